Context: an optimization exercise on an open-source flow, tuned for small area. The choices shown serve that exercise and are no tape-out recipe.
The RTL was checked by simulation tests, not by an equivalence proof against the original design.
The runs stand in the order in which they began. Some may have run side by side, so a run need not build on the results above it, and the first need not be the original design.
Not every run is shown, and edits may drop behaviour that the tests do not exercise.
No activity file was given, so power comes from the tool's default toggle rates.

==> design/flow/design.v <==
module fast_ring_thresholder #(
  parameter int PIXEL_WIDTH = 8,
  parameter int RING_SIZE   = 16,
  parameter int ARC_LEN     = 9,
  parameter int DIFF_WIDTH  = PIXEL_WIDTH + 2
) (
  input  logic                              clk,
  input  logic                              rst,
  input  logic                              ce,
  input  logic                              in_valid,
  input  logic [RING_SIZE*PIXEL_WIDTH-1:0]  ring,
  input  logic [PIXEL_WIDTH-1:0]            center,
  input  logic [PIXEL_WIDTH-1:0]            thresh,
  output logic                              out_valid,
  output logic [RING_SIZE*DIFF_WIDTH-1:0]   bright_score,
  output logic [RING_SIZE*DIFF_WIDTH-1:0]   dark_score,
  output logic [RING_SIZE-1:0]              bright_mask,
  output logic [RING_SIZE-1:0]              dark_mask,
  output logic                              bright_corner,
  output logic                              dark_corner,
  output logic                              is_corner
);
  localparam int PW = PIXEL_WIDTH;
  localparam int RW = RING_SIZE * PIXEL_WIDTH;
  logic [RW-1:0] ring_s1, ring_s2, ring_s3, ring_s4;
  logic [PW-1:0] center_s1, center_s2, center_s3, center_s4;
  logic [PW-1:0] thresh_s1, thresh_s2, thresh_s3, thresh_s4;
  logic          valid_s1, valid_s2, valid_s3, valid_s4;
  always_ff @(posedge clk) begin
    if (ce) begin
      ring_s1   <= ring;
      ring_s2   <= ring_s1;
      ring_s3   <= ring_s2;
      ring_s4   <= ring_s3;
      center_s1 <= center;
      center_s2 <= center_s1;
      center_s3 <= center_s2;
      center_s4 <= center_s3;
    end
  end
  always_ff @(posedge clk or posedge rst) begin
    if (rst) begin
      thresh_s1 <= '1;
      thresh_s2 <= '1;
      thresh_s3 <= '1;
      thresh_s4 <= '1;
      valid_s1  <= 1'b0;
      valid_s2  <= 1'b0;
      valid_s3  <= 1'b0;
      valid_s4  <= 1'b0;
    end else if (ce) begin
      thresh_s1 <= thresh;
      thresh_s2 <= thresh_s1;
      thresh_s3 <= thresh_s2;
      thresh_s4 <= thresh_s3;
      valid_s1  <= in_valid;
      valid_s2  <= valid_s1;
      valid_s3  <= valid_s2;
      valid_s4  <= valid_s3;
    end
  end
  function automatic logic arc_hit(input logic [RING_SIZE-1:0] m);
    logic [2*RING_SIZE-1:0] dbl;
    logic                   hit;
    dbl = {m, m};
    hit = 1'b0;
    for (int s = 0; s < RING_SIZE; s++) begin
      if (&dbl[s +: ARC_LEN]) hit = 1'b1;
    end
    arc_hit = hit;
  endfunction
  logic [PW:0]   hi_bound;    
  logic [PW+1:0] lo_bound;    
  always_comb begin
    hi_bound = {1'b0, center_s4} + {1'b0, thresh_s4};
    lo_bound = {2'b00, center_s4} - {2'b00, thresh_s4};
  end
  always_comb begin
    for (int i = 0; i < RING_SIZE; i++) begin
      logic [PW+1:0] b, k;
      logic [PW-1:0] p;
      p = ring_s4[i*PW +: PW];
      b = {2'b00, p} - {1'b0, hi_bound};
      k = lo_bound - {2'b00, p};
      bright_mask[i] = !b[PW+1] && (b[PW-1:0] != '0);
      dark_mask[i]   = !k[PW+1] && (k[PW-1:0] != '0);
      bright_score[i*DIFF_WIDTH +: DIFF_WIDTH] = {2'b00, bright_mask[i] ? b[PW-1:0] : {PW{1'b0}}};
      dark_score[i*DIFF_WIDTH +: DIFF_WIDTH]   = {2'b00, dark_mask[i]   ? k[PW-1:0] : {PW{1'b0}}};
    end
    out_valid     = valid_s4;
    bright_corner = arc_hit(bright_mask);
    dark_corner   = arc_hit(dark_mask);
    is_corner     = bright_corner | dark_corner;
  end
endmodule
==> design/flow/run.sh <==
#!/bin/bash
# synth_recipe.tcl (not shown) runs the flow's synth.tcl, then flattens the netlist and writes it again
# the make line also repeats each setting of config.mk as NAME=value (left out here)
make -C /OpenROAD-flow-scripts/flow DESIGN_CONFIG=/design/flow/config.mk WORK_HOME=/design/flow/orfs CLKGATE_MAP_FILE= SYNTH_SCRIPT=/design/flow/synth_recipe.tcl finish
==> design/flow/config.mk <==
export PLATFORM = sky130hd
export DESIGN_NAME = fast_ring_thresholder
export DESIGN_NICKNAME = fast_ring_thresholder
export VERILOG_FILES = /design/flow/design.v
export SDC_FILE = /design/flow/constraint.sdc
export NUM_CORES = 4
export LEC_CHECK = 0
export CAP_MARGIN = 20
export CORE_MARGIN = 2
export CORE_UTILIZATION = 40
export SLEW_MARGIN = 20
==> design/flow/constraint.sdc <==
create_clock -name core_clock -period 4.0 [get_ports {clk}]
set_input_delay 0.8000 -clock core_clock [delete_from_list [all_inputs] [get_ports {clk}]]
set_output_delay 0.8000 -clock core_clock [all_outputs]
set_load 0.01 [all_outputs]
==> impl_metrics.toml, run 1 <==
[yosys]
async_flop_share_pct = 6.21
synthesis.area_um2 = 32000
yosys.area_share.simple_pct = 10.7
ys_warn_count = 1
synth_comb_area_leader = "adder cells"
synth_mux_area_share_pct = 1.41
synth_adder_area_share_pct = 11.8
ys.flop_type = "edfxtp_1"
post_synth.cell_area_avg_um2 = 11.9
seq_area_frac_synth_pct = 53.9
synth_xor_area_share_pct = 6.47
synth_seq_cells = 580
synth_compound_area_share_pct = 10.3
synth_edf_count = 544
syn_inst = 2681
synth_cell_types = 98

[cells_and_area]
seq_area_um2 = 17300
drive_gt1_share_pct = 55.7
multi_input_area_um2 = 18100
fillerInstances = 5787
nets = 4705
post-route-util_pct = 68.8
syn2layout_area_growth_pct = 69.9

[cts]
cts.clk_slew.worst_paths_ns = 0.07
cts_tree = "done"
insertion_delay_ns = 0.64
cts_buffer_depth = 3
cts_sinks = 580
cts_buffers = 61
ctsRootBufferMaster = "clkbuf_16"
htreeDepth = 2

[status]
so.violations = "setup timing"
status = "finished with violations"

[setup_path]
cp_top_family = "compound AO/OA/AOI/OAI gates"
worst-path-buf-inv = 8
crit_arrival_ns = 5.74
worstSetupPathType = "flop to output port"
end_kind = "output port"
startpoint_type = "flop"
crit_chain = "inv_2 -> ha_4 -> fa_2 -> clkinvlp_4 -> buf_6 -> buf_12 -> buf_6 -> ha_4 -> nor2b_4 -> o21a_1 -> o21a_1 -> o31a_1 -> o21ai_2 -> nor3b_4 -> a21oi_2 -> o2111ai_4 -> buf_4 -> o21ai_1 -> o2111ai_4 -> a2111oi_2 -> or3_4 -> buf_6 -> or2_1 -> buf_2"
max_stage_delay_ns = 0.55
cp_data_required_time_ns = 3.20
crit_path_max_fanout = 7
cpMostUsedCell = "buf_6"
cpMaxStageDelayCell = "fa_2"

[sta]
max_freq_mhz = 153
rsz0062_at_grt = "yes"
worst_slew_pin_slew_ns = 0.774
fin_crit_ns = 6.54
finalSetupViolations = 291
slew_headroom_pct = 47.1
setup_slack_ns = -2.54
report.final.slew_viol_count = 0
timing.final.crit_share_pct = 163
hold_violations = 0
clock_skew_ns = 0.0187

[detailed_routing]
totalWireLength_um = 122000
avgViaCountPerCell = 5.12
drc = 0
dr.max_layer_used = "met5"
wl_met2_um = 59900
met3WireLength_um = 6730
num_vias = 27700
antenna_left = 0
drt-met1-wl_um = 49500
drt_iter0_drc = 1898
wl_per_cell_um = 22.5
dr.pass1.iters = 5

[job]
max_cap_violations = 0

[floorplanning]
ios = 504
dieWidth_um = 287
start_util_pct = 40.5
die_h_um = 287
fp-row-count = 103
die-area_um2 = 82400
fp.coreArea_um2 = 79100

[power_and_ir_drop]
leakagePower_nw = 23.1
powerDensity_nw_per_um2 = 818
vdd_drop_max_mv = 0.616

[placed_design]
place_congestion = 0.945
dp.final_hpwl_um = 90400
port_buffers = 439
dp_slack_ns = -2.46

[global_routing]
grt_pass1_vias = 27900
antenna_found_initial = 10
grt_pass1_wl_um = 168000
grt_max_degree = 93
grt_remaining_overflow = 0
track_usage_pct = 27.4

[min_path]
hold_class = "flop to flop"
[layer usage]
metal,GRT usage (%),vias to the layer above
met2,46.9,947
li1,-,12800
met5,0,-
met1,35.3,13700
met3,3.69,261
met4,10.7,2
[power breakdown]
group | internal, mW | switching, mW
Combinational | 16.6 | 14.9
Clock | 3.24 | 2.46
Sequential | 7.19 | 0.199
[cell families (layout without fill, tap and decap cells)]
kind of cell    count (synthesis)  count (layout)
buf+inv                       383            2002
simple gates                  684             684
xor+xnor                      232             232
mux                            41              41
compound gates                470             470
fa+ha+maj                     290             290
flops                         580             580
other cells                     1              69
[worst register-to-register path: stages (launching register included)]
cell and delay (ns):
dfstp_2 0.53, inv_1 0.06, buf_4 0.13, o21ai_0 0.15
[state kept, by name (all words and copies together), names as in the netlist]
signal	cells
center_s2	8
thresh_s2	8
center_s4	8
thresh_s3	8
valid_s4	1
ring_s1	128
valid_s1	1
thresh_s4	8
center_s3	8
center_s1	8
valid_s2	1
ring_s3	128
ring_s4	128
valid_s3	1
ring_s2	128
thresh_s1	8
[cells in the mapped netlist, types with 22 or more instances]
library cell | instances | area [µm²]
edfxtp_1 | 544 | 16300
inv_1 | 266 | 998
nor2_1 | 239 | 897
ha_1 | 210 | 2630
xnor2_1 | 206 | 1800
nand2_1 | 111 | 417
a21oi_1 | 91 | 455
o21ai_0 | 87 | 435
and2_1 | 68 | 425
buf_4 | 68 | 510
nor2b_1 | 57 | 357
maj3_1 | 42 | 420
a21o_1 | 40 | 300
nor3_1 | 37 | 185
fa_1 | 34 | 681
mux2_2 | 34 | 383
nand3_1 | 33 | 165
dfstp_2 | 32 | 841
o21a_1 | 25 | 188
clkbuf_1 | 23 | 86.3
xor2_1 | 23 | 201
o211ai_1 | 22 | 165
[metrics by stage]
stage	area, µm²	std cells	hold WS [ns]	TNS [ns]	total power, mW
2_1_floorplan	32800	2744	0.400	-150.75	17.3
4_1_cts	49300	5270	0.410	-492.89	38.5
3_3_place_gp	45400	5066	0.400	-325.77	30.3
6_report	54400	5418	0.407	-409.65	44.5
5_1_grt	54400	5417	0.417	-451.91	46.6
3_5_place_dp	45400	5066	0.405	-336.93	30.7
[cell type report]
type	instances	area share, %
multi-input cells	1781	33.2
flip-flops and latches	580	31.7
repair buffers	1618	26.9
clock buffers	68	2.89
well taps	1050	2.41
inverters	271	2.03
clock inverters	45	0.795
diodes	5	0.0230
[worst paths after layout]
kind / cells past startpoint / from / endpoint / slack [ns]
min in group asynchronous: 3 / rst / valid_s1 / 0.56
setup / recovery: 24 / center_s4[0] / is_corner / -2.54
max in group asynchronous: 3 / rst / thresh_s4[5] / 3.08
setup reg to reg: 3 / thresh_s4[7] / thresh_s4[7] / 3.05
hold reg to reg: 0 / ring_s2[28] / ring_s3[28] / 0.41
hold / removal: 0 / ring_s2[28] / ring_s3[28] / 0.41
[what timing repair did]
item	CTS	global route
endpoints found under the setup margin	291	291
resized for setup	625	1676
cloned	1	2
pin swaps	170	415
hold buffers	0	0
setup buffers	95	209
[cells in the final DEF, fill, tap and decap left out, types with 28 or more instances in the layout]
master / synthesis / routed
buf_2: 18 / 62
conb_1: 1 / 64
xnor2_2: 1 / 40
clkdlybuf4s50_1: 0 / 147
maj3_2: 4 / 39
nand2_1: 111 / 93
nor2_4: 0 / 93
a21oi_1: 91 / 28
nor2_2: 0 / 41
ha_4: 0 / 66
buf_4: 68 / 908
buf_8: 0 / 29
nor2_1: 239 / 105
a21o_1: 40 / 39
fa_2: 0 / 30
edfxtp_1: 544 / 544
buf_12: 0 / 56
a21oi_2: 1 / 49
ha_1: 210 / 141
xnor2_1: 206 / 156
clkbuf_2: 0 / 34
dfstp_2: 32 / 32
o21ai_2: 1 / 37
mux2_2: 34 / 34
and2_4: 0 / 51
inv_1: 266 / 223
clkbuf_16: 0 / 64
buf_6: 1 / 370
==> run 2: changes to the inputs <==
==> design/flow/design.v (replaced) <==
module fast_ring_thresholder #(
  parameter int PIXEL_WIDTH = 8,
  parameter int RING_SIZE   = 16,
  parameter int ARC_LEN     = 9,
  parameter int DIFF_WIDTH  = PIXEL_WIDTH + 2
) (
  input  logic                              clk,
  input  logic                              rst,
  input  logic                              ce,
  input  logic                              in_valid,
  input  logic [RING_SIZE*PIXEL_WIDTH-1:0]  ring,
  input  logic [PIXEL_WIDTH-1:0]            center,
  input  logic [PIXEL_WIDTH-1:0]            thresh,
  output logic                              out_valid,
  output logic [RING_SIZE*DIFF_WIDTH-1:0]   bright_score,
  output logic [RING_SIZE*DIFF_WIDTH-1:0]   dark_score,
  output logic [RING_SIZE-1:0]              bright_mask,
  output logic [RING_SIZE-1:0]              dark_mask,
  output logic                              bright_corner,
  output logic                              dark_corner,
  output logic                              is_corner
);
  localparam int PW = PIXEL_WIDTH;
  localparam int RW = RING_SIZE * PIXEL_WIDTH;
  logic [RW-1:0]        ring_s1, ring_s2, ring_s3;
  logic [PW-1:0]        center_s1, center_s2;
  logic [PW-1:0]        thresh_s1, thresh_s2;
  logic                 valid_s1, valid_s2, valid_s3, valid_s4;
  logic                 live_s1, live_s2, live_s3;
  logic [RING_SIZE-1:0] side_s3;
  logic [PW-1:0]        n_hi_s3, n_lo_s3;
  logic                 hi_big_s3, lo_neg_s3;
  logic [RW-1:0]        sum_s4;
  logic [RING_SIZE-1:0] bge_s4, kge_s4;
  logic [PW:0] hi_sum, lo_dif;
  always_comb begin
    hi_sum = {1'b0, center_s2} + {1'b0, thresh_s2};
    lo_dif = {1'b0, center_s2} - {1'b0, thresh_s2};
  end
  function automatic logic below(input logic [PW-1:0] x, input logic [PW-1:0] y);
    logic c;
    c = 1'b1;
    for (int j = 0; j < PW; j++) begin
      c = (x[j] & ~y[j]) | (x[j] & c) | (~y[j] & c);
    end
    below = ~c;
  endfunction
  function automatic logic [PW:0] padd(input logic [PW-1:0] x, input logic [PW-1:0] y,
                                       input logic cin);
    padd = {1'b0, x} + {1'b0, y} + {{PW{1'b0}}, cin};
  endfunction
  logic [RING_SIZE-1:0] side_d;
  always_comb begin
    for (int i = 0; i < RING_SIZE; i++) begin
      side_d[i] = below(ring_s2[i*PW +: PW], center_s2);
    end
  end
  logic [RW-1:0]        sum_d;
  logic [RING_SIZE-1:0] bge_d, kge_d;
  always_comb begin
    for (int i = 0; i < RING_SIZE; i++) begin
      logic [PW:0] r;
      r = padd(ring_s3[i*PW +: PW], side_s3[i] ? n_lo_s3 : n_hi_s3, ~side_s3[i]);
      sum_d[i*PW +: PW] = r[PW-1:0];
      bge_d[i] = live_s3 & ~side_s3[i] & r[PW] & ~hi_big_s3;
      kge_d[i] = live_s3 & side_s3[i] & ~r[PW] & ~lo_neg_s3;
    end
  end
  always_ff @(posedge clk) begin
    if (ce) begin
      ring_s1   <= ring;
      ring_s2   <= ring_s1;
      ring_s3   <= ring_s2;
      center_s1 <= center;
      center_s2 <= center_s1;
      thresh_s1 <= thresh;
      thresh_s2 <= thresh_s1;
      side_s3   <= side_d;
      n_hi_s3   <= ~hi_sum[PW-1:0];
      hi_big_s3 <= hi_sum[PW];
      n_lo_s3   <= ~lo_dif[PW-1:0];
      lo_neg_s3 <= lo_dif[PW];
      sum_s4    <= sum_d;
    end
  end
  always_ff @(posedge clk or posedge rst) begin
    if (rst) begin
      valid_s1 <= 1'b0;
      valid_s2 <= 1'b0;
      valid_s3 <= 1'b0;
      valid_s4 <= 1'b0;
      live_s1  <= 1'b0;
      live_s2  <= 1'b0;
      live_s3  <= 1'b0;
      bge_s4   <= '0;
      kge_s4   <= '0;
    end else if (ce) begin
      valid_s1 <= in_valid;
      valid_s2 <= valid_s1;
      valid_s3 <= valid_s2;
      valid_s4 <= valid_s3;
      live_s1  <= 1'b1;
      live_s2  <= live_s1;
      live_s3  <= live_s2;
      bge_s4   <= bge_d;
      kge_s4   <= kge_d;
    end
  end
  function automatic logic arc_hit(input logic [RING_SIZE-1:0] m);
    logic [2*RING_SIZE-1:0] dbl;
    logic                   hit;
    dbl = {m, m};
    hit = 1'b0;
    for (int s = 0; s < RING_SIZE; s++) begin
      if (&dbl[s +: ARC_LEN]) hit = 1'b1;
    end
    arc_hit = hit;
  endfunction
  always_comb begin
    for (int i = 0; i < RING_SIZE; i++) begin
      logic [PW-1:0] r;
      r = sum_s4[i*PW +: PW];
      bright_mask[i] = bge_s4[i] & (|r);
      dark_mask[i]   = kge_s4[i] & ~(&r);
      bright_score[i*DIFF_WIDTH +: DIFF_WIDTH] = {2'b00, r & {PW{bge_s4[i]}}};
      dark_score[i*DIFF_WIDTH +: DIFF_WIDTH]   = {2'b00, ~r & {PW{kge_s4[i]}}};
    end
    out_valid     = valid_s4;
    bright_corner = arc_hit(bright_mask);
    dark_corner   = arc_hit(dark_mask);
    is_corner     = bright_corner | dark_corner;
  end
endmodule
==> impl_metrics.toml, run 2 <==
[setup_path]
crit_path_max_fanout = 3
cp_data_required_time_ns = 3.20
worstSetupPathType = "flop to output port"
rrSetupSlack_ns = 0.90
rr_worst_depth = 10
rr_startpoint = "n_lo_s3[1]"
critPathLaunch = "sum_s4[4]"
crit_arrival_ns = 3.15
startpoint_type = "flop"
end_kind = "output port"
worstReg2RegEnd = "bge_s4[14]"
crit_end = "is_corner"

[power_and_ir_drop]
p_comb_share_pct = 21.7
power_switching_mw = 5.57
p_clk_share_pct = 33.3
internal-power_mw = 14.1
powerDensity_nw_per_um2 = 514
vdd_drop_max_mv = 0.249
pwr-share-seq_pct = 45.0
p_total_mw = 19.6
switching_share_pct = 28.4
leakagePower_nw = 14.3

[global_routing]
grt_pass1_wl_um = 129000
globalRouteMet2Util_pct = 39.2
grt.met1_usage_pct = 29.4
track_usage_pct = 22.8
grt_util_met3_pct = 3.66
grt_pass1_vias = 19900
antenna_found_initial = 9
grt_max_degree = 126
busiest_layer = "met2"
grt_remaining_overflow = 0

[cts]
cts_buffers = 70
cts_sinks = 616
cts_buffer_depth = 3
insertion_delay_ns = 0.60
cts_tree = "done"
postCtsHoldBufs = 0
ctsRootBufferMaster = "clkbuf_16"
htreeDepth = 3
cts.clk_slew.worst_paths_ns = 0.06

[sta]
rsz0062_at_grt = "yes"
report.final.slew_viol_count = 0
slew_headroom_pct = 26.9
hold_violations = 0
worst_slew_pin_slew_ns = 1.10
finalSetupTns_ns = 0
timing.final.crit_share_pct = 98.7
holdWs_ns = 0.402
fin_crit_ns = 3.95
max_freq_mhz = 253
clock_skew_ns = 0.0225
finalSetupViolations = 0

[detailed_routing]
avgViaCountPerCell = 5.20
wl_per_cell_um = 23.9
antenna_left = 0
totalWireLength_um = 90100
drt_iter0_drc = 1512
dr.pass1.iters = 7
drc = 0
num_vias = 19600

[cells_and_area]
fillerInstances = 6309
nets = 3049
multi_input_area_um2 = 10900
post-route-util_pct = 51.3
syn2layout_area_growth_pct = 26.5
fin_cells = 3766
final_common_cell = "edfxtp_1"
seq_area_um2 = 18300
layout_common_cells = "edfxtp_1 (577), clkdlybuf4s50_1 (436), nor2b_1 (192)"
drive_gt1_share_pct = 11.3

[floorplanning]
die-area_um2 = 77800
die_h_um = 279
fp.coreArea_um2 = 74600
ios = 504
start_util_pct = 40.5
dieWidth_um = 279
fp-row-count = 100

[yosys]
synth_edf_count = 577
async_flop_share_pct = 6.33
seq_area_frac_synth_pct = 60.6
synth_most_common_cell = "edfxtp_1"
synthTopCellsByCount = "edfxtp_1 (577), nor2b_1 (192), inv_1 (143)"
synth_area_leader_cell = "edfxtp_1"
synthesis.area_um2 = 30200
syn_inst = 2229
ys.flop_type = "edfxtp_1"
netlist.area_leader.share_pct = 57.3
ys_warn_count = 1
synth_cell_types = 58
yosys-top-cells-area = "edfxtp_1 (57%), ha_1 (5.3%), mux2_2 (4.4%)"
synth_seq_cells = 616
post_synth.cell_area_avg_um2 = 13.6

[placed_design]
port_buffers = 439
dp.cells = 3628
place_congestion = 0.870
dp.final_hpwl_um = 62800

[min_path]
hold_class = "flop to flop"

[job]
max_cap_violations = 0

[status]
status = "finished clean"
-- run 2: worst min path at each step --
stage                             from      endpoint  slack, ns  depth (start not counted)
final                      ring_s1[96]   ring_s2[96]       0.40                          0
after global routing       ring_s1[94]   ring_s2[94]       0.42                          0
after CTS                  ring_s1[94]   ring_s2[94]       0.41                          0
after detailed placement  ring_s1[119]  ring_s2[119]       0.40                          0
after global placement     ring_s1[60]   ring_s2[60]       0.40                          0
after floorplan           center_s1[0]  center_s2[0]       0.40                          0
-- run 2: timing repair --
item,in CTS,in global routing
setup buffers,2,6
pin swaps,3,3
endpoints found under the setup margin,2,3
resized for setup,8,4
-- run 2: worst max-delay path, cell delays in order (launching register included) --
cell and delay [ns]:
edfxtp_1 0.41, or4_4 0.57, o21ai_4 0.28, inv_2 0.10, a2bb2oi_2 0.14, o2111ai_2 0.11, nor4_1 0.09, o21ai_2 0.23
or3b_1 0.39, clkdlybuf4s15_2 0.24
-- run 2: cells by family after synthesis --
kind of cell | after synthesis | synth area share (%)
xor gates and xnor gates | 106 | 3.07
and+or+nand+nor | 530 | 10.4
buffers and inverters | 269 | 4.16
other | 1 | 0.0124
DFF | 616 | 60.6
AOI/OAI and AO/OA | 395 | 8.81
muxes | 118 | 4.40
adders and majority gates | 194 | 8.61
-- run 2: routing by layer --
layer  up-vias  share of wire, %
li1       9057                 -
met1      9737                42
met2       654                49
met3       131               5.5
met4         0               2.8
met5         -                 0
-- run 2: through the flow --
step                setup slack, ns  instance area [µm²]
floorplan                      1.19                30500
global placement              0.292                35800
detailed placement            0.214                35800
CTS                         -0.0141                38200
global route                -0.0595                38200
finish                       0.0509                38200
-- run 2: cell type report --
cell class	count	area share, %
flip-flops and latches	616	47.9
multi-input cells	1407	28.6
repair buffers	499	12.8
clock buffers	91	5.03
well taps	969	3.17
inverters	145	1.42
clock inverters	37	1.09
diodes	2	0.0131
-- run 2: power groups by stage --
stage | clock, mW | sequential [mW] | combinational (mW)
6_report | 6.54 | 8.84 | 4.26
3_3_place_gp | 0 | 8.86 | 4.18
2_1_floorplan | 0 | 8.61 | 2.51
4_1_cts | 6.67 | 8.82 | 4.26
5_1_grt | 6.94 | 8.94 | 4.62
3_5_place_dp | 0 | 8.95 | 4.22
==> run 3: changes to the inputs <==
--- a/design/flow/design.v
+++ b/design/flow/design.v
@@ -47,7 +47,14 @@
   endfunction
   function automatic logic [PW:0] padd(input logic [PW-1:0] x, input logic [PW-1:0] y,
                                        input logic cin);
-    padd = {1'b0, x} + {1'b0, y} + {{PW{1'b0}}, cin};
+    logic [PW:0]   c;
+    logic [PW-1:0] s;
+    c[0] = cin;
+    for (int j = 0; j < PW; j++) begin
+      s[j]   = x[j] ^ y[j] ^ c[j];
+      c[j+1] = (x[j] & y[j]) | (x[j] & c[j]) | (y[j] & c[j]);
+    end
+    padd = {c[PW], s};
   endfunction
   logic [RING_SIZE-1:0] side_d;
   always_comb begin
==> impl_metrics.toml, run 3 <==
[min_path]
hold_class = "flop to flop"
hp-start = "ring_s1[49]"

[yosys]
synth_xor_area_share_pct = 0.345
synth_cell_types = 52
seq_area_frac_synth_pct = 65.6
synth_most_common_cell = "edfxtp_1"
synthesis.area_um2 = 27900
synthTopCellsByCount = "edfxtp_1 (577), nor2_1 (151), fa_1 (130)"
yosys-top-cells-area = "edfxtp_1 (62%), fa_1 (9.3%), mux2_2 (4.1%)"
synth_comb_area_leader = "adder cells"
ys.flop_type = "edfxtp_1"
yosys.area_share.simple_pct = 7.78
synth_compound_area_share_pct = 4.45
synth_seq_cells = 616
synth_edf_count = 577
post_synth.cell_area_avg_um2 = 15.2
ys_warn_count = 1
synth_area_leader_cell = "edfxtp_1"
netlist.area_leader.share_pct = 62.1
synth_mux_area_share_pct = 4.69
async_flop_share_pct = 6.33
syn_inst = 1840
synth_adder_area_share_pct = 12.7

[floorplanning]
die-area_um2 = 71900
dieWidth_um = 268
die_h_um = 268
ios = 504
fp.coreArea_um2 = 68800
start_util_pct = 40.5
fp-row-count = 96

[power_and_ir_drop]
switching_share_pct = 27.5
power_switching_mw = 5.08
vdd_drop_max_mv = 0.252
internal-power_mw = 13.4
p_total_mw = 18.5
leakagePower_nw = 13.2
p_comb_share_pct = 19.6
p_clk_share_pct = 32.6
powerDensity_nw_per_um2 = 506
pwr-share-seq_pct = 47.9

[cts]
cts_sinks = 616
cts_buffers = 67
cts.clk_slew.worst_paths_ns = 0.06
insertion_delay_ns = 0.59
htreeDepth = 3
cts_tree = "done"
cts_buffer_depth = 3
postCtsHoldBufs = 0
ctsRootBufferMaster = "clkbuf_16"

[setup_path]
crit_cells = 12
crit_end = "sum_s4[119]"
cpMostUsedCell = "fa_2"
cp_data_required_time_ns = 4.46
worst-path-buf-inv = 4
worstReg2RegEnd = "sum_s4[119]"
rr_startpoint = "n_lo_s3[0]"
end_kind = "flop"
crit_arrival_ns = 4.41
critPathLaunch = "n_lo_s3[0]"
worstSetupPathType = "flop to flop"
startpoint_type = "flop"
crit_chain = "buf_12 -> buf_8 -> fa_2 -> fa_2 -> fa_2 -> fa_2 -> fa_2 -> fa_2 -> fa_2 -> inv_2 -> fa_1 -> inv_1"
cp_top_family = "adder cells"
crit_path_max_fanout = 4
max_stage_delay_ns = 0.44
cpMaxStageDelayCell = "edfxtp_1"
rr_worst_depth = 12
rrSetupSlack_ns = 0.05

[global_routing]
track_usage_pct = 22.3
grt_pass1_wl_um = 115000
grt_pass1_vias = 17600
antenna_found_initial = 6
grt_max_degree = 134
grt_remaining_overflow = 0

[placed_design]
dp.final_hpwl_um = 58000
dp_slack_ns = -0.0154
dp.cells = 3233
place_congestion = 0.831
port_buffers = 439

[cells_and_area]
multi_input_area_um2 = 8940
nets = 2710
fin_cells = 3396
post-route-util_pct = 53.1
layout_common_cells = "edfxtp_1 (577), clkdlybuf4s50_1 (436), nor2_1 (150)"
final_common_cell = "edfxtp_1"
drive_gt1_share_pct = 20.8
syn2layout_area_growth_pct = 31.1
fillerInstances = 5675
seq_area_um2 = 18300

[sta]
slew_headroom_pct = 16.7
finalSetupViolations = 0
setup_slack_ns = 0.0467
rsz0062_at_grt = "yes"
finalSetupTns_ns = 0
clock_skew_ns = 0.0236
max_freq_mhz = 253
report.final.slew_viol_count = 0
hold_violations = 0
fin_crit_ns = 3.95
worst_slew_pin_slew_ns = 1.25
timing.final.crit_share_pct = 98.8

[detailed_routing]
drc = 0
avgViaCountPerCell = 5.07
dr.pass1.iters = 9
num_vias = 17200
antenna_left = 0
wl_per_cell_um = 23.9
totalWireLength_um = 81200
drt_iter0_drc = 1468

[job]
max_cap_violations = 0

[status]
status = "finished clean"
run 3: cell count changes in the layout (fill, tap and decap cells not counted), moves of 32 or more:
cell / change
nor2b_1: -188
ha_1: -112
fa_2: +105
nor2_1: +79
a21oi_1: -63
xnor2_1: -63
maj3_2: +54
buf_4: +51
o21bai_1: -46
a21o_1: -33
xor2_1: -32
run 3: area by class of cell:
type / instances / area share, %
inverter: 146 / 1.50
antenna: 1 / 0.00684
tap: 931 / 3.19
clock inverter: 28 / 0.674
clock buffer: 89 / 5.13
timing repair buffer: 563 / 15.0
multi-input combinational: 1022 / 24.4
sequential: 616 / 50.1
run 3: cells by family after synthesis:
| logic type | Yosys count |
|---|---|
| fa+ha+maj | 212 |
| simple gates | 417 |
| other cells | 1 |
| buf+inv | 265 |
| flops | 616 |
| xor+xnor | 11 |
| compound gates | 200 |
| mux | 118 |
run 3: repair_timing:
item,4_1_cts,5_1_grt
gates resized for setup,31,29
setup buffers,23,22
endpoints found under the setup margin,9,18
pin swaps,14,36
run 3: worst min-delay path by stage:
| stage | endpoint | slack (ns) | cells after the start |
|---|---|---|---|
| CTS | ring_s2[51] | 0.42 | 0 |
| floorplan | center_s2[0] | 0.40 | 0 |
| finish | ring_s2[49] | 0.41 | 0 |
| global placement | ring_s2[3] | 0.40 | 0 |
| detailed placement | ring_s2[1] | 0.40 | 0 |
| global route | ring_s2[79] | 0.42 | 0 |
run 3: per-stage QoR:
step	cell area, µm²	hold WS [ns]
floorplan	28400	0.400
global placement	33900	0.400
detailed placement	34000	0.405
CTS	36300	0.416
global route	36600	0.423
finish	36600	0.409
run 3: power by group through the flow:
stage          registers, mW  clock network, mW  logic (mW)
3_3_place_gp            9.03                  0        3.24
3_5_place_dp            9.05                  0        3.36
4_1_cts                 8.87               6.17        3.52
2_1_floorplan           8.58                  0        1.76
5_1_grt                 8.94               6.43        3.95
6_report                8.86               6.03        3.62
run 3: metal layers:
| metal | vias up | GRT usage [%] | share of wire, % |
|---|---|---|---|
| met5 | - | 0 | 0.028 |
| met4 | 4 | 8.12 | 2.9 |
| met3 | 139 | 4.08 | 6.7 |
| met2 | 706 | 38.7 | 51 |
| met1 | 8699 | 27.9 | 40 |
| li1 | 7676 | - | - |
==> run 4: changes to the inputs <==
--- a/design/flow/config.mk
+++ b/design/flow/config.mk
@@ -7,5 +7,6 @@
 export LEC_CHECK = 0
 export CAP_MARGIN = 20
 export CORE_MARGIN = 2
-export CORE_UTILIZATION = 40
+export CORE_UTILIZATION = 60
+export CTS_BUF_LIST = sky130_fd_sc_hd__clkbuf_4 sky130_fd_sc_hd__clkbuf_8
 export SLEW_MARGIN = 20
==> impl_metrics.toml, run 4 <==
[cts]
ctsRootBufferMaster = "clkbuf_8"
cts_buffers = 96
cts_buffer_depth = 3
insertion_delay_ns = 0.68
cts_sinks = 616
cts_tree = "done"
postCtsHoldBufs = 0
htreeDepth = 3
cts.clk_slew.worst_paths_ns = 0.06

[placed_design]
dp.final_hpwl_um = 51800
place_congestion = 0.918
port_buffers = 439
dp.cells = 2900

[setup_path]
worstReg2RegEnd = "sum_s4[119]"
rr_startpoint = "n_lo_s3[0]"
startpoint_type = "flop"
end_kind = "output port"
rrSetupSlack_ns = 0.05
cp_data_required_time_ns = 3.20
crit_path_max_fanout = 9
worstSetupPathType = "flop to output port"
rr_worst_depth = 11
crit_arrival_ns = 3.19

[detailed_routing]
drc = 0
drt_iter0_drc = 1814
antenna_left = 0
wl_per_cell_um = 23.9
dr.pass1.iters = 6
num_vias = 17800
avgViaCountPerCell = 5.66
totalWireLength_um = 74900

[global_routing]
antenna_found_initial = 1
grt_max_degree = 171
track_usage_pct = 30.9
grt_pass1_vias = 17400
grt_remaining_overflow = 0
grt_pass1_wl_um = 106000

[yosys]
synth_area_leader_cell = "edfxtp_1"
synth_cell_types = 52
syn_inst = 1840
async_flop_share_pct = 6.33
synth_edf_count = 577
post_synth.cell_area_avg_um2 = 15.2
synth_seq_cells = 616
synthTopCellsByCount = "edfxtp_1 (577), nor2_1 (151), fa_1 (130)"
synthesis.area_um2 = 27900
ys.flop_type = "edfxtp_1"
netlist.area_leader.share_pct = 62.1
seq_area_frac_synth_pct = 65.6
synth_most_common_cell = "edfxtp_1"
ys_warn_count = 1
yosys-top-cells-area = "edfxtp_1 (62%), fa_1 (9.3%), mux2_2 (4.1%)"

[cells_and_area]
layout_common_cells = "edfxtp_1 (577), clkdlybuf4s50_1 (436), nor2_1 (150)"
fillerInstances = 2802
drive_gt1_share_pct = 23.0
syn2layout_area_growth_pct = 28.5
post-route-util_pct = 77.5
nets = 2745
final_common_cell = "edfxtp_1"
fin_cells = 3137

[power_and_ir_drop]
leakagePower_nw = 13.1
vdd_drop_max_mv = 0.396
p_total_mw = 17.6
powerDensity_nw_per_um2 = 490

[sta]
finalSetupTns_ns = 0
finalSetupViolations = 0
hold_violations = 0
report.final.slew_viol_count = 0
timing.final.crit_share_pct = 99.8
fin_crit_ns = 3.99
worst_slew_pin_slew_ns = 1.20
max_freq_mhz = 250
rsz0062_at_grt = "yes"
slew_headroom_pct = 19.9
holdWs_ns = 0.413
clock_skew_ns = 0.0263

[min_path]
holdPathStages = 0
hold_class = "flop to flop"
hp-start = "ring_s1[36]"
min_to = "ring_s2[36]"

[status]
status = "finished clean"

[floorplanning]
fp-row-count = 79
fp.coreArea_um2 = 46300
die_h_um = 220
start_util_pct = 60.3
ios = 504
die-area_um2 = 48200
dieWidth_um = 220

[job]
max_cap_violations = 0
[run 4: cell counts after synthesis]
Identical to the previous run, type by type.
[run 4: critical path, cell delays in order, from the launching register on]
cell and delay, ns:
dfrtp_1 0.61, inv_1 0.13, a21oi_1 0.66, o2111ai_1 0.23, o22ai_1 0.17, a22o_1 0.19, clkdlybuf4s50_1 0.53
[run 4: where the power goes]
group | switching (mW) | internal, mW | leakage [nW]
Combinational | 1.76 | 1.81 | 5.93
Clock | 2.34 | 2.75 | 0.986
Sequential | 0.824 | 8.08 | 6.15
[run 4: worst max path at each step]
stage / to / slack (ns) / cells past startpoint / from
floorplan: sum_s4[47] / -0.15 / 10 / n_lo_s3[0]
global placement: sum_s4[71] / 0.07 / 11 / n_lo_s3[0]
detailed placement: sum_s4[95] / -0.03 / 11 / n_lo_s3[0]
CTS: is_corner / -0.03 / 9 / sum_s4[96]
global route: sum_s4[119] / -0.05 / 11 / n_lo_s3[0]
finish: bright_corner / 0.008 / 6 / bge_s4[8]
[run 4: cells by family (layout without fill, tap and decap cells)]
family,Yosys count,after routing,share of synthesized area [%]
adders and majority gates,212,212,12.7
and+or+nand+nor,417,417,7.78
muxes,118,118,4.69
AOI/OAI and AO/OA,200,200,4.45
buffers and inverters,265,889,4.46
xor gates and xnor gates,11,11,0.345
DFF,616,616,65.6
other,1,67,0.0134
[run 4: metrics by stage]
step           worst slack, ns  instance area, µm²
2_1_floorplan           -0.146               28400
3_3_place_gp            0.0708               33400
3_5_place_dp           -0.0326               33400
4_1_cts                -0.0260               35500
5_1_grt                -0.0514               35800
6_report               0.00766               35900
[run 4: cell type report]
cell class / instances / area [µm²] / share of cell area (%)
antenna: 3 / 7.51 / 0.0209
clock buffer: 134 / 1630 / 4.55
clock inverter: 40 / 223 / 0.621
inverter: 146 / 556 / 1.55
multi-input combinational: 1022 / 8940 / 24.9
sequential: 616 / 18300 / 51.0
tap: 607 / 759 / 2.12
timing repair buffer: 569 / 5430 / 15.2
[run 4: layer usage]
| layer | vias up | routed length (µm) | track usage, % |
|---|---|---|---|
| li1 | 7762 | - | - |
| met1 | 8778 | 27800 | 39.8 |
| met2 | 999 | 37000 | 51.0 |
| met3 | 212 | 6650 | 5.88 |
| met4 | 0 | 3500 | 15.1 |
| met5 | - | 0 | 0 |
[run 4: timing repair]
action                     4_1_cts  5_1_grt
pin swaps                       10       56
setup endpoints to repair       13       27
gates resized for setup         23       47
cloned                           0        0
setup buffers                   22       38
==> run 5: changes to the inputs <==
==> design/flow/flow/run.sh (new file) <==
#!/bin/bash
# The standard layout (standard.sh, unchanged synthesis), with two changes:
#  - the port buffers are made from the smallest buffer cell;
#  - clock tree synthesis clusters more sinks per leaf buffer and inserts no dummy loads.
# Each tool's output goes to the ORFS logs under orfs/logs; make's own output to standard.log.
export BUFFER_PORTS_ARGS="-buffer_cell sky130_fd_sc_hd__buf_1"
export CTS_ARGS="-sink_clustering_enable -repair_clock_nets -dont_use_dummy_load -sink_clustering_size 25 -sink_clustering_max_diameter 60 -buf_list {sky130_fd_sc_hd__clkbuf_8 sky130_fd_sc_hd__clkbuf_16}"
bash standard.sh > standard.log 2>&1
==> design/flow/standard.sh (new file) <==
#!/bin/bash
# synth_recipe.tcl (not shown) runs the flow's synth.tcl, then flattens the netlist and writes it again
# the make line also repeats each setting of config.mk as NAME=value (left out here)
make -C /OpenROAD-flow-scripts/flow DESIGN_CONFIG=/design/flow/config.mk WORK_HOME=/design/flow/orfs CLKGATE_MAP_FILE= SYNTH_SCRIPT=/design/flow/synth_recipe.tcl "${@:-finish}"
--- a/design/flow/config.mk
+++ b/design/flow/config.mk
@@ -7,6 +7,5 @@
 export LEC_CHECK = 0
 export CAP_MARGIN = 20
 export CORE_MARGIN = 2
-export CORE_UTILIZATION = 60
-export CTS_BUF_LIST = sky130_fd_sc_hd__clkbuf_4 sky130_fd_sc_hd__clkbuf_8
+export CORE_UTILIZATION = 70
 export SLEW_MARGIN = 20
removed: design/flow/run.sh
==> impl_metrics.toml, run 5 <==
[global_routing]
grt_pass1_vias = 16700
grt_remaining_overflow = 0
grt_pass1_wl_um = 100000
grt_max_degree = 107
track_usage_pct = 33.9
antenna_found_initial = 4

[yosys]
post_synth.cell_area_avg_um2 = 15.2
synth_seq_cells = 616
synth_edf_count = 577
synthesis.area_um2 = 27900
ys_warn_count = 1
yosys-top-cells-area = "edfxtp_1 (62%), fa_1 (9.3%), mux2_2 (4.1%)"
synth_cell_types = 52
async_flop_share_pct = 6.33
synth_area_leader_cell = "edfxtp_1"
netlist.area_leader.share_pct = 62.1
synthTopCellsByCount = "edfxtp_1 (577), nor2_1 (151), fa_1 (130)"
seq_area_frac_synth_pct = 65.6
ys.flop_type = "edfxtp_1"
synth_most_common_cell = "edfxtp_1"
syn_inst = 1840

[setup_path]
crit_arrival_ns = 3.23
end_kind = "output port"
rr_worst_depth = 12
max_stage_delay_ns = 0.56
worstSetupPathType = "flop to output port"
worst-path-buf-inv = 3
cp_data_required_time_ns = 3.20
critPathLaunch = "sum_s4[77]"
crit_chain = "or4_1 -> o21ai_2 -> buf_4 -> inv_1 -> o211ai_1 -> a21oi_1 -> a22o_2 -> or2_2 -> clkbuf_2"
rrSetupSlack_ns = 0.05
crit_end = "is_corner"
crit_cells = 9
cp_top_family = "simple AND/OR/NAND/NOR gates"
crit_path_max_fanout = 4
cpMaxStageDelayCell = "or4_1"
worstReg2RegEnd = "sum_s4[95]"
startpoint_type = "flop"
rr_startpoint = "n_lo_s3[0]"

[sta]
report.final.slew_viol_count = 0
hold_violations = 0
timing.final.crit_share_pct = 101
slew_headroom_pct = 17.5
max_freq_mhz = 248
clock_skew_ns = 0.0402
finalSetupViolations = 1
setup_slack_ns = -0.0276
fin_crit_ns = 4.03
rsz0062_at_grt = "yes"
worst_slew_pin_slew_ns = 1.24

[status]
status = "finished with violations"
so.violations = "setup timing"

[cts]
cts_buffer_depth = 3
htreeDepth = 2
cts_sinks = 616
postCtsHoldBufs = 0
cts_tree = "done"
cts.clk_slew.worst_paths_ns = 0.09
cts_buffers = 38
insertion_delay_ns = 0.58
ctsRootBufferMaster = "clkbuf_16"

[cells_and_area]
layout_common_cells = "edfxtp_1 (577), buf_1 (437), nor2_1 (150)"
drive_gt1_share_pct = 17.6
syn2layout_area_growth_pct = 14.0
final_area_um2 = 31800
nets = 2639
fillerInstances = 2213
final_common_cell = "edfxtp_1"

[floorplanning]
start_util_pct = 70.5
ios = 504
dieWidth_um = 204
fp-row-count = 73
die_h_um = 204
fp.coreArea_um2 = 39500
die-area_um2 = 41500

[power_and_ir_drop]
leakagePower_nw = 11.3
power_switching_mw = 4.40
vdd_drop_max_mv = 0.532
p_comb_share_pct = 18.9
internal-power_mw = 11.0
powerDensity_nw_per_um2 = 484
pwr-share-seq_pct = 57.8
p_total_mw = 15.4
p_clk_share_pct = 23.3
switching_share_pct = 28.6

[min_path]
hold_class = "input port to asynchronous set/reset pin"

[detailed_routing]
wl_per_cell_um = 24.5
antenna_left = 0
num_vias = 17400
avgViaCountPerCell = 6.05
drt_iter0_drc = 1986
totalWireLength_um = 70200
dr.pass1.iters = 5
drc = 0

[job]
max_cap_violations = 0

[placed_design]
port_buffers = 439
placed_area_um2 = 30600
place_congestion = 0.912
dp.final_hpwl_um = 48800
==> run 5: cell counts after synthesis <==
No cell type changed its count.
==> run 5: area by class of cell <==
class                      instances  area (µm²)  share of cell area [%]
inverter                         146         548                    1.72
multi-input combinational       1022        8890                    28.0
tap                              525         657                    2.07
clock buffer                      38         951                    2.99
antenna                            3        7.51                  0.0236
timing repair buffer             521        2440                    7.66
sequential                       616       18300                    57.6
==> run 5: stage by stage <==
stage / hold slack, ns / setup TNS (ns) / utilization (%) / std cells / setup WS, ns
floorplan: 0.400 / -0.146 / - / 1903 / -0.146
global placement: 0.401 / 0 / 77.4 / 2816 / 0.0736
detailed placement: 0.405 / -0.0208 / 77.5 / 2817 / -0.0115
CTS: 0.213 / -0.0424 / 80.2 / 2867 / -0.0342
global route: 0.225 / -0.311 / 80.4 / 2870 / -0.101
finish: 0.219 / -0.0276 / 80.4 / 2871 / -0.0276
==> run 5: worst min-delay path by stage <==
stage | from | to | slack, ns | cells past startpoint
2_1_floorplan | center_s1[0] | center_s2[0] | 0.40 | 0
3_3_place_gp | center_s1[6] | center_s2[6] | 0.40 | 0
3_5_place_dp | ring_s1[106] | ring_s2[106] | 0.40 | 0
4_1_cts | rst | kge_s4[13] | 0.21 | 2
5_1_grt | rst | kge_s4[13] | 0.23 | 2
6_report | rst | kge_s4[13] | 0.22 | 2
==> run 5: per-layer routing <==
metal / vias to the layer above / routed length, µm / GRT usage, %
li1: 7489 / - / -
met1: 8586 / 24500 / 43.2
met2: 1080 / 35600 / 57.2
met3: 221 / 6250 / 4.92
met4: 0 / 3870 / 17.9
met5: - / 0 / 0
==> run 5: kinds of logic after synthesis <==
family | Yosys count | share of synthesized area (%)
muxes | 118 | 4.69
DFF | 616 | 65.6
xor gates and xnor gates | 11 | 0.345
adders and majority gates | 212 | 12.7
AOI/OAI and AO/OA | 200 | 4.45
buffers and inverters | 265 | 4.46
other | 1 | 0.0134
and+or+nand+nor | 417 | 7.78
==> run 5: worst reg2reg max path: cells and delay by family, from the launching register on <==
kind                     cells  cell delay [ns]
adder cells (fa/ha/maj)      8             2.96
flip-flops                   1             0.39
buffers and inverters        4             0.47
==> run 5: repair_timing <==
| action | in CTS | in global routing |
|---|---|---|
| pin swaps | 21 | 61 |
| setup buffers | 11 | 0 |
| cloned | 1 | 0 |
| gates resized for setup | 16 | 31 |
| setup endpoints to repair | 8 | 23 |
==> run 5: power groups by stage <==
stage               registers [mW]  logic (mW)  clock network [mW]
detailed placement            9.03        2.75                   0
global route                  8.96        3.20                3.84
floorplan                     8.58        1.76                   0
finish                        8.89        2.91                3.60
CTS                           8.86        2.84                3.62
global placement              8.98        2.59                   0
==> run 6: changes to the inputs <==
==> design/flow/flow/run.sh (replaced) <==
#!/bin/bash
# The standard layout (standard.sh, unchanged synthesis), with two changes:
#  - the port buffers are made from the smallest buffer cell;
#  - clock tree synthesis clusters more sinks per leaf buffer and inserts no dummy loads.
# Each tool's output goes to the ORFS logs under orfs/logs; make's own output to standard.log.
export BUFFER_PORTS_ARGS="-buffer_cell sky130_fd_sc_hd__buf_1"
export CTS_ARGS="-sink_clustering_enable -repair_clock_nets -dont_use_dummy_load -sink_clustering_size 20 -sink_clustering_max_diameter 60 -buf_list {sky130_fd_sc_hd__clkbuf_8}"
bash standard.sh > standard.log 2>&1
--- a/design/flow/config.mk
+++ b/design/flow/config.mk
@@ -8,4 +8,5 @@
 export CAP_MARGIN = 20
 export CORE_MARGIN = 2
 export CORE_UTILIZATION = 70
+export SETUP_SLACK_MARGIN = 0.15
 export SLEW_MARGIN = 20
==> impl_metrics.toml, run 6 <==
[status]
status = "finished clean"

[yosys]
ys_warn_count = 1
synth_seq_cells = 616
synth_edf_count = 577
seq_area_frac_synth_pct = 65.6
ys.flop_type = "edfxtp_1"
yosys-top-cells-area = "edfxtp_1 (62%), fa_1 (9.3%), mux2_2 (4.1%)"
synth_area_leader_cell = "edfxtp_1"
post_synth.cell_area_avg_um2 = 15.2
syn_inst = 1840
synthTopCellsByCount = "edfxtp_1 (577), nor2_1 (151), fa_1 (130)"
synth_cell_types = 52
synth_most_common_cell = "edfxtp_1"
async_flop_share_pct = 6.33
synthesis.area_um2 = 27900
netlist.area_leader.share_pct = 62.1

[cells_and_area]
syn2layout_area_growth_pct = 13.0
antenna_cells = 0
fin_cells = 2897
layout_common_cells = "edfxtp_1 (577), buf_1 (437), nor2_1 (150)"
drive_gt1_share_pct = 19.1
final_common_cell = "edfxtp_1"
fillerInstances = 2266
nets = 2668

[cts]
cts_buffers = 41
postCtsHoldBufs = 0
cts_buffer_depth = 3
cts_tree = "done"
cts_sinks = 616
htreeDepth = 2
insertion_delay_ns = 0.64
ctsRootBufferMaster = "clkbuf_8"
cts.clk_slew.worst_paths_ns = 0.12

[floorplanning]
fp.coreArea_um2 = 39500
die-area_um2 = 41500
die_h_um = 204
start_util_pct = 70.5
ios = 504
fp-row-count = 73
dieWidth_um = 204

[power_and_ir_drop]
powerDensity_nw_per_um2 = 465
vdd_drop_max_mv = 0.396
p_total_mw = 14.7
leakagePower_nw = 11.2

[sta]
clock_skew_ns = 0.0546
hold_violations = 0
finalSetupViolations = 0
timing.final.crit_share_pct = 97.2
report.final.slew_viol_count = 0
holdWs_ns = 0.216
max_freq_mhz = 257
worst_slew_pin_slew_ns = 1.14
slew_headroom_pct = 24.1
setup_slack_ns = 0.113
fin_crit_ns = 3.89
rsz0062_at_grt = "yes"

[placed_design]
dp_slack_ns = 0.176
place_congestion = 0.940
port_buffers = 439
dp.final_hpwl_um = 49600
dp.cells = 2810

[global_routing]
grt_pass1_wl_um = 103000
grt_pass1_vias = 16700
antenna_found_initial = 3
grt_max_degree = 162
track_usage_pct = 34.9
grt_remaining_overflow = 0

[detailed_routing]
drc = 0
num_vias = 17400
avgViaCountPerCell = 6.02
wl_per_cell_um = 24.8
drt_iter0_drc = 2318
antenna_left = 0
totalWireLength_um = 71800
dr.pass1.iters = 5

[setup_path]
cp_data_required_time_ns = 3.20
end_kind = "output port"
crit_arrival_ns = 3.09
startpoint_type = "flop"
rr_worst_depth = 12
crit_path_max_fanout = 4
worstSetupPathType = "flop to output port"

[min_path]
hold_class = "input port to asynchronous set/reset pin"

[job]
max_cap_violations = 0
[run 6: cell counts after synthesis]
No cell type changed its count.
[run 6: power breakdown]
group | switching [mW] | internal, mW
Combinational | 1.77 | 1.31
Clock | 1.83 | 0.927
Sequential | 0.767 | 8.06
[run 6: path summary, 6_finish.rpt]
| kind | start | endpoint | slack [ns] |
|---|---|---|---|
| max in group asynchronous | rst | kge_s4[7] | 3.01 |
| max | sum_s4[72] | is_corner | 0.11 |
| min | rst | bge_s4[3] | 0.22 |
| min reg2reg | ring_s1[66] | ring_s2[66] | 0.40 |
| min in group core_clock | ring[46] | ring_s1[46] | 0.31 |
| max reg2reg | n_lo_s3[0] | sum_s4[7] | 0.14 |
[run 6: cells by family after synthesis]
| group | Yosys count | share of synthesized area (%) |
|---|---|---|
| other | 1 | 0.0134 |
| DFF | 616 | 65.6 |
| buffers and inverters | 265 | 4.46 |
| and+or+nand+nor | 417 | 7.78 |
| xor gates and xnor gates | 11 | 0.345 |
| muxes | 118 | 4.69 |
| AOI/OAI and AO/OA | 200 | 4.45 |
| adders and majority gates | 212 | 12.7 |
[run 6: cell type report]
class                           instances  area, µm²  area share [%]
Sequential cell                       616      18300            58.0
Multi-Input combinational cell       1022       8910            28.3
Timing Repair Buffer                  547       2540            8.07
Tap cell                              525        657            2.08
Clock buffer                           41        564            1.79
Inverter                              146        548            1.74
[run 6: through the flow]
stage,cell area [µm²],TNS (ns),utilization [%]
floorplan,28400,-0.0112,-
global placement,30500,0,77.2
detailed placement,30500,0,77.2
CTS,31400,0,79.5
global route,31500,0,79.7
finish,31500,0,79.7
[run 6: layer usage]
layer  wire (µm)  GRT usage, %  vias to the layer above  share of wire (%)
met5          13             0                        -              0.018
met4        3790          17.5                        2                5.3
met3        6550          5.21                      212                9.1
met2       36400          59.0                     1086                 51
met1       25000          44.5                     8634                 35
li1            -             -                     7510                  -
[run 6: timing repair]
| action | CTS | global route |
|---|---|---|
| gates resized for setup | 14 | 18 |
| cloned | 1 | 0 |
| setup buffers | 38 | 7 |
| pin swaps | 0 | 5 |
| endpoints found under the setup margin | 3 | 30 |
[run 6: critical path, cell delays in order, from the launching register on]
cell and delay, ns:
edfxtp_1 0.42, or4_1 0.55, o21ai_2 0.19, buf_4 0.18
inv_1 0.09, a21oi_1 0.18, o22ai_1 0.11, a22o_1 0.23
or2_2 0.30, buf_2 0.18
==> run 7: changes to the inputs <==
==> design/flow/flow/run.sh (replaced) <==
#!/bin/bash
# The standard layout (standard.sh, unchanged synthesis), with two changes:
#  - the port buffers are made from the smallest buffer cell;
#  - clock tree synthesis clusters more sinks per leaf buffer and inserts no dummy loads.
# Each tool's output goes to the ORFS logs under orfs/logs; make's own output to standard.log.
export BUFFER_PORTS_ARGS="-buffer_cell sky130_fd_sc_hd__buf_1"
export CTS_ARGS="-sink_clustering_enable -repair_clock_nets -dont_use_dummy_load -sink_clustering_size 25 -sink_clustering_max_diameter 60 -buf_list {sky130_fd_sc_hd__clkbuf_8 sky130_fd_sc_hd__clkbuf_16}"
bash standard.sh > standard.log 2>&1
==> impl_metrics.toml, run 7 <==
[floorplanning]
die-area_um2 = 41500
die_h_um = 204
fp.coreArea_um2 = 39500
dieWidth_um = 204
fp-row-count = 73
ios = 504
start_util_pct = 70.5

[yosys]
synthTopCellsByCount = "edfxtp_1 (577), nor2_1 (151), fa_1 (130)"
synth_area_leader_cell = "edfxtp_1"
syn_inst = 1840
netlist.area_leader.share_pct = 62.1
post_synth.cell_area_avg_um2 = 15.2
synth_edf_count = 577
async_flop_share_pct = 6.33
seq_area_frac_synth_pct = 65.6
ys.flop_type = "edfxtp_1"
synth_most_common_cell = "edfxtp_1"
synth_seq_cells = 616
synth_cell_types = 52
yosys-top-cells-area = "edfxtp_1 (62%), fa_1 (9.3%), mux2_2 (4.1%)"
ys_warn_count = 1
synthesis.area_um2 = 27900

[placed_design]
dp.final_hpwl_um = 49600
dp_slack_ns = 0.176
place_congestion = 0.940
placed_area_um2 = 30500
port_buffers = 439

[cts]
cts.clk_slew.worst_paths_ns = 0.09
postCtsHoldBufs = 0
insertion_delay_ns = 0.58
cts_tree = "done"
htreeDepth = 2
ctsRootBufferMaster = "clkbuf_16"
cts_buffer_depth = 3
cts_buffers = 39
cts_sinks = 616

[sta]
rsz0062_at_grt = "yes"
fin_crit_ns = 3.87
timing.final.crit_share_pct = 96.8
max_freq_mhz = 258
setup_slack_ns = 0.127
hold_violations = 0
worst_slew_pin_slew_ns = 1.13
finalSetupViolations = 0
report.final.slew_viol_count = 0
clock_skew_ns = 0.0382
slew_headroom_pct = 24.5

[detailed_routing]
avgViaCountPerCell = 6.04
totalWireLength_um = 71900
dr.pass1.iters = 5
drt_iter0_drc = 2054
antenna_left = 0
wl_per_cell_um = 25.0
drc = 0
num_vias = 17400

[global_routing]
grt_pass1_wl_um = 103000
grt.met1_usage_pct = 44.1
antenna_found_initial = 3
grt_util_met3_pct = 5.91
busiest_layer = "met2"
grt_max_degree = 162
grt_remaining_overflow = 0
globalRouteMet2Util_pct = 59.3
track_usage_pct = 35.0
grt_pass1_vias = 16700

[cells_and_area]
syn2layout_area_growth_pct = 13.9
antenna_cells = 0
drive_gt1_share_pct = 18.2
nets = 2648
fillerInstances = 2198
layout_common_cells = "edfxtp_1 (577), buf_1 (437), nor2_1 (150)"
final_common_cell = "edfxtp_1"
final_area_um2 = 31800

[setup_path]
worst-path-buf-inv = 2
cpMaxStageDelayCell = "or4_1"
crit_arrival_ns = 3.07
crit_path_max_fanout = 4
end_kind = "output port"
cp_top_family = "simple AND/OR/NAND/NOR gates"
crit_chain = "or4_1 -> o21ai_0 -> buf_4 -> nor3_1 -> a31oi_1 -> o22ai_1 -> a22o_1 -> or2_2 -> buf_2"
worstSetupPathType = "flop to output port"
startpoint_type = "flop"
max_stage_delay_ns = 0.57
cp_data_required_time_ns = 3.20

[job]
max_cap_violations = 0

[status]
status = "finished clean"

[min_path]
hold_class = "input port to asynchronous set/reset pin"

[power_and_ir_drop]
vdd_drop_max_mv = 0.553
leakagePower_nw = 11.3
powerDensity_nw_per_um2 = 487
p_total_mw = 15.5
run 7: logic make-up after synthesis:
kind of cell / count (synthesis) / share of synthesized area (%)
buffers and inverters: 265 / 4.46
multiplexers: 118 / 4.69
AND/OR/NAND/NOR: 417 / 7.78
XOR/XNOR: 11 / 0.345
flip-flops: 616 / 65.6
other: 1 / 0.0134
AO/OA/AOI/OAI: 200 / 4.45
adder cells (fa/ha/maj): 212 / 12.7
run 7: where the power goes:
group	total [mW]	internal [mW]	leakage, nW	switching (mW)
combinational	2.95	1.25	4.68	1.70
clock	3.66	1.73	0.481	1.92
sequential	8.88	8.06	6.15	0.817
total	15.5	11.0	11.3	4.44
run 7: area by class of cell:
| type | count | area, µm² | share of cell area (%) |
|---|---|---|---|
| inverter | 146 | 548 | 1.72 |
| clock buffer | 39 | 976 | 3.07 |
| multi-input combinational | 1022 | 8890 | 28.0 |
| tap | 525 | 657 | 2.07 |
| timing repair buffer | 529 | 2410 | 7.58 |
| sequential | 616 | 18300 | 57.6 |
run 7: worst register-to-register path: stages (launching register included):
cell and delay [ns]:
edfxtp_1 0.41, buf_6 0.16, buf_12 0.15, fa_2 0.36, fa_2 0.37, fa_2 0.36, fa_2 0.35, fa_2 0.35
fa_2 0.35, fa_2 0.34, inv_2 0.06, fa_1 0.41, inv_1 0.07
run 7: what timing repair did:
action                                  in CTS  in global routing
setup buffers                               11                 16
endpoints found under the hold margin        0                  0
gates resized for setup                      6                 14
gates cloned                                 1                  0
pin swaps                                    1                  5
endpoints found under the setup margin       3                 25
run 7: worst paths after layout:
kind / start / to / slack, ns / cells after the start
max: sum_s4[91] / is_corner / 0.13 / 9
min: rst / kge_s4[0] / 0.31 / 2
max reg2reg: n_lo_s3[0] / sum_s4[55] / 0.14 / 12
min reg2reg: ring_s1[88] / ring_s2[88] / 0.41 / 0
max in group asynchronous: rst / kge_s4[7] / 2.93 / 3
min in group core_clock: ring[44] / ring_s1[44] / 0.38 / 1
run 7: metrics by stage:
step	TNS (ns)	utilization, %	std cells	hold WS (ns)
after floorplan	-0.0112	-	1903	0.400
after global placement	0	77.2	2810	0.401
after detailed placement	0	77.2	2810	0.405
after CTS	0	80.0	2861	0.304
after global routing	0	80.4	2877	0.353
final	0	80.4	2877	0.312
run 7: metal layers:
metal  up-vias  wire length, µm
met4         2             3840
met2      1027            36600
met1      8642            25000
met3       218             6500
li1       7500                -
met5         -               13
==> run 8: changes to the inputs <==
==> design/flow/flow/run.sh (replaced) <==
#!/bin/bash
# The standard layout (standard.sh, unchanged synthesis), with three changes:
#  - the port buffers are made from the smallest buffer cell;
#  - clock tree synthesis clusters more sinks per leaf buffer and inserts no dummy loads;
#  - the constant-0 outputs share one tie cell instead of one tie cell each.
# Each tool's output goes to the ORFS logs under orfs/logs; make's own output to standard.log.
export BUFFER_PORTS_ARGS="-buffer_cell sky130_fd_sc_hd__buf_1"
export CTS_ARGS="-sink_clustering_enable -repair_clock_nets -dont_use_dummy_load -sink_clustering_size 20 -sink_clustering_max_diameter 60 -buf_list {sky130_fd_sc_hd__clkbuf_8}"
export SKIP_REPAIR_TIE_FANOUT=1
bash standard.sh > standard.log 2>&1
==> impl_metrics.toml, run 8 <==
[global_routing]
grt_pass1_wl_um = 101000
antenna_found_initial = 5
track_usage_pct = 34.2
grt_remaining_overflow = 0
grt_max_degree = 192
grt_pass1_vias = 16600

[yosys]
syn_inst = 1840
synth_seq_cells = 616
netlist.area_leader.share_pct = 62.1
synth_cell_types = 52
synth_area_leader_cell = "edfxtp_1"
synth_edf_count = 577
synth_most_common_cell = "edfxtp_1"
synthTopCellsByCount = "edfxtp_1 (577), nor2_1 (151), fa_1 (130)"
seq_area_frac_synth_pct = 65.6
synthesis.area_um2 = 27900
yosys-top-cells-area = "edfxtp_1 (62%), fa_1 (9.3%), mux2_2 (4.1%)"
post_synth.cell_area_avg_um2 = 15.2
async_flop_share_pct = 6.33
ys_warn_count = 1
ys.flop_type = "edfxtp_1"

[detailed_routing]
drt-met1-wl_um = 25800
drt_iter0_drc = 1878
avgViaCountPerCell = 6.06
num_vias = 17000
dr.pass1.iters = 5
met3WireLength_um = 6740
totalWireLength_um = 69900
antenna_left = 0
wl_per_cell_um = 25.0
dr.max_layer_used = "met5"
wl_met2_um = 33700
drc = 0

[setup_path]
crit_arrival_ns = 4.42
crit_path_max_fanout = 6
cpMostUsedCell = "fa_2"
rr_startpoint = "n_lo_s3[0]"
critPathLaunch = "n_lo_s3[0]"
cpMaxStageDelayCell = "edfxtp_1"
startpoint_type = "flop"
max_stage_delay_ns = 0.45
crit_cells = 12
worst-path-buf-inv = 4
crit_end = "sum_s4[111]"
worstSetupPathType = "flop to flop"
end_kind = "flop"
worstReg2RegEnd = "sum_s4[111]"
crit_chain = "buf_6 -> buf_12 -> fa_2 -> fa_2 -> fa_2 -> fa_2 -> fa_2 -> fa_2 -> fa_2 -> inv_2 -> fa_2 -> inv_1"
rr_worst_depth = 12
cp_top_family = "adder cells"
cp_data_required_time_ns = 4.50
rrSetupSlack_ns = 0.08

[floorplanning]
start_util_pct = 70.5
ios = 504
fp.coreArea_um2 = 39500
die-area_um2 = 41500
die_h_um = 204
fp-row-count = 73
dieWidth_um = 204

[power_and_ir_drop]
leakagePower_nw = 10.8
powerDensity_nw_per_um2 = 467
vdd_drop_max_mv = 0.370

[status]
status = "finished clean"

[cts]
cts_tree = "done"
cts_buffers = 40
ctsRootBufferMaster = "clkbuf_8"
insertion_delay_ns = 0.65
cts_buffer_depth = 3
postCtsHoldBufs = 0
cts.clk_slew.worst_paths_ns = 0.12
htreeDepth = 2
cts_sinks = 616

[min_path]
hold_class = "input port to asynchronous set/reset pin"

[cells_and_area]
layout_common_cells = "edfxtp_1 (577), buf_1 (438), nor2_1 (150)"
nets = 2568
final_area_um2 = 31000
fin_cells = 2799
drive_gt1_share_pct = 18.3
final_common_cell = "edfxtp_1"
syn2layout_area_growth_pct = 11.3

[sta]
fin_crit_ns = 3.92
slew_headroom_pct = 21.1
rsz0062_at_grt = "yes"
worst_slew_pin_slew_ns = 1.18
clock_skew_ns = 0.0477
report.final.slew_viol_count = 0
max_freq_mhz = 255
finalSetupTns_ns = 0
setup_slack_ns = 0.0808
hold_violations = 0
timing.final.crit_share_pct = 98.0
finalSetupViolations = 0

[placed_design]
placed_area_um2 = 30300
dp_slack_ns = 0.151
place_congestion = 0.931
dp.cells = 2746
port_buffers = 439
dp.final_hpwl_um = 48000

[job]
max_cap_violations = 0
==> run 8: cell counts after synthesis <==
Identical to the previous run, type by type.
==> run 8: layout make-up <==
class                   instances  area, µm²
diodes                          2       5.00
clock buffers                  40        551
fillers                      2350       8510
inverters                     146        548
multi-input cells             959       8700
flip-flops and latches        616      18300
well taps                     525        657
repair buffers                511       2280
==> run 8: routing by layer <==
| layer | track usage (%) | vias up |
|---|---|---|
| li1 | - | 7394 |
| met1 | 45.7 | 8369 |
| met2 | 54.8 | 977 |
| met3 | 6.97 | 213 |
| met4 | 16.8 | 6 |
| met5 | 0 | - |
==> run 8: through the flow <==
step | utilization [%] | hold slack, ns | power (mW)
after floorplan | - | 0.400 | 10.4
after global placement | 76.6 | 0.401 | 11.6
after detailed placement | 76.6 | 0.405 | 11.8
after CTS | 78.3 | 0.0551 | 14.4
after global routing | 78.5 | 0.0747 | 15.1
final | 78.5 | 0.0802 | 14.5
==> run 8: what timing repair did <==
action	CTS	global route
setup endpoints to repair	9	29
pin swaps	1	12
cloned	1	0
resized for setup	15	16
setup buffers	10	0
==> run 8: cell families after synthesis <==
| kind of cell | count (synthesis) | share of synthesized area, % |
|---|---|---|
| AO/OA/AOI/OAI | 200 | 4.45 |
| AND/OR/NAND/NOR | 417 | 7.78 |
| adder cells (fa/ha/maj) | 212 | 12.7 |
| multiplexers | 118 | 4.69 |
| XOR/XNOR | 11 | 0.345 |
| other | 1 | 0.0134 |
| flip-flops | 616 | 65.6 |
| buffers and inverters | 265 | 4.46 |
==> run 8: where the power goes <==
part | internal, mW | switching (mW) | total, mW | leakage [nW]
Clock | 0.905 | 1.81 | 2.71 | 0.288
Sequential | 8.06 | 0.819 | 8.88 | 6.15
Combinational | 1.22 | 1.67 | 2.89 | 4.39
Total | 10.2 | 4.30 | 14.5 | 10.8
==> run 8: worst min-delay path by stage <==
| stage | from | endpoint | slack [ns] | cells past startpoint |
|---|---|---|---|---|
| after global placement | ring_s1[127] | ring_s2[127] | 0.40 | 0 |
| final | rst | valid_s1 | 0.08 | 2 |
| after detailed placement | center_s1[7] | center_s2[7] | 0.40 | 0 |
| after floorplan | center_s1[0] | center_s2[0] | 0.40 | 0 |
| after CTS | rst | valid_s1 | 0.06 | 2 |
| after global routing | rst | valid_s1 | 0.07 | 2 |
==> run 9: changes to the inputs <==
--- a/design/flow/design.v
+++ b/design/flow/design.v
@@ -31,7 +31,7 @@
   logic [PW-1:0]        n_hi_s3, n_lo_s3;
   logic                 hi_big_s3, lo_neg_s3;
   logic [RW-1:0]        sum_s4;
-  logic [RING_SIZE-1:0] bge_s4, kge_s4;
+  logic [RING_SIZE-1:0] bge_s4, n_kge_s4;
   logic [PW:0] hi_sum, lo_dif;
   always_comb begin
     hi_sum = {1'b0, center_s2} + {1'b0, thresh_s2};
@@ -63,14 +63,14 @@
     end
   end
   logic [RW-1:0]        sum_d;
-  logic [RING_SIZE-1:0] bge_d, kge_d;
+  logic [RING_SIZE-1:0] bge_d, n_kge_d;
   always_comb begin
     for (int i = 0; i < RING_SIZE; i++) begin
       logic [PW:0] r;
       r = padd(ring_s3[i*PW +: PW], side_s3[i] ? n_lo_s3 : n_hi_s3, ~side_s3[i]);
       sum_d[i*PW +: PW] = r[PW-1:0];
       bge_d[i] = live_s3 & ~side_s3[i] & r[PW] & ~hi_big_s3;
-      kge_d[i] = live_s3 & side_s3[i] & ~r[PW] & ~lo_neg_s3;
+      n_kge_d[i] = ~(live_s3 & side_s3[i] & ~r[PW] & ~lo_neg_s3);
     end
   end
   always_ff @(posedge clk) begin
@@ -100,7 +100,7 @@
       live_s2  <= 1'b0;
       live_s3  <= 1'b0;
       bge_s4   <= '0;
-      kge_s4   <= '0;
+      n_kge_s4 <= '1;
     end else if (ce) begin
       valid_s1 <= in_valid;
       valid_s2 <= valid_s1;
@@ -110,7 +110,7 @@
       live_s2  <= live_s1;
       live_s3  <= live_s2;
       bge_s4   <= bge_d;
-      kge_s4   <= kge_d;
+      n_kge_s4 <= n_kge_d;
     end
   end
   function automatic logic arc_hit(input logic [RING_SIZE-1:0] m);
@@ -128,9 +128,9 @@
       logic [PW-1:0] r;
       r = sum_s4[i*PW +: PW];
       bright_mask[i] = bge_s4[i] & (|r);
-      dark_mask[i]   = kge_s4[i] & ~(&r);
+      dark_mask[i]   = ~(n_kge_s4[i] | (&r));
       bright_score[i*DIFF_WIDTH +: DIFF_WIDTH] = {2'b00, r & {PW{bge_s4[i]}}};
-      dark_score[i*DIFF_WIDTH +: DIFF_WIDTH]   = {2'b00, ~r & {PW{kge_s4[i]}}};
+      dark_score[i*DIFF_WIDTH +: DIFF_WIDTH]   = {2'b00, ~(r | {PW{n_kge_s4[i]}})};
     end
     out_valid     = valid_s4;
     bright_corner = arc_hit(bright_mask);
==> design/flow/flow/run.sh (replaced) <==
#!/bin/bash
# The standard layout (standard.sh, unchanged synthesis), with two changes:
#  - the port buffers are made from the smallest buffer cell;
#  - clock tree synthesis clusters more sinks per leaf buffer and inserts no dummy loads.
# Each tool's output goes to the ORFS logs under orfs/logs; make's own output to standard.log.
export BUFFER_PORTS_ARGS="-buffer_cell sky130_fd_sc_hd__buf_1"
export CTS_ARGS="-sink_clustering_enable -repair_clock_nets -dont_use_dummy_load -sink_clustering_size 20 -sink_clustering_max_diameter 60 -buf_list {sky130_fd_sc_hd__clkbuf_8}"
bash standard.sh > standard.log 2>&1
==> impl_metrics.toml, run 9 <==
[floorplanning]
die_h_um = 203
fp.coreArea_um2 = 39500
ios = 504
fp-row-count = 73
dieWidth_um = 203
start_util_pct = 70.5
die-area_um2 = 41400

[sta]
hold_violations = 0
report.final.slew_viol_count = 0
max_freq_mhz = 256
timing.final.crit_share_pct = 97.7
rsz0062_at_grt = "yes"
fin_crit_ns = 3.91
holdWs_ns = 0.316
finalSetupTns_ns = 0
slew_headroom_pct = 18.4
clock_skew_ns = 0.0567
worst_slew_pin_slew_ns = 1.22
finalSetupViolations = 0

[min_path]
hold_class = "input port to flop"
min_to = "ring_s1[68]"
holdPathStages = 1
hp-start = "ring[68]"

[yosys]
synthesis.area_um2 = 27800
synth_most_common_cell = "edfxtp_1"
synthTopCellsByCount = "edfxtp_1 (577), nor2_1 (162), fa_1 (130)"
post_synth.cell_area_avg_um2 = 15.5
ys.flop_type = "edfxtp_1"
ys_warn_count = 1
yosys-top-cells-area = "edfxtp_1 (62%), fa_1 (9.4%), mux2_2 (4.1%)"
netlist.area_leader.share_pct = 62.3
synth_edf_count = 577
async_flop_share_pct = 6.33
syn_inst = 1797
synth_seq_cells = 616
synth_area_leader_cell = "edfxtp_1"
synth_cell_types = 54
seq_area_frac_synth_pct = 65.9

[setup_path]
worst-path-buf-inv = 4
max_stage_delay_ns = 0.42
cpMaxStageDelayCell = "fa_1"
cpMostUsedCell = "fa_2"
rrSetupSlack_ns = 0.09
cp_data_required_time_ns = 4.51
crit_arrival_ns = 4.42
rr_worst_depth = 12
crit_path_max_fanout = 5
worstSetupPathType = "flop to flop"
startpoint_type = "flop"
cp_top_family = "adder cells"
crit_chain = "buf_6 -> buf_12 -> fa_2 -> fa_2 -> fa_2 -> fa_2 -> fa_2 -> fa_2 -> fa_2 -> inv_2 -> fa_1 -> inv_1"
worstReg2RegEnd = "sum_s4[111]"
end_kind = "flop"
rr_startpoint = "n_lo_s3[0]"
crit_cells = 12

[detailed_routing]
drc = 0
num_vias = 17200
drt_iter0_drc = 1973
dr.pass1.iters = 7
wl_per_cell_um = 25.2
antenna_left = 0
totalWireLength_um = 71300
avgViaCountPerCell = 6.08

[global_routing]
grt_pass1_vias = 16200
track_usage_pct = 34.0
antenna_found_initial = 1
grt_remaining_overflow = 0
grt_pass1_wl_um = 99900
grt_max_degree = 164

[power_and_ir_drop]
powerDensity_nw_per_um2 = 464
leakagePower_nw = 11.0
internal-power_mw = 10.2
p_clk_share_pct = 18.4
power_switching_mw = 4.33
p_comb_share_pct = 20.6
pwr-share-seq_pct = 61.0
p_total_mw = 14.6
switching_share_pct = 29.7
vdd_drop_max_mv = 0.383

[cells_and_area]
layout_common_cells = "edfxtp_1 (577), buf_1 (438), nor2_1 (161)"
fillerInstances = 2234
fin_cells = 2828
syn2layout_area_growth_pct = 12.9
nets = 2599
post-route-util_pct = 79.6
drive_gt1_share_pct = 18.4
final_common_cell = "edfxtp_1"
antenna_cells = 0

[cts]
cts.clk_slew.worst_paths_ns = 0.12
cts_buffer_depth = 3
insertion_delay_ns = 0.63
htreeDepth = 2
cts_buffers = 39
cts_tree = "done"
cts_sinks = 616
postCtsHoldBufs = 0
ctsRootBufferMaster = "clkbuf_8"

[placed_design]
port_buffers = 439
dp.cells = 2754
place_congestion = 0.931
dp.final_hpwl_um = 49800

[job]
max_cap_violations = 0

[status]
status = "finished clean"
-- run 9: cell types whose count changed after synthesis, moves of 16 or more --
cell / previous run / this run
maj3_2: 54 / 21
maj3_1: 12 / 58
o22ai_1: 19 / 3
dfstp_2: 0 / 16
or4_1: 24 / 8
nand2_1: 34 / 11
a31oi_1: 3 / 19
nor4_1: 8 / 25
a221o_1: 16 / 0
o21ai_0: 75 / 10
dfrtp_1: 39 / 23
clkinv_1: 19 / 2
-- run 9: layout make-up --
type,count,area (µm²),area share (%)
Clock buffer,39,537,1.71
Inverter,126,473,1.51
Multi-Input combinational cell,987,8870,28.3
Sequential cell,616,18300,58.4
Tap cell,525,657,2.09
Timing Repair Buffer,535,2540,8.08
-- run 9: repair_timing --
action	CTS	global route
pin swaps	3	7
gates cloned	0	2
setup buffers	5	27
endpoints found under the setup margin	10	17
gates resized for setup	11	16
-- run 9: worst max path at each step --
stage,slack [ns],start,to
2_1_floorplan,-0.01,n_lo_s3[0],sum_s4[47]
3_3_place_gp,0.23,n_lo_s3[0],sum_s4[31]
3_5_place_dp,0.06,n_lo_s3[0],sum_s4[111]
4_1_cts,0.11,n_lo_s3[0],sum_s4[47]
5_1_grt,0.02,n_lo_s3[0],sum_s4[47]
6_report,0.09,n_lo_s3[0],sum_s4[111]
-- run 9: cell families after synthesis --
| kind of cell | count (synthesis) | share of synthesized area, % |
|---|---|---|
| compound gates | 151 | 3.83 |
| fa+ha+maj | 225 | 13.0 |
| simple gates | 418 | 7.87 |
| flops | 616 | 65.9 |
| xor+xnor | 11 | 0.346 |
| mux | 118 | 4.70 |
| other cells | 1 | 0.0135 |
| buf+inv | 257 | 4.36 |
-- run 9: routing by layer --
metal  vias up  track usage [%]  routed length [µm]
met5         -                0                   0
met4         0             15.5                3380
met3       191             6.04                7120
met2      1135             55.4               35200
met1      8524             45.6               25600
li1       7333                -                   -
-- run 9: power groups by stage --
| stage | clock (mW) | combinational [mW] | sequential (mW) |
|---|---|---|---|
| finish | 2.68 | 3.01 | 8.89 |
| floorplan | 0 | 1.76 | 8.59 |
| CTS | 2.70 | 2.78 | 8.90 |
| detailed placement | 0 | 2.75 | 9.05 |
| global placement | 0 | 2.59 | 9.02 |
| global route | 2.92 | 3.27 | 8.96 |
-- run 9: stage by stage --
stage	cell area [µm²]	worst slack (ns)
final	31400	0.0907
after CTS	31000	0.114
after global placement	30400	0.227
after detailed placement	30400	0.0645
after floorplan	28300	-0.0112
after global routing	31400	0.0192
==> run 10: changes to the inputs <==
==> design/flow/flow/run.sh (replaced) <==
#!/bin/bash
# The standard layout (standard.sh, unchanged synthesis), with three changes:
#  - the port buffers are made from the smallest buffer cell;
#  - clock tree synthesis clusters more sinks per leaf buffer and inserts no dummy loads;
#  - the constant-0 outputs share one tie cell instead of one tie cell each.
# Each tool's output goes to the ORFS logs under orfs/logs; make's own output to standard.log.
export BUFFER_PORTS_ARGS="-buffer_cell sky130_fd_sc_hd__buf_1"
export CTS_ARGS="-sink_clustering_enable -repair_clock_nets -dont_use_dummy_load -sink_clustering_size 20 -sink_clustering_max_diameter 60 -buf_list {sky130_fd_sc_hd__clkbuf_8}"
export SKIP_REPAIR_TIE_FANOUT=1
bash standard.sh > standard.log 2>&1
==> impl_metrics.toml, run 10 <==
[setup_path]
worst-path-buf-inv = 2
crit_chain = "inv_1 -> a21oi_2 -> and2_1 -> a22oi_1 -> a2111oi_0 -> nand2_1 -> o211ai_1 -> buf_1"
max_stage_delay_ns = 0.56
cp_top_family = "compound AO/OA/AOI/OAI gates"
worstSetupPathType = "flop to output port"
crit_path_max_fanout = 9
startpoint_type = "flop"
end_kind = "output port"
cpMaxStageDelayCell = "a2111oi_0"
cp_data_required_time_ns = 3.20
crit_arrival_ns = 3.07

[cts]
ctsRootBufferMaster = "clkbuf_8"
cts_buffer_depth = 3
htreeDepth = 2
cts.clk_slew.worst_paths_ns = 0.11
cts_tree = "done"
insertion_delay_ns = 0.64
cts_sinks = 616
cts_buffers = 41

[min_path]
hold_class = "input port to asynchronous set/reset pin"

[sta]
timing.final.crit_share_pct = 96.8
setup_slack_ns = 0.126
worst_slew_pin_slew_ns = 1.20
fin_crit_ns = 3.87
report.final.slew_viol_count = 0
finalSetupViolations = 0
clock_skew_ns = 0.0396
slew_headroom_pct = 20.3
rsz0062_at_grt = "yes"
hold_violations = 0
max_freq_mhz = 258

[status]
status = "finished clean"

[yosys]
synth_seq_cells = 616
synth_edf_count = 577
yosys-top-cells-area = "edfxtp_1 (62%), fa_1 (9.4%), mux2_2 (4.1%)"
ys_warn_count = 1
syn_inst = 1797
netlist.area_leader.share_pct = 62.3
post_synth.cell_area_avg_um2 = 15.5
synth_cell_types = 54
synth_area_leader_cell = "edfxtp_1"
synth_most_common_cell = "edfxtp_1"
seq_area_frac_synth_pct = 65.9
synthesis.area_um2 = 27800
ys.flop_type = "edfxtp_1"
synthTopCellsByCount = "edfxtp_1 (577), nor2_1 (162), fa_1 (130)"
async_flop_share_pct = 6.33

[floorplanning]
die-area_um2 = 41400
fp-row-count = 73
fp.coreArea_um2 = 39500
ios = 504
start_util_pct = 70.5
dieWidth_um = 203
die_h_um = 203

[placed_design]
port_buffers = 439
dp.final_hpwl_um = 48200
placed_area_um2 = 30100
place_congestion = 0.908
dp_slack_ns = 0.165

[detailed_routing]
totalWireLength_um = 69200
wl_per_cell_um = 25.2
drc = 0
dr.pass1.iters = 9
antenna_left = 0
drt_iter0_drc = 2031
avgViaCountPerCell = 6.11
num_vias = 16800

[cells_and_area]
final_area_um2 = 30900
final_common_cell = "edfxtp_1"
nets = 2519
multi_input_area_um2 = 8610
syn2layout_area_growth_pct = 11.1
seq_area_um2 = 18300
fillerInstances = 2302
post-route-util_pct = 78.3
drive_gt1_share_pct = 18.3
layout_common_cells = "edfxtp_1 (577), buf_1 (438), nor2_1 (161)"

[global_routing]
grt_pass1_vias = 16200
track_usage_pct = 33.7
grt_pass1_wl_um = 99300
grt_remaining_overflow = 0
antenna_found_initial = 1
grt_max_degree = 189

[power_and_ir_drop]
powerDensity_nw_per_um2 = 469
vdd_drop_max_mv = 0.448
leakagePower_nw = 10.7

[job]
max_cap_violations = 0
run 10: through the flow:
stage	hold slack, ns	power (mW)	setup TNS (ns)	std cells
2_1_floorplan	0.400	10.3	-0.0112	1797
3_3_place_gp	0.401	11.6	0	2690
3_5_place_dp	0.405	11.8	0	2690
4_1_cts	0.272	14.4	0	2735
5_1_grt	0.290	15.1	0	2748
6_report	0.313	14.5	0	2749
run 10: cell families after synthesis:
group,after synthesis,synth area share (%)
flops,616,65.9
other cells,1,0.0135
fa+ha+maj,225,13.0
compound gates,151,3.83
buf+inv,257,4.36
mux,118,4.70
xor+xnor,11,0.346
simple gates,418,7.87
run 10: layout make-up:
cell class                 count  share of cell area (%)
sequential                   616                    59.3
multi-input combinational    924                    27.9
timing repair buffer         516                    7.31
tap                          525                    2.13
clock buffer                  41                    1.83
inverter                     126                    1.55
antenna                        1                 0.00810
run 10: report_power, final:
part,internal [mW],switching [mW],total [mW],leakage [nW]
logic,1.20,1.61,2.81,4.28
clock network,0.927,1.81,2.74,0.295
registers,8.08,0.866,8.94,6.10
run 10: worst register-to-register path, delay by kind of cell (launching register included):
| kind | cells | cell delay (ns) |
|---|---|---|
| buffers and inverters | 3 | 0.36 |
| adders and majority gates | 8 | 2.88 |
| DFF | 1 | 0.46 |
run 10: final timing paths:
kind,slack [ns],end,startpoint,cells past startpoint
max,0.13,is_corner,bge_s4[1],8
min,0.31,bge_s4[6],rst,2
max reg2reg,0.16,sum_s4[79],n_lo_s3[0],11
min reg2reg,0.38,ring_s2[57],ring_s1[57],0
max in group asynchronous,2.97,n_kge_s4[2],rst,3
min in group core_clock,0.32,ring_s1[112],ring[112],1
run 10: repair_timing:
item,4_1_cts,5_1_grt
hold buffers,0,0
endpoints found under the hold margin,0,0
setup endpoints to repair,5,16
setup buffers,4,13
gates cloned,0,0
pin swaps,0,3
gates resized for setup,7,12
run 10: layer usage:
layer  vias up  routed length, µm  share of wire, %  global-route usage, %
li1       7225                  -                 -                      -
met1      8409              25700                37                   46.2
met2      1006              33900                49                   55.3
met3       162               6830               9.9                   5.59
met4         0               2760               4.0                   13.1
met5         -                  0                 0                      0
==> run 11: changes to the inputs <==
--- a/design/flow/design.v
+++ b/design/flow/design.v
@@ -26,10 +26,10 @@
   logic [PW-1:0]        center_s1, center_s2;
   logic [PW-1:0]        thresh_s1, thresh_s2;
   logic                 valid_s1, valid_s2, valid_s3, valid_s4;
-  logic                 live_s1, live_s2, live_s3;
+  logic                 live_s1, live_s2;
   logic [RING_SIZE-1:0] side_s3;
   logic [PW-1:0]        n_hi_s3, n_lo_s3;
-  logic                 hi_big_s3, lo_neg_s3;
+  logic                 no_hi_s3, no_lo_s3;
   logic [RW-1:0]        sum_s4;
   logic [RING_SIZE-1:0] bge_s4, n_kge_s4;
   logic [PW:0] hi_sum, lo_dif;
@@ -69,8 +69,8 @@
       logic [PW:0] r;
       r = padd(ring_s3[i*PW +: PW], side_s3[i] ? n_lo_s3 : n_hi_s3, ~side_s3[i]);
       sum_d[i*PW +: PW] = r[PW-1:0];
-      bge_d[i] = live_s3 & ~side_s3[i] & r[PW] & ~hi_big_s3;
-      n_kge_d[i] = ~(live_s3 & side_s3[i] & ~r[PW] & ~lo_neg_s3);
+      bge_d[i] = ~side_s3[i] & r[PW] & ~no_hi_s3;
+      n_kge_d[i] = ~(side_s3[i] & ~r[PW] & ~no_lo_s3);
     end
   end
   always_ff @(posedge clk) begin
@@ -84,9 +84,7 @@
       thresh_s2 <= thresh_s1;
       side_s3   <= side_d;
       n_hi_s3   <= ~hi_sum[PW-1:0];
-      hi_big_s3 <= hi_sum[PW];
       n_lo_s3   <= ~lo_dif[PW-1:0];
-      lo_neg_s3 <= lo_dif[PW];
       sum_s4    <= sum_d;
     end
   end
@@ -98,7 +96,8 @@
       valid_s4 <= 1'b0;
       live_s1  <= 1'b0;
       live_s2  <= 1'b0;
-      live_s3  <= 1'b0;
+      no_hi_s3 <= 1'b1;
+      no_lo_s3 <= 1'b1;
       bge_s4   <= '0;
       n_kge_s4 <= '1;
     end else if (ce) begin
@@ -108,7 +107,8 @@
       valid_s4 <= valid_s3;
       live_s1  <= 1'b1;
       live_s2  <= live_s1;
-      live_s3  <= live_s2;
+      no_hi_s3 <= hi_sum[PW] | ~live_s2;
+      no_lo_s3 <= lo_dif[PW] | ~live_s2;
       bge_s4   <= bge_d;
       n_kge_s4 <= n_kge_d;
     end
==> design/flow/flow/run.sh (replaced) <==
#!/bin/bash
# The standard layout (standard.sh, unchanged synthesis), with three changes:
#  - the port buffers are made from the smallest buffer cell;
#  - clock tree synthesis clusters more sinks per leaf buffer and inserts no dummy loads;
#  - the constant-0 outputs share one tie cell instead of one tie cell each.
# Each tool's output goes to the ORFS logs under orfs/logs; make's own output to standard.log.
export BUFFER_PORTS_ARGS="-buffer_cell sky130_fd_sc_hd__buf_1"
export CTS_ARGS="-sink_clustering_enable -repair_clock_nets -dont_use_dummy_load -sink_clustering_size 18 -sink_clustering_max_diameter 60 -buf_list {sky130_fd_sc_hd__clkbuf_8}"
export SKIP_REPAIR_TIE_FANOUT=1
bash standard.sh > standard.log 2>&1
==> impl_metrics.toml, run 11 <==
[sta]
holdWs_ns = 0.159
report.final.slew_viol_count = 0
fin_crit_ns = 4.08
hold_violations = 0
finalSetupTns_ns = -0.0761
rsz0062_at_grt = "yes"
setup_slack_ns = -0.0761
finalSetupViolations = 1
max_freq_mhz = 245
clock_skew_ns = 0.0582
timing.final.crit_share_pct = 102
slew_headroom_pct = 13.5
worst_slew_pin_slew_ns = 1.30

[global_routing]
grt_pass1_vias = 16000
grt_max_degree = 182
grt_remaining_overflow = 0
grt_pass1_wl_um = 101000
antenna_found_initial = 0
track_usage_pct = 34.7

[detailed_routing]
num_vias = 16900
drt_iter0_drc = 2112
wl_per_cell_um = 25.9
dr.pass1.iters = 7
antenna_left = 0
avgViaCountPerCell = 6.12
drc = 0
totalWireLength_um = 71600

[placed_design]
dp.cells = 2674
port_buffers = 439
placed_area_um2 = 30200
place_congestion = 0.938
dp.final_hpwl_um = 50400

[job]
max_cap_violations = 0

[cells_and_area]
drive_gt1_share_pct = 21.2
nets = 2532
layout_common_cells = "edfxtp_1 (575), buf_1 (436), nor2_1 (157)"
final_common_cell = "edfxtp_1"
syn2layout_area_growth_pct = 12.7
final_area_um2 = 31400
fin_cells = 2761
fillerInstances = 2265
multi_input_area_um2 = 8830
antenna_cells = 0
seq_area_um2 = 18300

[setup_path]
rrSetupSlack_ns = 0.11
rr_startpoint = "n_lo_s3[0]"
worstReg2RegEnd = "sum_s4[79]"
rr_worst_depth = 12
crit_arrival_ns = 3.28
worstSetupPathType = "flop to output port"
end_kind = "output port"
cp_data_required_time_ns = 3.20
startpoint_type = "flop"
crit_path_max_fanout = 4

[yosys]
ys_warn_count = 1
synth_most_common_cell = "edfxtp_1"
post_synth.cell_area_avg_um2 = 15.5
yosys-top-cells-area = "edfxtp_1 (62%), fa_1 (9.3%), mux2_2 (4.1%)"
synth_cell_types = 58
async_flop_share_pct = 6.50
synth_area_leader_cell = "edfxtp_1"
ys.flop_type = "edfxtp_1"
synth_edf_count = 575
synthesis.area_um2 = 27800
synthTopCellsByCount = "edfxtp_1 (575), nor2_1 (157), fa_1 (130)"
syn_inst = 1794
netlist.area_leader.share_pct = 62.0
synth_seq_cells = 615
seq_area_frac_synth_pct = 65.7

[cts]
cts_buffer_depth = 3
cts_buffers = 43
cts_tree = "done"
htreeDepth = 2
postCtsHoldBufs = 0
cts.clk_slew.worst_paths_ns = 0.11
cts_sinks = 615
ctsRootBufferMaster = "clkbuf_8"
insertion_delay_ns = 0.68

[floorplanning]
fp.coreArea_um2 = 39500
fp-row-count = 73
ios = 504
die-area_um2 = 41400
die_h_um = 203
start_util_pct = 70.6
dieWidth_um = 203

[status]
status = "finished with violations"
so.violations = "setup timing"

[power_and_ir_drop]
vdd_drop_max_mv = 0.356
p_total_mw = 14.8
powerDensity_nw_per_um2 = 471
leakagePower_nw = 10.9

[min_path]
hold_class = "input port to asynchronous set/reset pin"
==> run 11: changes by cell type in the layout (fill, tap and decap cells not counted), moves of 6 or more <==
cell    change
maj3_1     -22
inv_2       +6
maj3_2     +23
inv_1       -6
or4_4       +9
buf_6      +10
nor4_1      -9
buf_8       +8
==> run 11: stage by stage <==
step | utilization [%] | setup slack, ns
2_1_floorplan | - | -0.0112
3_3_place_gp | 76.3 | 0.158
3_5_place_dp | 76.4 | 0.0888
4_1_cts | 78.6 | -0.0236
5_1_grt | 79.5 | -0.135
6_report | 79.5 | -0.0761
==> run 11: per-layer routing <==
layer,track usage (%),up-vias,wire (µm)
li1,-,7250,-
met1,45.3,8405,25600
met2,55.5,1038,34600
met3,8.17,217,7330
met4,17.4,0,4140
met5,0,-,0
==> run 11: worst max-delay path by stage <==
stage | start | end
6_report | sum_s4[96] | is_corner
5_1_grt | sum_s4[58] | is_corner
4_1_cts | sum_s4[42] | is_corner
3_5_place_dp | n_lo_s3[0] | sum_s4[79]
3_3_place_gp | n_lo_s3[0] | sum_s4[71]
2_1_floorplan | n_lo_s3[0] | sum_s4[103]
==> run 11: timing repair <==
item / in CTS / in global routing
endpoints found under the setup margin: 12 / 20
pin swaps: 15 / 24
gates resized for setup: 31 / 34
setup buffers: 20 / 20
==> run 11: kinds of logic after synthesis <==
group / Yosys count / synth area share [%]
AND/OR/NAND/NOR: 410 / 7.77
AO/OA/AOI/OAI: 155 / 3.95
other: 1 / 0.0135
XOR/XNOR: 12 / 0.378
flip-flops: 615 / 65.7
multiplexers: 118 / 4.70
adder cells (fa/ha/maj): 226 / 13.1
buffers and inverters: 257 / 4.36
==> run 11: area by class of cell <==
cell class | count | share of cell area, %
Tap cell | 525 | 2.09
Multi-Input combinational cell | 922 | 28.1
Inverter | 124 | 1.51
Clock buffer | 43 | 1.89
Sequential cell | 615 | 58.3
Timing Repair Buffer | 532 | 8.11
==> run 11: critical path, stage by stage, from the launching register on <==
cell	delay, ns
edfxtp_1	0.46
or4_4	0.57
o21ai_4	0.28
nor2_1	0.11
nor2_1	0.19
a2111oi_4	0.07
or4_4	0.55
or2_4	0.27
buf_6	0.14
==> run 11: power breakdown <==
group          internal (mW)  switching (mW)
combinational           1.33            1.75
clock                  0.967            1.82
sequential              8.07           0.859
==> run 12: changes to the inputs <==
==> design/flow/flow/run.sh (replaced) <==
#!/bin/bash
# The standard layout (standard.sh, unchanged synthesis), with three changes:
#  - the port buffers are made from the smallest buffer cell;
#  - clock tree synthesis clusters more sinks per leaf buffer and inserts no dummy loads;
#  - the constant-0 outputs share one tie cell instead of one tie cell each.
# Each tool's output goes to the ORFS logs under orfs/logs; make's own output to standard.log.
export BUFFER_PORTS_ARGS="-buffer_cell sky130_fd_sc_hd__buf_1"
export CTS_ARGS="-sink_clustering_enable -repair_clock_nets -dont_use_dummy_load -sink_clustering_size 10 -sink_clustering_max_diameter 40 -buf_list {sky130_fd_sc_hd__clkbuf_4 sky130_fd_sc_hd__clkbuf_8}"
export SKIP_REPAIR_TIE_FANOUT=1
bash standard.sh > standard.log 2>&1
==> impl_metrics.toml, run 12 <==
[power_and_ir_drop]
switching_share_pct = 29.2
pwr-share-seq_pct = 56.5
internal-power_mw = 11.2
leakagePower_nw = 11.1
p_total_mw = 15.8
powerDensity_nw_per_um2 = 497
power_switching_mw = 4.62
p_comb_share_pct = 19.3
p_clk_share_pct = 24.2
vdd_drop_max_mv = 0.368

[cells_and_area]
final_area_um2 = 31800
nets = 2569
drive_gt1_share_pct = 22.3
syn2layout_area_growth_pct = 14.4
final_common_cell = "edfxtp_1"
layout_common_cells = "edfxtp_1 (575), buf_1 (436), nor2_1 (157)"

[cts]
cts_sinks = 615
insertion_delay_ns = 0.64
htreeDepth = 3
cts_buffer_depth = 3
cts_buffers = 82
cts.clk_slew.worst_paths_ns = 0.07
ctsRootBufferMaster = "clkbuf_8"
cts_tree = "done"

[yosys]
synthesis.area_um2 = 27800
synth_edf_count = 575
post_synth.cell_area_avg_um2 = 15.5
synth_seq_cells = 615
netlist.area_leader.share_pct = 62.0
ys.flop_type = "edfxtp_1"
synthTopCellsByCount = "edfxtp_1 (575), nor2_1 (157), fa_1 (130)"
synth_most_common_cell = "edfxtp_1"
syn_inst = 1794
ys_warn_count = 1
synth_cell_types = 58
synth_area_leader_cell = "edfxtp_1"
seq_area_frac_synth_pct = 65.7
yosys-top-cells-area = "edfxtp_1 (62%), fa_1 (9.3%), mux2_2 (4.1%)"
async_flop_share_pct = 6.50

[sta]
timing.final.crit_share_pct = 101
clock_skew_ns = 0.0452
hold_violations = 0
max_freq_mhz = 249
fin_crit_ns = 4.02
report.final.slew_viol_count = 0
slew_headroom_pct = 16.1
rsz0062_at_grt = "yes"
finalSetupViolations = 1
setup_slack_ns = -0.0212
finalSetupTns_ns = -0.0212
worst_slew_pin_slew_ns = 1.26

[setup_path]
startpoint_type = "flop"
crit_path_max_fanout = 4
crit_chain = "or4_4 -> o21ai_4 -> nand2_1 -> o2111ai_2 -> a2111oi_2 -> or4_4 -> or2_4 -> buf_6"
end_kind = "output port"
worstSetupPathType = "flop to output port"
worst-path-buf-inv = 1
crit_arrival_ns = 3.22
cp_top_family = "simple AND/OR/NAND/NOR gates"
cp_data_required_time_ns = 3.20
cpMostUsedCell = "or4_4"
cpMaxStageDelayCell = "or4_4"
max_stage_delay_ns = 0.57

[placed_design]
dp.final_hpwl_um = 50400
placed_area_um2 = 30200
dp_slack_ns = 0.0888
port_buffers = 439
place_congestion = 0.938

[floorplanning]
die-area_um2 = 41400
start_util_pct = 70.6
fp-row-count = 73
dieWidth_um = 203
ios = 504
die_h_um = 203
fp.coreArea_um2 = 39500

[job]
max_cap_violations = 0

[detailed_routing]
dr.pass1.iters = 6
drc = 0
wl_per_cell_um = 25.8
totalWireLength_um = 72200
drt_iter0_drc = 2161
avgViaCountPerCell = 6.10
antenna_left = 0
num_vias = 17100

[global_routing]
antenna_found_initial = 2
grt_remaining_overflow = 0
grt_max_degree = 182
track_usage_pct = 35.1
grt_pass1_vias = 16300
grt_pass1_wl_um = 102000

[status]
so.violations = "setup timing"
status = "finished with violations"

[min_path]
hold_class = "input port to asynchronous set/reset pin"
run 12: per-stage QoR:
| step | cells | hold slack (ns) | util [%] |
|---|---|---|---|
| 3_5_place_dp | 2674 | 0.405 | 76.4 |
| 6_report | 2799 | 0.212 | 80.7 |
| 5_1_grt | 2798 | 0.202 | 80.7 |
| 2_1_floorplan | 1794 | 0.400 | - |
| 4_1_cts | 2780 | 0.178 | 80.1 |
| 3_3_place_gp | 2670 | 0.401 | 76.3 |
run 12: timing repair:
item	CTS	global route
endpoints found under the setup margin	11	15
setup buffers	24	14
hold buffers	0	0
pin swaps	8	13
resized for setup	28	27
run 12: power groups by stage:
stage / clock, mW / sequential [mW] / combinational [mW]
global placement: 0 / 9.05 / 2.60
detailed placement: 0 / 9.07 / 2.79
floorplan: 0 / 8.59 / 1.81
finish: 3.83 / 8.93 / 3.06
CTS: 3.87 / 8.92 / 2.92
global route: 4.11 / 8.99 / 3.32
run 12: kinds of logic (layout without fill, tap and decap cells):
group	after synthesis	count (layout)	share of synthesized area, %
other	1	2	0.0135
AND/OR/NAND/NOR	410	410	7.77
buffers and inverters	257	736	4.36
XOR/XNOR	12	12	0.378
AO/OA/AOI/OAI	155	155	3.95
multiplexers	118	118	4.70
flip-flops	615	615	65.7
adder cells (fa/ha/maj)	226	226	13.1
run 12: per-layer routing:
layer / vias to the layer above / track usage (%) / wire length, µm
met5: - / 0 / 24
met4: 4 / 17.3 / 3540
met3: 213 / 8.50 / 7760
met2: 1115 / 56.4 / 35200
met1: 8423 / 45.5 / 25600
li1: 7327 / - / -
run 12: area by class of cell:
cell class	instances	area, µm²
Clock buffer	82	1130
Timing Repair Buffer	530	2520
Antenna cell	1	2.50
Multi-Input combinational cell	922	8780
Inverter	124	468
Sequential cell	615	18300
Tap cell	525	657
Fill cell	2198	7610
run 12: final timing paths:
kind | end | slack [ns] | cells after the start | startpoint
hold reg to reg | ring_s2[113] | 0.40 | 0 | ring_s1[113]
max in group asynchronous | n_kge_s4[14] | 2.85 | 3 | rst
setup / recovery | is_corner | -0.02 | 8 | sum_s4[96]
hold / removal | bge_s4[5] | 0.21 | 2 | rst
min in group core_clock | ring_s1[0] | 0.32 | 1 | ring[0]
setup reg to reg | sum_s4[79] | 0.14 | 12 | n_lo_s3[0]
==> run 13: changes to the inputs <==
==> design/flow/flow/run.sh (replaced) <==
#!/bin/bash
# The standard layout (standard.sh, unchanged synthesis), with three changes:
#  - the port buffers are made from the smallest buffer cell;
#  - clock tree synthesis clusters more sinks per leaf buffer and inserts no dummy loads;
#  - the constant-0 outputs share one tie cell instead of one tie cell each.
# Each tool's output goes to the ORFS logs under orfs/logs; make's own output to standard.log.
export BUFFER_PORTS_ARGS="-buffer_cell sky130_fd_sc_hd__buf_1"
export CTS_ARGS="-sink_clustering_enable -repair_clock_nets -dont_use_dummy_load -sink_clustering_size 18 -sink_clustering_max_diameter 60 -buf_list {sky130_fd_sc_hd__clkbuf_8}"
export SKIP_REPAIR_TIE_FANOUT=1
bash standard.sh > standard.log 2>&1
--- a/design/flow/config.mk
+++ b/design/flow/config.mk
@@ -8,5 +8,5 @@
 export CAP_MARGIN = 20
 export CORE_MARGIN = 2
 export CORE_UTILIZATION = 70
-export SETUP_SLACK_MARGIN = 0.15
+export SETUP_SLACK_MARGIN = 0.2
 export SLEW_MARGIN = 20
==> impl_metrics.toml, run 13 <==
[sta]
report.final.slew_viol_count = 0
fin_crit_ns = 4.05
rsz0062_at_grt = "yes"
setup_slack_ns = -0.0474
finalSetupViolations = 1
timing.final.crit_share_pct = 101
slew_headroom_pct = 18.5
worst_slew_pin_slew_ns = 1.22
hold_violations = 0
clock_skew_ns = 0.0643
max_freq_mhz = 247
holdWs_ns = 0.150

[cells_and_area]
drive_gt1_share_pct = 20.8
post-route-util_pct = 79.0
fin_cells = 2752
final_common_cell = "edfxtp_1"
fillerInstances = 2294
syn2layout_area_growth_pct = 12.0
nets = 2521
layout_common_cells = "edfxtp_1 (575), buf_1 (436), nor2_1 (157)"

[placed_design]
dp.final_hpwl_um = 49800
dp.cells = 2676
place_congestion = 0.947
dp_slack_ns = 0.0446
port_buffers = 439

[yosys]
post_synth.cell_area_avg_um2 = 15.5
ys_warn_count = 1
synth_area_leader_cell = "edfxtp_1"
seq_area_frac_synth_pct = 65.7
syn_inst = 1794
synth_most_common_cell = "edfxtp_1"
synth_seq_cells = 615
synth_edf_count = 575
synthTopCellsByCount = "edfxtp_1 (575), nor2_1 (157), fa_1 (130)"
synthesis.area_um2 = 27800
ys.flop_type = "edfxtp_1"
synth_cell_types = 58
yosys-top-cells-area = "edfxtp_1 (62%), fa_1 (9.3%), mux2_2 (4.1%)"
async_flop_share_pct = 6.50
netlist.area_leader.share_pct = 62.0

[status]
so.violations = "setup timing"
status = "finished with violations"

[power_and_ir_drop]
vdd_drop_max_mv = 0.394
powerDensity_nw_per_um2 = 472
p_total_mw = 14.7
leakagePower_nw = 10.8

[detailed_routing]
drc = 0
antenna_left = 0
drt_iter0_drc = 1994
wl_per_cell_um = 25.9
num_vias = 16900
dr.pass1.iters = 8
avgViaCountPerCell = 6.13
totalWireLength_um = 71200

[setup_path]
cp_data_required_time_ns = 3.20
end_kind = "output port"
worstSetupPathType = "flop to output port"
crit_arrival_ns = 3.25
crit_path_max_fanout = 4
startpoint_type = "flop"
rrSetupSlack_ns = 0.11

[floorplanning]
fp-row-count = 73
die_h_um = 203
ios = 504
die-area_um2 = 41400
dieWidth_um = 203
fp.coreArea_um2 = 39500
start_util_pct = 70.6

[job]
max_cap_violations = 0

[cts]
cts_tree = "done"
cts_buffer_depth = 3
cts.clk_slew.worst_paths_ns = 0.11
insertion_delay_ns = 0.66
htreeDepth = 2
cts_sinks = 615
ctsRootBufferMaster = "clkbuf_8"
postCtsHoldBufs = 0
cts_buffers = 43

[global_routing]
antenna_found_initial = 3
track_usage_pct = 34.6
grt_pass1_wl_um = 102000
grt_max_degree = 103
grt_pass1_vias = 16300
grt_remaining_overflow = 0

[min_path]
hold_class = "input port to asynchronous set/reset pin"
==> run 13: area by class of cell <==
class | instances | area [µm²] | area share [%]
tap | 525 | 657 | 2.11
clock buffer | 43 | 592 | 1.90
antenna | 2 | 5.00 | 0.0160
timing repair buffer | 521 | 2410 | 7.72
sequential | 615 | 18300 | 58.6
multi-input combinational | 922 | 8770 | 28.1
inverter | 124 | 465 | 1.49
==> run 13: worst max-delay path, stage by stage (launching register included) <==
cell and delay, ns:
edfxtp_1 0.49, nand4_1 0.19, o21bai_2 0.56, buf_4 0.22
a22oi_1 0.09, o211ai_1 0.15, nand2_1 0.11, a211o_1 0.34
or2_4 0.29, buf_6 0.14
==> run 13: path summary, 6_finish.rpt <==
| check | from | to | depth (start not counted) |
|---|---|---|---|
| min | rst | bge_s4[5] | 2 |
| min in group core_clock | ring[67] | ring_s1[67] | 1 |
| max reg2reg | n_lo_s3[0] | sum_s4[79] | 12 |
| min reg2reg | center_s1[2] | center_s2[2] | 0 |
| max in group asynchronous | rst | n_kge_s4[14] | 3 |
| max | sum_s4[30] | is_corner | 9 |
==> run 13: logic make-up after synthesis <==
logic type,synth area share [%]
flops,65.7
simple gates,7.77
buf+inv,4.36
fa+ha+maj,13.1
compound gates,3.95
mux,4.70
xor+xnor,0.378
other cells,0.0135
==> run 13: metal layers <==
layer  GRT usage, %  vias to the layer above  share of wire [%]  wire length (µm)
met2           57.5                     1015                 49             35100
li1               -                     7230                  -                 -
met1           44.4                     8400                 36             25400
met4           17.8                        2                5.9              4200
met5              0                        -              0.018                13
met3           6.38                      211                9.0              6370
==> run 13: through the flow <==
stage | area (µm²) | setup TNS [ns]
3_3_place_gp | 30200 | 0
6_report | 31200 | -0.0474
4_1_cts | 31000 | -0.0300
2_1_floorplan | 28100 | 0
5_1_grt | 31200 | -0.102
3_5_place_dp | 30200 | 0
==> run 13: timing repair <==
item                                    in CTS  in global routing
pin swaps                                    9                  9
setup buffers                               22                  8
resized for setup                           25                 25
endpoints found under the setup margin      24                 20
==> run 13: report_power, final <==
group | leakage [nW] | internal (mW) | switching (mW) | total, mW
Combinational | 4.37 | 1.29 | 1.75 | 3.05
Sequential | 6.10 | 8.07 | 0.822 | 8.89
Clock | 0.309 | 0.968 | 1.83 | 2.79
==> run 14: changes to the inputs <==
--- a/design/flow/design.v
+++ b/design/flow/design.v
@@ -26,10 +26,10 @@
   logic [PW-1:0]        center_s1, center_s2;
   logic [PW-1:0]        thresh_s1, thresh_s2;
   logic                 valid_s1, valid_s2, valid_s3, valid_s4;
-  logic                 live_s1, live_s2;
+  logic                 live_s1, live_s2, live_s3;
   logic [RING_SIZE-1:0] side_s3;
   logic [PW-1:0]        n_hi_s3, n_lo_s3;
-  logic                 no_hi_s3, no_lo_s3;
+  logic                 hi_big_s3, lo_neg_s3;
   logic [RW-1:0]        sum_s4;
   logic [RING_SIZE-1:0] bge_s4, n_kge_s4;
   logic [PW:0] hi_sum, lo_dif;
@@ -69,8 +69,8 @@
       logic [PW:0] r;
       r = padd(ring_s3[i*PW +: PW], side_s3[i] ? n_lo_s3 : n_hi_s3, ~side_s3[i]);
       sum_d[i*PW +: PW] = r[PW-1:0];
-      bge_d[i] = ~side_s3[i] & r[PW] & ~no_hi_s3;
-      n_kge_d[i] = ~(side_s3[i] & ~r[PW] & ~no_lo_s3);
+      bge_d[i] = live_s3 & ~side_s3[i] & r[PW] & ~hi_big_s3;
+      n_kge_d[i] = ~(live_s3 & side_s3[i] & ~r[PW] & ~lo_neg_s3);
     end
   end
   always_ff @(posedge clk) begin
@@ -84,7 +84,9 @@
       thresh_s2 <= thresh_s1;
       side_s3   <= side_d;
       n_hi_s3   <= ~hi_sum[PW-1:0];
+      hi_big_s3 <= hi_sum[PW];
       n_lo_s3   <= ~lo_dif[PW-1:0];
+      lo_neg_s3 <= lo_dif[PW];
       sum_s4    <= sum_d;
     end
   end
@@ -96,8 +98,7 @@
       valid_s4 <= 1'b0;
       live_s1  <= 1'b0;
       live_s2  <= 1'b0;
-      no_hi_s3 <= 1'b1;
-      no_lo_s3 <= 1'b1;
+      live_s3  <= 1'b0;
       bge_s4   <= '0;
       n_kge_s4 <= '1;
     end else if (ce) begin
@@ -107,8 +108,7 @@
       valid_s4 <= valid_s3;
       live_s1  <= 1'b1;
       live_s2  <= live_s1;
-      no_hi_s3 <= hi_sum[PW] | ~live_s2;
-      no_lo_s3 <= lo_dif[PW] | ~live_s2;
+      live_s3  <= live_s2;
       bge_s4   <= bge_d;
       n_kge_s4 <= n_kge_d;
     end
==> impl_metrics.toml, run 14 <==
[cts]
ctsRootBufferMaster = "clkbuf_8"
cts_buffers = 42
cts.clk_slew.worst_paths_ns = 0.11
insertion_delay_ns = 0.67
cts_sinks = 616
cts_tree = "done"
cts_buffer_depth = 3
htreeDepth = 2

[yosys]
netlist.area_leader.share_pct = 62.3
synthTopCellsByCount = "edfxtp_1 (577), nor2_1 (162), fa_1 (130)"
synth_edf_count = 577
seq_area_frac_synth_pct = 65.9
synthesis.area_um2 = 27800
ys.flop_type = "edfxtp_1"
post_synth.cell_area_avg_um2 = 15.5
async_flop_share_pct = 6.33
yosys-top-cells-area = "edfxtp_1 (62%), fa_1 (9.4%), mux2_2 (4.1%)"
synth_seq_cells = 616
synth_area_leader_cell = "edfxtp_1"
synth_most_common_cell = "edfxtp_1"
ys_warn_count = 1
synth_cell_types = 54
syn_inst = 1797

[cells_and_area]
final_common_cell = "edfxtp_1"
fillerInstances = 2261
layout_common_cells = "edfxtp_1 (577), buf_1 (437), nor2_1 (161)"
antenna_cells = 0
nets = 2534
final_area_um2 = 31100
drive_gt1_share_pct = 19.2
syn2layout_area_growth_pct = 11.8
fin_cells = 2763

[setup_path]
worstSetupPathType = "flop to output port"
cp_data_required_time_ns = 3.20
crit_path_max_fanout = 4
end_kind = "output port"
crit_arrival_ns = 3.03
startpoint_type = "flop"

[detailed_routing]
avgViaCountPerCell = 6.13
wl_per_cell_um = 25.5
drt_iter0_drc = 2135
num_vias = 16900
drc = 0
totalWireLength_um = 70400
dr.pass1.iters = 8
antenna_left = 0

[global_routing]
grt_remaining_overflow = 0
busiest_layer = "met2"
grt_max_degree = 163
track_usage_pct = 34.1
grt.met1_usage_pct = 43.4
antenna_found_initial = 0
grt_pass1_wl_um = 100000
grt_util_met3_pct = 5.96
globalRouteMet2Util_pct = 56.9
grt_pass1_vias = 16500

[sta]
setup_slack_ns = 0.169
timing.final.crit_share_pct = 95.8
finalSetupViolations = 0
slew_headroom_pct = 17.5
report.final.slew_viol_count = 0
hold_violations = 0
fin_crit_ns = 3.83
finalSetupTns_ns = 0
worst_slew_pin_slew_ns = 1.24
max_freq_mhz = 261
clock_skew_ns = 0.0657
rsz0062_at_grt = "yes"

[power_and_ir_drop]
vdd_drop_max_mv = 0.377
powerDensity_nw_per_um2 = 469
leakagePower_nw = 10.8

[placed_design]
dp.cells = 2692
placed_area_um2 = 30200
place_congestion = 0.925
dp.final_hpwl_um = 49300
port_buffers = 439
dp_slack_ns = 0.213

[status]
status = "finished clean"

[floorplanning]
die_h_um = 203
ios = 504
fp-row-count = 73
die-area_um2 = 41400
dieWidth_um = 203
fp.coreArea_um2 = 39500
start_util_pct = 70.5

[job]
max_cap_violations = 0

[min_path]
hold_class = "input port to asynchronous set/reset pin"
==> run 14: cell types whose count changed after synthesis, sizes merged, moves of 3 or more <==
cell   before  now
nor2      157  162
nor4       22   25
inv       121  124
or4        13    8
nand3       1    4
==> run 14: logic make-up (layout without fill, tap and decap cells) <==
family                     after synthesis  count (layout)  share of synthesized area [%]
xor gates and xnor gates                11              11                          0.346
DFF                                    616             616                           65.9
other                                    1               1                         0.0135
muxes                                  118             118                           4.70
buffers and inverters                  257             698                           4.36
AOI/OAI and AO/OA                      151             151                           3.83
and+or+nand+nor                        418             418                           7.87
adders and majority gates              225             225                           13.0
==> run 14: final timing paths <==
check / from / to / slack [ns] / cells past startpoint
min: rst / bge_s4[8] / 0.26 / 2
min reg2reg: thresh_s1[5] / thresh_s2[5] / 0.39 / 0
min in group core_clock: ring[85] / ring_s1[85] / 0.28 / 1
max reg2reg: n_lo_s3[0] / sum_s4[71] / 0.21 / 11
max in group asynchronous: rst / n_kge_s4[4] / 2.98 / 3
max: sum_s4[100] / bright_corner / 0.17 / 9
==> run 14: power breakdown <==
group	total, mW	switching, mW	internal, mW	leakage, nW
clock	2.78	1.84	0.948	0.302
sequential	8.92	0.843	8.07	6.10
combinational	2.87	1.63	1.23	4.37
==> run 14: per-layer routing <==
metal	up-vias	wire length [µm]
met5	-	0
met4	0	4250
met3	242	6750
met2	1032	34800
met1	8375	24600
li1	7275	-
==> run 14: final cells by class <==
| cell class | count | area (µm²) | share of cell area [%] |
|---|---|---|---|
| flip-flops and latches | 616 | 18300 | 58.9 |
| inverters | 126 | 474 | 1.53 |
| multi-input cells | 924 | 8640 | 27.8 |
| well taps | 525 | 657 | 2.11 |
| clock buffers | 42 | 578 | 1.86 |
| repair buffers | 530 | 2420 | 7.79 |
==> run 14: repair_timing <==
item | CTS | global route
gates resized for setup | 11 | 19
hold buffers | 0 | 0
setup buffers | 13 | 16
pin swaps | 0 | 10
endpoints found under the hold margin | 0 | 0
gates cloned | 0 | 0
setup endpoints to repair | 7 | 20
==> run 14: stage by stage <==
step,total power [mW],utilization [%],hold slack [ns]
floorplan,10.4,-,0.400
global placement,11.6,76.6,0.400
detailed placement,11.8,76.6,0.405
CTS,14.5,78.3,0.260
global route,15.1,78.8,0.269
finish,14.6,78.8,0.263
==> run 14: critical path, cell delays in order (launching register included) <==
cell and delay (ns):
edfxtp_1 0.50, or4_1 0.55, o21ai_1 0.34, inv_1 0.13, o211ai_1 0.16, a221oi_2 0.12
a31oi_2 0.20, o21ai_1 0.09, buf_4 0.16, buf_1 0.14
==> run 15: changes to the inputs <==
==> design/flow/flow/run.sh (replaced) <==
#!/bin/bash
# The standard layout (standard.sh, unchanged synthesis), with three changes:
#  - the port buffers are made from the smallest buffer cell;
#  - clock tree synthesis clusters more sinks per leaf buffer and inserts no dummy loads;
#  - the constant-0 outputs share one tie cell instead of one tie cell each.
# Each tool's output goes to the ORFS logs under orfs/logs; make's own output to standard.log.
export BUFFER_PORTS_ARGS="-buffer_cell sky130_fd_sc_hd__buf_1"
export CTS_ARGS="-sink_clustering_enable -repair_clock_nets -dont_use_dummy_load -sink_clustering_size 30 -sink_clustering_max_diameter 60 -buf_list {sky130_fd_sc_hd__clkbuf_16}"
export SKIP_REPAIR_TIE_FANOUT=1
bash standard.sh > standard.log 2>&1
--- a/design/flow/config.mk
+++ b/design/flow/config.mk
@@ -8,5 +8,5 @@
 export CAP_MARGIN = 20
 export CORE_MARGIN = 2
 export CORE_UTILIZATION = 70
-export SETUP_SLACK_MARGIN = 0.2
+export SETUP_SLACK_MARGIN = 0.15
 export SLEW_MARGIN = 20
==> impl_metrics.toml, run 15 <==
[sta]
worst_slew_pin_slew_ns = 1.21
timing.final.crit_share_pct = 95.3
rsz0062_at_grt = "yes"
finalSetupViolations = 0
fin_crit_ns = 3.81
clock_skew_ns = 0.0368
max_freq_mhz = 262
slew_headroom_pct = 19.5
report.final.slew_viol_count = 0
finalSetupTns_ns = 0
hold_violations = 0

[cts]
cts_tree = "done"
ctsRootBufferMaster = "clkbuf_16"
cts_sinks = 616
insertion_delay_ns = 0.57
cts_buffer_depth = 3
cts.clk_slew.worst_paths_ns = 0.11
cts_buffers = 38
htreeDepth = 2

[global_routing]
grt_pass1_wl_um = 99900
antenna_found_initial = 0
grt_remaining_overflow = 0
grt_pass1_vias = 16300
track_usage_pct = 33.9
grt_max_degree = 189

[floorplanning]
fp-row-count = 73
dieWidth_um = 203
ios = 504
fp.coreArea_um2 = 39500
die-area_um2 = 41400
start_util_pct = 70.5
die_h_um = 203

[setup_path]
max_stage_delay_ns = 0.51
cp_data_required_time_ns = 3.20
worst-path-buf-inv = 2
crit_chain = "nand4_1 -> o21bai_1 -> nor2_1 -> o221ai_1 -> a41oi_1 -> a211oi_1 -> buf_4 -> o211ai_1 -> buf_1"
worstSetupPathType = "flop to output port"
cp_top_family = "compound AO/OA/AOI/OAI gates"
crit_arrival_ns = 3.01
startpoint_type = "flop"
end_kind = "output port"
crit_path_max_fanout = 4
cpMaxStageDelayCell = "edfxtp_1"

[yosys]
synthTopCellsByCount = "edfxtp_1 (577), nor2_1 (162), fa_1 (130)"
syn_inst = 1797
synthesis.area_um2 = 27800
yosys-top-cells-area = "edfxtp_1 (62%), fa_1 (9.4%), mux2_2 (4.1%)"
ys_warn_count = 1
yosys.area_share.simple_pct = 7.87
synth_adder_area_share_pct = 13.0
synth_xor_area_share_pct = 0.346
post_synth.cell_area_avg_um2 = 15.5
netlist.area_leader.share_pct = 62.3
seq_area_frac_synth_pct = 65.9
ys.flop_type = "edfxtp_1"
synth_mux_area_share_pct = 4.70
synth_seq_cells = 616
synth_most_common_cell = "edfxtp_1"
synth_cell_types = 54
async_flop_share_pct = 6.33
synth_area_leader_cell = "edfxtp_1"
synth_comb_area_leader = "adder cells"
synth_compound_area_share_pct = 3.83
synth_edf_count = 577

[detailed_routing]
drc = 0
dr.pass1.iters = 6
antenna_left = 0
wl_per_cell_um = 25.4
totalWireLength_um = 69600
avgViaCountPerCell = 6.18
num_vias = 16900
drt_iter0_drc = 2055

[power_and_ir_drop]
vdd_drop_max_mv = 0.368
leakagePower_nw = 10.8
powerDensity_nw_per_um2 = 492
p_total_mw = 15.3

[cells_and_area]
syn2layout_area_growth_pct = 12.1
drive_gt1_share_pct = 17.5
fin_cells = 2737
final_common_cell = "edfxtp_1"
fillerInstances = 2244
nets = 2507
multi_input_area_um2 = 8580
seq_area_um2 = 18300
layout_common_cells = "edfxtp_1 (577), buf_1 (438), nor2_1 (161)"
final_area_um2 = 31200

[placed_design]
placed_area_um2 = 30100
dp.cells = 2690
port_buffers = 439
dp.final_hpwl_um = 48200
place_congestion = 0.908

[min_path]
hold_class = "input port to asynchronous set/reset pin"

[status]
status = "finished clean"

[job]
max_cap_violations = 0
==> run 15: timing repair <==
action	in CTS	in global routing
gates resized for setup	3	5
hold buffers	0	0
setup buffers	1	7
pin swaps	0	7
setup endpoints to repair	3	15
==> run 15: cells by family (layout without fill, tap and decap cells) <==
family | count (synthesis) | count (layout)
flops | 616 | 616
simple gates | 418 | 418
buf+inv | 257 | 671
fa+ha+maj | 225 | 225
compound gates | 151 | 151
mux | 118 | 118
xor+xnor | 11 | 11
other cells | 1 | 2
==> run 15: power by group <==
group	internal, mW	switching [mW]
sequential	8.08	0.888
combinational	1.17	1.58
clock	1.69	1.92
total	10.9	4.39
==> run 15: worst paths after layout <==
path / slack, ns / startpoint / cells past startpoint / to
min reg2reg: 0.41 / ring_s1[28] / 0 / ring_s2[28]
min: 0.38 / rst / 2 / bge_s4[6]
max: 0.19 / sum_s4[103] / 9 / is_corner
max in group asynchronous: 2.90 / rst / 3 / n_kge_s4[2]
min in group core_clock: 0.38 / ring[58] / 1 / ring_s1[58]
max reg2reg: 0.20 / n_lo_s3[0] / 11 / sum_s4[39]
==> run 15: per-stage QoR <==
step                      utilization, %  setup slack [ns]  hold WS [ns]
after floorplan                        -           -0.0112         0.400
after global placement              76.4             0.252         0.401
after detailed placement            76.4             0.165         0.405
after CTS                           78.8             0.122         0.361
after global routing                79.0            0.0992         0.364
final                               79.0             0.187         0.378
==> run 15: routing by layer <==
metal / vias to the layer above / global-route usage (%) / share of wire, %
met5: - / 0 / 0
met4: 0 / 12.9 / 3.6
met3: 154 / 6.20 / 10
met2: 1075 / 55.4 / 49
met1: 8466 / 46.4 / 37
li1: 7207 / - / -
==> run 15: cell type report <==
type | instances | share of cell area (%)
antenna | 1 | 0.00803
clock buffer | 38 | 3.05
inverter | 126 | 1.52
multi-input combinational | 924 | 27.5
sequential | 616 | 58.8
tap | 525 | 2.11
timing repair buffer | 507 | 7.03
==> run 16: changes to the inputs <==
==> design/flow/flow/run.sh (replaced) <==
#!/bin/bash
# The standard layout (standard.sh, unchanged synthesis), with three changes:
#  - the port buffers are made from the smallest buffer cell;
#  - clock tree synthesis clusters more sinks per leaf buffer and inserts no dummy loads;
#  - the constant-0 outputs share one tie cell instead of one tie cell each.
# Each tool's output goes to the ORFS logs under orfs/logs; make's own output to standard.log.
export BUFFER_PORTS_ARGS="-buffer_cell sky130_fd_sc_hd__buf_1"
export CTS_ARGS="-sink_clustering_enable -repair_clock_nets -dont_use_dummy_load -sink_clustering_size 18 -sink_clustering_max_diameter 60 -buf_list {sky130_fd_sc_hd__clkbuf_8} -root_buf sky130_fd_sc_hd__clkbuf_16"
export SKIP_REPAIR_TIE_FANOUT=1
bash standard.sh > standard.log 2>&1
==> impl_metrics.toml, run 16 <==
[detailed_routing]
drt_iter0_drc = 2002
dr.pass1.iters = 6
totalWireLength_um = 69300
num_vias = 16900
antenna_left = 0
wl_per_cell_um = 25.2
avgViaCountPerCell = 6.15
drc = 0

[cells_and_area]
fillerInstances = 2295
syn2layout_area_growth_pct = 11.1
post-route-util_pct = 78.4
final_area_um2 = 30900
final_common_cell = "edfxtp_1"
layout_common_cells = "edfxtp_1 (577), buf_1 (438), nor2_1 (161)"
nets = 2516
drive_gt1_share_pct = 17.9

[yosys]
ys.flop_type = "edfxtp_1"
post_synth.cell_area_avg_um2 = 15.5
synth_cell_types = 54
yosys-top-cells-area = "edfxtp_1 (62%), fa_1 (9.4%), mux2_2 (4.1%)"
synth_edf_count = 577
ys_warn_count = 1
netlist.area_leader.share_pct = 62.3
seq_area_frac_synth_pct = 65.9
synth_most_common_cell = "edfxtp_1"
synthesis.area_um2 = 27800
async_flop_share_pct = 6.33
synth_area_leader_cell = "edfxtp_1"
synth_seq_cells = 616
syn_inst = 1797
synthTopCellsByCount = "edfxtp_1 (577), nor2_1 (162), fa_1 (130)"

[power_and_ir_drop]
powerDensity_nw_per_um2 = 475
leakagePower_nw = 10.7
p_total_mw = 14.7
vdd_drop_max_mv = 0.346

[min_path]
hold_class = "input port to asynchronous set/reset pin"

[sta]
fin_crit_ns = 3.84
finalSetupTns_ns = 0
hold_violations = 0
timing.final.crit_share_pct = 95.9
slew_headroom_pct = 18.8
report.final.slew_viol_count = 0
holdWs_ns = 0.384
clock_skew_ns = 0.0377
rsz0062_at_grt = "yes"
max_freq_mhz = 261
worst_slew_pin_slew_ns = 1.22
finalSetupViolations = 0

[cts]
cts_tree = "done"
cts_buffer_depth = 3
cts_sinks = 616
cts_buffers = 43
ctsRootBufferMaster = "clkbuf_16"
cts.clk_slew.worst_paths_ns = 0.11
postCtsHoldBufs = 0
htreeDepth = 2
insertion_delay_ns = 0.57

[floorplanning]
dieWidth_um = 203
die_h_um = 203
start_util_pct = 70.5
die-area_um2 = 41400
fp-row-count = 73
fp.coreArea_um2 = 39500
ios = 504

[global_routing]
grt_remaining_overflow = 0
grt_pass1_vias = 16300
grt_max_degree = 189
track_usage_pct = 33.8
antenna_found_initial = 0
grt_pass1_wl_um = 99600

[status]
status = "finished clean"

[setup_path]
end_kind = "flop"
worstSetupPathType = "flop to flop"
startpoint_type = "flop"
crit_path_max_fanout = 6
cp_data_required_time_ns = 4.44
crit_arrival_ns = 4.28

[job]
max_cap_violations = 0

[placed_design]
dp.final_hpwl_um = 48200
placed_area_um2 = 30100
port_buffers = 439
place_congestion = 0.908
run 16: cell counts after synthesis:
Identical to the previous run, type by type.
run 16: logic make-up (layout without fill, tap and decap cells):
group / after synthesis / after routing / share of synthesized area (%)
buffers and inverters: 257 / 680 / 4.36
other: 1 / 2 / 0.0135
AO/OA/AOI/OAI: 151 / 151 / 3.83
flip-flops: 616 / 616 / 65.9
adder cells (fa/ha/maj): 225 / 225 / 13.0
AND/OR/NAND/NOR: 418 / 418 / 7.87
multiplexers: 118 / 118 / 4.70
XOR/XNOR: 11 / 11 / 0.346
run 16: what timing repair did:
action	in CTS	in global routing
endpoints found under the setup margin	3	16
gates resized for setup	5	6
pin swaps	0	2
setup buffers	1	11
run 16: routing by layer:
metal,wire [µm],vias up,global-route usage [%]
met5,0,-,0
met4,2730,0,13.0
met3,7020,169,6.74
met2,33900,1029,55.0
met1,25700,8460,46.0
li1,-,7220,-
run 16: power breakdown:
part | total [mW] | internal [mW] | switching (mW)
combinational | 2.78 | 1.19 | 1.59
clock | 2.94 | 1.09 | 1.85
sequential | 8.96 | 8.08 | 0.878
run 16: worst max-delay path, cell delays in order, from the launching register on:
cell and delay (ns):
edfxtp_1 0.46, buf_4 0.23, fa_2 0.36, fa_2 0.35, fa_2 0.35, fa_2 0.34
fa_2 0.37, fa_2 0.37, fa_2 0.35, inv_2 0.07, fa_1 0.40, inv_1 0.06
run 16: metrics by stage:
step	std cells	setup WS, ns
global route	2745	0.0998
CTS	2734	0.152
global placement	2690	0.252
finish	2746	0.165
detailed placement	2690	0.165
floorplan	1797	-0.0112
run 16: final timing paths:
| check | cells after the start | end | slack, ns | startpoint |
|---|---|---|---|---|
| worst min-delay path | 2 | valid_s2 | 0.38 | rst |
| worst max-delay path | 11 | sum_s4[79] | 0.16 | n_lo_s3[0] |
| worst min register to register | 0 | ring_s2[57] | 0.40 | ring_s1[57] |
| min in group core_clock | 1 | ring_s1[91] | 0.39 | ring[91] |
| worst max register to register | 11 | sum_s4[79] | 0.16 | n_lo_s3[0] |
| max in group asynchronous | 3 | n_kge_s4[2] | 2.89 | rst |
run 16: area by class of cell:
cell class / instances / area (µm²) / area share (%)
Multi-Input combinational cell: 924 / 8590 / 27.8
Antenna cell: 1 / 2.50 / 0.00809
Tap cell: 525 / 657 / 2.12
Inverter: 126 / 474 / 1.53
Sequential cell: 616 / 18300 / 59.3
Timing Repair Buffer: 511 / 2220 / 7.18
Clock buffer: 43 / 648 / 2.10
==> run 17: changes to the inputs <==
--- a/design/flow/design.v
+++ b/design/flow/design.v
@@ -114,12 +114,14 @@
     end
   end
   function automatic logic arc_hit(input logic [RING_SIZE-1:0] m);
-    logic [2*RING_SIZE-1:0] dbl;
-    logic                   hit;
-    dbl = {m, m};
+    logic [RING_SIZE-1:0] r2, r4, r8;
+    logic                 hit;
+    for (int s = 0; s < RING_SIZE; s++) r2[s] = m[s] & m[(s + 1) % RING_SIZE];
+    for (int s = 0; s < RING_SIZE; s++) r4[s] = r2[s] & r2[(s + 2) % RING_SIZE];
+    for (int s = 0; s < RING_SIZE; s++) r8[s] = r4[s] & r4[(s + 4) % RING_SIZE];
     hit = 1'b0;
     for (int s = 0; s < RING_SIZE; s++) begin
-      if (&dbl[s +: ARC_LEN]) hit = 1'b1;
+      if (r8[s] & m[(s + ARC_LEN - 1) % RING_SIZE]) hit = 1'b1;
     end
     arc_hit = hit;
   endfunction
==> impl_metrics.toml, run 17 <==
[yosys]
synth_seq_cells = 616
yosys-top-cells-area = "edfxtp_1 (62%), fa_1 (9.3%), mux2_2 (4.1%)"
synthesis.area_um2 = 27900
synth_edf_count = 577
synth_most_common_cell = "edfxtp_1"
synth_area_leader_cell = "edfxtp_1"
ys_warn_count = 1
synthTopCellsByCount = "edfxtp_1 (577), nor2_1 (162), fa_1 (130)"
post_synth.cell_area_avg_um2 = 15.4
ys.flop_type = "edfxtp_1"
syn_inst = 1808
synth_cell_types = 55
seq_area_frac_synth_pct = 65.7
netlist.area_leader.share_pct = 62.1
async_flop_share_pct = 6.33

[cells_and_area]
layout_common_cells = "edfxtp_1 (577), buf_1 (438), nor2_1 (161)"
fillerInstances = 2372
drive_gt1_share_pct = 17.4
nets = 2512
multi_input_area_um2 = 8660
fin_cells = 2742
seq_area_um2 = 18300
syn2layout_area_growth_pct = 11.1
final_common_cell = "edfxtp_1"
final_area_um2 = 31000

[global_routing]
track_usage_pct = 33.9
grt_remaining_overflow = 0
grt_pass1_wl_um = 99700
grt_max_degree = 142
grt_pass1_vias = 16200
antenna_found_initial = 4

[sta]
clock_skew_ns = 0.0416
hold_violations = 0
rsz0062_at_grt = "yes"
finalSetupViolations = 0
worst_slew_pin_slew_ns = 1.19
setup_slack_ns = 0.199
max_freq_mhz = 263
timing.final.crit_share_pct = 95.0
report.final.slew_viol_count = 0
holdWs_ns = 0.389
fin_crit_ns = 3.80
slew_headroom_pct = 20.9

[setup_path]
worstSetupPathType = "flop to flop"
startpoint_type = "flop"
worstReg2RegEnd = "sum_s4[87]"
end_kind = "flop"
crit_path_max_fanout = 10
rr_startpoint = "n_lo_s3[0]"
rr_worst_depth = 11
rrSetupSlack_ns = 0.20
crit_arrival_ns = 4.22
cp_data_required_time_ns = 4.42

[detailed_routing]
wl_per_cell_um = 25.4
num_vias = 16700
totalWireLength_um = 69600
avgViaCountPerCell = 6.09
antenna_left = 0
dr.pass1.iters = 6
drt_iter0_drc = 1863
drc = 0

[cts]
postCtsHoldBufs = 0
ctsRootBufferMaster = "clkbuf_16"
cts_tree = "done"
insertion_delay_ns = 0.57
htreeDepth = 2
cts_buffer_depth = 3
cts_sinks = 616
cts_setup_buffers = 0
cts_buffers = 43
cts.clk_slew.worst_paths_ns = 0.11

[placed_design]
dp.cells = 2697
port_buffers = 439
place_congestion = 0.958
placed_area_um2 = 30200
dp_slack_ns = 0.185
dp.final_hpwl_um = 49500

[min_path]
hp-start = "ring[94]"
min_to = "ring_s1[94]"
holdPathStages = 1
hold_class = "input port to flop"

[power_and_ir_drop]
leakagePower_nw = 10.7
vdd_drop_max_mv = 0.342
p_total_mw = 14.7
powerDensity_nw_per_um2 = 474

[floorplanning]
fp.coreArea_um2 = 39500
die-area_um2 = 41400
dieWidth_um = 204
die_h_um = 204
start_util_pct = 70.5
ios = 504
fp-row-count = 73

[job]
max_cap_violations = 0

[status]
status = "finished clean"
run 17: cell types whose count changed in the layout (fill, tap and decap cells not counted), moves of 5 or more:
cell and delta:
buf_4 -22, o21ai_0 +6, nor4_1 -12, or4_1 +14
nor3_1 +5, inv_1 +7, buf_12 +5
run 17: cells by family (layout without fill, tap and decap cells):
family,count (synthesis),after routing,synth area share [%]
flops,616,616,65.7
simple gates,422,422,7.98
buf+inv,262,670,4.42
fa+ha+maj,225,225,13.0
compound gates,152,152,3.82
mux,118,118,4.69
xor+xnor,12,12,0.377
other cells,1,2,0.0134
run 17: area by class of cell:
cell class | count | area share [%]
Antenna cell | 1 | 0.00808
Clock buffer | 43 | 2.09
Inverter | 131 | 1.59
Multi-Input combinational cell | 930 | 27.9
Sequential cell | 616 | 59.1
Tap cell | 525 | 2.12
Timing Repair Buffer | 496 | 7.10
run 17: what timing repair did:
action                     4_1_cts  5_1_grt
setup endpoints to repair        1       14
pin swaps                        0        0
resized for setup                2       11
run 17: worst max-delay path by stage:
stage,startpoint,cells past startpoint,end,slack [ns]
2_1_floorplan,n_lo_s3[0],10,sum_s4[103],-0.04
3_3_place_gp,n_lo_s3[0],11,sum_s4[119],0.22
3_5_place_dp,n_lo_s3[0],11,sum_s4[119],0.19
4_1_cts,n_lo_s3[0],11,sum_s4[71],0.16
5_1_grt,n_lo_s3[0],11,sum_s4[111],0.09
6_report,n_lo_s3[0],11,sum_s4[87],0.20
run 17: metal layers:
layer / global-route usage [%] / routed length (µm) / part of all wire, % / up-vias
met5: 0 / 0 / 0 / -
met4: 16.1 / 3410 / 4.9 / 0
met3: 6.76 / 6490 / 9.3 / 193
met2: 55.7 / 34300 / 49 / 996
met1: 44.3 / 25500 / 37 / 8297
li1: - / - / - / 7222
run 17: where the power goes:
part	leakage, nW	internal [mW]	total (mW)	switching, mW
logic	4.24	1.18	2.72	1.54
registers	6.10	8.08	9.02	0.942
clock network	0.335	1.09	2.94	1.85
run 17: per-stage QoR:
step / TNS (ns) / util [%]
after global placement: 0 / 76.4
final: 0 / 78.3
after floorplan: -0.0366 / -
after detailed placement: 0 / 76.5
after global routing: 0 / 78.3
after CTS: 0 / 78.1
run 17: critical path: stages (launching register included):
cell and delay [ns]:
edfxtp_1 0.46, buf_6 0.22, fa_2 0.36, fa_2 0.35, fa_2 0.36, fa_2 0.35, fa_2 0.34, fa_2 0.35
fa_2 0.34, inv_2 0.06, fa_1 0.40, inv_1 0.06
==> run 18: changes to the inputs <==
--- a/design/flow/design.v
+++ b/design/flow/design.v
@@ -114,14 +114,12 @@
     end
   end
   function automatic logic arc_hit(input logic [RING_SIZE-1:0] m);
-    logic [RING_SIZE-1:0] r2, r4, r8;
-    logic                 hit;
-    for (int s = 0; s < RING_SIZE; s++) r2[s] = m[s] & m[(s + 1) % RING_SIZE];
-    for (int s = 0; s < RING_SIZE; s++) r4[s] = r2[s] & r2[(s + 2) % RING_SIZE];
-    for (int s = 0; s < RING_SIZE; s++) r8[s] = r4[s] & r4[(s + 4) % RING_SIZE];
+    logic [2*RING_SIZE-1:0] dbl;
+    logic                   hit;
+    dbl = {m, m};
     hit = 1'b0;
     for (int s = 0; s < RING_SIZE; s++) begin
-      if (r8[s] & m[(s + ARC_LEN - 1) % RING_SIZE]) hit = 1'b1;
+      if (&dbl[s +: ARC_LEN]) hit = 1'b1;
     end
     arc_hit = hit;
   endfunction
--- a/design/flow/config.mk
+++ b/design/flow/config.mk
@@ -7,6 +7,6 @@
 export LEC_CHECK = 0
 export CAP_MARGIN = 20
 export CORE_MARGIN = 2
-export CORE_UTILIZATION = 70
+export CORE_UTILIZATION = 78
 export SETUP_SLACK_MARGIN = 0.15
 export SLEW_MARGIN = 20
==> impl_metrics.toml, run 18 <==
[status]
status = "finished clean"

[yosys]
post_synth.cell_area_avg_um2 = 15.5
synth_cell_types = 54
seq_area_frac_synth_pct = 65.9
netlist.area_leader.share_pct = 62.3
ys.flop_type = "edfxtp_1"
ys_warn_count = 1
yosys-top-cells-area = "edfxtp_1 (62%), fa_1 (9.4%), mux2_2 (4.1%)"
synth_seq_cells = 616
synth_most_common_cell = "edfxtp_1"
synthTopCellsByCount = "edfxtp_1 (577), nor2_1 (162), fa_1 (130)"
syn_inst = 1797
synthesis.area_um2 = 27800
synth_edf_count = 577
synth_area_leader_cell = "edfxtp_1"
async_flop_share_pct = 6.33

[setup_path]
crit_arrival_ns = 4.32
cpMostUsedCell = "fa_2"
cp_top_family = "adder cells"
max_stage_delay_ns = 0.45
startpoint_type = "flop"
crit_path_max_fanout = 9
crit_chain = "buf_6 -> fa_2 -> fa_2 -> fa_2 -> fa_2 -> fa_2 -> fa_2 -> fa_2 -> inv_2 -> fa_1 -> inv_1"
cpMaxStageDelayCell = "edfxtp_1"
end_kind = "flop"
worst-path-buf-inv = 3
rrSetupSlack_ns = 0.11
cp_data_required_time_ns = 4.43
worstSetupPathType = "flop to flop"

[floorplanning]
fp.coreArea_um2 = 35300
die-area_um2 = 37200
ios = 504
die_h_um = 193
start_util_pct = 78.8
dieWidth_um = 193
fp-row-count = 69

[placed_design]
dp_slack_ns = 0.118
dp.final_hpwl_um = 49900
place_congestion = 0.900
port_buffers = 439

[sta]
holdWs_ns = 0.383
clock_skew_ns = 0.0515
fin_crit_ns = 3.89
timing.final.crit_share_pct = 97.2
report.final.slew_viol_count = 0
finalSetupTns_ns = 0
worst_slew_pin_slew_ns = 1.22
setup_slack_ns = 0.111
slew_headroom_pct = 19.0
finalSetupViolations = 0
hold_violations = 0
max_freq_mhz = 257
rsz0062_at_grt = "yes"

[detailed_routing]
antenna_left = 0
dr.max_layer_used = "met4"
wl_met2_um = 34900
drc = 0
totalWireLength_um = 71900
drt-met1-wl_um = 23300
drt_iter0_drc = 2211
avgViaCountPerCell = 6.43
dr.pass1.iters = 6
wl_per_cell_um = 26.9
num_vias = 17200
met3WireLength_um = 8670

[global_routing]
grt_pass1_wl_um = 101000
grt_pass1_vias = 16600
track_usage_pct = 39.1
antenna_found_initial = 1
grt_max_degree = 97
grt_remaining_overflow = 0

[job]
max_cap_violations = 0

[cts]
postCtsHoldBufs = 0
cts.clk_slew.worst_paths_ns = 0.12
cts_buffer_depth = 3
cts_sinks = 616
cts_buffers = 41
ctsRootBufferMaster = "clkbuf_16"
insertion_delay_ns = 0.58
cts_tree = "done"
htreeDepth = 2

[cells_and_area]
layout_common_cells = "edfxtp_1 (577), buf_1 (438), nor2_1 (161)"
post-route-util_pct = 87.5
final_common_cell = "edfxtp_1"
fillerInstances = 1495
syn2layout_area_growth_pct = 11.0
nets = 2510
drive_gt1_share_pct = 17.9

[power_and_ir_drop]
leakagePower_nw = 10.7
powerDensity_nw_per_um2 = 476
vdd_drop_max_mv = 0.456

[min_path]
hold_class = "flop to flop"
run 18: worst reg2reg max path, stage by stage (launching register included):
cell and delay [ns]:
edfxtp_1 0.45, buf_6 0.21, fa_2 0.37, fa_2 0.37, fa_2 0.36, fa_2 0.35
fa_2 0.34, fa_2 0.37, fa_2 0.37, inv_2 0.07, fa_1 0.42, inv_1 0.07
run 18: area by class of cell:
type                            instances  area [µm²]  area share [%]
Timing Repair Buffer                  507        2270            7.36
Clock buffer                           41         621            2.01
Inverter                              126         474            1.54
Sequential cell                       616       18300            59.3
Tap cell                              461         577            1.87
Multi-Input combinational cell        924        8610            27.9
Antenna cell                            2        5.00          0.0162
run 18: final timing paths:
| path | from | end | cells after the start |
|---|---|---|---|
| max | n_lo_s3[0] | sum_s4[7] | 11 |
| min | center_s1[3] | center_s2[3] | 0 |
| max reg2reg | n_lo_s3[0] | sum_s4[7] | 11 |
| min reg2reg | center_s1[3] | center_s2[3] | 0 |
| max in group asynchronous | rst | bge_s4[15] | 2 |
| min in group asynchronous | rst | valid_s3 | 2 |
run 18: through the flow:
stage	power [mW]	cells	area, µm²
after floorplan	10.3	1797	28100
after global placement	11.5	2620	30100
after detailed placement	11.8	2621	30100
after CTS	14.6	2663	30800
after global routing	15.2	2675	30900
final	14.7	2677	30900
run 18: routing by layer:
| metal | up-vias | GRT usage, % |
|---|---|---|
| li1 | 7226 | - |
| met2 | 1296 | 63.6 |
| met5 | - | 0 |
| met1 | 8401 | 48.0 |
| met4 | 0 | 24.3 |
| met3 | 285 | 9.09 |
run 18: what timing repair did:
item / 4_1_cts / 5_1_grt
gates resized for setup: 12 / 8
setup endpoints to repair: 12 / 20
setup buffers: 1 / 12
pin swaps: 1 / 7
run 18: kinds of logic after synthesis:
logic type	Yosys count	share of synthesized area, %
simple gates	418	7.87
flops	616	65.9
xor+xnor	11	0.346
mux	118	4.70
fa+ha+maj	225	13.0
compound gates	151	3.83
buf+inv	257	4.36
other cells	1	0.0135
run 18: power by group:
part / total [mW] / internal (mW) / switching [mW]
sequential: 8.96 / 8.07 / 0.887
clock: 2.88 / 1.04 / 1.84
combinational: 2.86 / 1.21 / 1.65
==> run 19: changes to the inputs <==
--- a/design/flow/config.mk
+++ b/design/flow/config.mk
@@ -7,6 +7,6 @@
 export LEC_CHECK = 0
 export CAP_MARGIN = 20
 export CORE_MARGIN = 2
-export CORE_UTILIZATION = 78
-export SETUP_SLACK_MARGIN = 0.15
+export CORE_UTILIZATION = 70
+export SETUP_SLACK_MARGIN = 0.06
 export SLEW_MARGIN = 20
==> impl_metrics.toml, run 19 <==
[status]
status = "finished clean"

[setup_path]
cpMaxStageDelayCell = "edfxtp_1"
end_kind = "flop"
worst-path-buf-inv = 4
crit_chain = "buf_6 -> clkbuf_16 -> fa_2 -> fa_2 -> fa_2 -> fa_2 -> fa_2 -> fa_2 -> fa_2 -> inv_2 -> fa_1 -> inv_1"
crit_path_max_fanout = 4
cp_top_family = "adder cells"
startpoint_type = "flop"
cp_data_required_time_ns = 4.42
cpMostUsedCell = "fa_2"
max_stage_delay_ns = 0.43
worstSetupPathType = "flop to flop"
crit_arrival_ns = 4.38

[floorplanning]
die-area_um2 = 41400
start_util_pct = 70.5
fp-row-count = 73
die_h_um = 203
ios = 504
fp.coreArea_um2 = 39500
dieWidth_um = 203

[cts]
cts.clk_slew.worst_paths_ns = 0.10
postCtsHoldBufs = 0
cts_buffers = 42
cts_buffer_depth = 3
htreeDepth = 2
cts_tree = "done"
cts_sinks = 616
ctsRootBufferMaster = "clkbuf_16"
insertion_delay_ns = 0.58

[power_and_ir_drop]
p_clk_share_pct = 19.9
switching_share_pct = 29.6
powerDensity_nw_per_um2 = 475
pwr-share-seq_pct = 60.9
vdd_drop_max_mv = 0.388
leakagePower_nw = 10.7
p_comb_share_pct = 19.3
power_switching_mw = 4.35
internal-power_mw = 10.3

[cells_and_area]
syn2layout_area_growth_pct = 11.2
nets = 2507
post-route-util_pct = 78.4
final_common_cell = "edfxtp_1"
layout_common_cells = "edfxtp_1 (577), buf_1 (438), nor2_1 (161)"
final_area_um2 = 30900
fillerInstances = 2315
drive_gt1_share_pct = 17.4

[sta]
rsz0062_at_grt = "yes"
slew_headroom_pct = 14.8
holdWs_ns = 0.208
fin_crit_ns = 3.96
max_freq_mhz = 253
clock_skew_ns = 0.0457
report.final.slew_viol_count = 0
finalSetupTns_ns = 0
finalSetupViolations = 0
worst_slew_pin_slew_ns = 1.28
timing.final.crit_share_pct = 98.9
hold_violations = 0

[job]
max_cap_violations = 0

[detailed_routing]
drt_iter0_drc = 2313
wl_per_cell_um = 26.1
totalWireLength_um = 71300
antenna_left = 0
dr.pass1.iters = 6
drc = 0
num_vias = 16700
avgViaCountPerCell = 6.11

[global_routing]
antenna_found_initial = 1
grt_pass1_wl_um = 100000
grt_pass1_vias = 16100
grt_remaining_overflow = 0
track_usage_pct = 34.3
grt_max_degree = 186

[yosys]
synth_most_common_cell = "edfxtp_1"
synthTopCellsByCount = "edfxtp_1 (577), nor2_1 (162), fa_1 (130)"
yosys-top-cells-area = "edfxtp_1 (62%), fa_1 (9.4%), mux2_2 (4.1%)"
post_synth.cell_area_avg_um2 = 15.5
seq_area_frac_synth_pct = 65.9
async_flop_share_pct = 6.33
synthesis.area_um2 = 27800
netlist.area_leader.share_pct = 62.3
synth_area_leader_cell = "edfxtp_1"
ys.flop_type = "edfxtp_1"
syn_inst = 1797
synth_seq_cells = 616
synth_cell_types = 54
synth_edf_count = 577
ys_warn_count = 1

[min_path]
hold_class = "input port to asynchronous set/reset pin"

[placed_design]
placed_area_um2 = 30100
place_congestion = 0.928
port_buffers = 439
dp.final_hpwl_um = 49600
## run 19: cell families after synthesis
kind of cell    share of synthesized area, %
buf+inv                                 4.36
flops                                   65.9
xor+xnor                               0.346
fa+ha+maj                               13.0
compound gates                          3.83
simple gates                            7.87
other cells                           0.0135
mux                                     4.70
## run 19: worst reg2reg max path, stage by stage, from the launching register on
cell	delay [ns]
edfxtp_1	0.43
buf_6	0.16
clkbuf_16	0.17
fa_2	0.34
fa_2	0.36
fa_2	0.35
fa_2	0.35
fa_2	0.35
fa_2	0.39
fa_2	0.37
inv_2	0.07
fa_1	0.41
inv_1	0.06
## run 19: area by class of cell
class,count,area [µm²],share of cell area [%]
Tap cell,525,657,2.12
Clock buffer,42,634,2.05
Multi-Input combinational cell,924,8580,27.8
Sequential cell,616,18300,59.2
Inverter,126,473,1.53
Antenna cell,1,2.50,0.00809
Timing Repair Buffer,503,2260,7.30
## run 19: routing by layer
metal | GRT usage (%) | part of all wire (%)
met1 | 45.5 | 36
met4 | 17.5 | 5.1
met2 | 55.7 | 49
met3 | 5.78 | 9.9
met5 | 0 | 0
## run 19: power groups by stage
stage	combinational, mW	clock [mW]	sequential [mW]
global route	3.11	3.16	8.99
floorplan	1.73	0	8.59
global placement	2.58	0	9.01
CTS	2.74	2.96	8.91
finish	2.83	2.92	8.94
detailed placement	2.72	0	9.06
## run 19: metrics by stage
stage / setup WS (ns) / cells / power, mW
finish: 0.0429 / 2737 / 14.7
global route: -0.0673 / 2737 / 15.3
CTS: 0.0138 / 2731 / 14.6
detailed placement: 0.0302 / 2689 / 11.8
global placement: 0.124 / 2689 / 11.6
floorplan: -0.0952 / 1797 / 10.3
## run 19: final timing paths
path	end	slack (ns)	from	cells after the start
min in group core_clock	ring_s1[99]	0.39	ring[99]	1
min reg2reg	ring_s2[34]	0.41	ring_s1[34]	0
max	sum_s4[63]	0.04	n_lo_s3[0]	12
max reg2reg	sum_s4[63]	0.04	n_lo_s3[0]	12
min	bge_s4[6]	0.21	rst	2
max in group asynchronous	n_kge_s4[15]	3.05	rst	3
## run 19: what timing repair did
item | in CTS | in global routing
pin swaps | 3 | 27
endpoints found under the setup margin | 12 | 19
setup buffers | 0 | 2
gates resized for setup | 15 | 25
cloned | 0 | 1
==> run 20: changes to the inputs <==
--- a/design/flow/config.mk
+++ b/design/flow/config.mk
@@ -8,5 +8,5 @@
 export CAP_MARGIN = 20
 export CORE_MARGIN = 2
 export CORE_UTILIZATION = 70
-export SETUP_SLACK_MARGIN = 0.06
+export SETUP_SLACK_MARGIN = 0.1
 export SLEW_MARGIN = 20
==> impl_metrics.toml, run 20 <==
[cts]
cts.clk_slew.worst_paths_ns = 0.10
cts_buffer_depth = 3
cts_tree = "done"
ctsRootBufferMaster = "clkbuf_16"
htreeDepth = 2
cts_buffers = 42
cts_sinks = 616
insertion_delay_ns = 0.57

[yosys]
synthesis.area_um2 = 27800
netlist.area_leader.share_pct = 62.3
synth_most_common_cell = "edfxtp_1"
syn_inst = 1797
synth_cell_types = 54
synth_edf_count = 577
yosys-top-cells-area = "edfxtp_1 (62%), fa_1 (9.4%), mux2_2 (4.1%)"
post_synth.cell_area_avg_um2 = 15.5
ys_warn_count = 1
seq_area_frac_synth_pct = 65.9
async_flop_share_pct = 6.33
synth_seq_cells = 616
ys.flop_type = "edfxtp_1"
synthTopCellsByCount = "edfxtp_1 (577), nor2_1 (162), fa_1 (130)"
synth_area_leader_cell = "edfxtp_1"

[power_and_ir_drop]
p_comb_share_pct = 18.9
internal-power_mw = 10.3
p_clk_share_pct = 19.9
vdd_drop_max_mv = 0.391
pwr-share-seq_pct = 61.2
leakagePower_nw = 10.7
switching_share_pct = 29.6
powerDensity_nw_per_um2 = 474
power_switching_mw = 4.34

[sta]
slew_headroom_pct = 16.1
finalSetupViolations = 0
holdWs_ns = 0.172
hold_violations = 0
report.final.slew_viol_count = 0
timing.final.crit_share_pct = 97.4
fin_crit_ns = 3.89
clock_skew_ns = 0.0554
setup_slack_ns = 0.106
rsz0062_at_grt = "yes"
max_freq_mhz = 257
finalSetupTns_ns = 0
worst_slew_pin_slew_ns = 1.26

[cells_and_area]
nets = 2510
syn2layout_area_growth_pct = 11.3
layout_common_cells = "edfxtp_1 (577), buf_1 (438), nor2_1 (161)"
post-route-util_pct = 78.5
fillerInstances = 2293
final_common_cell = "edfxtp_1"
drive_gt1_share_pct = 17.5

[setup_path]
cpMostUsedCell = "fa_2"
end_kind = "flop"
cpMaxStageDelayCell = "fa_1"
crit_chain = "buf_6 -> buf_12 -> fa_2 -> fa_2 -> fa_2 -> fa_2 -> fa_2 -> fa_2 -> fa_2 -> inv_2 -> fa_1 -> inv_1"
crit_path_max_fanout = 6
worstSetupPathType = "flop to flop"
cp_data_required_time_ns = 4.43
startpoint_type = "flop"
max_stage_delay_ns = 0.42
crit_arrival_ns = 4.32

[detailed_routing]
wl_per_cell_um = 25.9
num_vias = 16700
totalWireLength_um = 71000
drc = 0
antenna_left = 0
drt_iter0_drc = 2113
dr.pass1.iters = 6
avgViaCountPerCell = 6.09

[floorplanning]
ios = 504
die_h_um = 203
fp.coreArea_um2 = 39500
fp-row-count = 73
start_util_pct = 70.5
die-area_um2 = 41400
dieWidth_um = 203

[min_path]
hold_class = "input port to asynchronous set/reset pin"

[global_routing]
grt_pass1_wl_um = 99500
grt_remaining_overflow = 0
grt_pass1_vias = 16100
grt_max_degree = 171
antenna_found_initial = 3
track_usage_pct = 34.2

[placed_design]
dp.final_hpwl_um = 49300
place_congestion = 0.889
port_buffers = 439
dp_slack_ns = 0.0480

[status]
status = "finished clean"

[job]
max_cap_violations = 0
[run 20: cell counts after synthesis]
Identical to the previous run, type by type.
[run 20: final timing paths]
kind / slack (ns) / end / cells past startpoint / startpoint
max: 0.11 / sum_s4[111] / 12 / n_lo_s3[0]
min: 0.17 / bge_s4[7] / 2 / rst
max reg2reg: 0.11 / sum_s4[111] / 12 / n_lo_s3[0]
min reg2reg: 0.36 / center_s2[6] / 0 / center_s1[6]
max in group asynchronous: 3.04 / n_kge_s4[0] / 4 / rst
min in group core_clock: 0.36 / center_s2[6] / 0 / center_s1[6]
[run 20: per-layer routing]
metal  routed length [µm]  GRT usage [%]  vias up  share of wire, %
li1                     -              -     7220                 -
met1                25200           44.7     8291                36
met2                35000           56.9      985                49
met3                 7000           6.18      203               9.9
met4                 3840           15.8        0               5.4
met5                    0              0        -                 0
[run 20: power by group through the flow]
stage,clock network (mW),registers [mW],logic (mW)
6_report,2.91,8.99,2.77
5_1_grt,3.14,9.05,3.03
4_1_cts,2.94,8.95,2.69
3_5_place_dp,0,9.09,2.67
3_3_place_gp,0,9.04,2.53
2_1_floorplan,0,8.59,1.73
[run 20: worst max-delay path, delay by kind of cell (launching register included)]
| family | cells | cell delay (ns) |
|---|---|---|
| adder cells (fa/ha/maj) | 8 | 2.92 |
| flip-flops | 1 | 0.39 |
| buffers and inverters | 4 | 0.46 |
[run 20: metrics by stage]
| stage | std cells | power (mW) | cell area, µm² |
|---|---|---|---|
| after floorplan | 1797 | 10.3 | 28100 |
| after global placement | 2690 | 11.6 | 30100 |
| after detailed placement | 2690 | 11.8 | 30100 |
| after CTS | 2733 | 14.6 | 30800 |
| after global routing | 2740 | 15.2 | 31000 |
| final | 2740 | 14.7 | 31000 |
[run 20: what timing repair did]
item / in CTS / in global routing
endpoints found under the setup margin: 15 / 20
hold buffers: 0 / 0
pin swaps: 0 / 11
gates cloned: 0 / 1
setup buffers: 1 / 3
gates resized for setup: 8 / 37
[run 20: layout make-up]
type                    count  area [µm²]  share of cell area (%)
clock buffers              42         634                    2.05
multi-input cells         924        8610                    27.8
inverters                 126         473                    1.53
repair buffers            506        2270                    7.34
well taps                 525         657                    2.12
diodes                      1        2.50                 0.00808
flip-flops and latches    616       18300                    59.2
[run 20: logic make-up (layout without fill, tap and decap cells)]
family | count (synthesis) | count (layout) | share of synthesized area, %
flip-flops | 616 | 616 | 65.9
AND/OR/NAND/NOR | 418 | 418 | 7.87
buffers and inverters | 257 | 674 | 4.36
adder cells (fa/ha/maj) | 225 | 225 | 13.0
AO/OA/AOI/OAI | 151 | 151 | 3.83
multiplexers | 118 | 118 | 4.70
XOR/XNOR | 11 | 11 | 0.346
other | 1 | 2 | 0.0135

separate check: timing with driven ports:
No port has a modelled driver above. Below, the same layouts with a new extraction and two added sets of constraints. Step 1 sets driving cells, clkbuf_16 on the clock port and buf_2 on the other inputs (assumed; they add their load-dependent delay and slew). Step 2 times the ports against the registers' clock, not the clock port: input delays grow and output delays shrink by t, the midpoint of the rising clock arrivals with the driver on. a / b / c = ideal / step 1 / step 2; a / b = the first two.
| run | t (ns) | setup WS [ns] | hold WS [ns] | clock arrival spread, ns | cell pins on the clock port's net |
|---|---|---|---|---|---|
| run 1 | 0.704 | -2.539 / -2.605 / -1.901 | 0.407 / 0.407 / 0.407 | 0.026 / 0.026 | 1 |
| run 2 | 0.655 | 0.051 / -0.013 / 0.641 | 0.402 / 0.402 / 0.402 | 0.023 / 0.023 | 1 |
| run 3 | 0.639 | 0.047 / 0.002 / 0.047 | 0.409 / 0.409 / 0.409 | 0.025 / 0.025 | 1 |
| run 4 | 0.718 | 0.008 / -0.048 / 0.048 | 0.413 / 0.413 / 0.413 | 0.026 / 0.027 | 1 |
| run 5 | 0.615 | -0.028 / -0.084 / 0.046 | 0.219 / 0.184 / 0.402 | 0.047 / 0.047 | 1 |
| run 6 | 0.671 | 0.113 / 0.061 / 0.139 | 0.216 / 0.196 / 0.399 | 0.061 / 0.061 | 1 |
| run 7 | 0.616 | 0.127 / 0.072 / 0.136 | 0.312 / 0.290 / 0.408 | 0.046 / 0.046 | 1 |
| run 8 | 0.677 | 0.081 / 0.081 / 0.081 | 0.080 / 0.049 / 0.386 | 0.058 / 0.057 | 1 |
| run 9 | 0.661 | 0.091 / 0.091 / 0.091 | 0.316 / 0.288 / 0.350 | 0.070 / 0.070 | 1 |
| run 10 | 0.673 | 0.126 / 0.072 / 0.160 | 0.313 / 0.281 / 0.383 | 0.046 / 0.047 | 1 |
| run 11 | 0.694 | -0.076 / -0.127 / 0.111 | 0.159 / 0.132 / 0.403 | 0.081 / 0.081 | 1 |
| run 12 | 0.670 | -0.021 / -0.073 / 0.135 | 0.212 / 0.185 / 0.400 | 0.055 / 0.055 | 1 |
| run 13 | 0.683 | -0.047 / -0.103 / 0.112 | 0.150 / 0.125 / 0.374 | 0.073 / 0.073 | 1 |
| run 14 | 0.698 | 0.169 / 0.118 / 0.206 | 0.263 / 0.233 / 0.389 | 0.077 / 0.077 | 1 |
| run 15 | 0.615 | 0.187 / 0.131 / 0.204 | 0.378 / 0.342 / 0.407 | 0.044 / 0.044 | 1 |
| run 16 | 0.610 | 0.165 / 0.143 / 0.165 | 0.384 / 0.347 / 0.403 | 0.040 / 0.040 | 1 |
| run 17 | 0.609 | 0.199 / 0.188 / 0.199 | 0.389 / 0.355 / 0.416 | 0.050 / 0.049 | 1 |
| run 18 | 0.608 | 0.111 / 0.108 / 0.111 | 0.383 / 0.359 / 0.383 | 0.053 / 0.052 | 1 |
| run 19 | 0.615 | 0.043 / 0.043 / 0.043 | 0.208 / 0.173 / 0.411 | 0.047 / 0.047 | 1 |
| run 20 | 0.599 | 0.106 / 0.083 / 0.106 | 0.172 / 0.138 / 0.361 | 0.059 / 0.059 | 1 |
